From an optimization exercise on the open Yosys and OpenROAD flow, aimed at a short achievable clock period and few clock cycles per item; shortcuts taken in it are not production practice.
RTL that was checked went through simulation tests only; none was proved equivalent to the original.
The runs stand in the order in which they began. Some may have run side by side, so a run need not build on the results above it, and the first need not be the original design.
The series may have gaps, and a smaller design here may also do less where the tests do not look.
The RTL of runs 2 to 10 and 12 was laid out without a check of its function.
No activity file was given, so power comes from the tool's default toggle rates.

### flow/design.v
package swsnd_pkg;
   localparam logic [1:0] OP_START  = 2'd0;
   localparam logic [1:0] OP_ACK    = 2'd1;
   localparam logic [1:0] OP_HSDONE = 2'd2;
   localparam logic [1:0] OP_TICK   = 2'd3;
   localparam logic [2:0] EV_SEND      = 3'd0;
   localparam logic [2:0] EV_RESEND    = 3'd1;
   localparam logic [2:0] EV_HANDSHAKE = 3'd2;
   localparam logic [2:0] EV_EARLY     = 3'd3;
   localparam logic [2:0] EV_DONE      = 3'd4;
   localparam logic [1:0] PH_CLOSED   = 2'd0;
   localparam logic [1:0] PH_HANDSHK  = 2'd1;
   localparam logic [1:0] PH_TRANSFER = 2'd2;
   localparam int CMDQ_DEPTH = 2;
   localparam int CMDQ_AW    = 1;
   typedef struct packed {
      logic [15:0] packet_count;
      logic [10:0] last_len;
      logic [15:0] timeout_ticks;
   } cfg_type;
   typedef struct packed {
      logic [1:0]  op;
      logic [15:0] ack_seq;
      logic        seq_in_count;    
   } cmd_type;
   typedef struct packed {
      logic [2:0]  event_res;
      logic [15:0] packet_seq;
      logic [10:0] data_len;
   } result_type;
endpackage
module swsnd_front (
   input  logic                  req_tvalid,
   output logic                  req_tready,
   input  logic [1:0]            kind,
   input  logic [15:0]           ack_seq,
   input  swsnd_pkg::cfg_type    cfg,
   input  logic                  q_full,
   output logic                  q_push,
   output swsnd_pkg::cmd_type    q_cmd
);
   assign req_tready = !q_full;
   assign q_push     = req_tvalid && !q_full;
   always_comb begin
      q_cmd.op           = kind;
      q_cmd.ack_seq      = ack_seq;
      q_cmd.seq_in_count = (kind == swsnd_pkg::OP_ACK) && (ack_seq < cfg.packet_count);
   end
endmodule
module swsnd_cmdq (
   input  logic                  clock,
   input  logic                  reset,
   input  logic                  push,
   input  swsnd_pkg::cmd_type    push_cmd,
   output logic                  full,
   input  logic                  pop,
   output logic                  not_empty,
   output swsnd_pkg::cmd_type    head_cmd
);
   localparam int CNT_W = $clog2(swsnd_pkg::CMDQ_DEPTH + 1);
   localparam int DEPTH = swsnd_pkg::CMDQ_DEPTH;
   logic [18:0]          entry_ff [DEPTH];    
   logic [swsnd_pkg::CMDQ_AW-1:0]   wr_ptr_ff, wr_ptr_in;
   logic [swsnd_pkg::CMDQ_AW-1:0]   rd_ptr_ff, rd_ptr_in;
   logic [CNT_W-1:0]     count_ff, count_in;
   logic                 do_push, do_pop;
   assign full      = (count_ff == CNT_W'(swsnd_pkg::CMDQ_DEPTH));
   assign not_empty = (count_ff != '0);
   assign head_cmd  = entry_ff[rd_ptr_ff];
   assign do_push   = push && !full;
   assign do_pop    = pop && not_empty;
   always_comb begin
      wr_ptr_in = wr_ptr_ff;
      rd_ptr_in = rd_ptr_ff;
      count_in  = count_ff;
      if (do_push) begin
         wr_ptr_in = (wr_ptr_ff == swsnd_pkg::CMDQ_AW'(swsnd_pkg::CMDQ_DEPTH - 1)) ? '0 : wr_ptr_ff + 1'b1;
      end
      if (do_pop) begin
         rd_ptr_in = (rd_ptr_ff == swsnd_pkg::CMDQ_AW'(swsnd_pkg::CMDQ_DEPTH - 1)) ? '0 : rd_ptr_ff + 1'b1;
      end
      if (do_push && !do_pop) begin
         count_in = count_ff + 1'b1;
      end else if (do_pop && !do_push) begin
         count_in = count_ff - 1'b1;
      end
   end
   always_ff @(posedge clock) begin
      if (reset) begin
         wr_ptr_ff <= '0;
         rd_ptr_ff <= '0;
         count_ff  <= '0;
      end else begin
         wr_ptr_ff <= wr_ptr_in;
         rd_ptr_ff <= rd_ptr_in;
         count_ff  <= count_in;
      end
   end
   always_ff @(posedge clock) begin
      if (do_push) begin
         entry_ff[wr_ptr_ff] <= push_cmd;
      end
   end
endmodule
module swsnd_back #(
   parameter int WINDOW_SLOTS  = 8,
   parameter int PAYLOAD_BYTES = 1024
) (
   input  logic                  clock,
   input  logic                  reset,
   input  swsnd_pkg::cfg_type    cfg,
   input  logic                  q_not_empty,
   input  swsnd_pkg::cmd_type    q_cmd,
   output logic                  q_pop,
   output logic                  rsp_valid,
   input  logic                  rsp_ready,
   output swsnd_pkg::result_type rsp_res,
   output logic                  rsp_last
);
   localparam int SLOT_W = (WINDOW_SLOTS > 1) ? $clog2(WINDOW_SLOTS) : 1;
   localparam int IDX_W  = $clog2(WINDOW_SLOTS + 1);
   localparam logic [10:0] FULL_LEN = 11'(PAYLOAD_BYTES % 2048);
   localparam logic [2:0] ST_IDLE  = 3'd0;
   localparam logic [2:0] ST_SLIDE = 3'd1;
   localparam logic [2:0] ST_HSEND = 3'd2;
   localparam logic [2:0] ST_TICK  = 3'd3;
   localparam logic [2:0] ST_FLUSH = 3'd4;
   logic [2:0]              state_ff, state_in;
   logic [1:0]              phase_ff, phase_in;
   logic [15:0]             base_ff, base_in;
   logic [IDX_W-1:0]        bslot_ff, bslot_in;
   logic [WINDOW_SLOTS-1:0] acked_ff, acked_in;
   logic [WINDOW_SLOTS-1:0] outst_ff, outst_in;
   logic [15:0]             age_ff [WINDOW_SLOTS];
   logic [15:0]             age_in [WINDOW_SLOTS];
   logic [IDX_W-1:0]        cnt_ff, cnt_in;
   logic                    pend_valid_ff, pend_valid_in;
   swsnd_pkg::result_type              pend_ff, pend_in;
   logic                    out_valid_ff, out_valid_in;
   swsnd_pkg::result_type              out_ff, out_in;
   logic                    out_last_ff, out_last_in;
   logic                    step;
   logic                    gen_valid;
   swsnd_pkg::result_type              gen;
   logic                    flush;
   logic [16:0]             base_plus_w;
   logic [16:0]             ack_diff;
   logic [IDX_W:0]          ack_sum;
   logic [SLOT_W-1:0]       ack_slot;
   logic                    ack_in_win;
   logic [SLOT_W-1:0]       bslot_idx;
   logic [SLOT_W-1:0]       tick_idx;
   logic [IDX_W:0]          tick_off;
   logic [16:0]             tick_seq;
   logic [15:0]             aged;
   function automatic logic [10:0] length_of(input logic [16:0] seq,
                                             input swsnd_pkg::cfg_type c,
                                             input logic [10:0] full_len);
      logic [10:0] len;
      if (c.packet_count != '0 && seq == {1'b0, c.packet_count - 16'd1}) begin
         len = c.last_len;
      end else begin
         len = full_len;
      end
      length_of = len;
   endfunction
   assign step = !out_valid_ff || rsp_ready;
   assign base_plus_w = {1'b0, base_ff} + 17'(WINDOW_SLOTS);
   assign ack_diff    = {1'b0, q_cmd.ack_seq} - {1'b0, base_ff};
   assign ack_in_win  = (q_cmd.ack_seq >= base_ff) && ({1'b0, q_cmd.ack_seq} < base_plus_w);
   assign ack_sum     = {1'b0, bslot_ff} + {1'b0, ack_diff[IDX_W-1:0]};
   assign ack_slot    = (ack_sum >= (IDX_W+1)'(WINDOW_SLOTS))
                        ? SLOT_W'(ack_sum - (IDX_W+1)'(WINDOW_SLOTS))
                        : SLOT_W'(ack_sum);
   assign bslot_idx   = SLOT_W'(bslot_ff);
   assign tick_idx    = SLOT_W'(cnt_ff);
   assign tick_off    = (cnt_ff >= bslot_ff)
                        ? {1'b0, cnt_ff} - {1'b0, bslot_ff}
                        : {1'b0, cnt_ff} + (IDX_W+1)'(WINDOW_SLOTS) - {1'b0, bslot_ff};
   assign tick_seq    = {1'b0, base_ff} + 17'(tick_off);
   assign aged        = (age_ff[tick_idx] == 16'hFFFF) ? 16'hFFFF : age_ff[tick_idx] + 16'd1;
   always_comb begin
      state_in  = state_ff;
      phase_in  = phase_ff;
      base_in   = base_ff;
      bslot_in  = bslot_ff;
      acked_in  = acked_ff;
      outst_in  = outst_ff;
      for (int i = 0; i < WINDOW_SLOTS; i++) begin
         age_in[i] = age_ff[i];
      end
      cnt_in    = cnt_ff;
      gen_valid = 1'b0;
      gen       = '0;
      flush     = 1'b0;
      q_pop     = 1'b0;
      unique case (state_ff)
         ST_IDLE: begin
            if (step && q_not_empty) begin
               q_pop = 1'b1;
               unique case (q_cmd.op)
                  swsnd_pkg::OP_START: begin
                     base_in   = '0;
                     bslot_in  = '0;
                     acked_in  = '0;
                     outst_in  = '0;
                     for (int i = 0; i < WINDOW_SLOTS; i++) begin
                        age_in[i] = '0;
                     end
                     phase_in  = swsnd_pkg::PH_HANDSHK;
                     gen_valid = 1'b1;
                     gen       = {swsnd_pkg::EV_HANDSHAKE, cfg.packet_count, 11'd0};
                     state_in  = ST_FLUSH;
                  end
                  swsnd_pkg::OP_ACK: begin
                     if (phase_ff == swsnd_pkg::PH_HANDSHK) begin
                        gen_valid = 1'b1;
                        gen       = {swsnd_pkg::EV_EARLY, q_cmd.ack_seq, 11'd0};
                        state_in  = ST_FLUSH;
                     end else if (phase_ff == swsnd_pkg::PH_TRANSFER && q_cmd.seq_in_count &&
                                  ack_in_win && !acked_ff[ack_slot]) begin
                        acked_in[ack_slot] = 1'b1;
                        state_in           = ST_SLIDE;
                     end
                  end
                  swsnd_pkg::OP_HSDONE: begin
                     if (phase_ff != swsnd_pkg::PH_CLOSED) begin
                        base_in  = '0;
                        bslot_in = '0;
                        acked_in = '0;
                        outst_in = '0;
                        for (int i = 0; i < WINDOW_SLOTS; i++) begin
                           age_in[i] = '0;
                        end
                        phase_in = swsnd_pkg::PH_TRANSFER;
                        cnt_in   = '0;
                        state_in = ST_HSEND;
                     end
                  end
                  swsnd_pkg::OP_TICK: begin
                     if (phase_ff != swsnd_pkg::PH_CLOSED) begin
                        cnt_in   = '0;
                        state_in = ST_TICK;
                     end
                  end
                  default: ;
               endcase
            end
         end
         ST_SLIDE: begin
            if (step) begin
               if (!acked_ff[bslot_idx]) begin
                  if (base_ff == cfg.packet_count) begin
                     phase_in  = swsnd_pkg::PH_CLOSED;
                     gen_valid = 1'b1;
                     gen       = {swsnd_pkg::EV_DONE, cfg.packet_count, 11'd0};
                  end
                  state_in = ST_FLUSH;
               end else begin
                  acked_in[bslot_idx] = 1'b0;
                  age_in[bslot_idx]   = '0;
                  if (base_plus_w < {1'b0, cfg.packet_count}) begin
                     outst_in[bslot_idx] = 1'b1;
                     gen_valid           = 1'b1;
                     gen = {swsnd_pkg::EV_SEND, base_plus_w[15:0], length_of(base_plus_w, cfg, FULL_LEN)};
                  end else begin
                     outst_in[bslot_idx] = 1'b0;
                  end
                  base_in  = base_ff + 16'd1;
                  bslot_in = (bslot_ff == IDX_W'(WINDOW_SLOTS - 1)) ? '0 : bslot_ff + 1'b1;
               end
            end
         end
         ST_HSEND: begin
            if (step) begin
               if (cnt_ff < IDX_W'(WINDOW_SLOTS) && 16'(cnt_ff) < cfg.packet_count) begin
                  outst_in[tick_idx] = 1'b1;
                  gen_valid          = 1'b1;
                  gen = {swsnd_pkg::EV_SEND, 16'(cnt_ff), length_of(17'(cnt_ff), cfg, FULL_LEN)};
                  cnt_in             = cnt_ff + 1'b1;
               end else begin
                  state_in = ST_FLUSH;
               end
            end
         end
         ST_TICK: begin
            if (step) begin
               if (outst_ff[tick_idx]) begin
                  if (aged > cfg.timeout_ticks) begin
                     age_in[tick_idx] = '0;
                     gen_valid        = 1'b1;
                     gen = {swsnd_pkg::EV_RESEND, tick_seq[15:0], length_of(tick_seq, cfg, FULL_LEN)};
                  end else begin
                     age_in[tick_idx] = aged;
                  end
               end
               if (cnt_ff == IDX_W'(WINDOW_SLOTS - 1)) begin
                  state_in = ST_FLUSH;
               end
               cnt_in = cnt_ff + 1'b1;
            end
         end
         ST_FLUSH: begin
            if (step) begin
               flush    = 1'b1;
               state_in = ST_IDLE;
            end
         end
         default: state_in = ST_IDLE;
      endcase
   end
   always_comb begin
      pend_valid_in = pend_valid_ff;
      pend_in       = pend_ff;
      out_valid_in  = out_valid_ff;
      out_in        = out_ff;
      out_last_in   = out_last_ff;
      if (step) begin
         out_valid_in = 1'b0;
         if (gen_valid) begin
            pend_valid_in = 1'b1;
            pend_in       = gen;
            if (pend_valid_ff) begin
               out_valid_in = 1'b1;
               out_in       = pend_ff;
               out_last_in  = 1'b0;
            end
         end else if (flush) begin
            pend_valid_in = 1'b0;
            if (pend_valid_ff) begin
               out_valid_in = 1'b1;
               out_in       = pend_ff;
               out_last_in  = 1'b1;
            end
         end
      end
   end
   always_ff @(posedge clock) begin
      if (reset) begin
         state_ff      <= ST_IDLE;
         phase_ff      <= swsnd_pkg::PH_CLOSED;
         base_ff       <= '0;
         bslot_ff      <= '0;
         acked_ff      <= '0;
         outst_ff      <= '0;
         cnt_ff        <= '0;
         pend_valid_ff <= 1'b0;
         out_valid_ff  <= 1'b0;
         for (int i = 0; i < WINDOW_SLOTS; i++) begin
            age_ff[i] <= '0;
         end
      end else begin
         state_ff      <= state_in;
         phase_ff      <= phase_in;
         base_ff       <= base_in;
         bslot_ff      <= bslot_in;
         acked_ff      <= acked_in;
         outst_ff      <= outst_in;
         cnt_ff        <= cnt_in;
         pend_valid_ff <= pend_valid_in;
         out_valid_ff  <= out_valid_in;
         for (int i = 0; i < WINDOW_SLOTS; i++) begin
            age_ff[i] <= age_in[i];
         end
      end
   end
   always_ff @(posedge clock) begin
      pend_ff     <= pend_in;
      out_ff      <= out_in;
      out_last_ff <= out_last_in;
   end
   assign rsp_valid = out_valid_ff;
   assign rsp_res   = out_ff;
   assign rsp_last  = out_last_ff;
endmodule
module sliding_window_sender #(
   parameter int WINDOW_SLOTS  = 8,
   parameter int PAYLOAD_BYTES = 1024
) (
   input  logic        clock,
   input  logic        reset,
   input  logic        req_tvalid,
   output logic        req_tready,
   input  logic [15:0] req_tdata,    
   input  logic [1:0]  req_tuser,    
   output logic        rsp_tvalid,
   input  logic        rsp_tready,
   output logic [31:0] rsp_tdata,    
   output logic [2:0]  rsp_tuser,    
   output logic        rsp_tlast,    
   input  logic        csr_we,
   input  logic [1:0]  csr_index,
   input  logic [15:0] csr_wdata
);
   localparam logic [1:0] REG_PACKET_COUNT = 2'd0;
   localparam logic [1:0] REG_LAST_LEN     = 2'd1;
   localparam logic [1:0] REG_TIMEOUT      = 2'd2;
   swsnd_pkg::cfg_type    cfg_ff, cfg_in;
   logic       q_full, q_push, q_pop, q_not_empty;
   swsnd_pkg::cmd_type    push_cmd, head_cmd;
   swsnd_pkg::result_type rsp_res;
   always_comb begin
      cfg_in = cfg_ff;
      if (csr_we) begin
         unique case (csr_index)
            REG_PACKET_COUNT: cfg_in.packet_count  = csr_wdata;
            REG_LAST_LEN:     cfg_in.last_len      = csr_wdata[10:0];
            REG_TIMEOUT:      cfg_in.timeout_ticks = csr_wdata;
            default: ;
         endcase
      end
   end
   always_ff @(posedge clock) begin
      if (reset) begin
         cfg_ff.packet_count  <= 16'd1;
         cfg_ff.last_len      <= 11'd1024;
         cfg_ff.timeout_ticks <= 16'd100;
      end else begin
         cfg_ff <= cfg_in;
      end
   end
   swsnd_front u_front (
      .req_tvalid (req_tvalid),
      .req_tready (req_tready),
      .kind       (req_tuser),
      .ack_seq    (req_tdata),
      .cfg        (cfg_ff),
      .q_full     (q_full),
      .q_push     (q_push),
      .q_cmd      (push_cmd)
   );
   swsnd_cmdq u_cmdq (
      .clock     (clock),
      .reset     (reset),
      .push      (q_push),
      .push_cmd  (push_cmd),
      .full      (q_full),
      .pop       (q_pop),
      .not_empty (q_not_empty),
      .head_cmd  (head_cmd)
   );
   swsnd_back #(
      .WINDOW_SLOTS  (WINDOW_SLOTS),
      .PAYLOAD_BYTES (PAYLOAD_BYTES)
   ) u_back (
      .clock       (clock),
      .reset       (reset),
      .cfg         (cfg_ff),
      .q_not_empty (q_not_empty),
      .q_cmd       (head_cmd),
      .q_pop       (q_pop),
      .rsp_valid   (rsp_tvalid),
      .rsp_ready   (rsp_tready),
      .rsp_res     (rsp_res),
      .rsp_last    (rsp_tlast)
   );
   assign rsp_tdata = {5'd0, rsp_res.data_len, rsp_res.packet_seq};
   assign rsp_tuser = rsp_res.event_res;
endmodule
### flow/run.sh
#!/bin/bash
# synth_recipe.tcl (not shown) runs the flow's synth.tcl, then flattens the netlist and writes it again
# the make line also repeats each setting of config.mk as NAME=value (left out here)
make -C /OpenROAD-flow-scripts/flow DESIGN_CONFIG=/design/flow/config.mk WORK_HOME=/design/flow/orfs CLKGATE_MAP_FILE= SYNTH_SCRIPT=/design/flow/synth_recipe.tcl finish
### flow/config.mk
export PLATFORM = sky130hd
export DESIGN_NAME = sliding_window_sender
export DESIGN_NICKNAME = sliding_window_sender
export VERILOG_FILES = /design/flow/design.v
export SDC_FILE = /design/flow/constraint.sdc
export NUM_CORES = 4
export LEC_CHECK = 0
export CAP_MARGIN = 20
export CORE_MARGIN = 2
export CORE_UTILIZATION = 40
export SLEW_MARGIN = 20
### flow/constraint.sdc
create_clock -name core_clock -period 8.0 [get_ports {clock}]
set_input_delay 1.6000 -clock core_clock [delete_from_list [all_inputs] [get_ports {clock}]]
set_output_delay 1.6000 -clock core_clock [all_outputs]
set_load 0.01 [all_outputs]
==> results of run 1 <==
[flip-flops by register name (all words and copies together) (netlist names), named ones only]
signal and count:
u_back.age_ff 128, u_cmdq.wr_ptr_ff 1, u_back.out_valid_ff 1, u_back.out_last_ff 1, u_cmdq.rd_ptr_ff 1, u_back.state_ff 3, u_back.cnt_ff 4, u_back.pend_ff 30
u_back.out_ff 30, cfg_ff 43, u_back.pend_valid_ff 1, u_back.bslot_ff 4, u_back.outst_ff 8, u_cmdq.count_ff 2, u_back.phase_ff 2, u_cmdq.entry_ff 38
u_back.acked_ff 8, u_back.base_ff 16
[routing by layer]
metal,global-route usage,vias to the layer above
met3,0.0370,89
met5,0,-
li1,-,7096
met2,0.359,594
met4,0.0766,0
met1,0.322,7264
[report_power, final]
part	switching (mW)	leakage [nW]	internal (mW)
combinational	1.38	4.92	0.761
sequential	0.0870	2.72	1.82
clock	0.697	0.564	0.951
[placed cells by master (no fill, tap or decap), types with 56 or more instances in the layout]
master and n:
dfxtp_1 222, xnor2_1 92, inv_1 102, nor2_1 184
edfxtp_1 99, mux2i_1 111, nor3_1 56, clkdlybuf4s50_1 72
nand3_1 64, o21ai_0 76, ha_1 121, nand2_1 160
a21oi_1 88
[logic make-up after synthesis]
| family | after synthesis |
|---|---|
| simple gates | 631 |
| buf+inv | 223 |
| xor+xnor | 120 |
| other cells | 1 |
| compound gates | 374 |
| mux | 150 |
| fa+ha+maj | 128 |
| flops | 322 |
[synthesized netlist by cell type, drive strengths merged (18+ instances only)]
cell,number
inv,105
a222oi,30
dfxtp,223
nor4,26
nor2b,32
a31oi,18
xnor2,92
xor2,24
o21ai,78
nand4,30
nand3,64
mux2i,111
nor2,185
a22o,25
buf,24
edfxtp,99
clkbuf,94
ha,121
a21oi,97
mux2,33
nand2,161
nor3,57
[metrics by stage]
stage               setup slack [ps]   util  cell area [um^2]  hold slack, ps  cells
floorplan                       16.1      -             18400             400   1953
global placement                1050  0.434             19700             401   2540
detailed placement               825  0.434             19700             405   2540
CTS                              775  0.459             20800             419   2603
global route                     300  0.459             20800             426   2603
finish                           783  0.459             20800             417   2603
[final cells by class]
cell class / count / area share
Multi-Input combinational cell: 1408 / 0.486
Sequential cell: 322 / 0.357
Timing Repair Buffer: 105 / 0.0465
Clock buffer: 45 / 0.0458
Tap cell: 600 / 0.0360
Inverter: 105 / 0.0189
Clock inverter: 18 / 0.00943
[worst paths after layout]
path / from / endpoint / cells past startpoint
max: u_back.cnt_ff[1] / u_back.out_ff[7] / 24
min reg2reg: u_back.pend_ff[23] / u_back.out_ff[23] / 0
max reg2reg: u_back.cnt_ff[1] / u_back.out_ff[7] / 24
min: u_back.pend_ff[23] / u_back.out_ff[23] / 0
==> run_results.csv, run 1 <==
group,metric,value,unit
synthesis,synth-xor-area-share,0.0600,
final_layout,antenna_cells,0,
grt,antenna_found_initial,0,
timing,fin_crit_sh,0.902,
clock_tree,cts.path.max_buffers,3,
timing,tns,0,ps
run,cap_viol_max_count,0,
clock_tree,clock_sinks,322,
timing,finalSetupViolCount,0,
synthesis,synth_cell_type_count,81,
floorplanning,dieWidth,219,um
clock_tree,cts_tree,"done",
route,wl_met1,24800,um
timing,max-slew-margin-rel,0.293,
grt,grt_usage,0.230,
floorplanning,io_pins,79,
floorplanning,initial_core_util,0.406,
timing,fin_worst_skew,16.9,ps
critical_path,cp_data_arrival_time,7420,ps
synthesis,synth_comb_area_leader,"simple AND/OR/NAND/NOR gates",
route,wl_met2,24700,um
clock_tree,post_cts_buffers,0,
synthesis,avgSynthCellArea,9.45,um^2
critical_path,path_class,"register to register",
critical_path,crit_path_frequent_cell,"ha_1",
pwr,p_per_area,274,nW/um^2
grt,grt_pass1_wl,85000,um
timing,fin_crit,7220,ps
synthesis,netlist_top_cells_area,"dfxtp_1, edfxtp_1, ha_1",
synthesis,yosys_most_used_dff,"dfxtp_1",
clock_tree,cts_resized,0,
placed_design,hpwl,40400,um
pwr,ir_worst_vdd,0.144,mV
floorplanning,fp.coreArea,45400,um^2
clock_tree,cts_buffers,36,
synthesis,synth.area.mux_share,0.0878,
synthesis,synth_compound_area_frac,0.146,
timing,finalHoldViolCount,0,
synthesis,synth_top_area_cell,"dfxtp_1",
timing,worstMarginPinSlew,1060,ps
critical_path,critPathTopFamily,"simple AND/OR/NAND/NOR gates",
placed_design,gp_congestion,0.978,
timing,drv_slew,0,
route,drc_errors,0,
synthesis,synth_fa_ha_area_frac,0.0898,
synthesis,ys_async_sr_fraction,0,
worst_hold_path,worstHoldPathType,"register to register",
route,drt-total-wl,55100,um
route,drtIter0Drc,1642,
critical_path,required,8200,ps
final_layout,n_fill_cell,4271,
timing,rsz0062_at_grt,"no",
clock_tree,clk_latency,560,ps
critical_path,critical_path.max_stage_delay,760,ps
floorplanning,dieHeight,219,um
status,status,"complete, no violations",
synthesis,synth_cells,1949,
critical_path,cp-start-kind,"register",
floorplanning,dieArea,47800,um^2
route,first_pass_iters,6,
critical_path,path_cells,"inv_1, ha_1, ha_1, or4_4, or2_0, a41oi_1, ha_1, inv_1, a311oi_1, nand4_2, or4_4, and2_1, inv_2, ha_1, a21o_1, nand3_1, a21oi_1, nor2_1, a31oi_1, and3_1, o211ai_1, and3b_1, a21oi_4, buf_4",
route,via_count,15000,
synthesis,yosysWarnings,6,
synthesis,synth-simple-area-share,0.164,
grt,grt_max_degree,98,
final_layout,layout.nets,2147,
critical_path,crit_fanout,31,
clock_tree,root_buffer,"clkbuf_16",
pwr,leakage,8.21,nW
grt,gr-total-overflow,0,
synthesis,synth-edff-count,99,
clock_tree,ctsHoldBuffers,0,
route,antenna_left,0,
critical_path,crit_slowest_cell,"or4_4",
grt,grt_pass1_vias,14300,
synthesis,ys_seq_elements,322,
final_layout,drive_above_1_share,0.0824,
route,wire_per_inst,21.2,um
synthesis,syn_area,18400,um^2
pwr,power.total,5.70,mW
synthesis,seq_area_frac_synth,0.404,
critical_path,r2r_slack,780,ps
route,top_layer_used,"met4",
floorplanning,rows,78,
final_layout,multiInputGateArea,10100,um^2
clock_tree,clk_pin_slew,60,ps
route,dr_wl_met3,4100,um
final_layout,regArea,7440,um^2
route,avgViaCountPerCell,5.78,
timing,fmax,139,MHz
synthesis,synth_top_area_frac,0.242,
critical_path,cp-end-kind,"register",
critical_path,path_buf_inv,4,
final_layout,area_delta_synth_final,13.1,%
placed_design,place.port_buffers,73,
clock_tree,htreeDepth,2,
Testbench counts, summed over its fixed seeds: cycles 87,572, items 19,083.
==> run 2, diff against run 1 <==
==> flow/design.v (replaced) <==
package swsnd_pkg;
   localparam logic [1:0] OP_START  = 2'd0;
   localparam logic [1:0] OP_ACK    = 2'd1;
   localparam logic [1:0] OP_HSDONE = 2'd2;
   localparam logic [1:0] OP_TICK   = 2'd3;
   localparam logic [2:0] EV_SEND      = 3'd0;
   localparam logic [2:0] EV_RESEND    = 3'd1;
   localparam logic [2:0] EV_HANDSHAKE = 3'd2;
   localparam logic [2:0] EV_EARLY     = 3'd3;
   localparam logic [2:0] EV_DONE      = 3'd4;
   localparam logic [1:0] PH_CLOSED   = 2'd0;
   localparam logic [1:0] PH_HANDSHK  = 2'd1;
   localparam logic [1:0] PH_TRANSFER = 2'd2;
   localparam int CMDQ_DEPTH = 2;
   localparam int CMDQ_AW    = 1;
   typedef struct packed {
      logic [15:0] packet_count;
      logic [10:0] last_len;
      logic [15:0] timeout_ticks;
   } cfg_type;
   typedef struct packed {
      logic [1:0]  op;
      logic [15:0] ack_seq;
      logic        seq_in_count;    
   } cmd_type;
   typedef struct packed {
      logic [2:0]  event_res;
      logic [15:0] packet_seq;
      logic [10:0] data_len;
   } result_type;
endpackage
module swsnd_front (
   input  logic        clock,
   input  logic        reset,
   input  logic        req_tvalid,
   output logic        req_tready,
   input  logic [1:0]  kind,
   input  logic [15:0] ack_seq,
   output logic        item_valid,
   output logic [1:0]  item_kind,
   output logic [15:0] item_seq,
   input  logic        item_take
);
   logic        main_valid_ff, skid_valid_ff;
   logic [1:0]  main_kind_ff, skid_kind_ff;
   logic [15:0] main_seq_ff, skid_seq_ff;
   logic        accept, main_free;
   assign req_tready = !skid_valid_ff;
   assign accept     = req_tvalid && !skid_valid_ff;
   assign main_free  = !main_valid_ff || item_take;
   always_ff @(posedge clock) begin
      if (reset) begin
         main_valid_ff <= 1'b0;
         skid_valid_ff <= 1'b0;
      end else begin
         if (main_free) begin
            main_valid_ff <= skid_valid_ff || accept;
            skid_valid_ff <= 1'b0;
         end else if (accept) begin
            skid_valid_ff <= 1'b1;
         end
      end
   end
   always_ff @(posedge clock) begin
      if (main_free) begin
         main_kind_ff <= skid_valid_ff ? skid_kind_ff : kind;
         main_seq_ff  <= skid_valid_ff ? skid_seq_ff  : ack_seq;
      end
      if (!skid_valid_ff) begin
         skid_kind_ff <= kind;
         skid_seq_ff  <= ack_seq;
      end
   end
   assign item_valid = main_valid_ff;
   assign item_kind  = main_kind_ff;
   assign item_seq   = main_seq_ff;
endmodule
module swsnd_cmdq #(
   parameter int W     = 8,
   parameter int DEPTH = 4
) (
   input  logic         clock,
   input  logic         reset,
   input  logic         write,
   input  logic         push,
   input  logic [W-1:0] push_data,
   output logic         full,
   input  logic         pop,
   output logic         not_empty,
   output logic [W-1:0] head
);
   localparam int AW = $clog2(DEPTH);
   logic [W-1:0]  entry_ff [DEPTH];
   logic [AW-1:0] wr_ptr_ff, rd_ptr_ff;
   logic [AW:0]   count_ff, count_in;
   logic          full_ff, not_empty_ff;
   assign full      = full_ff;
   assign not_empty = not_empty_ff;
   assign head      = entry_ff[rd_ptr_ff];
   always_comb begin
      count_in = count_ff;
      if (push && !pop) count_in = count_ff + 1'b1;
      else if (pop && !push) count_in = count_ff - 1'b1;
   end
   always_ff @(posedge clock) begin
      if (reset) begin
         wr_ptr_ff    <= '0;
         rd_ptr_ff    <= '0;
         count_ff     <= '0;
         full_ff      <= 1'b0;
         not_empty_ff <= 1'b0;
      end else begin
         if (push) wr_ptr_ff <= wr_ptr_ff + 1'b1;
         if (pop)  rd_ptr_ff <= rd_ptr_ff + 1'b1;
         count_ff     <= count_in;
         full_ff      <= (count_in == (AW+1)'(DEPTH));
         not_empty_ff <= (count_in != '0);
      end
   end
   always_ff @(posedge clock) begin
      if (write) entry_ff[wr_ptr_ff] <= push_data;
   end
endmodule
module swsnd_back #(
   parameter int DW = 63
) (
   input  logic          clock,
   input  logic          reset,
   input  logic [15:0]   packet_count,
   input  logic [15:0]   timeout_ticks,
   input  logic [15:0]   pc_minus1,
   input  logic [7:0]    pc_lo_onehot,
   input  logic [15:0]   to_minus1,
   input  logic          timeout_zero,
   input  logic          timeout_max,
   input  logic          item_valid,
   input  logic [1:0]    item_kind,
   input  logic [15:0]   item_seq,
   output logic          item_take,
   input  logic          q_full,
   output logic          q_write,
   output logic          q_push,
   output logic [DW-1:0] q_data
);
   localparam logic [1:0] PH_CLOSED   = 2'd0;
   localparam logic [1:0] PH_HANDSHK  = 2'd1;
   localparam logic [1:0] PH_TRANSFER = 2'd2;
   logic [1:0]  phase_ff, phase_in;
   logic [12:0] bh_ff, bh_in;          
   logic [13:0] bhp1_ff, bhp1_in;      
   logic [13:0] bhp2_ff, bhp2_in;      
   logic [2:0]  bl_ff, bl_in;          
   logic [7:0]  bloh_ff, bloh_in;      
   logic [7:0]  acked_ff, acked_in;
   logic [7:0]  outst_ff, outst_in;
   logic [15:0] age_ff [8];
   logic [15:0] age_in [8];
   logic [7:0]  ge_ff, ge_in;          
   logic [12:0] pc_hi;
   logic [2:0]  pc_lo;
   logic [15:0] a;
   logic        a_lt_pc, a_hi0, a_hi1, inwin, ack_ok, slide, set_only;
   logic        is_start, is_ack, is_hsdone, is_tick, active, clear;
   logic [7:0]  run_s, run_j, nlt_s, nlt_j, lt1_s, lt2_s, fire, hs_mask, bln_oh, arot;
   logic [7:0]  age_gep, age_get;
   logic [2:0]  bl_n;
   logic        carry, done, allrun;
   logic        eq_pc0, eq_pc1;
   logic [7:0]  d_emask;
   logic        d_resend;
   logic [2:0]  d_start, d_bl;
   logic [12:0] d_hi0, d_hi1;
   logic        d_lq0, d_lq1;
   logic        d_tail;
   logic [2:0]  d_tail_ev;
   logic [15:0] d_tail_seq;
   assign pc_hi = packet_count[15:3];
   assign pc_lo = packet_count[2:0];
   assign a     = item_seq;
   assign item_take = item_valid && !q_full;
   assign active    = item_take;
   assign is_start  = active && item_kind == 2'd0;
   assign is_ack    = active && item_kind == 2'd1;
   assign is_hsdone = active && item_kind == 2'd2 && phase_ff != PH_CLOSED;
   assign is_tick   = active && item_kind == 2'd3 && phase_ff != PH_CLOSED;
   assign clear     = is_start || is_hsdone;
   assign a_lt_pc  = a < packet_count;
   assign a_hi0    = a[15:3] == bh_ff;
   assign a_hi1    = {1'b0, a[15:3]} == bhp1_ff;
   assign inwin    = (a_hi0 && a[2:0] >= bl_ff) || (a_hi1 && a[2:0] < bl_ff);
   assign ack_ok   = is_ack && phase_ff == PH_TRANSFER && a_lt_pc && inwin && !acked_ff[a[2:0]];
   assign slide    = ack_ok && a_hi0 && a[2:0] == bl_ff;
   assign set_only = ack_ok && !slide;
   always_comb begin
      for (int i = 0; i < 8; i++) begin
         run_s[i] = 1'b0;
         for (int b = 0; b < 8; b++) begin
            logic t;
            t = bloh_ff[b];
            for (int m = 1; m < 8; m++) begin
               if (m <= ((i - b + 8) % 8)) t = t && acked_ff[(b + m) % 8];
            end
            run_s[i] = run_s[i] || t;
         end
      end
      for (int j = 0; j < 8; j++) arot[j] = acked_ff[3'(bl_ff + 3'(j))];
      run_j[0] = 1'b1;
      for (int j = 1; j < 8; j++) run_j[j] = run_j[j-1] && arot[j];
      allrun = &(acked_ff | bloh_ff);
      for (int i = 0; i < 8; i++) bln_oh[i] = allrun ? bloh_ff[i] : (run_s[(i + 7) % 8] && !run_s[i]);
   end
   always_comb begin
      bl_n = '0;
      for (int i = 0; i < 8; i++) if (bln_oh[i]) bl_n = bl_n | 3'(i);
   end
   assign carry  = run_s[7];
   assign eq_pc0 = {1'b0, bh_ff} == {1'b0, pc_hi};
   assign eq_pc1 = bhp1_ff == {1'b0, pc_hi};
   assign done   = (carry ? eq_pc1 : eq_pc0) && ((bln_oh & pc_lo_onehot) != '0);
   always_comb begin
      for (int i = 0; i < 8; i++) begin
         lt1_s[i] = {bhp1_ff, 3'(i)} < {1'b0, packet_count};
         lt2_s[i] = {bhp2_ff, 3'(i)} < {1'b0, packet_count};
         nlt_s[i] = (3'(i) >= bl_ff) ? lt1_s[i] : lt2_s[i];
      end
      for (int j = 0; j < 8; j++) nlt_j[j] = nlt_s[3'(bl_ff + 3'(j))];
      for (int i = 0; i < 8; i++) hs_mask[i] = (pc_hi != '0) || (3'(i) < pc_lo);
   end
   always_comb begin
      for (int i = 0; i < 8; i++) begin
         fire[i]    = is_tick && outst_ff[i] && ge_ff[i] && !timeout_max;
         age_get[i] = age_ff[i] >= timeout_ticks;
         age_gep[i] = timeout_zero || age_ff[i] >= to_minus1;
      end
   end
   always_comb begin
      phase_in = phase_ff;
      bh_in    = bh_ff;
      bhp1_in  = bhp1_ff;
      bhp2_in  = bhp2_ff;
      bl_in    = bl_ff;
      bloh_in  = bloh_ff;
      acked_in = acked_ff;
      outst_in = outst_ff;
      for (int i = 0; i < 8; i++) begin
         if (clear || (slide && run_s[i]) || fire[i]) begin
            age_in[i] = '0;
            ge_in[i]  = timeout_zero;
         end else if (is_tick && outst_ff[i]) begin
            age_in[i] = (age_ff[i] == 16'hFFFF) ? 16'hFFFF : age_ff[i] + 16'd1;
            ge_in[i]  = age_gep[i];
         end else begin
            age_in[i] = age_ff[i];
            ge_in[i]  = age_get[i];
         end
      end
      if (clear) begin
         phase_in = is_start ? PH_HANDSHK : PH_TRANSFER;
         bh_in    = '0;
         bhp1_in  = 14'd1;
         bhp2_in  = 14'd2;
         bl_in    = '0;
         bloh_in  = 8'd1;
         acked_in = '0;
         outst_in = is_start ? 8'd0 : hs_mask;
      end
      if (slide) begin
         if (done) phase_in = PH_CLOSED;
         bl_in   = bl_n;
         bloh_in = bln_oh;
         if (carry) begin
            bh_in   = bhp1_ff[12:0];
            bhp1_in = bhp2_ff;
            bhp2_in = bhp2_ff + 14'd1;
         end
         acked_in = acked_ff & ~run_s;
         outst_in = (outst_ff & ~run_s) | (nlt_s & run_s);
      end
      if (set_only) begin
         acked_in[a[2:0]] = 1'b1;
      end
   end
   always_ff @(posedge clock) begin
      if (reset) phase_ff <= PH_CLOSED;
      else       phase_ff <= phase_in;
   end
   always_ff @(posedge clock) begin
      bh_ff    <= bh_in;
      bhp1_ff  <= bhp1_in;
      bhp2_ff  <= bhp2_in;
      bl_ff    <= bl_in;
      bloh_ff  <= bloh_in;
      acked_ff <= acked_in;
      outst_ff <= outst_in;
      ge_ff    <= ge_in;
      for (int i = 0; i < 8; i++) age_ff[i] <= age_in[i];
   end
   always_comb begin
      d_emask    = '0;
      d_resend   = 1'b0;
      d_start    = '0;
      d_bl       = '0;
      d_hi0      = '0;
      d_hi1      = 13'd1;
      d_lq0      = pc_minus1[15:3] == 13'd0;
      d_lq1      = pc_minus1[15:3] == 13'd1;
      d_tail     = 1'b0;
      d_tail_ev  = 3'd4;
      d_tail_seq = packet_count;
      q_push     = 1'b0;
      if (is_start) begin
         d_tail    = 1'b1;
         d_tail_ev = 3'd2;
         q_push    = 1'b1;
      end
      if (is_ack && phase_ff == PH_HANDSHK) begin
         d_tail     = 1'b1;
         d_tail_ev  = 3'd3;
         d_tail_seq = a;
         q_push     = 1'b1;
      end
      if (is_hsdone) begin
         d_emask = hs_mask;
         q_push  = packet_count != '0;
      end
      if (slide) begin
         d_emask = run_j & nlt_j;
         d_start = bl_ff;
         d_bl    = bl_ff;
         d_hi0   = bhp1_ff[12:0];
         d_hi1   = bhp2_ff[12:0];
         d_lq0   = {1'b0, pc_minus1[15:3]} == bhp1_ff;
         d_lq1   = {1'b0, pc_minus1[15:3]} == bhp2_ff;
         d_tail  = done;
         q_push  = nlt_j[0] || done;
      end
      if (is_tick) begin
         d_emask  = fire;
         d_resend = 1'b1;
         d_bl     = bl_ff;
         d_hi0    = bh_ff;
         d_hi1    = bhp1_ff[12:0];
         d_lq0    = pc_minus1[15:3] == bh_ff;
         d_lq1    = {1'b0, pc_minus1[15:3]} == bhp1_ff;
         q_push   = fire != '0;
      end
   end
   assign q_write = item_take;
   assign q_data  = {d_emask, d_resend, d_start, d_bl, d_hi0, d_hi1, d_lq0, d_lq1,
                     d_tail, d_tail_ev, d_tail_seq};
endmodule
module swsnd_seq #(
   parameter int DW = 63
) (
   input  logic          clock,
   input  logic          reset,
   input  logic [15:0]   pc_minus1,
   input  logic          pc_nonzero,
   input  logic [10:0]   last_len,
   input  logic          q_not_empty,
   input  logic [DW-1:0] q_head,
   output logic          q_pop,
   output logic          rsp_valid,
   input  logic          rsp_ready,
   output logic [2:0]    rsp_ev,
   output logic [15:0]   rsp_seq,
   output logic [10:0]   rsp_len,
   output logic          rsp_last
);
   logic          c_valid_ff;
   logic [DW-1:0] c_ff;
   logic [7:0]    c_emask_ff;
   logic [7:0]    h_emask;
   logic          h_resend;
   logic [2:0]    h_start, h_bl;
   logic [12:0]   h_hi0, h_hi1;
   logic          h_lq0, h_lq1, h_tail;
   logic [2:0]    h_tail_ev;
   logic [15:0]   h_tail_seq;
   logic [2:0]    j, s;
   logic [7:0]    rest;
   logic          has_pkt, wrap, lastlen, emit, finish;
   logic [30:0]   beat;
   logic          o_valid_ff, k_valid_ff;
   logic [30:0]   o_ff, k_ff;
   assign {h_emask, h_resend, h_start, h_bl, h_hi0, h_hi1, h_lq0, h_lq1,
           h_tail, h_tail_ev, h_tail_seq} = c_ff;
   always_comb begin
      j = '0;
      for (int i = 7; i >= 0; i--) if (c_emask_ff[i]) j = 3'(i);
   end
   assign rest    = c_emask_ff & (c_emask_ff - 8'd1);
   assign has_pkt = c_emask_ff != '0;
   assign s       = h_start + j;
   assign wrap    = s < h_bl;
   assign lastlen = pc_nonzero && (wrap ? h_lq1 : h_lq0) && s == pc_minus1[2:0];
   always_comb begin
      if (has_pkt) begin
         beat = {h_resend ? 3'd1 : 3'd0, wrap ? h_hi1 : h_hi0, s,
                 lastlen ? last_len : 11'd1024, rest == '0 && !h_tail};
      end else begin
         beat = {h_tail_ev, h_tail_seq, 11'd0, 1'b1};
      end
   end
   assign emit   = c_valid_ff && !k_valid_ff;
   assign finish = emit && beat[0];
   assign q_pop  = q_not_empty && (!c_valid_ff || finish);
   always_ff @(posedge clock) begin
      if (reset) begin
         c_valid_ff <= 1'b0;
      end else if (!c_valid_ff || finish) begin
         c_valid_ff <= q_not_empty;
      end
   end
   always_ff @(posedge clock) begin
      if (!c_valid_ff || finish) begin
         c_ff       <= q_head;
         c_emask_ff <= q_head[DW-1 -: 8];
      end else if (emit) begin
         c_emask_ff <= rest;
      end
   end
   always_ff @(posedge clock) begin
      if (reset) begin
         o_valid_ff <= 1'b0;
         k_valid_ff <= 1'b0;
      end else if (!o_valid_ff || rsp_ready) begin
         o_valid_ff <= k_valid_ff || emit;
         k_valid_ff <= 1'b0;
      end else if (emit) begin
         k_valid_ff <= 1'b1;
      end
   end
   always_ff @(posedge clock) begin
      if (!o_valid_ff || rsp_ready) o_ff <= k_valid_ff ? k_ff : beat;
      if (!k_valid_ff) k_ff <= beat;
   end
   assign rsp_valid = o_valid_ff;
   assign {rsp_ev, rsp_seq, rsp_len, rsp_last} = o_ff;
endmodule
module sliding_window_sender #(
   parameter int WINDOW_SLOTS  = 8,
   parameter int PAYLOAD_BYTES = 1024
) (
   input  logic        clock,
   input  logic        reset,
   input  logic        req_tvalid,
   output logic        req_tready,
   input  logic [15:0] req_tdata,    
   input  logic [1:0]  req_tuser,    
   output logic        rsp_tvalid,
   input  logic        rsp_tready,
   output logic [31:0] rsp_tdata,    
   output logic [2:0]  rsp_tuser,    
   output logic        rsp_tlast,    
   input  logic        csr_we,
   input  logic [1:0]  csr_index,
   input  logic [15:0] csr_wdata
);
   localparam int DW = 63;
   localparam int QDEPTH = 8;
   logic [15:0] packet_count_ff, timeout_ff, pcm1_ff, tom1_ff;
   logic [7:0]  pcl_oh_ff;
   logic [10:0] last_len_ff;
   logic        pc_nz_ff, tmax_ff, tzero_ff;
   logic          item_valid, item_take;
   logic [1:0]    item_kind;
   logic [15:0]   item_seq;
   logic          q_full, q_write, q_push, q_pop, q_not_empty;
   logic [DW-1:0] q_data, q_head;
   logic [15:0]   rsp_seq;
   logic [10:0]   rsp_len;
   always_ff @(posedge clock) begin
      if (reset) begin
         packet_count_ff <= 16'd1;
         last_len_ff     <= 11'd1024;
         timeout_ff      <= 16'd100;
      end else if (csr_we) begin
         if (csr_index == 2'd0) packet_count_ff <= csr_wdata;
         if (csr_index == 2'd1) last_len_ff     <= csr_wdata[10:0];
         if (csr_index == 2'd2) timeout_ff      <= csr_wdata;
      end
   end
   always_ff @(posedge clock) begin
      pcm1_ff  <= packet_count_ff - 16'd1;
      pc_nz_ff <= packet_count_ff != '0;
      tmax_ff  <= timeout_ff == 16'hFFFF;
      tzero_ff <= timeout_ff == 16'd0;
      tom1_ff  <= timeout_ff - 16'd1;
      pcl_oh_ff <= 8'd1 << packet_count_ff[2:0];
   end
   swsnd_front u_front (
      .clock      (clock),
      .reset      (reset),
      .req_tvalid (req_tvalid),
      .req_tready (req_tready),
      .kind       (req_tuser),
      .ack_seq    (req_tdata),
      .item_valid (item_valid),
      .item_kind  (item_kind),
      .item_seq   (item_seq),
      .item_take  (item_take)
   );
   swsnd_back #(.DW(DW)) u_back (
      .clock         (clock),
      .reset         (reset),
      .packet_count  (packet_count_ff),
      .timeout_ticks (timeout_ff),
      .pc_minus1     (pcm1_ff),
      .pc_lo_onehot  (pcl_oh_ff),
      .to_minus1     (tom1_ff),
      .timeout_zero  (tzero_ff),
      .timeout_max   (tmax_ff),
      .item_valid    (item_valid),
      .item_kind     (item_kind),
      .item_seq      (item_seq),
      .item_take     (item_take),
      .q_full        (q_full),
      .q_write       (q_write),
      .q_push        (q_push),
      .q_data        (q_data)
   );
   swsnd_cmdq #(.W(DW), .DEPTH(QDEPTH)) u_cmdq (
      .clock     (clock),
      .reset     (reset),
      .write     (q_write),
      .push      (q_push),
      .push_data (q_data),
      .full      (q_full),
      .pop       (q_pop),
      .not_empty (q_not_empty),
      .head      (q_head)
   );
   swsnd_seq #(.DW(DW)) u_seq (
      .clock       (clock),
      .reset       (reset),
      .pc_minus1   (pcm1_ff),
      .pc_nonzero  (pc_nz_ff),
      .last_len    (last_len_ff),
      .q_not_empty (q_not_empty),
      .q_head      (q_head),
      .q_pop       (q_pop),
      .rsp_valid   (rsp_tvalid),
      .rsp_ready   (rsp_tready),
      .rsp_ev      (rsp_tuser),
      .rsp_seq     (rsp_seq),
      .rsp_len     (rsp_len),
      .rsp_last    (rsp_tlast)
   );
   assign rsp_tdata = {5'd0, rsp_len, rsp_seq};
endmodule
--- a/flow/config.mk
+++ b/flow/config.mk
@@ -6,6 +6,8 @@
 export NUM_CORES = 4
 export LEC_CHECK = 0
+export ABC_CLOCK_PERIOD_IN_PS = 2500
 export CAP_MARGIN = 20
 export CORE_MARGIN = 2
 export CORE_UTILIZATION = 40
+export SETUP_SLACK_MARGIN = 5
 export SLEW_MARGIN = 20
==> run 2 against run 1 <==
Die area grew to 2.5 times the previous value. Critical path depth shrank 12. Worst setup slack gained 3500 ps. Still clean. Non-clock buffer count grew 225. Sequential share of layout area grew 9.1 points. Area after synthesis grew to 2.6 times the previous value. Combinational power grew about 50%. Global-route usage shrank 0.53 points. Clock skew grew 87 ps. Count of clock-buffer cells in the layout grew 94. Worst hold slack gained 44 ps. Total power grew to 2.5 times the previous value.
==> run_results.csv, run 2 <==
group,metric,value,unit
worst_hold_path,hold_depth,2,
clock_tree,root_buffer,"clkbuf_16",
run,cap_viol_max_count,0,
synthesis,ys_async_sr_fraction,0,
final_layout,final_common_cell,"edfxtp_1",
floorplanning,dieWidth,349,um
route,drt-total-wl,141000,um
placed_design,place.port_buffers,73,
final_layout,regArea,26100,um^2
pwr,leakage,21.8,nW
final_layout,final_cells,5778,
synthesis,netlist_top_cells_area,"edfxtp_1, dfxtp_1, ha_1",
placed_design,place_inst,5348,
route,antenna_left,0,
timing,finalHoldViolCount,0,
worst_hold_path,hp-start,"u_seq.k_ff[15]",
synthesis,syn_area,47600,um^2
route,wl_met2,62800,um
route,wl_met1,62900,um
timing,tns,0,ps
synthesis,avgSynthCellArea,12.3,um^2
floorplanning,dieHeight,349,um
timing,drv_slew,0,
route,wire_per_inst,24.4,um
clock_tree,cts.path.max_buffers,3,
route,drc_errors,0,
clock_tree,clk_pin_slew,60,ps
timing,hold_slack,460,ps
route,drtIter0Drc,3449,
critical_path,crit_fanout,10,
floorplanning,initial_core_util,0.403,
critical_path,required,8600,ps
worst_hold_path,worstHoldPathType,"register to register",
critical_path,critical_path.max_stage_delay,580,ps
timing,rsz0062_at_grt,"yes",
timing,worstMarginPinSlew,1180,ps
critical_path,cp-end-kind,"register",
floorplanning,rows,126,
clock_tree,htreeDepth,3,
placed_design,gp_congestion,0.910,
floorplanning,io_pins,79,
final_layout,most-common-layout-cells,"edfxtp_1, ha_1, nand2_1",
synthesis,ys_seq_elements,977,
critical_path,cp-start-kind,"register",
synthesis,synth_cell_type_count,94,
final_layout,largest_register_ff_count,504,
critical_path,r2r-start,"u_front.main_seq_ff[15]",
timing,fmax,272,MHz
critical_path,path_class,"register to register",
route,via_count,33600,
critical_path,r2r_slack,4330,ps
synthesis,synth-edff-count,635,
synthesis,seq_area_frac_synth,0.545,
clock_tree,cts_buffers,106,
timing,fin_worst_skew,104,ps
floorplanning,fp.coreArea,118000,um^2
placed_design,hpwl,86400,um
critical_path,cp_data_arrival_time,4270,ps
synthesis,synth.most_common_cell,"edfxtp_1",
grt,grt_usage,0.224,
timing,max-slew-margin-rel,0.202,
pwr,ir_worst_vdd,0.246,mV
clock_tree,ctsHoldBuffers,0,
final_layout,area_delta_synth_final,22.3,%
route,avgViaCountPerCell,5.81,
status,status,"complete, no violations",
route,dr_wl_met3,10400,um
final_layout,n_fill_cell,10200,
grt,grt_pass1_vias,32100,
timing,finalSetupViolCount,0,
final_layout,drive_above_1_share,0.260,
clock_tree,cts_tree,"done",
route,top_layer_used,"met4",
grt,gr-total-overflow,0,
pwr,p_per_area,246,nW/um^2
grt,grt_max_degree,63,
critical_path,path_cells,"ha_1, nor2_1, nand2_1, nor3_1, and3_4, o311ai_4, or4_4, o21a_4, a21o_4, a22oi_4, xor2_2, nor4bb_4",
critical_path,reg2regPathDepth,12,
timing,fin_ws,4330,ps
critical_path,crit_slowest_cell,"or4_4",
placed_design,place_ws,3730,ps
timing,fin_crit_sh,0.459,
worst_hold_path,hold_path_end,"u_seq.k_ff[15]",
synthesis,yosys_most_used_dff,"edfxtp_1",
critical_path,rr_endpoint,"u_cmdq.full_ff",
grt,grt_pass1_wl,206000,um
grt,antenna_found_initial,2,
floorplanning,dieArea,122000,um^2
synthesis,synth_top_area_frac,0.401,
timing,fin_crit,3670,ps
synthesis,synth.top_cells.by_count,"edfxtp_1, dfxtp_1, ha_1",
clock_tree,clk_latency,750,ps
final_layout,multiInputGateArea,22800,um^2
synthesis,synth_cells,3873,
synthesis,yosysWarnings,7,
route,first_pass_iters,6,
clock_tree,clock_sinks,977,
synthesis,synth_top_area_cell,"edfxtp_1",
final_layout,layout.nets,4527,
## run 2: logic make-up (layout without fill, tap and decap cells)
kind of cell | after synthesis | count (layout) | synth area share
AOI/OAI and AO/OA | 795 | 804 | 0.108
other | 1 | 6 | 0.0000789
xor gates and xnor gates | 180 | 180 | 0.0333
and+or+nand+nor | 1015 | 1023 | 0.103
muxes | 275 | 275 | 0.0971
buffers and inverters | 292 | 639 | 0.0240
DFF | 977 | 977 | 0.545
adders and majority gates | 338 | 338 | 0.0890
## run 2: how the worst max path moves through the flow
stage,start,end,slack (ps),depth (start not counted)
finish,u_front.main_seq_ff[15],u_cmdq.full_ff,4330,12
floorplan,u_cmdq.full_ff,u_cmdq.entry_ff[3][0],4040,3
global route,u_front.main_seq_ff[5],u_cmdq.full_ff,4250,12
detailed placement,u_seq.c_emask_ff[6],u_seq.o_ff[6],3730,18
global placement,u_seq.c_emask_ff[6],u_seq.o_ff[3],3640,18
CTS,u_front.main_seq_ff[5],u_cmdq.full_ff,4320,12
## run 2: cell type report
class,instances,area share
Antenna cell,1,0.0000430
Clock buffer,139,0.0488
Clock inverter,60,0.0114
Inverter,110,0.00841
Multi-Input combinational cell,2625,0.392
Sequential cell,977,0.448
Tap cell,1536,0.0330
Timing Repair Buffer,330,0.0579
## run 2: through the flow
| step | utilization | cell area, um^2 | power [mW] |
|---|---|---|---|
| final | 0.493 | 58200 | 14.3 |
| after global placement | 0.426 | 50300 | 8.71 |
| after floorplan | - | 48000 | 7.92 |
| after global routing | 0.493 | 58200 | 14.8 |
| after detailed placement | 0.426 | 50300 | 8.73 |
| after CTS | 0.478 | 56400 | 14.0 |
## run 2: report_power, final
group	internal [mW]	switching (mW)	leakage, nW	total, mW
Sequential	5.87	0.293	8.57	6.16
Clock	2.79	2.11	1.70	4.89
Combinational	1.61	1.62	11.5	3.23
Total	10.3	4.02	21.8	14.3
## run 2: repair_timing
action / 4_1_cts / 5_1_grt
gates cloned: 19 / 9
setup buffers: 134 / 68
setup endpoints to repair: 712 / 678
resized for setup: 420 / 273
pin swaps: 64 / 88
## run 2: critical path, delay by kind of cell, from the launching register on
| family | cells | cell delay, ps |
|---|---|---|
| simple gates | 6 | 1650 |
| compound gates | 4 | 850 |
| flops | 1 | 530 |
| fa+ha+maj | 1 | 300 |
| xor+xnor | 1 | 210 |
## run 2: layer usage
metal | global-route usage | up-vias
li1 | - | 15300
met1 | 0.322 | 16700
met2 | 0.344 | 1351
met3 | 0.0383 | 286
met4 | 0.0762 | 0
met5 | 0 | -
==> run 3, diff against run 2 <==
--- a/flow/design.v
+++ b/flow/design.v
@@ -93,29 +93,23 @@
    logic [W-1:0]  entry_ff [DEPTH];
    logic [AW-1:0] wr_ptr_ff, rd_ptr_ff;
-   logic [AW:0]   count_ff, count_in;
+   logic [DEPTH:0] count_ff;           
    logic          full_ff, not_empty_ff;
    assign full      = full_ff;
    assign not_empty = not_empty_ff;
    assign head      = entry_ff[rd_ptr_ff];
-   always_comb begin
-      count_in = count_ff;
-      if (push && !pop) count_in = count_ff + 1'b1;
-      else if (pop && !push) count_in = count_ff - 1'b1;
-   end
    always_ff @(posedge clock) begin
       if (reset) begin
-         wr_ptr_ff    <= '0;
-         rd_ptr_ff    <= '0;
-         count_ff     <= '0;
-         full_ff      <= 1'b0;
-         not_empty_ff <= 1'b0;
+         wr_ptr_ff <= '0;
+         rd_ptr_ff <= '0;
+         count_ff  <= (DEPTH+1)'(1);
       end else begin
          if (push) wr_ptr_ff <= wr_ptr_ff + 1'b1;
          if (pop)  rd_ptr_ff <= rd_ptr_ff + 1'b1;
-         count_ff     <= count_in;
-         full_ff      <= (count_in == (AW+1)'(DEPTH));
-         not_empty_ff <= (count_in != '0);
+         if (push && !pop) count_ff <= {count_ff[DEPTH-1:0], 1'b0};
+         if (pop && !push) count_ff <= {1'b0, count_ff[DEPTH:1]};
       end
    end
+   assign full_ff      = count_ff[DEPTH];
+   assign not_empty_ff = !count_ff[0];
    always_ff @(posedge clock) begin
       if (write) entry_ff[wr_ptr_ff] <= push_data;
@@ -123,12 +117,13 @@
 endmodule
 module swsnd_back #(
-   parameter int DW = 63
+   parameter int DW = 38
 ) (
    input  logic          clock,
    input  logic          reset,
    input  logic [15:0]   packet_count,
-   input  logic [15:0]   timeout_ticks,
    input  logic [15:0]   pc_minus1,
+   input  logic          pc_nonzero,
    input  logic [7:0]    pc_lo_onehot,
+   input  logic [15:0]   timeout_ticks,
    input  logic [15:0]   to_minus1,
    input  logic          timeout_zero,
@@ -146,4 +141,11 @@
    localparam logic [1:0] PH_HANDSHK  = 2'd1;
    localparam logic [1:0] PH_TRANSFER = 2'd2;
+   logic        x_valid_ff;
+   logic [3:0]  x_kind_ff;             
+   logic [15:0] x_seq_ff;
+   logic [7:0]  x_lo_ff;               
+   logic        x_lt_ff;               
+   logic        x_e0_ff, x_e1_ff, x_e2_ff, x_z0_ff, x_z1_ff;
+   logic        mv_carry_ff, mv_clear_ff;
    logic [1:0]  phase_ff, phase_in;
    logic [12:0] bh_ff, bh_in;          
@@ -157,39 +159,77 @@
    logic [15:0] age_in [8];
    logic [7:0]  ge_ff, ge_in;          
-   logic [12:0] pc_hi;
-   logic [2:0]  pc_lo;
-   logic [15:0] a;
-   logic        a_lt_pc, a_hi0, a_hi1, inwin, ack_ok, slide, set_only;
-   logic        is_start, is_ack, is_hsdone, is_tick, active, clear;
-   logic [7:0]  run_s, run_j, nlt_s, nlt_j, lt1_s, lt2_s, fire, hs_mask, bln_oh, arot;
+   logic [13:0] dist_ff, dist_in;      
+   logic [5:0]  df_ff, df_in;          
+   logic [5:0]  df_dec, df_cur, df_pc;
+   logic        proc, x_free;
+   logic        hi0, hi1, inwin, ack_tr, slide, set_only;
+   logic        is_start, is_hsdone, is_tick, clear, early;
+   logic [7:0]  run_s, nlt_s, lt1_s, lt2_s, fire, hs_mask, bln_oh, abovebl;
    logic [7:0]  age_gep, age_get;
    logic [2:0]  bl_n;
    logic        carry, done, allrun;
    logic        eq_pc0, eq_pc1;
+   logic        lq0, lq1, lq2, lqz, dz, d1, d2, d3, dgt1, dgt2, pml;
+   logic [7:0]  lo_lt;
+   logic [12:0] pc_hi, pm_hi;
+   logic [2:0]  pc_lo, pm_lo;
    logic [7:0]  d_emask;
-   logic        d_resend;
-   logic [2:0]  d_start, d_bl;
-   logic [12:0] d_hi0, d_hi1;
-   logic        d_lq0, d_lq1;
+   logic        d_resend, d_sorder;
+   logic [2:0]  d_bl;
+   logic [12:0] d_hi;
+   logic [7:0]  d_lenm;
    logic        d_tail;
    logic [2:0]  d_tail_ev;
-   logic [15:0] d_tail_seq;
+   logic [7:0]  len_slide, len_tick, len_hs;
    assign pc_hi = packet_count[15:3];
    assign pc_lo = packet_count[2:0];
-   assign a     = item_seq;
-   assign item_take = item_valid && !q_full;
-   assign active    = item_take;
-   assign is_start  = active && item_kind == 2'd0;
-   assign is_ack    = active && item_kind == 2'd1;
-   assign is_hsdone = active && item_kind == 2'd2 && phase_ff != PH_CLOSED;
-   assign is_tick   = active && item_kind == 2'd3 && phase_ff != PH_CLOSED;
+   assign pm_hi = pc_minus1[15:3];
+   assign pm_lo = pc_minus1[2:0];
+   assign proc      = x_valid_ff && !q_full;
+   assign x_free    = !x_valid_ff || proc;
+   assign item_take = item_valid && x_free;
+   always_ff @(posedge clock) begin
+      if (reset) begin
+         x_valid_ff  <= 1'b0;
+         mv_carry_ff <= 1'b0;
+         mv_clear_ff <= 1'b0;
+      end else begin
+         if (x_free) x_valid_ff <= item_valid;
+         if (proc) begin
+            mv_carry_ff <= slide && carry;
+            mv_clear_ff <= clear;
+         end else if (x_free) begin
+            mv_carry_ff <= 1'b0;
+            mv_clear_ff <= 1'b0;
+         end
+      end
+   end
+   always_ff @(posedge clock) begin
+      if (x_free) begin
+         x_kind_ff <= 4'd1 << item_kind;
+         x_seq_ff  <= item_seq;
+         x_lo_ff   <= 8'd1 << item_seq[2:0];
+         x_lt_ff   <= item_seq < packet_count;
+         x_e0_ff   <= item_seq[15:3] == bh_ff;
+         x_e1_ff   <= {1'b0, item_seq[15:3]} == bhp1_ff;
+         x_e2_ff   <= {1'b0, item_seq[15:3]} == bhp2_ff;
+         x_z0_ff   <= item_seq[15:3] == 13'd0;
+         x_z1_ff   <= item_seq[15:3] == 13'd1;
+      end
+   end
+   assign is_start  = proc && x_kind_ff[0];
+   assign is_hsdone = proc && x_kind_ff[2] && phase_ff != PH_CLOSED;
+   assign is_tick   = proc && x_kind_ff[3] && phase_ff != PH_CLOSED;
    assign clear     = is_start || is_hsdone;
-   assign a_lt_pc  = a < packet_count;
-   assign a_hi0    = a[15:3] == bh_ff;
-   assign a_hi1    = {1'b0, a[15:3]} == bhp1_ff;
-   assign inwin    = (a_hi0 && a[2:0] >= bl_ff) || (a_hi1 && a[2:0] < bl_ff);
-   assign ack_ok   = is_ack && phase_ff == PH_TRANSFER && a_lt_pc && inwin && !acked_ff[a[2:0]];
-   assign slide    = ack_ok && a_hi0 && a[2:0] == bl_ff;
-   assign set_only = ack_ok && !slide;
+   assign early     = proc && x_kind_ff[1] && phase_ff == PH_HANDSHK;
+   assign hi0 = mv_clear_ff ? x_z0_ff : mv_carry_ff ? x_e1_ff : x_e0_ff;
+   assign hi1 = mv_clear_ff ? x_z1_ff : mv_carry_ff ? x_e2_ff : x_e1_ff;
+   always_comb begin
+      for (int i = 0; i < 8; i++) abovebl[i] = 3'(i) >= bl_ff;
+   end
+   assign ack_tr   = proc && x_kind_ff[1] && phase_ff == PH_TRANSFER && x_lt_ff;
+   assign inwin    = (hi0 && (x_lo_ff & abovebl) != '0) || (hi1 && (x_lo_ff & ~abovebl) != '0);
+   assign slide    = ack_tr && hi0 && (x_lo_ff & bloh_ff) != '0;
+   assign set_only = ack_tr && inwin;
    always_comb begin
       for (int i = 0; i < 8; i++) begin
@@ -204,7 +244,4 @@
          end
       end
-      for (int j = 0; j < 8; j++) arot[j] = acked_ff[3'(bl_ff + 3'(j))];
-      run_j[0] = 1'b1;
-      for (int j = 1; j < 8; j++) run_j[j] = run_j[j-1] && arot[j];
       allrun = &(acked_ff | bloh_ff);
       for (int i = 0; i < 8; i++) bln_oh[i] = allrun ? bloh_ff[i] : (run_s[(i + 7) % 8] && !run_s[i]);
@@ -215,15 +252,23 @@
    end
    assign carry  = run_s[7];
-   assign eq_pc0 = {1'b0, bh_ff} == {1'b0, pc_hi};
-   assign eq_pc1 = bhp1_ff == {1'b0, pc_hi};
+   function automatic logic [5:0] dflags(input logic [13:0] d);
+      dflags = {$signed(d) > 14'sd2, $signed(d) > 14'sd1, d == 14'd3, d == 14'd2,
+                d == 14'd1, d == 14'd0};
+   endfunction
+   assign df_cur = dflags({1'b0, pc_hi} - {1'b0, bh_ff});
+   assign df_pc  = dflags({1'b0, pc_hi});
+   assign df_dec = {$signed(dist_ff) > 14'sd3, df_ff[5], dist_ff == 14'd4, df_ff[3:1]};
+   assign {dgt2, dgt1, d3, d2, d1, dz} = df_ff;
+   assign eq_pc0 = dz;
+   assign eq_pc1 = d1;
    assign done   = (carry ? eq_pc1 : eq_pc0) && ((bln_oh & pc_lo_onehot) != '0);
    always_comb begin
       for (int i = 0; i < 8; i++) begin
-         lt1_s[i] = {bhp1_ff, 3'(i)} < {1'b0, packet_count};
-         lt2_s[i] = {bhp2_ff, 3'(i)} < {1'b0, packet_count};
-         nlt_s[i] = (3'(i) >= bl_ff) ? lt1_s[i] : lt2_s[i];
+         lo_lt[i] = 3'(i) < pc_lo;
+         lt1_s[i] = dgt1 || (d1 && lo_lt[i]);
+         lt2_s[i] = dgt2 || (d2 && lo_lt[i]);
+         nlt_s[i] = abovebl[i] ? lt1_s[i] : lt2_s[i];
       end
-      for (int j = 0; j < 8; j++) nlt_j[j] = nlt_s[3'(bl_ff + 3'(j))];
-      for (int i = 0; i < 8; i++) hs_mask[i] = (pc_hi != '0) || (3'(i) < pc_lo);
+      for (int i = 0; i < 8; i++) hs_mask[i] = (pc_hi != '0) || lo_lt[i];
    end
    always_comb begin
@@ -243,4 +288,6 @@
       acked_in = acked_ff;
       outst_in = outst_ff;
+      dist_in  = proc ? dist_ff : {1'b0, pc_hi} - {1'b0, bh_ff};
+      df_in    = proc ? df_ff : df_cur;
       for (int i = 0; i < 8; i++) begin
          if (clear || (slide && run_s[i]) || fire[i]) begin
@@ -262,7 +309,12 @@
          bl_in    = '0;
          bloh_in  = 8'd1;
+         dist_in  = {1'b0, pc_hi};
+         df_in    = df_pc;
          acked_in = '0;
          outst_in = is_start ? 8'd0 : hs_mask;
       end
+      if (set_only) begin
+         acked_in = acked_ff | x_lo_ff;
+      end
       if (slide) begin
          if (done) phase_in = PH_CLOSED;
@@ -273,11 +325,10 @@
             bhp1_in = bhp2_ff;
             bhp2_in = bhp2_ff + 14'd1;
+            dist_in = dist_ff - 14'd1;
+            df_in   = df_dec;
          end
          acked_in = acked_ff & ~run_s;
          outst_in = (outst_ff & ~run_s) | (nlt_s & run_s);
       end
-      if (set_only) begin
-         acked_in[a[2:0]] = 1'b1;
-      end
    end
    always_ff @(posedge clock) begin
@@ -294,44 +345,52 @@
       outst_ff <= outst_in;
       ge_ff    <= ge_in;
+      dist_ff  <= dist_in;
+      df_ff    <= df_in;
       for (int i = 0; i < 8; i++) age_ff[i] <= age_in[i];
    end
+   assign pml = pc_lo == 3'd0;
+   assign lqz = pc_nonzero && pm_hi == 13'd0;
+   assign lq0 = pc_nonzero && (pml ? d1 : dz);
+   assign lq1 = pc_nonzero && (pml ? d2 : d1);
+   assign lq2 = pc_nonzero && (pml ? d3 : d2);
    always_comb begin
-      d_emask    = '0;
-      d_resend   = 1'b0;
-      d_start    = '0;
-      d_bl       = '0;
-      d_hi0      = '0;
-      d_hi1      = 13'd1;
-      d_lq0      = pc_minus1[15:3] == 13'd0;
-      d_lq1      = pc_minus1[15:3] == 13'd1;
-      d_tail     = 1'b0;
-      d_tail_ev  = 3'd4;
-      d_tail_seq = packet_count;
-      q_push     = 1'b0;
+      for (int j = 0; j < 8; j++) begin
+         len_slide[j] = (!abovebl[j] ? lq2 : lq1) && 3'(j) == pm_lo;
+         len_tick[j]  = (!abovebl[j] ? lq1 : lq0) && 3'(j) == pm_lo;
+         len_hs[j]    = lqz && 3'(j) == pm_lo;
+      end
+   end
+   always_comb begin
+      d_emask   = hs_mask;
+      d_resend  = 1'b0;
+      d_sorder  = 1'b0;
+      d_bl      = '0;
+      d_hi      = '0;
+      d_lenm    = len_hs;
+      d_tail    = 1'b0;
+      d_tail_ev = 3'd4;
+      q_push    = is_hsdone && pc_nonzero;
       if (is_start) begin
+         d_emask   = '0;
          d_tail    = 1'b1;
          d_tail_ev = 3'd2;
          q_push    = 1'b1;
       end
-      if (is_ack && phase_ff == PH_HANDSHK) begin
-         d_tail     = 1'b1;
-         d_tail_ev  = 3'd3;
-         d_tail_seq = a;
-         q_push     = 1'b1;
-      end
-      if (is_hsdone) begin
-         d_emask = hs_mask;
-         q_push  = packet_count != '0;
+      if (early) begin
+         d_emask   = '0;
+         d_tail    = 1'b1;
+         d_tail_ev = 3'd3;
+         d_hi      = x_seq_ff[15:3];
+         d_bl      = x_seq_ff[2:0];
+         q_push    = 1'b1;
       end
       if (slide) begin
-         d_emask = run_j & nlt_j;
-         d_start = bl_ff;
-         d_bl    = bl_ff;
-         d_hi0   = bhp1_ff[12:0];
-         d_hi1   = bhp2_ff[12:0];
-         d_lq0   = {1'b0, pc_minus1[15:3]} == bhp1_ff;
-         d_lq1   = {1'b0, pc_minus1[15:3]} == bhp2_ff;
-         d_tail  = done;
-         q_push  = nlt_j[0] || done;
+         d_emask  = run_s & nlt_s;
+         d_sorder = 1'b1;
+         d_bl     = bl_ff;
+         d_hi     = bhp1_ff[12:0];
+         d_lenm   = len_slide;
+         d_tail   = done;
+         q_push   = (nlt_s & bloh_ff) != '0 || done;
       end
       if (is_tick) begin
@@ -339,22 +398,18 @@
          d_resend = 1'b1;
          d_bl     = bl_ff;
-         d_hi0    = bh_ff;
-         d_hi1    = bhp1_ff[12:0];
-         d_lq0    = pc_minus1[15:3] == bh_ff;
-         d_lq1    = {1'b0, pc_minus1[15:3]} == bhp1_ff;
+         d_hi     = bh_ff;
+         d_lenm   = len_tick;
          q_push   = fire != '0;
       end
    end
-   assign q_write = item_take;
-   assign q_data  = {d_emask, d_resend, d_start, d_bl, d_hi0, d_hi1, d_lq0, d_lq1,
-                     d_tail, d_tail_ev, d_tail_seq};
+   assign q_write = proc;
+   assign q_data  = {d_emask, d_resend, d_sorder, d_bl, d_hi, d_lenm, d_tail, d_tail_ev};
 endmodule
 module swsnd_seq #(
-   parameter int DW = 63
+   parameter int DW = 38
 ) (
    input  logic          clock,
    input  logic          reset,
-   input  logic [15:0]   pc_minus1,
-   input  logic          pc_nonzero,
+   input  logic [15:0]   packet_count,
    input  logic [10:0]   last_len,
    input  logic          q_not_empty,
@@ -368,55 +423,113 @@
    output logic          rsp_last
 );
+   logic [7:0]    q_emask;
+   logic          q_resend, q_sorder;
+   logic [2:0]    q_bl;
+   logic [12:0]   q_hi;
+   logic [7:0]    q_lenm;
+   logic          q_tail;
+   logic [2:0]    q_tail_ev;
+   logic [7:0]    q_geb, q_ltb;
+   logic          q_one, rest_one;
+   logic          c_one_ff;           
    logic          c_valid_ff;
-   logic [DW-1:0] c_ff;
    logic [7:0]    c_emask_ff;
-   logic [7:0]    h_emask;
-   logic          h_resend;
-   logic [2:0]    h_start, h_bl;
-   logic [12:0]   h_hi0, h_hi1;
-   logic          h_lq0, h_lq1, h_tail;
-   logic [2:0]    h_tail_ev;
-   logic [15:0]   h_tail_seq;
-   logic [2:0]    j, s;
-   logic [7:0]    rest;
-   logic          has_pkt, wrap, lastlen, emit, finish;
+   logic          c_resend_ff;
+   logic [7:0]    c_geb_ff, c_ltb_ff, c_lenm_ff;
+   logic [12:0]   c_hi0_ff, c_hi1_ff;
+   logic          c_tail_ff;
+   logic [2:0]    c_tail_ev_ff;
+   logic [15:0]   c_tail_seq_ff;
+   logic [7:0]    low, rest;
+   logic [2:0]    s;
+   logic          has_pkt, wrap, lastlen, emit, finish, load;
    logic [30:0]   beat;
    logic          o_valid_ff, k_valid_ff;
    logic [30:0]   o_ff, k_ff;
-   assign {h_emask, h_resend, h_start, h_bl, h_hi0, h_hi1, h_lq0, h_lq1,
-           h_tail, h_tail_ev, h_tail_seq} = c_ff;
+   assign {q_emask, q_resend, q_sorder, q_bl, q_hi, q_lenm, q_tail, q_tail_ev} = q_head;
+   always_comb begin
+      for (int i = 0; i < 8; i++) begin
+         q_ltb[i] = 3'(i) < q_bl;
+         q_geb[i] = !q_sorder || !q_ltb[i];
+      end
+   end
+   function automatic logic atmost1(input logic [7:0] m);
+      logic seen, two;
+      seen = 1'b0;
+      two  = 1'b0;
+      for (int i = 0; i < 8; i++) begin
+         two  = two || (seen && m[i]);
+         seen = seen || m[i];
+      end
+      atmost1 = !two;
+   endfunction
+   function automatic logic atmost2(input logic [7:0] m);
+      logic seen1, seen2, three;
+      seen1 = 1'b0;
+      seen2 = 1'b0;
+      three = 1'b0;
+      for (int i = 0; i < 8; i++) begin
+         three = three || (seen2 && m[i]);
+         seen2 = seen2 || (seen1 && m[i]);
+         seen1 = seen1 || m[i];
+      end
+      atmost2 = !three;
+   endfunction
+   function automatic logic [7:0] lowest(input logic [7:0] m);
+      logic seen;
+      seen = 1'b0;
+      for (int i = 0; i < 8; i++) begin
+         lowest[i] = m[i] && !seen;
+         seen      = seen || m[i];
+      end
+   endfunction
+   assign q_one    = atmost1(q_emask);
+   assign rest_one = atmost2(c_emask_ff);
    always_comb begin
-      j = '0;
-      for (int i = 7; i >= 0; i--) if (c_emask_ff[i]) j = 3'(i);
+      logic [7:0] hi_m;
+      hi_m = c_emask_ff & c_geb_ff;
+      low  = (hi_m != '0) ? lowest(hi_m) : lowest(c_emask_ff);
+      s = '0;
+      for (int i = 0; i < 8; i++) if (low[i]) s = s | 3'(i);
    end
-   assign rest    = c_emask_ff & (c_emask_ff - 8'd1);
+   assign rest    = c_emask_ff & ~low;
    assign has_pkt = c_emask_ff != '0;
-   assign s       = h_start + j;
-   assign wrap    = s < h_bl;
-   assign lastlen = pc_nonzero && (wrap ? h_lq1 : h_lq0) && s == pc_minus1[2:0];
+   assign wrap    = (low & c_ltb_ff) != '0;
+   assign lastlen = (low & c_lenm_ff) != '0;
    always_comb begin
       if (has_pkt) begin
-         beat = {h_resend ? 3'd1 : 3'd0, wrap ? h_hi1 : h_hi0, s,
-                 lastlen ? last_len : 11'd1024, rest == '0 && !h_tail};
+         beat = {c_resend_ff ? 3'd1 : 3'd0, wrap ? c_hi1_ff : c_hi0_ff, s,
+                 lastlen ? last_len : 11'd1024, c_one_ff && !c_tail_ff};
       end else begin
-         beat = {h_tail_ev, h_tail_seq, 11'd0, 1'b1};
+         beat = {c_tail_ev_ff, c_tail_seq_ff, 11'd0, 1'b1};
       end
    end
    assign emit   = c_valid_ff && !k_valid_ff;
    assign finish = emit && beat[0];
-   assign q_pop  = q_not_empty && (!c_valid_ff || finish);
+   assign load   = !c_valid_ff || finish;
+   assign q_pop  = q_not_empty && load;
    always_ff @(posedge clock) begin
       if (reset) begin
          c_valid_ff <= 1'b0;
-      end else if (!c_valid_ff || finish) begin
+      end else if (load) begin
          c_valid_ff <= q_not_empty;
       end
    end
    always_ff @(posedge clock) begin
-      if (!c_valid_ff || finish) begin
-         c_ff       <= q_head;
-         c_emask_ff <= q_head[DW-1 -: 8];
+      if (load) begin
+         c_emask_ff    <= q_emask;
+         c_one_ff      <= q_one;
+         c_resend_ff   <= q_resend;
+         c_geb_ff      <= q_geb;
+         c_ltb_ff      <= q_ltb;
+         c_lenm_ff     <= q_lenm;
+         c_hi0_ff      <= q_hi;
+         c_hi1_ff      <= q_hi + 13'd1;
+         c_tail_ff     <= q_tail;
+         c_tail_ev_ff  <= q_tail_ev;
+         c_tail_seq_ff <= (q_tail_ev == 3'd3) ? {q_hi, q_bl} : packet_count;
       end else if (emit) begin
          c_emask_ff <= rest;
+         c_one_ff   <= rest_one;
       end
    end
@@ -458,5 +571,5 @@
    input  logic [15:0] csr_wdata
 );
-   localparam int DW = 63;
+   localparam int DW = 38;
    localparam int QDEPTH = 8;
    logic [15:0] packet_count_ff, timeout_ff, pcm1_ff, tom1_ff;
@@ -508,4 +621,5 @@
       .timeout_ticks (timeout_ff),
       .pc_minus1     (pcm1_ff),
+      .pc_nonzero    (pc_nz_ff),
       .pc_lo_onehot  (pcl_oh_ff),
       .to_minus1     (tom1_ff),
@@ -535,6 +649,5 @@
       .clock       (clock),
       .reset       (reset),
-      .pc_minus1   (pcm1_ff),
-      .pc_nonzero  (pc_nz_ff),
+      .packet_count(packet_count_ff),
       .last_len    (last_len_ff),
       .q_not_empty (q_not_empty),
==> run 3 against run 2 <==
Sequential share of layout area fell by 0.92 points. Worst hold slack about the same. Die area fell by 10%. Clock power is 11% lower. Final area is 14% lower. Sequential power fell by 16%. Largest power group unchanged.
==> run_results.csv, run 3 <==
group,metric,value,unit
critical_path,path_class,"register to register",
status,status,"complete, no violations",
final_layout,drive_above_1_share,0.156,
synthesis,synth.area.mux_share,0.0701,
clock_tree,cts_tree,"done",
critical_path,path_buf_inv,5,
floorplanning,rows,119,
grt,antenna_found_initial,2,
placed_design,place.port_buffers,73,
floorplanning,io_pins,79,
clock_tree,root_buffer,"clkbuf_16",
synthesis,synth_fa_ha_area_frac,0.0908,
pwr,power.total,11.1,mW
route,first_pass_iters,6,
final_layout,largest_register_ff_count,304,
placed_design,hpwl,80500,um
synthesis,synth_comb_area_leader,"simple AND/OR/NAND/NOR gates",
critical_path,required,8510,ps
clock_tree,clk_latency,680,ps
timing,max-slew-margin-rel,0.312,
synthesis,synth.most_common_cell,"edfxtp_1",
pwr,ir_worst_vdd,0.179,mV
route,dr_wl_met3,7670,um
grt,grt_pass1_vias,29800,
final_layout,area_delta_synth_final,17.6,%
critical_path,critical_path.max_stage_delay,520,ps
timing,worstMarginPinSlew,1030,ps
floorplanning,fp.coreArea,106000,um^2
route,wire_per_inst,22.6,um
final_layout,most-common-layout-cells,"edfxtp_1, nand2_1, dfxtp_1",
route,drtIter0Drc,3206,
timing,rsz0062_at_grt,"yes",
clock_tree,clk_pin_slew,60,ps
clock_tree,cts.path.max_buffers,3,
floorplanning,initial_core_util,0.404,
synthesis,seq_area_frac_synth,0.515,
synthesis,syn_area,42700,um^2
route,wl_met1,55600,um
final_layout,final_cells,5501,
timing,finalHoldViolCount,0,
timing,fin_worst_skew,29.6,ps
grt,gr-total-overflow,0,
clock_tree,clock_sinks,852,
synthesis,yosysWarnings,7,
synthesis,synth_cells,3850,
pwr,p_per_area,222,nW/um^2
route,top_layer_used,"met4",
critical_path,cp-start-kind,"register",
floorplanning,dieWidth,331,um
route,avgViaCountPerCell,5.74,
synthesis,synth-edff-count,492,
final_layout,final_common_cell,"edfxtp_1",
timing,fin_crit_sh,0.404,
grt,grt_usage,0.222,
synthesis,synth_compound_area_frac,0.126,
synthesis,yosys_most_used_dff,"edfxtp_1",
critical_path,cp-end-kind,"register",
route,wl_met2,57500,um
critical_path,path_cells,"buf_4, buf_4, nor2_2, mux2i_1, o21ai_0, a22oi_2, a41oi_4, o22ai_4, buf_4, buf_6, inv_2, ha_2, mux2i_1, nor3_1",
final_layout,n_fill_cell,9413,
synthesis,synth-xor-area-share,0.0341,
worst_hold_path,worstHoldPathType,"register to register",
timing,tns,0,ps
synthesis,synth_cell_type_count,88,
synthesis,synth-simple-area-share,0.134,
clock_tree,htreeDepth,3,
route,via_count,31600,
synthesis,synth_top_area_cell,"edfxtp_1",
synthesis,synth_top_area_frac,0.346,
floorplanning,dieArea,109000,um^2
final_layout,layout.nets,4377,
critical_path,crit_slowest_cell,"edfxtp_1",
timing,drv_slew,0,
critical_path,crit_fanout,6,
critical_path,cp_data_arrival_time,3740,ps
critical_path,crit_path_frequent_cell,"buf_4",
synthesis,netlist_top_cells_area,"edfxtp_1, dfxtp_1, ha_1",
placed_design,place_inst,5191,
timing,finalSetupViolCount,0,
grt,grt_pass1_wl,185000,um
synthesis,avgSynthCellArea,11.1,um^2
placed_design,place_ws,3530,ps
timing,fin_ws,4770,ps
grt,grt_max_degree,70,
synthesis,ys_async_sr_fraction,0,
clock_tree,ctsHoldBuffers,0,
clock_tree,cts_buffers,93,
floorplanning,dieHeight,331,um
pwr,leakage,19.0,nW
route,drc_errors,0,
route,drt-total-wl,124000,um
synthesis,synth.top_cells.by_count,"edfxtp_1, nand2_1, dfxtp_1",
run,cap_viol_max_count,0,
placed_design,gp_congestion,0.885,
route,antenna_left,0,
final_layout,final_core_util,0.475,
timing,fmax,310,MHz
synthesis,ys_seq_elements,852,
critical_path,critPathTopFamily,"compound AO/OA/AOI/OAI gates",
timing,fin_crit,3230,ps
## run 3: worst paths after layout
check / start / depth (start not counted) / endpoint / slack, ps
setup / recovery: u_back.bl_ff[2] / 14 / u_cmdq.count_ff[8] / 4770
hold / removal: u_seq.k_ff[0] / 2 / u_seq.k_ff[0] / 460
setup reg to reg: u_back.bl_ff[2] / 14 / u_cmdq.count_ff[8] / 4770
hold reg to reg: u_seq.k_ff[0] / 2 / u_seq.k_ff[0] / 460
## run 3: logic make-up (layout without fill, tap and decap cells)
logic type	after synthesis	count (layout)
simple gates	1187	1187
flops	852	852
fa+ha+maj	309	309
other cells	1	6
mux	197	197
compound gates	827	828
xor+xnor	166	166
buf+inv	311	565
## run 3: area by class of cell
class,instances,area [um^2],area share
Sequential cell,852,22000,0.439
Multi-Input combinational cell,2692,20300,0.405
Clock buffer,135,2710,0.0540
Timing Repair Buffer,253,2430,0.0484
Tap cell,1391,1740,0.0347
Inverter,136,539,0.0108
Clock inverter,41,415,0.00828
Antenna cell,1,2.50,0.0000499
## run 3: metrics by stage
| step | cell area, um^2 | hold WS (ps) |
|---|---|---|
| after global routing | 50200 | 484 |
| after floorplan | 42800 | 430 |
| after global placement | 44900 | 447 |
| after detailed placement | 44900 | 455 |
| after CTS | 49400 | 467 |
| final | 50200 | 460 |
## run 3: what timing repair did
item                                    CTS  global route
pin swaps                                33            41
setup buffers                            83            42
gates resized for setup                 179            91
gates cloned                              6             2
endpoints found under the setup margin  688           376
## run 3: power breakdown
| part | switching, mW | internal [mW] | leakage, nW |
|---|---|---|---|
| Clock | 1.82 | 2.53 | 1.52 |
| Sequential | 0.217 | 4.97 | 7.66 |
| Combinational | 0.905 | 0.701 | 9.81 |
## run 3: worst reg2reg max path: cells and delay by family, from the launching register on
family / cells / cell delay [ps]
DFF: 1 / 520
muxes: 2 / 310
AOI/OAI and AO/OA: 4 / 1060
and+or+nand+nor: 2 / 340
adders and majority gates: 1 / 160
buffers and inverters: 5 / 690
## run 3: per-layer routing
layer	vias up	track usage
met5	-	0
met4	0	0.0730
met3	241	0.0314
met2	1118	0.357
met1	15400	0.310
li1	14800	-
==> run 4, diff against run 3 <==
--- a/flow/config.mk
+++ b/flow/config.mk
@@ -9,5 +9,8 @@
 export CAP_MARGIN = 20
 export CORE_MARGIN = 2
-export CORE_UTILIZATION = 40
+export CORE_UTILIZATION = 65
+export CTS_CLUSTER_DIAMETER = 60
+export CTS_CLUSTER_SIZE = 30
+export PLACE_DENSITY = 0.75
 export SETUP_SLACK_MARGIN = 5
 export SLEW_MARGIN = 20
==> run 4 against run 3 <==
Flip-flop and latch count stayed put. Final area is 3.7% lower. Register-to-register slack better by 90 ps. Maximum frequency is 2.8% higher. Largest cell class unchanged.
==> run_results.csv, run 4 <==
group,metric,value,unit
critical_path,critical_path.max_stage_delay,650,ps
timing,fin_crit_sh,0.393,
critical_path,r2r_slack,4860,ps
critical_path,path_class,"register to register",
pwr,power.total,9.95,mW
timing,finalHoldViolCount,0,
synthesis,netlist_top_cells_area,"edfxtp_1, dfxtp_1, ha_1",
synthesis,synth_top_area_cell,"edfxtp_1",
route,antenna_left,0,
clock_tree,htreeDepth,2,
synthesis,synth.top_cells.by_count,"edfxtp_1, nand2_1, dfxtp_1",
synthesis,synth_top_area_frac,0.346,
placed_design,place.port_buffers,73,
critical_path,required,8590,ps
final_layout,drive_above_1_share,0.151,
final_layout,layout.nets,4347,
timing,fmax,318,MHz
route,wire_per_inst,24.9,um
synthesis,yosys_most_used_dff,"edfxtp_1",
floorplanning,dieWidth,260,um
route,first_pass_iters,6,
synthesis,synth-edff-count,492,
final_layout,largest_register_ff_count,304,
clock_tree,clk_pin_slew,110,ps
critical_path,crit_slowest_cell,"dfxtp_1",
synthesis,ys_seq_elements,852,
placed_design,hpwl,81600,um
synthesis,yosysWarnings,7,
timing,finalSetupViolCount,0,
timing,fin_crit,3140,ps
worst_hold_path,hold_depth,1,
critical_path,critPathTopFamily,"compound AO/OA/AOI/OAI gates",
clock_tree,cts_tree,"done",
synthesis,synth_cell_type_count,88,
critical_path,cp-end-kind,"register",
timing,worstMarginPinSlew,1080,ps
final_layout,most-common-layout-cells,"edfxtp_1, nand2_1, dfxtp_1",
route,via_count,32800,
grt,grt_pass1_wl,184000,um
worst_hold_path,hold_path_end,"u_front.skid_seq_ff[11]",
worst_hold_path,worstHoldPathType,"register to register",
timing,max-slew-margin-rel,0.276,
status,status,"complete, no violations",
timing,tns,0,ps
critical_path,path_buf_inv,0,
worst_hold_path,hp-start,"u_front.skid_seq_ff[11]",
synthesis,synth.most_common_cell,"edfxtp_1",
clock_tree,root_buffer,"clkbuf_16",
clock_tree,ctsHoldBuffers,0,
synthesis,synth_cells,3850,
final_layout,area_delta_synth_final,13.3,%
critical_path,rr_endpoint,"u_back.df_ff[0]",
grt,gr-total-overflow,0,
floorplanning,fp.coreArea,64700,um^2
critical_path,cp-start-kind,"register",
timing,rsz0062_at_grt,"yes",
clock_tree,cts_buffers,53,
route,drtIter0Drc,3581,
clock_tree,clock_sinks,852,
placed_design,gp_congestion,0.940,
route,avgViaCountPerCell,6.69,
grt,grt_max_degree,70,
route,drt-total-wl,122000,um
grt,grt_pass1_vias,31500,
synthesis,avgSynthCellArea,11.1,um^2
grt,grt_usage,0.355,
timing,fin_ws,4860,ps
floorplanning,dieArea,67700,um^2
timing,fin_worst_skew,36.9,ps
synthesis,ys_async_sr_fraction,0,
clock_tree,clk_latency,660,ps
pwr,p_per_area,206,nW/um^2
critical_path,crit_fanout,9,
critical_path,path_cells,"ha_1, a2111oi_2, a211o_1, a211oi_2, nor4_4, nor4b_4, nor2b_4, a221o_1",
clock_tree,cts.path.max_buffers,3,
route,drc_errors,0,
final_layout,final_core_util,0.747,
final_layout,final_common_cell,"edfxtp_1",
critical_path,r2r-start,"packet_count_ff[9]",
synthesis,seq_area_frac_synth,0.515,
pwr,ir_worst_vdd,0.217,mV
floorplanning,io_pins,79,
floorplanning,dieHeight,260,um
floorplanning,initial_core_util,0.659,
placed_design,place_ws,3180,ps
pwr,leakage,18.5,nW
synthesis,syn_area,42700,um^2
floorplanning,rows,93,
timing,hold_slack,479,ps
timing,drv_slew,0,
run,cap_viol_max_count,0,
critical_path,cp_data_arrival_time,3730,ps
critical_path,reg2regPathDepth,8,
final_layout,antenna_cells,0,
grt,antenna_found_initial,0,
run 4: cell counts after synthesis:
No cell type changed its count.
run 4: timing repair:
item | CTS | global route
pin swaps | 34 | 25
endpoints found under the setup margin | 689 | 388
cloned | 6 | 1
setup buffers | 98 | 40
resized for setup | 179 | 88
run 4: final cells by class:
cell class                      count  area [um^2]
Fill cell                        4317        16400
Timing Repair inverter              1         8.76
Timing Repair Buffer              262         2390
Multi-Input combinational cell   2692        20300
Clock buffer                       63         1500
Tap cell                          855         1070
Sequential cell                   852        22000
Clock inverter                     37          462
Inverter                          136          543
run 4: worst max-delay path by stage:
stage,from,to,slack [ps],depth (start not counted)
3_3_place_gp,u_cmdq.count_ff[8],u_cmdq.entry_ff[0][37],3440,11
5_1_grt,u_back.acked_ff[1],u_cmdq.count_ff[7],4750,15
3_5_place_dp,u_cmdq.count_ff[8],u_cmdq.entry_ff[5][37],3180,11
4_1_cts,u_back.bloh_ff[0],u_cmdq.count_ff[6],4960,13
2_1_floorplan,u_cmdq.count_ff[8],u_cmdq.entry_ff[2][0],3890,5
6_report,packet_count_ff[9],u_back.df_ff[0],4860,8
run 4: layer usage:
metal / vias up / global-route usage / part of all wire
met2: 1777 / 0.563 / 0.46
li1: 14700 / - / -
met4: 0 / 0.143 / 0.045
met1: 16000 / 0.490 / 0.40
met3: 334 / 0.0581 / 0.096
met5: - / 0 / 0
run 4: cell families (layout without fill, tap and decap cells):
family	Yosys count	after routing	synth area share
XOR/XNOR	166	166	0.0341
multiplexers	197	197	0.0701
AND/OR/NAND/NOR	1187	1188	0.134
adder cells (fa/ha/maj)	309	309	0.0908
AO/OA/AOI/OAI	827	827	0.126
other	1	5	0.0000879
flip-flops	852	852	0.515
buffers and inverters	311	499	0.0302
run 4: metrics by stage:
step                instances  area [um^2]
floorplan                3854        42800
global placement         4652        44200
detailed placement       4653        44200
CTS                      4857        47600
global route             4898        48300
finish                   4898        48300
run 4: power breakdown:
| group | switching (mW) | internal, mW |
|---|---|---|
| clock network | 1.68 | 1.46 |
| registers | 0.217 | 4.96 |
| logic | 0.936 | 0.706 |
==> run 5, diff against run 4 <==
--- a/flow/design.v
+++ b/flow/design.v
@@ -160,6 +160,6 @@
    logic [7:0]  ge_ff, ge_in;          
    logic [13:0] dist_ff, dist_in;      
-   logic [5:0]  df_ff, df_in;          
-   logic [5:0]  df_dec, df_cur, df_pc;
+   logic [6:0]  df_ff, df_in;          
+   logic [6:0]  df_dec, df_pc;
    logic        proc, x_free;
    logic        hi0, hi1, inwin, ack_tr, slide, set_only;
@@ -169,7 +169,8 @@
    logic [2:0]  bl_n;
    logic        carry, done, allrun;
-   logic        eq_pc0, eq_pc1;
-   logic        lq0, lq1, lq2, lqz, dz, d1, d2, d3, dgt1, dgt2, pml;
-   logic [7:0]  lo_lt;
+   logic        lq0, lq1, lq2, dz, d1, d2, d3, dgt0, dgt1, dgt2, pml;
+   logic [7:0]  lo_lt, lt0_s, ltc_s, needm;
+   logic [7:0]  lo_lt_ff, hs_mask_ff, len_hs_ff;
+   logic        done_pre, pc_top;
    logic [12:0] pc_hi, pm_hi;
    logic [2:0]  pc_lo, pm_lo;
@@ -186,4 +187,11 @@
    assign pm_hi = pc_minus1[15:3];
    assign pm_lo = pc_minus1[2:0];
+   always_ff @(posedge clock) begin
+      for (int i = 0; i < 8; i++) begin
+         lo_lt_ff[i]   <= 3'(i) < pc_lo;
+         hs_mask_ff[i] <= pc_hi != '0 || 3'(i) < pc_lo;
+         len_hs_ff[i]  <= pc_nonzero && pm_hi == 13'd0 && 3'(i) == pm_lo;
+      end
+   end
    assign proc      = x_valid_ff && !q_full;
    assign x_free    = !x_valid_ff || proc;
@@ -252,23 +260,26 @@
    end
    assign carry  = run_s[7];
-   function automatic logic [5:0] dflags(input logic [13:0] d);
-      dflags = {$signed(d) > 14'sd2, $signed(d) > 14'sd1, d == 14'd3, d == 14'd2,
-                d == 14'd1, d == 14'd0};
+   function automatic logic [6:0] dflags(input logic [13:0] d);
+      dflags = {$signed(d) > 14'sd2, $signed(d) > 14'sd1, $signed(d) > 14'sd0,
+                d == 14'd3, d == 14'd2, d == 14'd1, d == 14'd0};
    endfunction
-   assign df_cur = dflags({1'b0, pc_hi} - {1'b0, bh_ff});
    assign df_pc  = dflags({1'b0, pc_hi});
-   assign df_dec = {$signed(dist_ff) > 14'sd3, df_ff[5], dist_ff == 14'd4, df_ff[3:1]};
-   assign {dgt2, dgt1, d3, d2, d1, dz} = df_ff;
-   assign eq_pc0 = dz;
-   assign eq_pc1 = d1;
-   assign done   = (carry ? eq_pc1 : eq_pc0) && ((bln_oh & pc_lo_onehot) != '0);
+   assign df_dec = {$signed(dist_ff) > 14'sd3, df_ff[6:5], dist_ff == 14'd4, df_ff[3:1]};
+   assign {dgt2, dgt1, dgt0, d3, d2, d1, dz} = df_ff;
+   assign pc_top   = d1 && (pc_lo_onehot & bloh_ff) != '0;     
+   assign done_pre = (ltc_s & bloh_ff) != '0 && (nlt_s & bloh_ff) == '0;
+   assign done     = done_pre && (needm & ~acked_ff) == '0 &&
+                     (pc_top || (acked_ff & pc_lo_onehot) == '0);
    always_comb begin
       for (int i = 0; i < 8; i++) begin
-         lo_lt[i] = 3'(i) < pc_lo;
+         lt0_s[i] = dgt0 || (dz && lo_lt[i]);
          lt1_s[i] = dgt1 || (d1 && lo_lt[i]);
          lt2_s[i] = dgt2 || (d2 && lo_lt[i]);
          nlt_s[i] = abovebl[i] ? lt1_s[i] : lt2_s[i];
+         ltc_s[i] = abovebl[i] ? lt0_s[i] : lt1_s[i];    
+         needm[i] = ltc_s[i] && !bloh_ff[i];
       end
-      for (int i = 0; i < 8; i++) hs_mask[i] = (pc_hi != '0) || lo_lt[i];
+      lo_lt   = lo_lt_ff;
+      hs_mask = hs_mask_ff;
    end
    always_comb begin
@@ -289,5 +300,5 @@
       outst_in = outst_ff;
       dist_in  = proc ? dist_ff : {1'b0, pc_hi} - {1'b0, bh_ff};
-      df_in    = proc ? df_ff : df_cur;
+      df_in    = proc ? df_ff : dflags(dist_ff);
       for (int i = 0; i < 8; i++) begin
          if (clear || (slide && run_s[i]) || fire[i]) begin
@@ -350,5 +361,5 @@
    end
    assign pml = pc_lo == 3'd0;
-   assign lqz = pc_nonzero && pm_hi == 13'd0;
+   assign len_hs = len_hs_ff;
    assign lq0 = pc_nonzero && (pml ? d1 : dz);
    assign lq1 = pc_nonzero && (pml ? d2 : d1);
@@ -358,48 +369,30 @@
          len_slide[j] = (!abovebl[j] ? lq2 : lq1) && 3'(j) == pm_lo;
          len_tick[j]  = (!abovebl[j] ? lq1 : lq0) && 3'(j) == pm_lo;
-         len_hs[j]    = lqz && 3'(j) == pm_lo;
       end
    end
    always_comb begin
-      d_emask   = hs_mask;
-      d_resend  = 1'b0;
-      d_sorder  = 1'b0;
-      d_bl      = '0;
-      d_hi      = '0;
-      d_lenm    = len_hs;
-      d_tail    = 1'b0;
-      d_tail_ev = 3'd4;
-      q_push    = is_hsdone && pc_nonzero;
-      if (is_start) begin
-         d_emask   = '0;
-         d_tail    = 1'b1;
-         d_tail_ev = 3'd2;
-         q_push    = 1'b1;
-      end
-      if (early) begin
-         d_emask   = '0;
-         d_tail    = 1'b1;
-         d_tail_ev = 3'd3;
-         d_hi      = x_seq_ff[15:3];
-         d_bl      = x_seq_ff[2:0];
-         q_push    = 1'b1;
-      end
-      if (slide) begin
-         d_emask  = run_s & nlt_s;
-         d_sorder = 1'b1;
-         d_bl     = bl_ff;
-         d_hi     = bhp1_ff[12:0];
-         d_lenm   = len_slide;
-         d_tail   = done;
-         q_push   = (nlt_s & bloh_ff) != '0 || done;
-      end
-      if (is_tick) begin
-         d_emask  = fire;
-         d_resend = 1'b1;
-         d_bl     = bl_ff;
-         d_hi     = bh_ff;
-         d_lenm   = len_tick;
-         q_push   = fire != '0;
+      d_resend  = x_kind_ff[3];
+      d_sorder  = x_kind_ff[1];
+      d_bl      = (x_kind_ff[1] && phase_ff == PH_HANDSHK) ? x_seq_ff[2:0] :
+                  x_kind_ff[2] ? 3'd0 : bl_ff;
+      d_tail_ev = x_kind_ff[0] ? 3'd2 : (phase_ff == PH_HANDSHK) ? 3'd3 : 3'd4;
+      if (x_kind_ff[1]) begin
+         d_hi   = (phase_ff == PH_HANDSHK) ? x_seq_ff[15:3] : bhp1_ff[12:0];
+         d_lenm = len_slide;
+         d_emask = (phase_ff == PH_HANDSHK) ? 8'd0 : run_s & nlt_s;
+         d_tail  = (phase_ff == PH_HANDSHK) || done;
+      end else if (x_kind_ff[3]) begin
+         d_hi    = bh_ff;
+         d_lenm  = len_tick;
+         d_emask = fire;
+         d_tail  = 1'b0;
+      end else begin
+         d_hi    = '0;
+         d_lenm  = len_hs;
+         d_emask = x_kind_ff[2] ? hs_mask : 8'd0;
+         d_tail  = x_kind_ff[0];
       end
+      q_push = is_start || early || (is_hsdone && pc_nonzero) ||
+               (slide && ((nlt_s & bloh_ff) != '0 || done)) || (fire != '0);
    end
    assign q_write = proc;
==> run 5 against run 4 <==
Still clean on timing, DRC and antenna. Sequential share of layout area rose by 1.3 points. Routed wire length shrank 4.3%. Non-clock buffer count is 60 lower. Via count shrank 2.0%. Count of clock-buffer cells in the layout down 1. Clock skew increased by 5.7 ps. Core utilization decreased by 2.0 points. Maximum frequency rose by 1.3%. Synthesized cell count rose by 2.1%. Critical path type unchanged. Largest cell class unchanged. Highest routed layer unchanged.
==> run_results.csv, run 5 <==
group,metric,value,unit
status,status,"complete, no violations",
critical_path,required,8530,ps
clock_tree,ctsHoldBuffers,0,
synthesis,synth-edff-count,492,
timing,drv_slew,0,
floorplanning,initial_core_util,0.660,
route,antenna_left,0,
pwr,ir_worst_vdd,0.149,mV
route,first_pass_iters,8,
synthesis,netlist_top_cells_area,"edfxtp_1, dfxtp_1, ha_1",
route,wire_per_inst,23.7,um
critical_path,cp-start-kind,"register",
final_layout,layout.nets,4372,
route,wl_met2,53700,um
synthesis,synth_cells,3930,
synthesis,ys_seq_elements,876,
clock_tree,clock_sinks,876,
grt,grt_pass1_wl,177000,um
final_layout,antenna_cells,0,
timing,finalHoldViolCount,0,
synthesis,seq_area_frac_synth,0.516,
grt,grt_max_degree,81,
timing,rsz0062_at_grt,"yes",
final_layout,drive_above_1_share,0.112,
timing,fin_crit_sh,0.388,
timing,hold_slack,466,ps
placed_design,hpwl,79500,um
placed_design,place.port_buffers,73,
critical_path,cp-end-kind,"register",
placed_design,gp_congestion,0.958,
synthesis,synth_top_area_cell,"edfxtp_1",
floorplanning,rows,94,
synthesis,ys_async_sr_fraction,0,
synthesis,syn_area,43500,um^2
synthesis,synth_top_area_frac,0.339,
timing,worstMarginPinSlew,1130,ps
final_layout,final_area,48000,um^2
run,cap_viol_max_count,0,
synthesis,avgSynthCellArea,11.1,um^2
critical_path,cp_data_arrival_time,3630,ps
final_layout,largest_register_ff_count,304,
clock_tree,clk_pin_slew,100,ps
route,dr_wl_met3,9730,um
synthesis,synth_cell_type_count,91,
floorplanning,dieArea,69000,um^2
timing,tns,0,ps
floorplanning,io_pins,79,
grt,gr-total-overflow,0,
clock_tree,cts_buffers,54,
timing,fmax,322,MHz
synthesis,synth.top_cells.by_count,"edfxtp_1, dfxtp_1, nand2_1",
timing,fin_worst_skew,42.6,ps
pwr,p_per_area,207,nW/um^2
synthesis,yosys_most_used_dff,"edfxtp_1",
clock_tree,cts.path.max_buffers,3,
floorplanning,dieHeight,263,um
route,wl_met1,48400,um
route,top_layer_used,"met4",
worst_hold_path,worstHoldPathType,"register to register",
timing,fin_crit,3100,ps
clock_tree,cts_tree,"done",
timing,max-slew-margin-rel,0.242,
placed_design,placed_area,45100,um^2
route,drc_errors,0,
clock_tree,htreeDepth,2,
floorplanning,fp.coreArea,66000,um^2
timing,finalSetupViolCount,0,
synthesis,synth.most_common_cell,"edfxtp_1",
final_layout,most-common-layout-cells,"edfxtp_1, dfxtp_1, nand2_1",
synthesis,yosysWarnings,7,
grt,grt_usage,0.332,
grt,antenna_found_initial,0,
final_layout,final_common_cell,"edfxtp_1",
route,avgViaCountPerCell,6.51,
final_layout,area_delta_synth_final,10.3,%
critical_path,path_class,"register to register",
pwr,leakage,18.3,nW
route,drtIter0Drc,3772,
critical_path,crit_fanout,5,
route,drt-total-wl,117000,um
route,via_count,32100,
grt,grt_pass1_vias,29900,
clock_tree,clk_latency,680,ps
clock_tree,root_buffer,"clkbuf_16",
floorplanning,dieWidth,263,um
[run 5: cell types whose count changed after synthesis, moves of 12 or more]
| cell | change |
|---|---|
| a21o_1 | +18 |
| a22o_1 | -13 |
| and2_1 | -15 |
| nor2_1 | -13 |
| nand2_1 | -17 |
| dfxtp_1 | +24 |
| mux2i_1 | +17 |
| o21ai_0 | +12 |
| nand3_1 | +39 |
[run 5: worst paths after layout]
path	start	cells after the start	endpoint	slack, ps
setup / recovery	u_back.bl_ff[1]	15	u_cmdq.count_ff[1]	4900
setup reg to reg	u_back.bl_ff[1]	15	u_cmdq.count_ff[1]	4900
hold / removal	u_back.bhp1_ff[13]	2	u_back.bhp1_ff[13]	470
hold reg to reg	u_back.bhp1_ff[13]	2	u_back.bhp1_ff[13]	470
[run 5: power breakdown]
| group | total, mW | switching [mW] | internal (mW) |
|---|---|---|---|
| Sequential | 5.35 | 0.248 | 5.10 |
| Clock | 3.14 | 1.71 | 1.43 |
| Combinational | 1.46 | 0.831 | 0.634 |
[run 5: area by class of cell]
cell class / instances / area, um^2
Sequential cell: 876 / 22500
Tap cell: 864 / 1080
Clock buffer: 62 / 1420
Fill cell: 4622 / 18000
Timing Repair Buffer: 202 / 1740
Clock inverter: 40 / 537
Multi-Input combinational cell: 2737 / 20200
Inverter: 148 / 573
[run 5: metrics by stage]
step,util,cells,setup WS (ps),total power [mW]
after floorplan,-,3934,4550,6.32
after global placement,0.683,4746,4210,6.78
after detailed placement,0.683,4747,4150,6.81
after CTS,0.720,4884,4960,9.91
after global routing,0.727,4929,4780,10.3
final,0.727,4929,4900,9.95
[run 5: logic make-up (layout without fill, tap and decap cells)]
logic type / Yosys count / count (layout) / share of synthesized area
xor+xnor: 166 / 166 / 0.0334
compound gates: 850 / 850 / 0.125
simple gates: 1183 / 1183 / 0.131
flops: 876 / 876 / 0.516
other cells: 1 / 5 / 0.0000862
fa+ha+maj: 316 / 316 / 0.0908
buf+inv: 321 / 452 / 0.0300
mux: 217 / 217 / 0.0735
[run 5: per-layer routing]
metal,up-vias,GRT usage
li1,14900,-
met1,15500,0.460
met2,1491,0.531
met3,266,0.0482
met4,0,0.134
met5,-,0
[run 5: worst max-delay path: stages (launching register included)]
cell and delay, ps:
edfxtp_1 530, buf_6 180, a21oi_4 160, mux2i_2 120, a222oi_1 350, o221ai_1 230, a211oi_2 300, o21a_1 220
nor3_4 50, buf_6 150, ha_4 180, buf_4 140, mux2i_1 150, nor2_1 60, a21oi_1 120, nor2_1 50
[run 5: what timing repair did]
action	CTS	global route
resized for setup	87	60
endpoints found under the setup margin	283	263
setup buffers	35	45
pin swaps	13	14
==> run 6, diff against run 5 <==
--- a/flow/config.mk
+++ b/flow/config.mk
@@ -10,6 +10,4 @@
 export CORE_MARGIN = 2
 export CORE_UTILIZATION = 65
-export CTS_CLUSTER_DIAMETER = 60
-export CTS_CLUSTER_SIZE = 30
 export PLACE_DENSITY = 0.75
 export SETUP_SLACK_MARGIN = 5
==> run 6 against run 5 <==
Still clean on timing, DRC and antenna. Count of clock-buffer cells in the layout up 64. Register-to-register slack improved by 90 ps. Synthesized cell count unchanged. Combinational power about the same. Flip-flop and latch count unchanged. Critical path type unchanged.
==> run_results.csv, run 6 <==
group,metric,value,unit
timing,rsz0062_at_grt,"yes",
floorplanning,dieWidth,263,um
timing,fin_crit_sh,0.377,
final_layout,largest_register_ff_count,304,
final_layout,final_common_cell,"edfxtp_1",
timing,fin_crit,3020,ps
synthesis,netlist_top_cells_area,"edfxtp_1, dfxtp_1, ha_1",
clock_tree,cts_tree,"done",
critical_path,critical_path.max_stage_delay,400,ps
route,first_pass_iters,8,
placed_design,placed_area,45100,um^2
synthesis,synth_top_area_cell,"edfxtp_1",
clock_tree,root_buffer,"clkbuf_16",
clock_tree,cts.path.max_buffers,3,
grt,grt_pass1_vias,30800,
critical_path,cp_data_arrival_time,3520,ps
run,cap_viol_max_count,0,
floorplanning,io_pins,79,
grt,gr-total-overflow,0,
critical_path,cp-end-kind,"register",
grt,grt_max_degree,81,
clock_tree,clock_sinks,876,
critical_path,required,8510,ps
route,via_count,32500,
critical_path,critPathTopFamily,"compound AO/OA/AOI/OAI gates",
route,avgViaCountPerCell,6.52,
floorplanning,rows,94,
clock_tree,clk_latency,660,ps
status,status,"complete, no violations",
pwr,p_per_area,227,nW/um^2
final_layout,most-common-layout-cells,"edfxtp_1, dfxtp_1, nand2_1",
floorplanning,dieHeight,263,um
grt,grt_usage,0.342,
pwr,leakage,18.9,nW
final_layout,antenna_cells,0,
synthesis,ys_seq_elements,876,
placed_design,place.port_buffers,73,
placed_design,gp_congestion,0.958,
synthesis,avgSynthCellArea,11.1,um^2
clock_tree,htreeDepth,3,
pwr,ir_worst_vdd,0.179,mV
timing,max-slew-margin-rel,0.212,
synthesis,syn_area,43500,um^2
synthesis,synth.top_cells.by_count,"edfxtp_1, dfxtp_1, nand2_1",
synthesis,seq_area_frac_synth,0.516,
timing,fin_worst_skew,40.5,ps
final_layout,drive_above_1_share,0.120,
placed_design,hpwl,79500,um
final_layout,area_delta_synth_final,13.0,%
timing,fmax,332,MHz
route,drc_errors,0,
route,drtIter0Drc,3683,
synthesis,ys_async_sr_fraction,0,
route,antenna_left,0,
worst_hold_path,worstHoldPathType,"register to register",
clock_tree,cts_buffers,89,
pwr,power.total,11.2,mW
synthesis,synth_cells,3930,
timing,worstMarginPinSlew,1170,ps
floorplanning,fp.coreArea,66000,um^2
clock_tree,clk_pin_slew,60,ps
synthesis,synth-edff-count,492,
synthesis,synth_top_area_frac,0.339,
placed_design,place_ws,4150,ps
critical_path,crit_slowest_cell,"edfxtp_1",
synthesis,synth.most_common_cell,"edfxtp_1",
timing,finalHoldViolCount,0,
critical_path,crit_fanout,5,
floorplanning,initial_core_util,0.660,
critical_path,crit_path_frequent_cell,"buf_6",
synthesis,synth_cell_type_count,91,
synthesis,yosys_most_used_dff,"edfxtp_1",
timing,finalSetupViolCount,0,
critical_path,path_cells,"buf_6, buf_4, o21ai_4, mux2i_1, o21ai_0, a22oi_1, nand4_1, o21a_1, nor3_4, buf_6, ha_4, buf_6, mux2i_1, nor2_1, a21oi_1, nor2_1",
timing,tns,0,ps
timing,fin_ws,4980,ps
final_layout,final_core_util,0.745,
route,drt-total-wl,121000,um
critical_path,path_buf_inv,4,
grt,antenna_found_initial,0,
timing,drv_slew,0,
grt,grt_pass1_wl,182000,um
synthesis,yosysWarnings,7,
route,wire_per_inst,24.2,um
final_layout,layout.nets,4403,
final_layout,final_area,49200,um^2
critical_path,cp-start-kind,"register",
floorplanning,dieArea,69000,um^2
critical_path,path_class,"register to register",
## run 6: cell count changes in the layout (fill, tap and decap cells not counted), sizes merged, moves of 4 or more
cell           previous run  this run
clkbuf                   66       127
inv                     163       147
dlygate4sd2              18        27
bufinv                    1         8
clkinv                   18        25
buf                     131       125
clkdlybuf4s15            10         6
## run 6: final timing paths
| kind | startpoint | end | slack [ps] | cells after the start |
|---|---|---|---|---|
| worst max-delay path | u_back.bl_ff[1] | u_cmdq.count_ff[4] | 4980 | 16 |
| worst min-delay path | u_seq.k_ff[11] | u_seq.k_ff[11] | 460 | 2 |
| worst max register to register | u_back.bl_ff[1] | u_cmdq.count_ff[4] | 4980 | 16 |
| worst min register to register | u_seq.k_ff[11] | u_seq.k_ff[11] | 460 | 2 |
## run 6: metrics by stage
step | std cells | hold slack [ps]
after floorplan | 3934 | 354
after global placement | 4746 | 440
after detailed placement | 4747 | 445
after CTS | 4955 | 461
after global routing | 4988 | 478
final | 4988 | 459
## run 6: repair_timing
action	CTS	global route
pin swaps	10	20
resized for setup	74	55
endpoints found under the setup margin	305	219
setup buffers	43	33
gates cloned	0	0
hold buffers	0	0
## run 6: routing by layer
metal  track usage  vias up  part of all wire
met4         0.148        0             0.045
li1              -    14900                 -
met5             0        -                 0
met1         0.463    15700              0.40
met2         0.545     1614              0.46
met3        0.0603      268             0.095
## run 6: cells by family after synthesis
group                      after synthesis  synth area share
and+or+nand+nor                       1183             0.131
DFF                                    876             0.516
AOI/OAI and AO/OA                      850             0.125
buffers and inverters                  321            0.0300
adders and majority gates              316            0.0908
muxes                                  217            0.0735
xor gates and xnor gates               166            0.0334
other                                    1         0.0000862
## run 6: layout make-up
cell class	count	area [um^2]
Clock buffer	126	2560
Clock inverter	39	554
Fill cell	4451	16800
Inverter	148	571
Multi-Input combinational cell	2737	20200
Sequential cell	876	22500
Tap cell	864	1080
Timing Repair Buffer	198	1740
## run 6: power breakdown
part | total, mW | switching (mW) | internal [mW]
sequential | 5.36 | 0.249 | 5.11
combinational | 1.49 | 0.852 | 0.636
clock | 4.33 | 1.81 | 2.52
total | 11.2 | 2.91 | 8.26
## run 6: worst register-to-register path, cell delays in order (launching register included)
cell and delay (ps):
edfxtp_1 400, buf_6 160, buf_4 140, o21ai_4 250
mux2i_1 220, o21ai_0 170, a22oi_1 180, nand4_1 150
o21a_1 230, nor3_4 120, buf_6 150, ha_4 180
buf_6 130, mux2i_1 170, nor2_1 50, a21oi_1 130
nor2_1 60
==> run 7, diff against run 6 <==
--- a/flow/design.v
+++ b/flow/design.v
@@ -78,5 +78,5 @@
 module swsnd_cmdq #(
    parameter int W     = 8,
-   parameter int DEPTH = 4
+   parameter int DEPTH = 8
 ) (
    input  logic         clock,
@@ -91,27 +91,38 @@
 );
    localparam int AW = $clog2(DEPTH);
-   logic [W-1:0]  entry_ff [DEPTH];
-   logic [AW-1:0] wr_ptr_ff, rd_ptr_ff;
-   logic [DEPTH:0] count_ff;           
-   logic          full_ff, not_empty_ff;
-   assign full      = full_ff;
+   logic [W-1:0]   entry_ff [DEPTH];
+   logic [AW:0]    wr_ptr_ff, rd_ptr_ff;    
+   logic [AW:0]    rd_next;
+   logic [DEPTH:0] level_ff;                
+   logic           give_back_ff;            
+   logic           not_empty_ff;
+   logic [1:0]     up;
+   assign full      = level_ff[DEPTH];
    assign not_empty = not_empty_ff;
-   assign head      = entry_ff[rd_ptr_ff];
+   assign head      = entry_ff[rd_ptr_ff[AW-1:0]];
+   assign rd_next   = rd_ptr_ff + (AW+1)'(pop);
+   assign up = 2'(write) - 2'(pop) - 2'(give_back_ff);
    always_ff @(posedge clock) begin
       if (reset) begin
-         wr_ptr_ff <= '0;
-         rd_ptr_ff <= '0;
-         count_ff  <= (DEPTH+1)'(1);
+         wr_ptr_ff    <= '0;
+         rd_ptr_ff    <= '0;
+         level_ff     <= (DEPTH+1)'(1);
+         give_back_ff <= 1'b0;
+         not_empty_ff <= 1'b0;
       end else begin
          if (push) wr_ptr_ff <= wr_ptr_ff + 1'b1;
-         if (pop)  rd_ptr_ff <= rd_ptr_ff + 1'b1;
-         if (push && !pop) count_ff <= {count_ff[DEPTH-1:0], 1'b0};
-         if (pop && !push) count_ff <= {1'b0, count_ff[DEPTH:1]};
+         rd_ptr_ff    <= rd_next;
+         give_back_ff <= write && !push;
+         not_empty_ff <= push || rd_next != wr_ptr_ff;
+         unique case (up)
+            2'd1: level_ff <= {level_ff[DEPTH-1:0], 1'b0};
+            2'd3: level_ff <= {1'b0, level_ff[DEPTH:1]};
+            2'd2: level_ff <= {2'b0, level_ff[DEPTH:2]};
+            default: ;
+         endcase
       end
    end
-   assign full_ff      = count_ff[DEPTH];
-   assign not_empty_ff = !count_ff[0];
    always_ff @(posedge clock) begin
-      if (write) entry_ff[wr_ptr_ff] <= push_data;
+      if (write) entry_ff[wr_ptr_ff[AW-1:0]] <= push_data;
    end
 endmodule
@@ -424,6 +435,8 @@
    logic [2:0]    q_tail_ev;
    logic [7:0]    q_geb, q_ltb;
-   logic          q_one, rest_one;
+   logic          q_one;
    logic          c_one_ff;           
+   logic          c_has_ff;           
+   logic [7:0]    c_low_ff;           
    logic          c_valid_ff;
    logic [7:0]    c_emask_ff;
@@ -457,16 +470,4 @@
       atmost1 = !two;
    endfunction
-   function automatic logic atmost2(input logic [7:0] m);
-      logic seen1, seen2, three;
-      seen1 = 1'b0;
-      seen2 = 1'b0;
-      three = 1'b0;
-      for (int i = 0; i < 8; i++) begin
-         three = three || (seen2 && m[i]);
-         seen2 = seen2 || (seen1 && m[i]);
-         seen1 = seen1 || m[i];
-      end
-      atmost2 = !three;
-   endfunction
    function automatic logic [7:0] lowest(input logic [7:0] m);
       logic seen;
@@ -478,14 +479,14 @@
    endfunction
    assign q_one    = atmost1(q_emask);
-   assign rest_one = atmost2(c_emask_ff);
+   function automatic logic [7:0] next_beat(input logic [7:0] m, input logic [7:0] geb);
+      next_beat = ((m & geb) != '0) ? lowest(m & geb) : lowest(m);
+   endfunction
    always_comb begin
-      logic [7:0] hi_m;
-      hi_m = c_emask_ff & c_geb_ff;
-      low  = (hi_m != '0) ? lowest(hi_m) : lowest(c_emask_ff);
+      low = c_low_ff;
       s = '0;
       for (int i = 0; i < 8; i++) if (low[i]) s = s | 3'(i);
    end
    assign rest    = c_emask_ff & ~low;
-   assign has_pkt = c_emask_ff != '0;
+   assign has_pkt = c_has_ff;
    assign wrap    = (low & c_ltb_ff) != '0;
    assign lastlen = (low & c_lenm_ff) != '0;
@@ -513,4 +514,6 @@
          c_emask_ff    <= q_emask;
          c_one_ff      <= q_one;
+         c_has_ff      <= q_emask != '0;
+         c_low_ff      <= next_beat(q_emask, q_geb);
          c_resend_ff   <= q_resend;
          c_geb_ff      <= q_geb;
@@ -524,5 +527,7 @@
       end else if (emit) begin
          c_emask_ff <= rest;
-         c_one_ff   <= rest_one;
+         c_one_ff   <= atmost1(rest);
+         c_has_ff   <= !c_one_ff;
+         c_low_ff   <= next_beat(rest, c_geb_ff);
       end
    end
--- a/flow/config.mk
+++ b/flow/config.mk
@@ -10,4 +10,6 @@
 export CORE_MARGIN = 2
 export CORE_UTILIZATION = 65
+export CTS_CLUSTER_DIAMETER = 60
+export CTS_CLUSTER_SIZE = 30
 export PLACE_DENSITY = 0.75
 export SETUP_SLACK_MARGIN = 5
==> run 7 against run 6 <==
Clock power fell by 21%. Worst hold slack gained 14 ps. Register-to-register slack is essentially flat. Still clean. Critical path type unchanged. Maximum frequency rose by 0.28%. Worst setup slack improved by 8.5 ps. Routed wire length is 3.0% lower. Synthesized cell count is 1.1% higher. Largest power group unchanged.
==> run_results.csv, run 7 <==
group,metric,value,unit
floorplanning,rows,95,
route,drt-total-wl,117000,um
grt,gr-total-overflow,0,
worst_hold_path,hp-start,"u_front.main_valid_ff",
clock_tree,cts.path.max_buffers,3,
timing,fin_crit,3010,ps
final_layout,final_common_cell,"edfxtp_1",
floorplanning,dieWidth,264,um
critical_path,crit_fanout,8,
pwr,leakage,18.5,nW
final_layout,drive_above_1_share,0.101,
clock_tree,cts_buffers,57,
synthesis,ys_seq_elements,886,
synthesis,synth-simple-area-share,0.130,
floorplanning,fp.coreArea,67000,um^2
floorplanning,dieArea,69700,um^2
placed_design,gp_congestion,0.961,
final_layout,final_core_util,0.720,
timing,rsz0062_at_grt,"no",
clock_tree,cts_tree,"done",
grt,grt_usage,0.330,
run,cap_viol_max_count,0,
timing,max-slew-margin-rel,0.276,
critical_path,path_class,"register to register",
clock_tree,clk_latency,670,ps
synthesis,yosys_most_used_dff,"edfxtp_1",
placed_design,place.port_buffers,73,
timing,finalHoldViolCount,0,
final_layout,largest_register_ff_count,304,
floorplanning,initial_core_util,0.655,
synthesis,synth-xor-area-share,0.0339,
placed_design,hpwl,77700,um
final_layout,final_cells,4935,
critical_path,reg2regPathDepth,8,
synthesis,avgSynthCellArea,11.1,um^2
floorplanning,io_pins,79,
synthesis,netlist_top_cells_area,"edfxtp_1, dfxtp_1, ha_1",
synthesis,syn_area,43900,um^2
route,avgViaCountPerCell,6.57,
timing,fin_worst_skew,33.8,ps
critical_path,cp-start-kind,"register",
timing,finalSetupViolCount,0,
grt,grt_pass1_vias,30300,
synthesis,ys_async_sr_fraction,0,
synthesis,seq_area_frac_synth,0.518,
critical_path,required,8420,ps
grt,grt_max_degree,74,
synthesis,synth.most_common_cell,"edfxtp_1",
route,wire_per_inst,23.7,um
worst_hold_path,hold_path_end,"u_back.x_valid_ff",
route,drtIter0Drc,3795,
clock_tree,ctsHoldBuffers,0,
route,first_pass_iters,6,
synthesis,synth_comb_area_leader,"compound AO/OA/AOI/OAI gates",
synthesis,synth_top_area_cell,"edfxtp_1",
placed_design,place_ws,4140,ps
critical_path,cp-end-kind,"register",
synthesis,synth_fa_ha_area_frac,0.0895,
worst_hold_path,hold_depth,2,
synthesis,synth-edff-count,501,
placed_design,place_inst,4794,
clock_tree,root_buffer,"clkbuf_16",
pwr,ir_worst_vdd,0.195,mV
critical_path,rr_endpoint,"u_cmdq.entry_ff[3][3]",
route,antenna_left,0,
route,drc_errors,0,
pwr,p_per_area,232,nW/um^2
timing,tns,0,ps
synthesis,synth_top_area_frac,0.343,
grt,antenna_found_initial,3,
critical_path,r2r_slack,4990,ps
synthesis,synth_cells,3974,
worst_hold_path,worstHoldPathType,"register to register",
grt,grt_pass1_wl,178000,um
synthesis,synth_cell_type_count,94,
timing,drv_slew,0,
synthesis,synth.top_cells.by_count,"edfxtp_1, dfxtp_1, nand2_1",
final_layout,layout.nets,4366,
status,status,"complete, no violations",
timing,worstMarginPinSlew,1080,ps
timing,fin_crit_sh,0.376,
clock_tree,htreeDepth,2,
final_layout,most-common-layout-cells,"edfxtp_1, dfxtp_1, nand2_1",
timing,fin_ws,4990,ps
timing,fmax,332,MHz
timing,hold_slack,473,ps
final_layout,area_delta_synth_final,9.85,%
final_layout,antenna_cells,0,
clock_tree,clock_sinks,886,
route,via_count,32400,
floorplanning,dieHeight,264,um
synthesis,synth_compound_area_frac,0.132,
synthesis,synth.area.mux_share,0.0680,
critical_path,cp_data_arrival_time,3420,ps
critical_path,r2r-start,"u_back.bl_ff[2]",
synthesis,yosysWarnings,7,
clock_tree,clk_pin_slew,90,ps
run 7: cell families (layout without fill, tap and decap cells):
| logic type | Yosys count | in the layout |
|---|---|---|
| flip-flops | 886 | 886 |
| adder cells (fa/ha/maj) | 313 | 313 |
| multiplexers | 193 | 193 |
| AO/OA/AOI/OAI | 924 | 924 |
| AND/OR/NAND/NOR | 1179 | 1179 |
| buffers and inverters | 308 | 392 |
| other | 1 | 5 |
| XOR/XNOR | 170 | 170 |
run 7: critical path: stages, from the launching register on:
cell and delay [ps]:
edfxtp_1 530, buf_4 230, nor3_4 350, mux2i_1 350
a221oi_1 200, a211o_1 330, nor3_1 340, nor2_1 100
a21oi_2 360
run 7: layout make-up:
cell class	instances	area [um^2]
Fill cell	4753	18800
Sequential cell	886	22800
Clock inverter	42	576
Clock buffer	66	1550
Inverter	137	541
Multi-Input combinational cell	2784	20300
Timing Repair Buffer	147	1440
Tap cell	873	1090
run 7: what timing repair did:
| action | CTS | global route |
|---|---|---|
| pin swaps | 1 | 4 |
| endpoints found under the setup margin | 406 | 111 |
| gates cloned | 1 | 0 |
| resized for setup | 100 | 41 |
| setup buffers | 19 | 13 |
run 7: per-stage QoR:
stage               instance area, um^2  total power, mW
floorplan                         44000             7.14
global placement                  45400             7.74
detailed placement                45400             7.79
CTS                               48000             11.2
global route                      48200             11.6
finish                            48200             11.2
run 7: per-layer routing:
metal | track usage | part of all wire | wire [um] | up-vias
li1 | - | - | - | 14900
met1 | 0.477 | 0.43 | 49900 | 15800
met2 | 0.515 | 0.45 | 52900 | 1487
met3 | 0.0512 | 0.088 | 10300 | 235
met4 | 0.109 | 0.033 | 3810 | 2
met5 | 0 | 0.00013 | 15 | -
run 7: report_power, final:
group	switching, mW	total (mW)	internal [mW]	leakage (nW)
Clock	1.79	3.40	1.61	1.04
Combinational	1.27	2.21	0.937	9.43
Sequential	0.266	5.60	5.34	8.05
run 7: how the worst max path moves through the flow:
| stage | from | to | slack (ps) | cells after the start |
|---|---|---|---|---|
| 6_report | u_back.bl_ff[2] | u_cmdq.entry_ff[3][3] | 4990 | 8 |
| 5_1_grt | u_back.bl_ff[0] | u_cmdq.wr_ptr_ff[1] | 4950 | 11 |
| 4_1_cts | u_cmdq.level_ff[8] | u_cmdq.wr_ptr_ff[3] | 5000 | 11 |
| 3_5_place_dp | u_seq.c_has_ff | u_cmdq.level_ff[7] | 4140 | 9 |
| 3_3_place_gp | u_back.x_kind_ff[1] | u_back.ge_ff[7] | 4110 | 8 |
| 2_1_floorplan | u_cmdq.level_ff[8] | u_cmdq.entry_ff[2][0] | 3900 | 4 |
==> run 8, diff against run 7 <==
==> flow/flow/run.sh (new file) <==
#!/bin/bash
set -euo pipefail
bash standard.sh SETUP_SLACK_MARGIN=5.4 \
  "BUFFER_PORTS_ARGS=-buffer_cell sky130_fd_sc_hd__buf_4" \
  finish > run_standard.log 2>&1
==> flow/standard.sh (new file) <==
#!/bin/bash
# synth_recipe.tcl (not shown) runs the flow's synth.tcl, then flattens the netlist and writes it again
# the make line also repeats each setting of config.mk as NAME=value (left out here)
make -C /OpenROAD-flow-scripts/flow DESIGN_CONFIG=/design/flow/config.mk WORK_HOME=/design/flow/orfs CLKGATE_MAP_FILE= SYNTH_SCRIPT=/design/flow/synth_recipe.tcl "${@:-finish}"
--- a/flow/config.mk
+++ b/flow/config.mk
@@ -10,7 +10,4 @@
 export CORE_MARGIN = 2
 export CORE_UTILIZATION = 65
-export CTS_CLUSTER_DIAMETER = 60
-export CTS_CLUSTER_SIZE = 30
 export PLACE_DENSITY = 0.75
-export SETUP_SLACK_MARGIN = 5
 export SLEW_MARGIN = 20
removed: flow/run.sh
==> run 8 against run 7 <==
Still clean on timing, DRC and antenna. First-iteration DRC count increased by 12%. Area after synthesis unchanged. Final area increased by 6.3%. Total power increased by 14%. Count of clock-buffer cells in the layout increased by 59. Core utilization increased by 4.5 points. Critical path depth increased by 4. Maximum frequency increased by 1.2%. Sequential share of layout area decreased by 2.8 points. Flip-flop and latch count unchanged. Worst hold slack got worse by 5.3 ps. Highest routed layer unchanged. Worst setup slack improved by 36 ps.
==> run_results.csv, run 8 <==
group,metric,value,unit
status,status,"complete, no violations",
grt,gr-total-overflow,0,
final_layout,drive_above_1_share,0.178,
floorplanning,dieHeight,264,um
final_layout,final_core_util,0.765,
route,wire_per_inst,25.0,um
floorplanning,io_pins,79,
timing,fin_crit_sh,0.371,
final_layout,largest_register_ff_count,304,
placed_design,place_ws,3940,ps
route,antenna_left,0,
route,first_pass_iters,8,
final_layout,area_delta_synth_final,16.7,%
synthesis,ys_seq_elements,886,
pwr,p_sw_frac,0.285,
final_layout,most-common-layout-cells,"edfxtp_1, dfxtp_1, nand2_1",
run,cap_viol_max_count,0,
critical_path,cp-end-kind,"register",
timing,finalSetupViolCount,0,
timing,max-slew-margin-rel,0.312,
synthesis,synth.top_cells.by_count,"edfxtp_1, dfxtp_1, nand2_1",
synthesis,synth_cell_type_count,94,
pwr,p_per_area,249,nW/um^2
pwr,p_int,9.12,mW
final_layout,final_common_cell,"edfxtp_1",
critical_path,crit_fanout,8,
floorplanning,dieWidth,264,um
route,drtIter0Drc,4269,
placed_design,place.port_buffers,73,
grt,grt_max_degree,89,
pwr,combinationalPowerShare,0.209,
timing,finalHoldViolCount,0,
clock_tree,clock_sinks,886,
route,drt-total-wl,128000,um
timing,drv_slew,0,
clock_tree,cts.path.max_buffers,3,
synthesis,seq_area_frac_synth,0.518,
final_layout,layout.nets,4518,
pwr,leakage,19.9,nW
clock_tree,htreeDepth,3,
floorplanning,initial_core_util,0.655,
clock_tree,cts_tree,"done",
clock_tree,clk_pin_slew,60,ps
route,avgViaCountPerCell,6.69,
timing,fin_ws,5030,ps
timing,fmax,336,MHz
timing,fin_worst_skew,38.0,ps
clock_tree,root_buffer,"clkbuf_16",
pwr,p_clk_frac,0.349,
timing,tns,0,ps
worst_hold_path,worstHoldPathType,"register to register",
floorplanning,rows,95,
synthesis,synth_cells,3974,
grt,antenna_found_initial,2,
placed_design,gp_congestion,0.968,
placed_design,hpwl,77300,um
final_layout,antenna_cells,0,
critical_path,cp-start-kind,"register",
final_layout,n_fill_cell,4296,
synthesis,synth.most_common_cell,"edfxtp_1",
timing,fin_crit,2970,ps
grt,grt_pass1_vias,31700,
timing,worstMarginPinSlew,1030,ps
grt,grt_usage,0.345,
pwr,ir_worst_vdd,0.189,mV
floorplanning,fp.coreArea,67000,um^2
pwr,pwr-share-seq,0.442,
grt,grt_pass1_wl,185000,um
clock_tree,cts_buffers,91,
clock_tree,clk_latency,660,ps
synthesis,yosysWarnings,7,
critical_path,path_class,"register to register",
synthesis,synth-edff-count,501,
route,drc_errors,0,
synthesis,synth_top_area_cell,"edfxtp_1",
timing,rsz0062_at_grt,"yes",
floorplanning,dieArea,69700,um^2
critical_path,required,8460,ps
synthesis,netlist_top_cells_area,"edfxtp_1, dfxtp_1, ha_1",
synthesis,syn_area,43900,um^2
synthesis,synth_top_area_frac,0.343,
synthesis,ys_async_sr_fraction,0,
route,via_count,34200,
synthesis,avgSynthCellArea,11.1,um^2
synthesis,yosys_most_used_dff,"edfxtp_1",
pwr,power.switching,3.64,mW
critical_path,cp_data_arrival_time,3430,ps
## run 8: worst paths after layout
check	start	endpoint	slack, ps	cells past startpoint
setup / recovery	u_cmdq.rd_ptr_ff[0]	u_seq.c_low_ff[6]	5030	12
hold / removal	u_seq.k_ff[0]	u_seq.k_ff[0]	470	2
setup reg to reg	u_cmdq.rd_ptr_ff[0]	u_seq.c_low_ff[6]	5030	12
hold reg to reg	u_seq.k_ff[0]	u_seq.k_ff[0]	470	2
## run 8: what timing repair did
action,CTS,global route
setup buffers,77,67
endpoints found under the setup margin,736,353
pin swaps,22,48
hold buffers,0,0
resized for setup,178,174
hold endpoints to repair,0,0
cloned,7,4
## run 8: metal layers
layer,part of all wire,GRT usage,wire (um),vias to the layer above
li1,-,-,-,15300
met1,0.39,0.476,49900,16400
met2,0.46,0.547,58700,2072
met3,0.10,0.0606,13300,472
met4,0.048,0.139,6210,4
met5,0.00023,0,29,-
## run 8: layout make-up
cell class                 instances  area, um^2  share of cell area
clock buffer                     125        2580              0.0502
clock inverter                    47         583              0.0114
sequential                       886       22800               0.445
timing repair buffer             261        2610              0.0509
inverter                         137         559              0.0109
tap                              873        1090              0.0213
multi-input combinational       2788       21100               0.411
## run 8: power by group through the flow
stage / registers [mW] / logic [mW] / clock network (mW)
floorplan: 5.62 / 1.55 / 0
global placement: 5.72 / 1.99 / 0
detailed placement: 5.74 / 2.03 / 0
CTS: 5.62 / 2.38 / 4.47
global route: 5.68 / 2.85 / 4.66
finish: 5.65 / 2.66 / 4.46
## run 8: critical path, cell delays in order (launching register included)
cell and delay [ps]:
dfxtp_4 400, buf_12 110, buf_12 130, mux4_2 540, mux2i_4 220, buf_4 160
buf_6 90, buf_4 130, and3_4 190, nand4_1 240, a21oi_2 210, a21oi_1 50
o31ai_1 290
## run 8: logic make-up (layout without fill, tap and decap cells)
family / Yosys count / in the layout / share of synthesized area
buffers and inverters: 308 / 570 / 0.0291
multiplexers: 193 / 193 / 0.0680
AND/OR/NAND/NOR: 1179 / 1182 / 0.130
flip-flops: 886 / 886 / 0.518
adder cells (fa/ha/maj): 313 / 313 / 0.0895
other: 1 / 5 / 0.0000854
XOR/XNOR: 170 / 170 / 0.0339
AO/OA/AOI/OAI: 924 / 925 / 0.132
## run 8: metrics by stage
stage	hold slack [ps]	std cells	power, mW	area (um^2)
2_1_floorplan	363	3978	7.17	44200
3_3_place_gp	447	4789	7.71	45200
3_5_place_dp	459	4790	7.77	45300
4_1_cts	471	5046	12.5	50000
5_1_grt	486	5117	13.2	51300
6_report	468	5117	12.8	51300
==> run 9, diff against run 8 <==
--- a/flow/design.v
+++ b/flow/design.v
@@ -42,29 +42,21 @@
    input  logic        item_take
 );
-   logic        main_valid_ff, skid_valid_ff;
-   logic [1:0]  main_kind_ff, skid_kind_ff;
-   logic [15:0] main_seq_ff, skid_seq_ff;
-   logic        accept, main_free;
+   logic        skid_valid_ff;
+   logic [1:0]  skid_kind_ff;
+   logic [15:0] skid_seq_ff;
    assign req_tready = !skid_valid_ff;
-   assign accept     = req_tvalid && !skid_valid_ff;
-   assign main_free  = !main_valid_ff || item_take;
+   assign item_valid = skid_valid_ff || req_tvalid;
+   assign item_kind  = skid_valid_ff ? skid_kind_ff : kind;
+   assign item_seq   = skid_valid_ff ? skid_seq_ff  : ack_seq;
    always_ff @(posedge clock) begin
       if (reset) begin
-         main_valid_ff <= 1'b0;
          skid_valid_ff <= 1'b0;
-      end else begin
-         if (main_free) begin
-            main_valid_ff <= skid_valid_ff || accept;
-            skid_valid_ff <= 1'b0;
-         end else if (accept) begin
-            skid_valid_ff <= 1'b1;
-         end
+      end else if (skid_valid_ff) begin
+         if (item_take) skid_valid_ff <= 1'b0;
+      end else if (req_tvalid && !item_take) begin
+         skid_valid_ff <= 1'b1;
       end
    end
    always_ff @(posedge clock) begin
-      if (main_free) begin
-         main_kind_ff <= skid_valid_ff ? skid_kind_ff : kind;
-         main_seq_ff  <= skid_valid_ff ? skid_seq_ff  : ack_seq;
-      end
       if (!skid_valid_ff) begin
          skid_kind_ff <= kind;
@@ -72,7 +64,4 @@
       end
    end
-   assign item_valid = main_valid_ff;
-   assign item_kind  = main_kind_ff;
-   assign item_seq   = main_seq_ff;
 endmodule
 module swsnd_cmdq #(
@@ -128,5 +117,5 @@
 endmodule
 module swsnd_back #(
-   parameter int DW = 38
+   parameter int DW = 46
 ) (
    input  logic          clock,
@@ -136,4 +125,9 @@
    input  logic          pc_nonzero,
    input  logic [7:0]    pc_lo_onehot,
+   input  logic [7:0]    pc_lo_less,      
+   input  logic [7:0]    hsdone_mask,     
+   input  logic [7:0]    hsdone_len,      
+   input  logic          pc_write,        
+   input  logic [15:0]   pc_wdata,
    input  logic [15:0]   timeout_ticks,
    input  logic [15:0]   to_minus1,
@@ -156,5 +150,4 @@
    logic [15:0] x_seq_ff;
    logic [7:0]  x_lo_ff;               
-   logic        x_lt_ff;               
    logic        x_e0_ff, x_e1_ff, x_e2_ff, x_z0_ff, x_z1_ff;
    logic        mv_carry_ff, mv_clear_ff;
@@ -165,4 +158,5 @@
    logic [2:0]  bl_ff, bl_in;          
    logic [7:0]  bloh_ff, bloh_in;      
+   logic [7:0]  abovebl, geb_in;       
    logic [7:0]  acked_ff, acked_in;
    logic [7:0]  outst_ff, outst_in;
@@ -176,5 +170,5 @@
    logic        hi0, hi1, inwin, ack_tr, slide, set_only;
    logic        is_start, is_hsdone, is_tick, clear, early;
-   logic [7:0]  run_s, nlt_s, lt1_s, lt2_s, fire, hs_mask, bln_oh, abovebl;
+   logic [7:0]  run_s, nlt_s, lt1_s, lt2_s, fire, hs_mask, bln_oh;
    logic [7:0]  age_gep, age_get;
    logic [2:0]  bl_n;
@@ -182,9 +176,11 @@
    logic        lq0, lq1, lq2, dz, d1, d2, d3, dgt0, dgt1, dgt2, pml;
    logic [7:0]  lo_lt, lt0_s, ltc_s, needm;
-   logic [7:0]  lo_lt_ff, hs_mask_ff, len_hs_ff;
-   logic        done_pre, pc_top;
+   logic [13:0] bhp3, new_hi;
+   logic [6:0]  df_new;
+   logic        pc_wrote_ff;           
+   logic        done_pre, pc_top, base_lt;
    logic [12:0] pc_hi, pm_hi;
    logic [2:0]  pc_lo, pm_lo;
-   logic [7:0]  d_emask;
+   logic [7:0]  d_emask, d_first;
    logic        d_resend, d_sorder;
    logic [2:0]  d_bl;
@@ -194,15 +190,9 @@
    logic [2:0]  d_tail_ev;
    logic [7:0]  len_slide, len_tick, len_hs;
+   logic [7:0]  fire_any, first_fire;
    assign pc_hi = packet_count[15:3];
    assign pc_lo = packet_count[2:0];
    assign pm_hi = pc_minus1[15:3];
    assign pm_lo = pc_minus1[2:0];
-   always_ff @(posedge clock) begin
-      for (int i = 0; i < 8; i++) begin
-         lo_lt_ff[i]   <= 3'(i) < pc_lo;
-         hs_mask_ff[i] <= pc_hi != '0 || 3'(i) < pc_lo;
-         len_hs_ff[i]  <= pc_nonzero && pm_hi == 13'd0 && 3'(i) == pm_lo;
-      end
-   end
    assign proc      = x_valid_ff && !q_full;
    assign x_free    = !x_valid_ff || proc;
@@ -229,5 +219,4 @@
          x_seq_ff  <= item_seq;
          x_lo_ff   <= 8'd1 << item_seq[2:0];
-         x_lt_ff   <= item_seq < packet_count;
          x_e0_ff   <= item_seq[15:3] == bh_ff;
          x_e1_ff   <= {1'b0, item_seq[15:3]} == bhp1_ff;
@@ -244,11 +233,9 @@
    assign hi0 = mv_clear_ff ? x_z0_ff : mv_carry_ff ? x_e1_ff : x_e0_ff;
    assign hi1 = mv_clear_ff ? x_z1_ff : mv_carry_ff ? x_e2_ff : x_e1_ff;
-   always_comb begin
-      for (int i = 0; i < 8; i++) abovebl[i] = 3'(i) >= bl_ff;
-   end
-   assign ack_tr   = proc && x_kind_ff[1] && phase_ff == PH_TRANSFER && x_lt_ff;
+   assign ack_tr   = proc && x_kind_ff[1] && phase_ff == PH_TRANSFER;
    assign inwin    = (hi0 && (x_lo_ff & abovebl) != '0) || (hi1 && (x_lo_ff & ~abovebl) != '0);
-   assign slide    = ack_tr && hi0 && (x_lo_ff & bloh_ff) != '0;
-   assign set_only = ack_tr && inwin;
+   assign base_lt  = dgt0 || (dz && (lo_lt & bloh_ff) != '0);    
+   assign slide    = ack_tr && hi0 && (x_lo_ff & bloh_ff) != '0 && base_lt;
+   assign set_only = ack_tr && inwin && (x_lo_ff & ltc_s) != '0;
    always_comb begin
       for (int i = 0; i < 8; i++) begin
@@ -276,4 +263,8 @@
    endfunction
    assign df_pc  = dflags({1'b0, pc_hi});
+   assign new_hi = {1'b0, pc_wdata[15:3]};
+   assign bhp3   = bhp2_ff + 14'd1;
+   assign df_new = {new_hi > bhp2_ff, new_hi > bhp1_ff, new_hi > {1'b0, bh_ff},
+                    new_hi == bhp3, new_hi == bhp2_ff, new_hi == bhp1_ff, new_hi == {1'b0, bh_ff}};
    assign df_dec = {$signed(dist_ff) > 14'sd3, df_ff[6:5], dist_ff == 14'd4, df_ff[3:1]};
    assign {dgt2, dgt1, dgt0, d3, d2, d1, dz} = df_ff;
@@ -291,6 +282,15 @@
          needm[i] = ltc_s[i] && !bloh_ff[i];
       end
-      lo_lt   = lo_lt_ff;
-      hs_mask = hs_mask_ff;
+      lo_lt   = pc_lo_less;
+      hs_mask = hsdone_mask;
+   end
+   always_comb begin
+      logic seen;
+      seen = 1'b0;
+      for (int i = 0; i < 8; i++) begin
+         fire_any[i]   = outst_ff[i] && ge_ff[i];
+         first_fire[i] = fire_any[i] && !seen;
+         seen          = seen || fire_any[i];
+      end
    end
    always_comb begin
@@ -308,8 +308,9 @@
       bl_in    = bl_ff;
       bloh_in  = bloh_ff;
+      geb_in   = abovebl;
       acked_in = acked_ff;
       outst_in = outst_ff;
       dist_in  = proc ? dist_ff : {1'b0, pc_hi} - {1'b0, bh_ff};
-      df_in    = proc ? df_ff : dflags(dist_ff);
+      df_in    = proc ? df_ff : pc_write ? df_new : pc_wrote_ff ? df_ff : dflags(dist_ff);
       for (int i = 0; i < 8; i++) begin
          if (clear || (slide && run_s[i]) || fire[i]) begin
@@ -331,4 +332,5 @@
          bl_in    = '0;
          bloh_in  = 8'd1;
+         geb_in   = 8'hFF;
          dist_in  = {1'b0, pc_hi};
          df_in    = df_pc;
@@ -343,4 +345,5 @@
          bl_in   = bl_n;
          bloh_in = bln_oh;
+         for (int i = 0; i < 8; i++) geb_in[i] = (bln_oh & ~(8'hFE << i)) != '0;
          if (carry) begin
             bh_in   = bhp1_ff[12:0];
@@ -364,4 +367,5 @@
       bl_ff    <= bl_in;
       bloh_ff  <= bloh_in;
+      abovebl  <= geb_in;
       acked_ff <= acked_in;
       outst_ff <= outst_in;
@@ -369,8 +373,9 @@
       dist_ff  <= dist_in;
       df_ff    <= df_in;
+      pc_wrote_ff <= pc_write;
       for (int i = 0; i < 8; i++) age_ff[i] <= age_in[i];
    end
    assign pml = pc_lo == 3'd0;
-   assign len_hs = len_hs_ff;
+   assign len_hs = hsdone_len;
    assign lq0 = pc_nonzero && (pml ? d1 : dz);
    assign lq1 = pc_nonzero && (pml ? d2 : d1);
@@ -392,4 +397,5 @@
          d_lenm = len_slide;
          d_emask = (phase_ff == PH_HANDSHK) ? 8'd0 : run_s & nlt_s;
+         d_first = bloh_ff;
          d_tail  = (phase_ff == PH_HANDSHK) || done;
       end else if (x_kind_ff[3]) begin
@@ -397,4 +403,5 @@
          d_lenm  = len_tick;
          d_emask = fire;
+         d_first = first_fire;
          d_tail  = 1'b0;
       end else begin
@@ -402,4 +409,5 @@
          d_lenm  = len_hs;
          d_emask = x_kind_ff[2] ? hs_mask : 8'd0;
+         d_first = 8'd1;
          d_tail  = x_kind_ff[0];
       end
@@ -408,8 +416,8 @@
    end
    assign q_write = proc;
-   assign q_data  = {d_emask, d_resend, d_sorder, d_bl, d_hi, d_lenm, d_tail, d_tail_ev};
+   assign q_data  = {d_emask, d_first, d_resend, d_sorder, d_bl, d_hi, d_lenm, d_tail, d_tail_ev};
 endmodule
 module swsnd_seq #(
-   parameter int DW = 38
+   parameter int DW = 46
 ) (
    input  logic          clock,
@@ -427,5 +435,5 @@
    output logic          rsp_last
 );
-   logic [7:0]    q_emask;
+   logic [7:0]    q_emask, q_first;
    logic          q_resend, q_sorder;
    logic [2:0]    q_bl;
@@ -453,5 +461,5 @@
    logic          o_valid_ff, k_valid_ff;
    logic [30:0]   o_ff, k_ff;
-   assign {q_emask, q_resend, q_sorder, q_bl, q_hi, q_lenm, q_tail, q_tail_ev} = q_head;
+   assign {q_emask, q_first, q_resend, q_sorder, q_bl, q_hi, q_lenm, q_tail, q_tail_ev} = q_head;
    always_comb begin
       for (int i = 0; i < 8; i++) begin
@@ -515,5 +523,5 @@
          c_one_ff      <= q_one;
          c_has_ff      <= q_emask != '0;
-         c_low_ff      <= next_beat(q_emask, q_geb);
+         c_low_ff      <= q_first;
          c_resend_ff   <= q_resend;
          c_geb_ff      <= q_geb;
@@ -569,8 +577,9 @@
    input  logic [15:0] csr_wdata
 );
-   localparam int DW = 38;
+   localparam int DW = 46;
    localparam int QDEPTH = 8;
    logic [15:0] packet_count_ff, timeout_ff, pcm1_ff, tom1_ff;
-   logic [7:0]  pcl_oh_ff;
+   logic [7:0]  pcl_oh_ff, lo_lt_ff, hs_mask_ff, len_hs_ff;
+   logic        pc_wr;
    logic [10:0] last_len_ff;
    logic        pc_nz_ff, tmax_ff, tzero_ff;
@@ -582,23 +591,40 @@
    logic [15:0]   rsp_seq;
    logic [10:0]   rsp_len;
+   assign pc_wr = csr_we && csr_index == 2'd0;
    always_ff @(posedge clock) begin
       if (reset) begin
          packet_count_ff <= 16'd1;
+         pcm1_ff         <= 16'd0;
+         pc_nz_ff        <= 1'b1;
+         pcl_oh_ff       <= 8'b0000_0010;
+         lo_lt_ff        <= 8'b0000_0001;
+         hs_mask_ff      <= 8'b0000_0001;
+         len_hs_ff       <= 8'b0000_0001;
          last_len_ff     <= 11'd1024;
          timeout_ff      <= 16'd100;
+         tom1_ff         <= 16'd99;
+         tzero_ff        <= 1'b0;
+         tmax_ff         <= 1'b0;
       end else if (csr_we) begin
-         if (csr_index == 2'd0) packet_count_ff <= csr_wdata;
-         if (csr_index == 2'd1) last_len_ff     <= csr_wdata[10:0];
-         if (csr_index == 2'd2) timeout_ff      <= csr_wdata;
+         if (csr_index == 2'd0) begin
+            packet_count_ff <= csr_wdata;
+            pcm1_ff         <= csr_wdata - 16'd1;
+            pc_nz_ff        <= csr_wdata != '0;
+            pcl_oh_ff       <= 8'd1 << csr_wdata[2:0];
+            for (int i = 0; i < 8; i++) begin
+               lo_lt_ff[i]   <= 3'(i) < csr_wdata[2:0];
+               hs_mask_ff[i] <= csr_wdata[15:3] != '0 || 3'(i) < csr_wdata[2:0];
+               len_hs_ff[i]  <= csr_wdata == 16'(i + 1);    
+            end
+         end
+         if (csr_index == 2'd1) last_len_ff <= csr_wdata[10:0];
+         if (csr_index == 2'd2) begin
+            timeout_ff <= csr_wdata;
+            tom1_ff    <= csr_wdata - 16'd1;
+            tzero_ff   <= csr_wdata == 16'd0;
+            tmax_ff    <= csr_wdata == 16'hFFFF;
+         end
       end
    end
-   always_ff @(posedge clock) begin
-      pcm1_ff  <= packet_count_ff - 16'd1;
-      pc_nz_ff <= packet_count_ff != '0;
-      tmax_ff  <= timeout_ff == 16'hFFFF;
-      tzero_ff <= timeout_ff == 16'd0;
-      tom1_ff  <= timeout_ff - 16'd1;
-      pcl_oh_ff <= 8'd1 << packet_count_ff[2:0];
-   end
    swsnd_front u_front (
       .clock      (clock),
@@ -621,4 +647,9 @@
       .pc_nonzero    (pc_nz_ff),
       .pc_lo_onehot  (pcl_oh_ff),
+      .pc_lo_less    (lo_lt_ff),
+      .hsdone_mask   (hs_mask_ff),
+      .hsdone_len    (len_hs_ff),
+      .pc_write      (pc_wr),
+      .pc_wdata      (csr_wdata),
       .to_minus1     (tom1_ff),
       .timeout_zero  (tzero_ff),
==> flow/run.sh (new file) <==
#!/bin/bash
# synth_recipe.tcl (not shown) runs the flow's synth.tcl, then flattens the netlist and writes it again
# the make line also repeats each setting of config.mk as NAME=value (left out here)
make -C /OpenROAD-flow-scripts/flow DESIGN_CONFIG=/design/flow/config.mk WORK_HOME=/design/flow/orfs CLKGATE_MAP_FILE= SYNTH_SCRIPT=/design/flow/synth_recipe.tcl finish
--- a/flow/config.mk
+++ b/flow/config.mk
@@ -11,3 +11,4 @@
 export CORE_UTILIZATION = 65
 export PLACE_DENSITY = 0.75
+export SETUP_SLACK_MARGIN = 5
 export SLEW_MARGIN = 20
removed: flow/flow/run.sh
removed: flow/standard.sh
==> run 9 against run 8 <==
Worst hold slack lost 12 ps. Sequential power grew 3%. Flip-flop and latch count grew 38. Final area grew 3.6%. Die area grew 7.7%. Critical path depth shrank 5. Routed wire length grew 9.8%. Critical path type unchanged. Largest cell class unchanged.
==> run_results.csv, run 9 <==
group,metric,value,unit
status,status,"complete, no violations",
timing,finalSetupViolCount,0,
route,drc_errors,0,
critical_path,path_cells,"mux2_4, a221oi_2, o2111ai_1, nor4_2, and2_1, nor2b_1, a2bb2oi_4",
pwr,power.total,12.5,mW
grt,grt_usage,0.370,
critical_path,crit_slowest_cell,"dfxtp_1",
final_layout,area_delta_synth_final,12.1,%
grt,antenna_found_initial,4,
final_layout,multiInputGateArea,22500,um^2
clock_tree,cts_buffers,96,
timing,rsz0062_at_grt,"yes",
pwr,ir_worst_vdd,0.215,mV
synthesis,yosys_most_used_dff,"edfxtp_1",
final_layout,regArea,24100,um^2
synthesis,synth-edff-count,553,
synthesis,yosysWarnings,7,
clock_tree,ctsHoldBuffers,0,
final_layout,layout.nets,4768,
placed_design,place.port_buffers,73,
critical_path,critPathTopFamily,"compound AO/OA/AOI/OAI gates",
clock_tree,root_buffer,"clkbuf_16",
critical_path,cp-end-kind,"register",
synthesis,ys_async_sr_fraction,0,
placed_design,gp_congestion,1.01,
final_layout,final_common_cell,"edfxtp_1",
critical_path,crit_fanout,11,
grt,grt_max_degree,92,
synthesis,netlist_top_cells_area,"edfxtp_1, dfxtp_1, ha_1",
route,first_pass_iters,8,
timing,fin_crit,3030,ps
worst_hold_path,hold_depth,2,
pwr,leakage,19.8,nW
grt,grt_pass1_vias,34100,
final_layout,largest_register_ff_count,368,
critical_path,critical_path.max_stage_delay,510,ps
timing,max-slew-margin-rel,0.201,
critical_path,r2r-start,"u_back.df_ff[0]",
placed_design,hpwl,89400,um
synthesis,synth_top_area_frac,0.351,
grt,grt_pass1_wl,210000,um
route,wire_per_inst,25.9,um
placed_design,place_ws,3710,ps
final_layout,most-common-layout-cells,"edfxtp_1, nand2_1, dfxtp_1",
synthesis,synth.most_common_cell,"edfxtp_1",
synthesis,synth_cells,4312,
clock_tree,htreeDepth,3,
critical_path,cp.depth,7,
final_layout,n_fill_cell,4961,
synthesis,ys_seq_elements,924,
placed_design,placed_area,48900,um^2
synthesis,synth_top_area_cell,"edfxtp_1",
floorplanning,dieHeight,274,um
timing,fin_worst_skew,59.0,ps
critical_path,required,8470,ps
floorplanning,io_pins,79,
critical_path,path_buf_inv,0,
pwr,p_per_area,235,nW/um^2
floorplanning,fp.coreArea,71900,um^2
worst_hold_path,worstHoldPathType,"register to register",
floorplanning,dieWidth,274,um
final_layout,drive_above_1_share,0.129,
clock_tree,clk_pin_slew,60,ps
critical_path,cp-start-kind,"register",
synthesis,syn_area,47400,um^2
route,via_count,36400,
timing,tns,0,ps
synthesis,avgSynthCellArea,11.0,um^2
clock_tree,clock_sinks,924,
route,avgViaCountPerCell,6.70,
timing,worstMarginPinSlew,1190,ps
synthesis,seq_area_frac_synth,0.507,
clock_tree,cts_tree,"done",
critical_path,crit_start,"u_back.df_ff[0]",
floorplanning,rows,98,
timing,fmax,330,MHz
timing,drv_slew,0,
synthesis,synth_cell_type_count,104,
worst_hold_path,hp-start,"timeout_ff[14]",
route,drt-total-wl,141000,um
timing,fin_crit_sh,0.378,
floorplanning,initial_core_util,0.659,
final_layout,final_core_util,0.739,
final_layout,final_area,53100,um^2
route,drtIter0Drc,4167,
critical_path,path_class,"register to register",
clock_tree,cts.path.max_buffers,3,
clock_tree,clk_latency,700,ps
run,cap_viol_max_count,0,
synthesis,synth.top_cells.by_count,"edfxtp_1, nand2_1, dfxtp_1",
critical_path,reg2regPathDepth,7,
timing,fin_ws,4970,ps
floorplanning,dieArea,75000,um^2
critical_path,cp_data_arrival_time,3500,ps
timing,finalHoldViolCount,0,
route,antenna_left,0,
grt,gr-total-overflow,0,
run 9: changes by cell type after synthesis, sizes merged, moves of 25 or more:
| cell | delta |
|---|---|
| buf | +37 |
| xor2 | -26 |
| a21o | -44 |
| nand2 | +48 |
| edfxtp | +52 |
| xnor2 | +25 |
| nor2 | +84 |
run 9: worst paths after layout:
check	endpoint	slack [ps]
worst max-delay path	u_cmdq.entry_ff[2][3]	4970
worst min register to register	timeout_ff[14]	460
worst min-delay path	timeout_ff[14]	460
worst max register to register	u_cmdq.entry_ff[2][3]	4970
run 9: routing by layer:
metal,wire length (um),GRT usage,share of wire
met2,63000,0.572,0.45
met1,56300,0.520,0.40
met3,15700,0.0730,0.11
met4,5330,0.139,0.038
met5,54,0,0.00038
run 9: cells by family after synthesis:
group                      synth area share
other                              0.000159
and+or+nand+nor                       0.136
DFF                                   0.507
muxes                                0.0776
xor gates and xnor gates             0.0312
buffers and inverters                0.0316
adders and majority gates            0.0892
AOI/OAI and AO/OA                     0.127
run 9: worst min-delay path: stages (launching register included):
cell and delay [ps]:
dfxtp_1 310, nand2_1 50, a21oi_1 50
run 9: final cells by class:
| type | count | area share |
|---|---|---|
| well taps | 950 | 0.0224 |
| clock inverters | 44 | 0.00846 |
| flip-flops and latches | 924 | 0.453 |
| diodes | 1 | 0.0000471 |
| inverters | 155 | 0.0112 |
| clock buffers | 137 | 0.0515 |
| repair buffers | 181 | 0.0300 |
| multi-input cells | 3035 | 0.424 |
run 9: through the flow:
step           hold WS [ps]  cells
6_report                456   5427
5_1_grt                 481   5427
4_1_cts                 454   5389
3_5_place_dp            446   5183
3_3_place_gp            442   5183
2_1_floorplan           431   4316
run 9: timing repair:
| item | 4_1_cts | 5_1_grt |
|---|---|---|
| resized for setup | 142 | 87 |
| endpoints found under the setup margin | 499 | 252 |
| setup buffers | 21 | 35 |
| pin swaps | 6 | 16 |
| cloned | 4 | 0 |
run 9: where the power goes:
| part | switching (mW) | internal, mW |
|---|---|---|
| clock | 1.96 | 2.56 |
| combinational | 1.22 | 0.883 |
| sequential | 0.296 | 5.54 |
==> run 10, diff against run 9 <==
==> flow/flow/run.sh (new file) <==
#!/bin/bash
set -euo pipefail
bash standard.sh SETUP_SLACK_MARGIN=5.4 \
  "BUFFER_PORTS_ARGS=-buffer_cell sky130_fd_sc_hd__buf_4" \
  finish > run_standard.log 2>&1
==> flow/standard.sh (new file) <==
#!/bin/bash
# synth_recipe.tcl (not shown) runs the flow's synth.tcl, then flattens the netlist and writes it again
# the make line also repeats each setting of config.mk as NAME=value (left out here)
make -C /OpenROAD-flow-scripts/flow DESIGN_CONFIG=/design/flow/config.mk WORK_HOME=/design/flow/orfs CLKGATE_MAP_FILE= SYNTH_SCRIPT=/design/flow/synth_recipe.tcl "${@:-finish}"
--- a/flow/config.mk
+++ b/flow/config.mk
@@ -11,4 +11,3 @@
 export CORE_UTILIZATION = 65
 export PLACE_DENSITY = 0.75
-export SETUP_SLACK_MARGIN = 5
 export SLEW_MARGIN = 20
removed: flow/run.sh
==> run 10 against run 9 <==
Sequential power barely moved. Core utilization rose by 3.0 points. Critical endpoint is now rsp_tdata[23]. Largest cell class unchanged. Clock power barely moved. Sequential share of layout area fell by 1.7 points. Count of clock-buffer cells in the layout fell by 10. Total power rose by 2.2%. Still clean. Global-route usage rose by 0.36 points. Maximum frequency rose by 5.5%. Routed wire length rose by 1.7%. Critical path type is now register to output port.
==> run_results.csv, run 10 <==
group,metric,value,unit
status,status,"complete, no violations",
critical_path,required,6400,ps
timing,max-slew-margin-rel,0.164,
final_layout,final_area,55200,um^2
route,via_count,37200,
route,drc_errors,0,
critical_path,cp_data_arrival_time,1270,ps
timing,rsz0062_at_grt,"yes",
grt,gr-total-overflow,0,
worst_hold_path,hold_depth,2,
clock_tree,clk_pin_slew,60,ps
critical_path,crit_fanout,1,
critical_path,reg2regPathDepth,8,
final_layout,largest_register_ff_count,368,
timing,finalSetupViolCount,0,
timing,fin_crit,2870,ps
floorplanning,rows,98,
critical_path,r2r-start,"u_back.bhp2_ff[0]",
clock_tree,htreeDepth,3,
route,avgViaCountPerCell,6.74,
route,drt-total-wl,143000,um
critical_path,cp-end-kind,"output port",
critical_path,cp-start-kind,"register",
synthesis,yosysWarnings,7,
synthesis,avgSynthCellArea,11.0,um^2
final_layout,most-common-layout-cells,"edfxtp_1, nand2_1, dfxtp_1",
timing,tns,0,ps
synthesis,yosys_most_used_dff,"edfxtp_1",
timing,finalHoldViolCount,0,
pwr,p_per_area,231,nW/um^2
critical_path,path_class,"register to output port",
critical_path,critPathTopFamily,"flip-flops",
grt,met3_usage,0.0661,
timing,worstMarginPinSlew,1250,ps
timing,drv_slew,0,
synthesis,synth.top_cells.by_count,"edfxtp_1, nand2_1, dfxtp_1",
floorplanning,io_pins,79,
synthesis,synth.most_common_cell,"edfxtp_1",
grt,grt_pass1_wl,212000,um
worst_hold_path,worstHoldPathType,"register to register",
placed_design,hpwl,88500,um
synthesis,netlist_top_cells_area,"edfxtp_1, dfxtp_1, ha_1",
floorplanning,dieArea,75000,um^2
critical_path,crit_slowest_cell,"edfxtp_1",
timing,fin_worst_skew,62.4,ps
grt,antenna_found_initial,7,
pwr,leakage,20.6,nW
grt,grt_use_met1,0.525,
floorplanning,fp.coreArea,71900,um^2
synthesis,syn_area,47400,um^2
synthesis,synth_top_area_cell,"edfxtp_1",
clock_tree,root_buffer,"clkbuf_16",
clock_tree,cts.path.max_buffers,3,
run,cap_viol_max_count,0,
route,wire_per_inst,25.9,um
grt,grt_usage,0.374,
synthesis,seq_area_frac_synth,0.507,
grt,grt_max_degree,96,
synthesis,synth_cells,4312,
floorplanning,dieHeight,274,um
final_layout,n_fill_cell,4573,
clock_tree,cts_buffers,93,
worst_hold_path,hp-start,"timeout_ff[12]",
critical_path,critical_path.max_stage_delay,420,ps
placed_design,gp_congestion,1.02,
grt,grt_pass1_vias,35200,
synthesis,synth-edff-count,553,
route,first_pass_iters,7,
timing,fin_crit_sh,0.359,
critical_path,path_cells,"buf_6",
final_layout,final_common_cell,"edfxtp_1",
clock_tree,clock_sinks,924,
floorplanning,initial_core_util,0.659,
placed_design,place.port_buffers,73,
synthesis,ys_seq_elements,924,
placed_design,placed_area,49100,um^2
floorplanning,dieWidth,274,um
final_layout,layout.nets,4855,
timing,fmax,349,MHz
clock_tree,cts_tree,"done",
synthesis,synth_top_area_frac,0.351,
route,drtIter0Drc,4981,
synthesis,ys_async_sr_fraction,0,
final_layout,drive_above_1_share,0.182,
timing,fin_ws,5130,ps
critical_path,path_buf_inv,1,
final_layout,area_delta_synth_final,16.6,%
critical_path,crit_start,"u_seq.o_ff[8]",
clock_tree,clk_latency,700,ps
grt,use_met2,0.581,
grt,top_usage_layer,"met2",
placed_design,place_ws,3980,ps
pwr,ir_worst_vdd,0.293,mV
route,antenna_left,0,
critical_path,cp.depth,1,
synthesis,synth_cell_type_count,104,
## run 10: cell counts after synthesis
Identical to the previous run, type by type.
## run 10: kinds of logic after synthesis
kind of cell,count (synthesis),synth area share
and+or+nand+nor,1336,0.136
AOI/OAI and AO/OA,941,0.127
DFF,924,0.507
buffers and inverters,361,0.0316
adders and majority gates,337,0.0892
muxes,242,0.0776
xor gates and xnor gates,169,0.0312
other,2,0.000159
## run 10: power by group
| part | leakage, nW | switching, mW | internal [mW] |
|---|---|---|---|
| combinational | 10.7 | 1.34 | 1.06 |
| clock | 1.55 | 1.95 | 2.56 |
| sequential | 8.35 | 0.286 | 5.54 |
| total | 20.6 | 3.58 | 9.16 |
## run 10: layer usage
metal  vias to the layer above  part of all wire  routed length, um
li1                      16500                 -                  -
met1                     17900              0.40              56900
met2                      2289              0.45              64200
met3                       420              0.11              15600
met4                         0             0.043               6180
met5                         -                 0                  0
## run 10: final timing paths
path	endpoint	slack (ps)
worst max-delay path	rsp_tdata[23]	5130
worst min-delay path	timeout_ff[12]	460
worst max register to register	u_back.df_ff[3]	5380
worst min register to register	timeout_ff[12]	460
## run 10: final cells by class
cell class | instances | area [um^2] | share of cell area
tap | 950 | 1190 | 0.0215
clock inverter | 49 | 612 | 0.0111
multi-input combinational | 3036 | 23400 | 0.423
sequential | 924 | 24100 | 0.436
timing repair inverter | 3 | 26.3 | 0.000476
antenna | 3 | 7.51 | 0.000136
inverter | 155 | 652 | 0.0118
clock buffer | 127 | 2580 | 0.0468
timing repair buffer | 267 | 2720 | 0.0492
## run 10: metrics by stage
stage	hold WS, ps	utilization	power, mW	std cells
2_1_floorplan	431	-	7.36	4316
3_3_place_gp	443	0.684	7.85	5174
3_5_place_dp	448	0.684	7.91	5175
4_1_cts	456	0.754	12.6	5457
5_1_grt	476	0.769	13.2	5511
6_report	456	0.769	12.7	5514
## run 10: what timing repair did
item,in CTS,in global routing
setup buffers,96,49
pin swaps,35,37
endpoints found under the setup margin,702,361
resized for setup,183,122
hold buffers,0,0
cloned,10,4
==> run 11, diff against run 10 <==
--- a/flow/design.v
+++ b/flow/design.v
@@ -259,5 +259,5 @@
    assign carry  = run_s[7];
    function automatic logic [6:0] dflags(input logic [13:0] d);
-      dflags = {$signed(d) > 14'sd2, $signed(d) > 14'sd1, $signed(d) > 14'sd0,
+      dflags = {!d[13] && d[12:0] > 13'd2, !d[13] && d[12:0] > 13'd1, !d[13] && d[12:0] != '0,
                 d == 14'd3, d == 14'd2, d == 14'd1, d == 14'd0};
    endfunction
@@ -267,5 +267,5 @@
    assign df_new = {new_hi > bhp2_ff, new_hi > bhp1_ff, new_hi > {1'b0, bh_ff},
                     new_hi == bhp3, new_hi == bhp2_ff, new_hi == bhp1_ff, new_hi == {1'b0, bh_ff}};
-   assign df_dec = {$signed(dist_ff) > 14'sd3, df_ff[6:5], dist_ff == 14'd4, df_ff[3:1]};
+   assign df_dec = {!dist_ff[13] && dist_ff[12:0] > 13'd3, df_ff[6:5], dist_ff == 14'd4, df_ff[3:1]};
    assign {dgt2, dgt1, dgt0, d3, d2, d1, dz} = df_ff;
    assign pc_top   = d1 && (pc_lo_onehot & bloh_ff) != '0;     
==> flow/run.sh (new file) <==
#!/bin/bash
# synth_recipe.tcl (not shown) runs the flow's synth.tcl, then flattens the netlist and writes it again
# the make line also repeats each setting of config.mk as NAME=value (left out here)
make -C /OpenROAD-flow-scripts/flow DESIGN_CONFIG=/design/flow/config.mk WORK_HOME=/design/flow/orfs CLKGATE_MAP_FILE= SYNTH_SCRIPT=/design/flow/synth_recipe.tcl finish
--- a/flow/config.mk
+++ b/flow/config.mk
@@ -11,3 +11,4 @@
 export CORE_UTILIZATION = 65
 export PLACE_DENSITY = 0.75
+export SETUP_SLACK_MARGIN = 5
 export SLEW_MARGIN = 20
removed: flow/flow/run.sh
removed: flow/standard.sh
==> run 11 against run 10 <==
Still clean. Maximum frequency shrank 4.2%. Total power rose by 1.2%. Final area shrank 3.0%. First-iteration DRC count shrank 16%. Global-route usage decreased by 1.2 points. Critical path type is now register to register. Largest cell class unchanged. Highest routed layer is now met5.
==> run_results.csv, run 11 <==
group,metric,value,unit
final_layout,final_area,53600,um^2
critical_path,required,8570,ps
final_layout,largest_register_ff_count,368,
route,antenna_left,0,
synthesis,syn_area,47300,um^2
clock_tree,cts_buffers,95,
worst_hold_path,hold_depth,2,
timing,fin_worst_skew,46.8,ps
route,drc_errors,0,
critical_path,cp-start-kind,"register",
timing,tns,0,ps
synthesis,ys_async_sr_fraction,0,
route,first_pass_iters,6,
timing,finalSetupViolCount,0,
critical_path,r2r_slack,5000,ps
synthesis,synth_cell_type_count,89,
synthesis,synth-xor-area-share,0.0322,
critical_path,rr_endpoint,"u_cmdq.wr_ptr_ff[0]",
timing,fmax,334,MHz
final_layout,regArea,24000,um^2
timing,fin_crit,3000,ps
grt,grt_max_degree,92,
clock_tree,clk_latency,690,ps
route,drt-total-wl,137000,um
clock_tree,clock_sinks,924,
synthesis,synth_cells,4286,
synthesis,synth-edff-count,553,
critical_path,path_class,"register to register",
synthesis,synth-simple-area-share,0.132,
floorplanning,initial_core_util,0.659,
synthesis,seq_area_frac_synth,0.508,
grt,gr-total-overflow,0,
route,wire_per_inst,25.3,um
final_layout,most-common-layout-cells,"edfxtp_1, dfxtp_1, nand2_1",
final_layout,n_fill_cell,4803,
critical_path,crit_fanout,5,
clock_tree,root_buffer,"clkbuf_16",
synthesis,synth.area.mux_share,0.0783,
critical_path,path_buf_inv,0,
pwr,power.total,12.9,mW
timing,finalHoldViolCount,0,
synthesis,ys_seq_elements,924,
final_layout,multiInputGateArea,22400,um^2
timing,max-slew-margin-rel,0.278,
final_layout,final_common_cell,"edfxtp_1",
route,avgViaCountPerCell,6.69,
floorplanning,dieArea,74900,um^2
synthesis,synth_compound_area_frac,0.129,
placed_design,placed_area,49000,um^2
clock_tree,htreeDepth,3,
placed_design,place.port_buffers,73,
critical_path,cp-end-kind,"register",
synthesis,synth.top_cells.by_count,"edfxtp_1, dfxtp_1, nand2_1",
worst_hold_path,hold_path_end,"timeout_ff[14]",
final_layout,area_delta_synth_final,13.3,%
placed_design,gp_congestion,1.01,
synthesis,netlist_top_cells_area,"edfxtp_1, dfxtp_1, ha_1",
timing,rsz0062_at_grt,"yes",
final_layout,layout.nets,4753,
timing,worstMarginPinSlew,1070,ps
floorplanning,dieHeight,274,um
critical_path,critPathTopFamily,"compound AO/OA/AOI/OAI gates",
synthesis,synth_comb_area_leader,"simple AND/OR/NAND/NOR gates",
run,cap_viol_max_count,0,
pwr,p_per_area,240,nW/um^2
critical_path,reg2regPathDepth,7,
critical_path,crit_slowest_cell,"a222oi_1",
floorplanning,rows,98,
worst_hold_path,hp-start,"timeout_ff[14]",
worst_hold_path,worstHoldPathType,"register to register",
status,status,"complete, no violations",
critical_path,cp.depth,7,
synthesis,synth_top_area_frac,0.351,
floorplanning,dieWidth,274,um
grt,grt_pass1_wl,206000,um
route,drtIter0Drc,4161,
critical_path,cp_data_arrival_time,3570,ps
synthesis,yosysWarnings,7,
timing,drv_slew,0,
clock_tree,clk_pin_slew,60,ps
critical_path,critical_path.max_stage_delay,700,ps
synthesis,synth_top_area_cell,"edfxtp_1",
grt,antenna_found_initial,9,
placed_design,hpwl,89400,um
synthesis,synth_fa_ha_area_frac,0.0888,
pwr,leakage,20.1,nW
synthesis,avgSynthCellArea,11.0,um^2
grt,grt_pass1_vias,34600,
final_layout,drive_above_1_share,0.130,
grt,grt_usage,0.361,
route,via_count,36200,
timing,fin_crit_sh,0.375,
floorplanning,io_pins,79,
synthesis,yosys_most_used_dff,"edfxtp_1",
clock_tree,cts_tree,"done",
synthesis,synth.most_common_cell,"edfxtp_1",
critical_path,path_cells,"a222oi_1, nand2_1, nor2_1, o22ai_1, a211oi_2, o21bai_1, mux2_1",
pwr,ir_worst_vdd,0.255,mV
floorplanning,fp.coreArea,71700,um^2
clock_tree,cts.path.max_buffers,3,
## run 11: cell types whose count changed after synthesis, sizes merged, moves of 13 or more
cell / previous run / this run
nand2: 394 / 353
and3: 29 / 53
nand2b: 28 / 42
nor2: 351 / 297
nand4: 89 / 74
a211oi: 57 / 76
clkbuf: 124 / 137
o21ai: 213 / 195
## run 11: cell type report
class,count,area share
Inverter,160,0.0118
Clock inverter,41,0.0124
Tap cell,950,0.0222
Sequential cell,924,0.449
Antenna cell,5,0.000233
Timing Repair inverter,1,0.000163
Timing Repair Buffer,202,0.0354
Clock buffer,139,0.0506
Multi-Input combinational cell,2995,0.419
## run 11: metrics by stage
stage	utilization	instances	hold WS (ps)	setup slack [ps]
final	0.747	5417	451	5000
after global routing	0.747	5415	466	4930
after CTS	0.740	5375	455	5000
after detailed placement	0.683	5152	446	3640
after global placement	0.683	5152	444	3730
after floorplan	-	4290	430	4790
## run 11: report_power, final
| group | switching [mW] | internal [mW] |
|---|---|---|
| combinational | 1.33 | 0.976 |
| sequential | 0.302 | 5.55 |
| clock | 1.95 | 2.78 |
## run 11: repair_timing
action,CTS,global route
pin swaps,16,17
cloned,4,3
hold buffers,0,0
setup buffers,39,34
resized for setup,162,77
endpoints found under the setup margin,662,183
## run 11: worst max-delay path by stage
stage	endpoint	slack, ps	from
after floorplan	u_back.df_ff[3]	4790	csr_index[1]
after global placement	u_back.df_ff[1]	3730	csr_we
after detailed placement	u_back.df_ff[3]	3640	csr_wdata[3]
after CTS	rsp_tdata[17]	5000	u_seq.o_ff[2]
after global routing	u_cmdq.entry_ff[4][40]	4930	u_back.acked_ff[6]
final	u_cmdq.wr_ptr_ff[0]	5000	register
## run 11: per-layer routing
metal / routed length, um / vias to the layer above / global-route usage / part of all wire
met2: 61900 / 1926 / 0.554 / 0.45
met5: 12 / - / 0 / 0.000087
li1: - / 16300 / - / -
met4: 5740 / 2 / 0.157 / 0.042
met1: 56300 / 17600 / 0.505 / 0.41
met3: 13200 / 351 / 0.0667 / 0.096
## run 11: cells by family (layout without fill, tap and decap cells)
logic type / after synthesis / count (layout)
AND/OR/NAND/NOR: 1283 / 1285
AO/OA/AOI/OAI: 948 / 948
flip-flops: 924 / 924
buffers and inverters: 373 / 543
adder cells (fa/ha/maj): 335 / 335
multiplexers: 247 / 247
XOR/XNOR: 174 / 174
other: 2 / 11
## run 11: tightest hold or removal path, stage by stage (launching register included)
cell and delay (ps):
dfxtp_1 300, nand2_1 50, a21oi_1 50
Testbench counts for the RTL of run 11, summed over its fixed seeds: cycles 21,144, items 19,083.
==> run 12, diff against run 11 <==
--- a/flow/design.v
+++ b/flow/design.v
@@ -43,7 +43,8 @@
 );
    logic        skid_valid_ff;
+   logic        ready_ff;             
    logic [1:0]  skid_kind_ff;
    logic [15:0] skid_seq_ff;
-   assign req_tready = !skid_valid_ff;
+   assign req_tready = ready_ff;
    assign item_valid = skid_valid_ff || req_tvalid;
    assign item_kind  = skid_valid_ff ? skid_kind_ff : kind;
@@ -52,8 +53,13 @@
       if (reset) begin
          skid_valid_ff <= 1'b0;
+         ready_ff      <= 1'b1;
       end else if (skid_valid_ff) begin
-         if (item_take) skid_valid_ff <= 1'b0;
+         if (item_take) begin
+            skid_valid_ff <= 1'b0;
+            ready_ff      <= 1'b1;
+         end
       end else if (req_tvalid && !item_take) begin
          skid_valid_ff <= 1'b1;
+         ready_ff      <= 1'b0;
       end
    end
@@ -117,5 +123,5 @@
 endmodule
 module swsnd_back #(
-   parameter int DW = 46
+   parameter int DW = 38
 ) (
    input  logic          clock,
@@ -182,5 +188,7 @@
    logic [12:0] pc_hi, pm_hi;
    logic [2:0]  pc_lo, pm_lo;
-   logic [7:0]  d_emask, d_first;
+   logic [7:0]  d_emask;
+   logic [2:0]  d_first, fire_idx, d_lasts;
+   logic        d_lastv, d_has, d_one;
    logic        d_resend, d_sorder;
    logic [2:0]  d_bl;
@@ -188,7 +196,8 @@
    logic [7:0]  d_lenm;
    logic        d_tail;
-   logic [2:0]  d_tail_ev;
+   logic [1:0]  d_tail_ev;
    logic [7:0]  len_slide, len_tick, len_hs;
    logic [7:0]  fire_any, first_fire;
+   logic        fire_one;
    assign pc_hi = packet_count[15:3];
    assign pc_lo = packet_count[2:0];
@@ -293,4 +302,12 @@
          seen          = seen || fire_any[i];
       end
+      fire_one = 1'b1;
+      seen     = 1'b0;
+      for (int i = 0; i < 8; i++) begin
+         if (seen && fire_any[i]) fire_one = 1'b0;
+         seen = seen || fire_any[i];
+      end
+      fire_idx = '0;
+      for (int i = 0; i < 8; i++) if (first_fire[i]) fire_idx = fire_idx | 3'(i);
    end
    always_comb begin
@@ -392,10 +409,12 @@
       d_bl      = (x_kind_ff[1] && phase_ff == PH_HANDSHK) ? x_seq_ff[2:0] :
                   x_kind_ff[2] ? 3'd0 : bl_ff;
-      d_tail_ev = x_kind_ff[0] ? 3'd2 : (phase_ff == PH_HANDSHK) ? 3'd3 : 3'd4;
+      d_tail_ev = x_kind_ff[0] ? 2'd1 : (phase_ff == PH_HANDSHK) ? 2'd2 : 2'd0;
       if (x_kind_ff[1]) begin
          d_hi   = (phase_ff == PH_HANDSHK) ? x_seq_ff[15:3] : bhp1_ff[12:0];
          d_lenm = len_slide;
          d_emask = (phase_ff == PH_HANDSHK) ? 8'd0 : run_s & nlt_s;
-         d_first = bloh_ff;
+         d_first = bl_ff;
+         d_has   = phase_ff != PH_HANDSHK && (nlt_s & bloh_ff) != '0;
+         d_one   = (nlt_s & run_s & {bloh_ff[6:0], bloh_ff[7]}) == '0;
          d_tail  = (phase_ff == PH_HANDSHK) || done;
       end else if (x_kind_ff[3]) begin
@@ -403,5 +422,7 @@
          d_lenm  = len_tick;
          d_emask = fire;
-         d_first = first_fire;
+         d_first = fire_idx;
+         d_has   = fire_any != '0 && !timeout_max;
+         d_one   = fire_one;
          d_tail  = 1'b0;
       end else begin
@@ -409,5 +430,7 @@
          d_lenm  = len_hs;
          d_emask = x_kind_ff[2] ? hs_mask : 8'd0;
-         d_first = 8'd1;
+         d_first = 3'd0;
+         d_has   = x_kind_ff[2] && hs_mask[0];
+         d_one   = !hs_mask[1];
          d_tail  = x_kind_ff[0];
       end
@@ -416,8 +439,14 @@
    end
    assign q_write = proc;
-   assign q_data  = {d_emask, d_first, d_resend, d_sorder, d_bl, d_hi, d_lenm, d_tail, d_tail_ev};
+   always_comb begin
+      d_lastv = d_lenm != '0;
+      d_lasts = '0;
+      for (int i = 0; i < 8; i++) if (d_lenm[i]) d_lasts = d_lasts | 3'(i);
+   end
+   assign q_data  = {d_emask, d_first, d_has, d_one, d_resend, d_sorder, d_bl, d_hi, d_lastv, d_lasts,
+                     d_tail, d_tail_ev};
 endmodule
 module swsnd_seq #(
-   parameter int DW = 46
+   parameter int DW = 38
 ) (
    input  logic          clock,
@@ -428,4 +457,7 @@
    input  logic [DW-1:0] q_head,
    output logic          q_pop,
+   input  logic          w_push,      
+   input  logic [DW-1:0] w_data,
+   output logic          w_take,      
    output logic          rsp_valid,
    input  logic          rsp_ready,
@@ -435,13 +467,14 @@
    output logic          rsp_last
 );
-   logic [7:0]    q_emask, q_first;
+   logic [7:0]    q_emask;
+   logic [2:0]    q_first, q_lasts;
+   logic          q_lastv, q_has, q_one_f;
+   logic [DW-1:0] h;
    logic          q_resend, q_sorder;
    logic [2:0]    q_bl;
    logic [12:0]   q_hi;
-   logic [7:0]    q_lenm;
    logic          q_tail;
-   logic [2:0]    q_tail_ev;
+   logic [1:0]    q_tail_ev;
    logic [7:0]    q_geb, q_ltb;
-   logic          q_one;
    logic          c_one_ff;           
    logic          c_has_ff;           
@@ -461,5 +494,7 @@
    logic          o_valid_ff, k_valid_ff;
    logic [30:0]   o_ff, k_ff;
-   assign {q_emask, q_first, q_resend, q_sorder, q_bl, q_hi, q_lenm, q_tail, q_tail_ev} = q_head;
+   assign h = q_not_empty ? q_head : w_data;
+   assign {q_emask, q_first, q_has, q_one_f, q_resend, q_sorder, q_bl, q_hi, q_lastv, q_lasts,
+           q_tail, q_tail_ev} = h;
    always_comb begin
       for (int i = 0; i < 8; i++) begin
@@ -486,5 +521,4 @@
       end
    endfunction
-   assign q_one    = atmost1(q_emask);
    function automatic logic [7:0] next_beat(input logic [7:0] m, input logic [7:0] geb);
       next_beat = ((m & geb) != '0) ? lowest(m & geb) : lowest(m);
@@ -511,9 +545,10 @@
    assign load   = !c_valid_ff || finish;
    assign q_pop  = q_not_empty && load;
+   assign w_take = !q_not_empty && load;
    always_ff @(posedge clock) begin
       if (reset) begin
          c_valid_ff <= 1'b0;
       end else if (load) begin
-         c_valid_ff <= q_not_empty;
+         c_valid_ff <= q_not_empty || w_push;
       end
    end
@@ -521,16 +556,16 @@
       if (load) begin
          c_emask_ff    <= q_emask;
-         c_one_ff      <= q_one;
-         c_has_ff      <= q_emask != '0;
-         c_low_ff      <= q_first;
+         c_one_ff      <= q_one_f;
+         c_has_ff      <= q_has;
+         c_low_ff      <= 8'd1 << q_first;
          c_resend_ff   <= q_resend;
          c_geb_ff      <= q_geb;
          c_ltb_ff      <= q_ltb;
-         c_lenm_ff     <= q_lenm;
+         c_lenm_ff     <= q_lastv ? 8'd1 << q_lasts : 8'd0;
          c_hi0_ff      <= q_hi;
          c_hi1_ff      <= q_hi + 13'd1;
          c_tail_ff     <= q_tail;
-         c_tail_ev_ff  <= q_tail_ev;
-         c_tail_seq_ff <= (q_tail_ev == 3'd3) ? {q_hi, q_bl} : packet_count;
+         c_tail_ev_ff  <= (q_tail_ev == 2'd0) ? 3'd4 : (q_tail_ev == 2'd1) ? 3'd2 : 3'd3;
+         c_tail_seq_ff <= (q_tail_ev == 2'd2) ? {q_hi, q_bl} : packet_count;
       end else if (emit) begin
          c_emask_ff <= rest;
@@ -577,5 +612,5 @@
    input  logic [15:0] csr_wdata
 );
-   localparam int DW = 46;
+   localparam int DW = 38;
    localparam int QDEPTH = 8;
    logic [15:0] packet_count_ff, timeout_ff, pcm1_ff, tom1_ff;
@@ -587,5 +622,5 @@
    logic [1:0]    item_kind;
    logic [15:0]   item_seq;
-   logic          q_full, q_write, q_push, q_pop, q_not_empty;
+   logic          q_full, q_write, q_push, q_pop, q_not_empty, w_take, q_keep;
    logic [DW-1:0] q_data, q_head;
    logic [15:0]   rsp_seq;
@@ -664,9 +699,10 @@
       .q_data        (q_data)
    );
+   assign q_keep = q_push && !w_take;
    swsnd_cmdq #(.W(DW), .DEPTH(QDEPTH)) u_cmdq (
       .clock     (clock),
       .reset     (reset),
       .write     (q_write),
-      .push      (q_push),
+      .push      (q_keep),
       .push_data (q_data),
       .full      (q_full),
@@ -683,4 +719,7 @@
       .q_head      (q_head),
       .q_pop       (q_pop),
+      .w_push      (q_push),
+      .w_data      (q_data),
+      .w_take      (w_take),
       .rsp_valid   (rsp_tvalid),
       .rsp_ready   (rsp_tready),
==> flow/flow/run.sh (new file) <==
#!/bin/bash
set -euo pipefail
bash standard.sh SETUP_SLACK_MARGIN=5.4 \
  "BUFFER_PORTS_ARGS=-buffer_cell sky130_fd_sc_hd__buf_4" \
  finish > run_standard.log 2>&1
==> flow/standard.sh (new file) <==
#!/bin/bash
# synth_recipe.tcl (not shown) runs the flow's synth.tcl, then flattens the netlist and writes it again
# the make line also repeats each setting of config.mk as NAME=value (left out here)
make -C /OpenROAD-flow-scripts/flow DESIGN_CONFIG=/design/flow/config.mk WORK_HOME=/design/flow/orfs CLKGATE_MAP_FILE= SYNTH_SCRIPT=/design/flow/synth_recipe.tcl "${@:-finish}"
--- a/flow/config.mk
+++ b/flow/config.mk
@@ -11,4 +11,3 @@
 export CORE_UTILIZATION = 65
 export PLACE_DENSITY = 0.75
-export SETUP_SLACK_MARGIN = 5
 export SLEW_MARGIN = 20
removed: flow/run.sh
==> run 12 against run 11 <==
Cell count up 2.4%. Worst setup slack gained 50 ps. Clock skew shrank 27 ps. Critical path depth is 4 higher. Global-route usage increased by 2.4 points. First-iteration DRC count rose by 29%. Routed wire length is 6.3% higher. Flip-flop and latch count decreased by 63. Via count increased by 4.3%. Count of clock-buffer cells in the layout down 9. Critical path type unchanged. Total power is 8.6% lower. Maximum frequency grew 1.7%. Largest power group unchanged.
==> run_results.csv, run 12 <==
group,metric,value,unit
final_layout,multiInputGateArea,23800,um^2
synthesis,synth_top_area_cell,"edfxtp_1",
final_layout,regArea,22200,um^2
timing,drv_slew,0,
pwr,p_sw_frac,0.283,
synthesis,synth_cells,4299,
timing,fin_crit,2950,ps
final_layout,most-common-layout-cells,"edfxtp_1, dfxtp_1, nand2_1",
pwr,p_clk_frac,0.359,
clock_tree,clk_latency,660,ps
grt,grt_max_degree,86,
critical_path,cp-end-kind,"register",
route,avgViaCountPerCell,6.82,
synthesis,yosys_most_used_dff,"edfxtp_1",
floorplanning,initial_core_util,0.660,
final_layout,n_fill_cell,4322,
floorplanning,fp.coreArea,68900,um^2
grt,grt_usage,0.385,
critical_path,reg2regPathDepth,11,
critical_path,critical_path.max_stage_delay,480,ps
timing,tns,0,ps
route,wire_per_inst,26.3,um
clock_tree,clk_pin_slew,70,ps
clock_tree,htreeDepth,3,
synthesis,ys_async_sr_fraction,0,
floorplanning,dieWidth,268,um
worst_hold_path,hold_depth,2,
timing,hold_slack,457,ps
placed_design,place.port_buffers,73,
pwr,leakage,20.8,nW
timing,fin_crit_sh,0.368,
pwr,p_per_area,217,nW/um^2
clock_tree,cts.path.max_buffers,3,
pwr,power.switching,3.33,mW
synthesis,synth.top_cells.by_count,"edfxtp_1, dfxtp_1, nand2_1",
run,cap_viol_max_count,0,
placed_design,hpwl,90400,um
timing,fmax,339,MHz
synthesis,synth_cell_type_count,93,
critical_path,required,8590,ps
critical_path,cp_data_arrival_time,3530,ps
synthesis,syn_area,45500,um^2
route,via_count,37800,
final_layout,area_delta_synth_final,19.6,%
route,drc_errors,0,
clock_tree,cts_buffers,89,
floorplanning,io_pins,79,
grt,antenna_found_initial,8,
synthesis,synth-edff-count,489,
critical_path,cp-start-kind,"register",
grt,gr-total-overflow,0,
timing,fin_ws,5050,ps
final_layout,final_common_cell,"edfxtp_1",
grt,grt_pass1_wl,209000,um
route,first_pass_iters,10,
synthesis,seq_area_frac_synth,0.487,
timing,finalHoldViolCount,0,
clock_tree,root_buffer,"clkbuf_16",
synthesis,yosysWarnings,7,
placed_design,gp_congestion,0.979,
critical_path,crit_slowest_cell,"edfxtp_1",
critical_path,path_class,"register to register",
clock_tree,clock_sinks,861,
pwr,ir_worst_vdd,0.181,mV
route,antenna_left,0,
floorplanning,dieArea,72100,um^2
floorplanning,dieHeight,268,um
grt,grt_pass1_vias,34600,
final_layout,layout.nets,4910,
worst_hold_path,worstHoldPathType,"register to register",
final_layout,drive_above_1_share,0.200,
synthesis,synth_top_area_frac,0.323,
floorplanning,rows,96,
pwr,p_int,8.45,mW
timing,max-slew-margin-rel,0.328,
timing,rsz0062_at_grt,"yes",
route,drtIter0Drc,5374,
synthesis,synth.most_common_cell,"edfxtp_1",
clock_tree,cts_tree,"done",
pwr,pwr-share-seq,0.447,
route,drt-total-wl,146000,um
clock_tree,ctsHoldBuffers,0,
placed_design,place_ws,4140,ps
status,status,"complete, no violations",
pwr,power.total,11.8,mW
synthesis,avgSynthCellArea,10.6,um^2
final_layout,largest_register_ff_count,304,
critical_path,crit_fanout,8,
timing,fin_worst_skew,19.4,ps
synthesis,ys_seq_elements,861,
timing,worstMarginPinSlew,1010,ps
synthesis,netlist_top_cells_area,"edfxtp_1, dfxtp_1, ha_1",
critical_path,path_cells,"buf_4, nand2_1, o221ai_1, a221oi_1, nand3_2, nor4_4, buf_6, o31ai_4, buf_12, or3_4, a21oi_2",
pwr,combinationalPowerShare,0.193,
timing,finalSetupViolCount,0,
run 12: final cells by class:
type / instances / share of cell area
Multi-Input combinational cell: 3062 / 0.437
Sequential cell: 861 / 0.408
Timing Repair Buffer: 352 / 0.0644
Clock buffer: 130 / 0.0475
Tap cell: 931 / 0.0214
Inverter: 166 / 0.0130
Clock inverter: 36 / 0.00766
Timing Repair inverter: 4 / 0.000667
Antenna cell: 3 / 0.000138
run 12: metrics by stage:
step	util	instances	cell area, um^2
final	0.789	5545	54400
after global routing	0.789	5544	54400
after CTS	0.763	5437	52600
after detailed placement	0.685	5136	47200
after global placement	0.685	5135	47200
after floorplan	-	4303	46400
run 12: kinds of logic (layout without fill, tap and decap cells):
group,Yosys count,after routing,synth area share
other,2,9,0.000165
buffers and inverters,384,688,0.0342
adder cells (fa/ha/maj),335,335,0.0924
flip-flops,861,861,0.487
XOR/XNOR,185,185,0.0356
AND/OR/NAND/NOR,1277,1281,0.136
multiplexers,217,217,0.0692
AO/OA/AOI/OAI,1038,1038,0.146
run 12: repair_timing:
action / 4_1_cts / 5_1_grt
cloned: 9 / 10
setup buffers: 126 / 95
gates resized for setup: 295 / 161
pin swaps: 69 / 78
endpoints found under the setup margin: 655 / 273
run 12: final timing paths:
check        slack, ps         startpoint                   to
max reg2reg       5050  u_back.abovebl[5]  u_cmdq.wr_ptr_ff[3]
min reg2reg        460     timeout_ff[15]       timeout_ff[15]
max               5050  u_back.abovebl[5]  u_cmdq.wr_ptr_ff[3]
min                460     timeout_ff[15]       timeout_ff[15]
run 12: power by group through the flow:
stage | sequential (mW) | combinational (mW) | clock (mW)
after global routing | 5.29 | 2.41 | 4.41
after global placement | 5.36 | 1.76 | 0
after CTS | 5.25 | 2.06 | 4.23
after detailed placement | 5.37 | 1.78 | 0
final | 5.27 | 2.28 | 4.23
after floorplan | 5.25 | 1.28 | 0
run 12: routing by layer:
layer	track usage	wire, um	up-vias
met5	0	0	-
met4	0.193	9150	0
met3	0.0823	17300	568
met2	0.579	63600	2515
met1	0.532	55800	18100
li1	-	-	16600
run 12: critical path, delay by kind of cell, from the launching register on:
kind / cells / cell delay, ps
flops: 1 / 480
compound gates: 4 / 1000
simple gates: 4 / 840
buf+inv: 3 / 540
==> run 13, diff against run 12 <==
--- a/flow/design.v
+++ b/flow/design.v
@@ -123,5 +123,5 @@
 endmodule
 module swsnd_back #(
-   parameter int DW = 38
+   parameter int DW = 36
 ) (
    input  logic          clock,
@@ -134,6 +134,4 @@
    input  logic [7:0]    hsdone_mask,     
    input  logic [7:0]    hsdone_len,      
-   input  logic          pc_write,        
-   input  logic [15:0]   pc_wdata,
    input  logic [15:0]   timeout_ticks,
    input  logic [15:0]   to_minus1,
@@ -182,7 +180,6 @@
    logic        lq0, lq1, lq2, dz, d1, d2, d3, dgt0, dgt1, dgt2, pml;
    logic [7:0]  lo_lt, lt0_s, ltc_s, needm;
-   logic [13:0] bhp3, new_hi;
-   logic [6:0]  df_new;
-   logic        pc_wrote_ff;           
+   logic [13:0] bhp3, pc_hi14;
+   logic [6:0]  df_cmp;
    logic        done_pre, pc_top, base_lt;
    logic [12:0] pc_hi, pm_hi;
@@ -190,5 +187,5 @@
    logic [7:0]  d_emask;
    logic [2:0]  d_first, fire_idx, d_lasts;
-   logic        d_lastv, d_has, d_one;
+   logic        d_lastv;
    logic        d_resend, d_sorder;
    logic [2:0]  d_bl;
@@ -199,5 +196,4 @@
    logic [7:0]  len_slide, len_tick, len_hs;
    logic [7:0]  fire_any, first_fire;
-   logic        fire_one;
    assign pc_hi = packet_count[15:3];
    assign pc_lo = packet_count[2:0];
@@ -272,8 +268,8 @@
    endfunction
    assign df_pc  = dflags({1'b0, pc_hi});
-   assign new_hi = {1'b0, pc_wdata[15:3]};
-   assign bhp3   = bhp2_ff + 14'd1;
-   assign df_new = {new_hi > bhp2_ff, new_hi > bhp1_ff, new_hi > {1'b0, bh_ff},
-                    new_hi == bhp3, new_hi == bhp2_ff, new_hi == bhp1_ff, new_hi == {1'b0, bh_ff}};
+   assign pc_hi14 = {1'b0, pc_hi};
+   assign bhp3    = bhp2_ff + 14'd1;
+   assign df_cmp  = {pc_hi14 > bhp2_ff, pc_hi14 > bhp1_ff, pc_hi14 > {1'b0, bh_ff},
+                     pc_hi14 == bhp3, pc_hi14 == bhp2_ff, pc_hi14 == bhp1_ff, pc_hi14 == {1'b0, bh_ff}};
    assign df_dec = {!dist_ff[13] && dist_ff[12:0] > 13'd3, df_ff[6:5], dist_ff == 14'd4, df_ff[3:1]};
    assign {dgt2, dgt1, dgt0, d3, d2, d1, dz} = df_ff;
@@ -302,10 +298,4 @@
          seen          = seen || fire_any[i];
       end
-      fire_one = 1'b1;
-      seen     = 1'b0;
-      for (int i = 0; i < 8; i++) begin
-         if (seen && fire_any[i]) fire_one = 1'b0;
-         seen = seen || fire_any[i];
-      end
       fire_idx = '0;
       for (int i = 0; i < 8; i++) if (first_fire[i]) fire_idx = fire_idx | 3'(i);
@@ -329,5 +319,5 @@
       outst_in = outst_ff;
       dist_in  = proc ? dist_ff : {1'b0, pc_hi} - {1'b0, bh_ff};
-      df_in    = proc ? df_ff : pc_write ? df_new : pc_wrote_ff ? df_ff : dflags(dist_ff);
+      df_in    = proc ? df_ff : df_cmp;
       for (int i = 0; i < 8; i++) begin
          if (clear || (slide && run_s[i]) || fire[i]) begin
@@ -390,5 +380,4 @@
       dist_ff  <= dist_in;
       df_ff    <= df_in;
-      pc_wrote_ff <= pc_write;
       for (int i = 0; i < 8; i++) age_ff[i] <= age_in[i];
    end
@@ -415,6 +404,4 @@
          d_emask = (phase_ff == PH_HANDSHK) ? 8'd0 : run_s & nlt_s;
          d_first = bl_ff;
-         d_has   = phase_ff != PH_HANDSHK && (nlt_s & bloh_ff) != '0;
-         d_one   = (nlt_s & run_s & {bloh_ff[6:0], bloh_ff[7]}) == '0;
          d_tail  = (phase_ff == PH_HANDSHK) || done;
       end else if (x_kind_ff[3]) begin
@@ -423,6 +410,4 @@
          d_emask = fire;
          d_first = fire_idx;
-         d_has   = fire_any != '0 && !timeout_max;
-         d_one   = fire_one;
          d_tail  = 1'b0;
       end else begin
@@ -431,6 +416,4 @@
          d_emask = x_kind_ff[2] ? hs_mask : 8'd0;
          d_first = 3'd0;
-         d_has   = x_kind_ff[2] && hs_mask[0];
-         d_one   = !hs_mask[1];
          d_tail  = x_kind_ff[0];
       end
@@ -444,9 +427,9 @@
       for (int i = 0; i < 8; i++) if (d_lenm[i]) d_lasts = d_lasts | 3'(i);
    end
-   assign q_data  = {d_emask, d_first, d_has, d_one, d_resend, d_sorder, d_bl, d_hi, d_lastv, d_lasts,
+   assign q_data  = {d_emask, d_first, d_resend, d_sorder, d_bl, d_hi, d_lastv, d_lasts,
                      d_tail, d_tail_ev};
 endmodule
 module swsnd_seq #(
-   parameter int DW = 38
+   parameter int DW = 36
 ) (
    input  logic          clock,
@@ -457,7 +440,4 @@
    input  logic [DW-1:0] q_head,
    output logic          q_pop,
-   input  logic          w_push,      
-   input  logic [DW-1:0] w_data,
-   output logic          w_take,      
    output logic          rsp_valid,
    input  logic          rsp_ready,
@@ -469,6 +449,5 @@
    logic [7:0]    q_emask;
    logic [2:0]    q_first, q_lasts;
-   logic          q_lastv, q_has, q_one_f;
-   logic [DW-1:0] h;
+   logic          q_lastv;
    logic          q_resend, q_sorder;
    logic [2:0]    q_bl;
@@ -477,4 +456,5 @@
    logic [1:0]    q_tail_ev;
    logic [7:0]    q_geb, q_ltb;
+   logic          q_one;
    logic          c_one_ff;           
    logic          c_has_ff;           
@@ -493,8 +473,7 @@
    logic [30:0]   beat;
    logic          o_valid_ff, k_valid_ff;
-   logic [30:0]   o_ff, k_ff;
-   assign h = q_not_empty ? q_head : w_data;
-   assign {q_emask, q_first, q_has, q_one_f, q_resend, q_sorder, q_bl, q_hi, q_lastv, q_lasts,
-           q_tail, q_tail_ev} = h;
+   logic [30:0]   o_ff, k_ff, o_in;
+   assign {q_emask, q_first, q_resend, q_sorder, q_bl, q_hi, q_lastv, q_lasts,
+           q_tail, q_tail_ev} = q_head;
    always_comb begin
       for (int i = 0; i < 8; i++) begin
@@ -521,4 +500,5 @@
       end
    endfunction
+   assign q_one    = atmost1(q_emask);
    function automatic logic [7:0] next_beat(input logic [7:0] m, input logic [7:0] geb);
       next_beat = ((m & geb) != '0) ? lowest(m & geb) : lowest(m);
@@ -545,10 +525,9 @@
    assign load   = !c_valid_ff || finish;
    assign q_pop  = q_not_empty && load;
-   assign w_take = !q_not_empty && load;
    always_ff @(posedge clock) begin
       if (reset) begin
          c_valid_ff <= 1'b0;
       end else if (load) begin
-         c_valid_ff <= q_not_empty || w_push;
+         c_valid_ff <= q_not_empty;
       end
    end
@@ -556,6 +535,6 @@
       if (load) begin
          c_emask_ff    <= q_emask;
-         c_one_ff      <= q_one_f;
-         c_has_ff      <= q_has;
+         c_one_ff      <= q_one;
+         c_has_ff      <= q_emask != '0;
          c_low_ff      <= 8'd1 << q_first;
          c_resend_ff   <= q_resend;
@@ -586,6 +565,13 @@
       end
    end
+   always_comb begin
+      logic o_move;
+      o_move = !o_valid_ff || rsp_ready;
+      o_in   = ({31{!o_move}} & o_ff) |
+               ({31{o_move && k_valid_ff}} & k_ff) |
+               ({31{o_move && !k_valid_ff}} & beat);
+   end
    always_ff @(posedge clock) begin
-      if (!o_valid_ff || rsp_ready) o_ff <= k_valid_ff ? k_ff : beat;
+      o_ff <= o_in;
       if (!k_valid_ff) k_ff <= beat;
    end
@@ -612,9 +598,8 @@
    input  logic [15:0] csr_wdata
 );
-   localparam int DW = 38;
+   localparam int DW = 36;
    localparam int QDEPTH = 8;
    logic [15:0] packet_count_ff, timeout_ff, pcm1_ff, tom1_ff;
    logic [7:0]  pcl_oh_ff, lo_lt_ff, hs_mask_ff, len_hs_ff;
-   logic        pc_wr;
    logic [10:0] last_len_ff;
    logic        pc_nz_ff, tmax_ff, tzero_ff;
@@ -622,44 +607,32 @@
    logic [1:0]    item_kind;
    logic [15:0]   item_seq;
-   logic          q_full, q_write, q_push, q_pop, q_not_empty, w_take, q_keep;
+   logic          q_full, q_write, q_push, q_pop, q_not_empty;
    logic [DW-1:0] q_data, q_head;
    logic [15:0]   rsp_seq;
    logic [10:0]   rsp_len;
-   assign pc_wr = csr_we && csr_index == 2'd0;
    always_ff @(posedge clock) begin
       if (reset) begin
          packet_count_ff <= 16'd1;
-         pcm1_ff         <= 16'd0;
-         pc_nz_ff        <= 1'b1;
-         pcl_oh_ff       <= 8'b0000_0010;
-         lo_lt_ff        <= 8'b0000_0001;
-         hs_mask_ff      <= 8'b0000_0001;
-         len_hs_ff       <= 8'b0000_0001;
          last_len_ff     <= 11'd1024;
          timeout_ff      <= 16'd100;
-         tom1_ff         <= 16'd99;
-         tzero_ff        <= 1'b0;
-         tmax_ff         <= 1'b0;
       end else if (csr_we) begin
-         if (csr_index == 2'd0) begin
-            packet_count_ff <= csr_wdata;
-            pcm1_ff         <= csr_wdata - 16'd1;
-            pc_nz_ff        <= csr_wdata != '0;
-            pcl_oh_ff       <= 8'd1 << csr_wdata[2:0];
-            for (int i = 0; i < 8; i++) begin
-               lo_lt_ff[i]   <= 3'(i) < csr_wdata[2:0];
-               hs_mask_ff[i] <= csr_wdata[15:3] != '0 || 3'(i) < csr_wdata[2:0];
-               len_hs_ff[i]  <= csr_wdata == 16'(i + 1);    
-            end
-         end
-         if (csr_index == 2'd1) last_len_ff <= csr_wdata[10:0];
-         if (csr_index == 2'd2) begin
-            timeout_ff <= csr_wdata;
-            tom1_ff    <= csr_wdata - 16'd1;
-            tzero_ff   <= csr_wdata == 16'd0;
-            tmax_ff    <= csr_wdata == 16'hFFFF;
-         end
+         if (csr_index == 2'd0) packet_count_ff <= csr_wdata;
+         if (csr_index == 2'd1) last_len_ff     <= csr_wdata[10:0];
+         if (csr_index == 2'd2) timeout_ff      <= csr_wdata;
       end
    end
+   always_ff @(posedge clock) begin
+      pcm1_ff   <= packet_count_ff - 16'd1;
+      pc_nz_ff  <= packet_count_ff != '0;
+      pcl_oh_ff <= 8'd1 << packet_count_ff[2:0];
+      for (int i = 0; i < 8; i++) begin
+         lo_lt_ff[i]   <= 3'(i) < packet_count_ff[2:0];
+         hs_mask_ff[i] <= packet_count_ff[15:3] != '0 || 3'(i) < packet_count_ff[2:0];
+         len_hs_ff[i]  <= packet_count_ff == 16'(i + 1);    
+      end
+      tom1_ff   <= timeout_ff - 16'd1;
+      tzero_ff  <= timeout_ff == 16'd0;
+      tmax_ff   <= timeout_ff == 16'hFFFF;
+   end
    swsnd_front u_front (
       .clock      (clock),
@@ -685,6 +658,4 @@
       .hsdone_mask   (hs_mask_ff),
       .hsdone_len    (len_hs_ff),
-      .pc_write      (pc_wr),
-      .pc_wdata      (csr_wdata),
       .to_minus1     (tom1_ff),
       .timeout_zero  (tzero_ff),
@@ -699,10 +670,9 @@
       .q_data        (q_data)
    );
-   assign q_keep = q_push && !w_take;
    swsnd_cmdq #(.W(DW), .DEPTH(QDEPTH)) u_cmdq (
       .clock     (clock),
       .reset     (reset),
       .write     (q_write),
-      .push      (q_keep),
+      .push      (q_push),
       .push_data (q_data),
       .full      (q_full),
@@ -719,7 +689,4 @@
       .q_head      (q_head),
       .q_pop       (q_pop),
-      .w_push      (q_push),
-      .w_data      (q_data),
-      .w_take      (w_take),
       .rsp_valid   (rsp_tvalid),
       .rsp_ready   (rsp_tready),
==> run 13 against run 12 <==
Still clean on timing, DRC and antenna. Combinational power is 6% higher. Register-to-register slack better by 170 ps. Synthesized cell count shrank 5.6%. Worst hold slack got worse by 3.9 ps. Clock skew up 42 ps. Critical path depth down 1. Global-route usage down 3.3 points. Die area down 4.3%. Critical endpoint is now u_cmdq.entry_ff[5][6].
==> run_results.csv, run 13 <==
group,metric,value,unit
status,status,"complete, no violations",
synthesis,synth_top_area_cell,"edfxtp_1",
timing,fmax,360,MHz
grt,gr-total-overflow,0,
synthesis,ys_async_sr_fraction,0,
grt,grt_pass1_wl,188000,um
timing,tns,0,ps
floorplanning,initial_core_util,0.659,
placed_design,placed_area,45000,um^2
final_layout,largest_register_ff_count,288,
clock_tree,clock_sinks,845,
route,drt-total-wl,126000,um
grt,grt_pass1_vias,32000,
synthesis,synth.top_cells.by_count,"edfxtp_1, nand2_1, dfxtp_1",
timing,rsz0062_at_grt,"yes",
worst_hold_path,worstHoldPathType,"register to register",
final_layout,final_core_util,0.757,
synthesis,ys_seq_elements,845,
synthesis,synth.most_common_cell,"edfxtp_1",
clock_tree,root_buffer,"clkbuf_16",
final_layout,most-common-layout-cells,"edfxtp_1, nand2_1, dfxtp_1",
route,first_pass_iters,9,
synthesis,yosysWarnings,7,
timing,fin_ws,5220,ps
synthesis,synth_cell_type_count,96,
critical_path,crit_fanout,8,
floorplanning,fp.coreArea,66000,um^2
route,drc_errors,0,
synthesis,synth_cells,4057,
grt,grt_max_degree,84,
pwr,leakage,19.2,nW
synthesis,yosys_most_used_dff,"edfxtp_1",
clock_tree,cts_tree,"done",
timing,worstMarginPinSlew,1150,ps
final_layout,drive_above_1_share,0.160,
timing,finalHoldViolCount,0,
timing,fin_crit_sh,0.347,
clock_tree,ctsHoldBuffers,0,
placed_design,gp_congestion,0.958,
clock_tree,clk_latency,670,ps
clock_tree,cts.path.max_buffers,3,
floorplanning,dieWidth,263,um
final_layout,area_delta_synth_final,14.8,%
critical_path,cp_data_arrival_time,3150,ps
synthesis,synth-edff-count,473,
synthesis,netlist_top_cells_area,"edfxtp_1, dfxtp_1, ha_1",
synthesis,seq_area_frac_synth,0.498,
route,antenna_left,0,
pwr,p_per_area,238,nW/um^2
critical_path,cp-start-kind,"register",
clock_tree,clk_pin_slew,60,ps
timing,drv_slew,0,
critical_path,path_class,"register to register",
synthesis,syn_area,43500,um^2
pwr,power.total,11.9,mW
timing,fin_worst_skew,61.1,ps
critical_path,required,8370,ps
floorplanning,io_pins,79,
synthesis,synth_top_area_frac,0.326,
clock_tree,cts_buffers,87,
final_layout,final_common_cell,"edfxtp_1",
synthesis,avgSynthCellArea,10.7,um^2
critical_path,cp-end-kind,"register",
floorplanning,dieArea,69000,um^2
final_layout,n_fill_cell,4423,
pwr,ir_worst_vdd,0.186,mV
route,avgViaCountPerCell,6.62,
final_layout,layout.nets,4577,
grt,antenna_found_initial,0,
final_layout,final_area,50000,um^2
run,cap_viol_max_count,0,
timing,fin_crit,2780,ps
floorplanning,dieHeight,263,um
route,drtIter0Drc,4389,
placed_design,place_ws,4380,ps
floorplanning,rows,94,
timing,finalSetupViolCount,0,
placed_design,hpwl,80300,um
route,wire_per_inst,24.4,um
timing,max-slew-margin-rel,0.227,
clock_tree,htreeDepth,3,
placed_design,place.port_buffers,73,
route,via_count,34100,
grt,grt_usage,0.352,
run 13: area by class of cell:
type | instances | area (um^2) | share of cell area
timing repair buffer | 245 | 2370 | 0.0474
sequential | 845 | 21700 | 0.435
inverter | 171 | 681 | 0.0136
antenna | 1 | 2.50 | 0.0000501
clock buffer | 122 | 2470 | 0.0494
multi-input combinational | 2866 | 21200 | 0.425
tap | 864 | 1080 | 0.0216
clock inverter | 42 | 389 | 0.00779
run 13: cells by family after synthesis:
kind of cell / count (synthesis) / synth area share
buf+inv: 355 / 0.0338
other cells: 2 / 0.000173
flops: 845 / 0.498
fa+ha+maj: 323 / 0.0931
mux: 214 / 0.0710
xor+xnor: 179 / 0.0360
simple gates: 1238 / 0.138
compound gates: 901 / 0.130
run 13: power breakdown:
part	total, mW	switching, mW	internal [mW]
clock network	4.05	1.77	2.28
registers	5.42	0.283	5.14
logic	2.41	1.34	1.07
total	11.9	3.39	8.49
run 13: worst paths after layout:
kind                                    startpoint                     to  slack, ps  depth (start not counted)
worst max-delay path            packet_count_ff[1]  u_cmdq.entry_ff[5][6]       5220                         10
worst min-delay path                last_len_ff[2]         last_len_ff[2]        450                          2
worst max register to register  packet_count_ff[1]  u_cmdq.entry_ff[5][6]       5220                         10
worst min register to register      last_len_ff[2]         last_len_ff[2]        450                          2
run 13: routing by layer:
layer  track usage  vias up  routed length (um)
met5             0        -                   0
met4         0.174        0                6550
met3        0.0688      350               12300
met2         0.540     1892               56400
met1         0.483    16400               50400
li1              -    15500                   -
run 13: critical path, stage by stage (launching register included):
cell,delay (ps)
dfxtp_4,390
inv_6,40
ha_4,160
ha_4,170
mux2_4,340
nand2_4,120
o21ai_2,60
a22o_1,280
a32oi_2,240
nand3_1,130
or4_4,570
run 13: repair_timing:
action | in CTS | in global routing
gates resized for setup | 179 | 64
pin swaps | 26 | 23
setup buffers | 66 | 48
endpoints found under the setup margin | 657 | 282
gates cloned | 8 | 3
run 13: through the flow:
stage,hold WS (ps),instances
3_3_place_gp,437,4864
5_1_grt,468,5155
3_5_place_dp,443,4864
6_report,453,5156
4_1_cts,455,5102
2_1_floorplan,388,4061
Testbench counts for the RTL of run 13, summed over its fixed seeds: cycles 21,144, items 19,083.
==> run 14, diff against run 13 <==
--- a/flow/config.mk
+++ b/flow/config.mk
@@ -9,5 +9,5 @@
 export CAP_MARGIN = 20
 export CORE_MARGIN = 2
-export CORE_UTILIZATION = 65
-export PLACE_DENSITY = 0.75
+export CORE_UTILIZATION = 80
+export PLACE_DENSITY = 0.85
 export SLEW_MARGIN = 20
==> run 14 against run 13 <==
The flow now stops in 5_1_grt. Area after synthesis is the same. Synthesized cell count is the same.
==> run_results.csv, run 14 <==
group,metric,value,unit
status,status,"did not finish",
status,haltStage,"5_1_grt",
status,error_message,"[ERROR GRT-0116] Global routing finished with congestion. Check the congestion regions in the DRC Viewer.",
synthesis,synth-edff-count,473,
floorplanning,io_pins,79,
placed_design,place.port_buffers,73,
floorplanning,dieWidth,237,um
clock_tree,clock_sinks,845,
grt,grt_pass1_wl,316000,um
synthesis,netlist_top_cells_area,"edfxtp_1, dfxtp_1, ha_1",
synthesis,synth.top_cells.by_count,"edfxtp_1, nand2_1, dfxtp_1",
synthesis,synth_top_area_cell,"edfxtp_1",
synthesis,avgSynthCellArea,10.7,um^2
floorplanning,dieHeight,237,um
clock_tree,cts.path.max_buffers,3,
grt,gr-total-overflow,72,
grt,grt_pass1_vias,45500,
synthesis,syn_area,43500,um^2
placed_design,gp_congestion,0.996,
synthesis,ys_async_sr_fraction,0,
grt,grt_max_degree,84,
synthesis,seq_area_frac_synth,0.498,
clock_tree,root_buffer,"clkbuf_16",
synthesis,synth.most_common_cell,"edfxtp_1",
synthesis,ys_seq_elements,845,
floorplanning,rows,85,
clock_tree,cts_buffers,82,
synthesis,yosys_most_used_dff,"edfxtp_1",
synthesis,synth_top_area_frac,0.326,
synthesis,yosysWarnings,7,
clock_tree,htreeDepth,3,
grt,grt_usage,0.780,
synthesis,synth_cells,4057,
floorplanning,initial_core_util,0.808,
placed_design,hpwl,92800,um
synthesis,synth_cell_type_count,96,
-- run 14: logic make-up after synthesis --
| kind of cell | synth area share |
|---|---|
| simple gates | 0.138 |
| compound gates | 0.130 |
| flops | 0.498 |
| buf+inv | 0.0338 |
| fa+ha+maj | 0.0931 |
| mux | 0.0710 |
| xor+xnor | 0.0360 |
| other cells | 0.000173 |
-- run 14: through the flow --
step / instances / cell area, um^2 / utilization / setup WS (ps)
2_1_floorplan: 4061 / 43800 / - / 5280
3_3_place_gp: 4689 / 44700 / 0.831 / 4340
3_5_place_dp: 4689 / 44700 / 0.831 / 4140
4_1_cts: 4940 / 49400 / 0.918 / 5160
-- run 14: how the worst max path moves through the flow --
stage                     cells past startpoint                    end  slack [ps]
after CTS                                    10  u_cmdq.entry_ff[0][6]        5160
after global placement                        4     packet_count_ff[1]        4340
after detailed placement                      9     u_seq.c_hi1_ff[10]        4140
after floorplan                               5         u_back.x_e0_ff        5280
-- run 14: layer usage --
metal | GRT overflow | track usage
met3 | 4 | 0.662
met1 | 1 | 0.791
met2 | 36 | 0.929
met4 | 30 | 0.716
met5 | 1 | 0.372
-- run 14: timing repair --
action / in CTS
hold buffers: 0
endpoints found under the hold margin: 0
pin swaps: 27
gates cloned: 12
setup buffers: 86
resized for setup: 235
setup endpoints to repair: 741
-- run 14: power by group through the flow --
stage,clock network (mW),registers [mW],logic [mW]
3_5_place_dp,0,5.55,2.22
4_1_cts,4.13,5.48,2.84
3_3_place_gp,0,5.50,2.04
2_1_floorplan,0,5.37,1.56
==> run 15, diff against run 14 <==
--- a/flow/design.v
+++ b/flow/design.v
@@ -182,5 +182,6 @@
    logic [13:0] bhp3, pc_hi14;
    logic [6:0]  df_cmp;
-   logic        done_pre, pc_top, base_lt;
+   logic        done_pre, pc_top;
+   logic        base_lt_ff, base_lt_in;    
    logic [12:0] pc_hi, pm_hi;
    logic [2:0]  pc_lo, pm_lo;
@@ -191,8 +192,8 @@
    logic [2:0]  d_bl;
    logic [12:0] d_hi;
-   logic [7:0]  d_lenm;
    logic        d_tail;
    logic [1:0]  d_tail_ev;
-   logic [7:0]  len_slide, len_tick, len_hs;
+   logic [7:0]  len_hs;
+   logic        pm_above;              
    logic [7:0]  fire_any, first_fire;
    assign pc_hi = packet_count[15:3];
@@ -240,6 +241,5 @@
    assign ack_tr   = proc && x_kind_ff[1] && phase_ff == PH_TRANSFER;
    assign inwin    = (hi0 && (x_lo_ff & abovebl) != '0) || (hi1 && (x_lo_ff & ~abovebl) != '0);
-   assign base_lt  = dgt0 || (dz && (lo_lt & bloh_ff) != '0);    
-   assign slide    = ack_tr && hi0 && (x_lo_ff & bloh_ff) != '0 && base_lt;
+   assign slide    = ack_tr && hi0 && (x_lo_ff & bloh_ff) != '0 && base_lt_ff;
    assign set_only = ack_tr && inwin && (x_lo_ff & ltc_s) != '0;
    always_comb begin
@@ -320,4 +320,5 @@
       dist_in  = proc ? dist_ff : {1'b0, pc_hi} - {1'b0, bh_ff};
       df_in    = proc ? df_ff : df_cmp;
+      base_lt_in = proc ? base_lt_ff : {bh_ff, bl_ff} < packet_count;
       for (int i = 0; i < 8; i++) begin
          if (clear || (slide && run_s[i]) || fire[i]) begin
@@ -340,4 +341,5 @@
          bloh_in  = 8'd1;
          geb_in   = 8'hFF;
+         base_lt_in = pc_nonzero;
          dist_in  = {1'b0, pc_hi};
          df_in    = df_pc;
@@ -350,4 +352,6 @@
       if (slide) begin
          if (done) phase_in = PH_CLOSED;
+         base_lt_in = carry ? dgt1 || (d1 && (bln_oh & lo_lt) != '0)
+                            : dgt0 || (dz && (bln_oh & lo_lt) != '0);
          bl_in   = bl_n;
          bloh_in = bln_oh;
@@ -380,4 +384,5 @@
       dist_ff  <= dist_in;
       df_ff    <= df_in;
+      base_lt_ff <= base_lt_in;
       for (int i = 0; i < 8; i++) age_ff[i] <= age_in[i];
    end
@@ -387,10 +392,5 @@
    assign lq1 = pc_nonzero && (pml ? d2 : d1);
    assign lq2 = pc_nonzero && (pml ? d3 : d2);
-   always_comb begin
-      for (int j = 0; j < 8; j++) begin
-         len_slide[j] = (!abovebl[j] ? lq2 : lq1) && 3'(j) == pm_lo;
-         len_tick[j]  = (!abovebl[j] ? lq1 : lq0) && 3'(j) == pm_lo;
-      end
-   end
+   assign pm_above = abovebl[pm_lo];
    always_comb begin
       d_resend  = x_kind_ff[3];
@@ -401,5 +401,5 @@
       if (x_kind_ff[1]) begin
          d_hi   = (phase_ff == PH_HANDSHK) ? x_seq_ff[15:3] : bhp1_ff[12:0];
-         d_lenm = len_slide;
+         d_lastv = pm_above ? lq1 : lq2;
          d_emask = (phase_ff == PH_HANDSHK) ? 8'd0 : run_s & nlt_s;
          d_first = bl_ff;
@@ -407,5 +407,5 @@
       end else if (x_kind_ff[3]) begin
          d_hi    = bh_ff;
-         d_lenm  = len_tick;
+         d_lastv = pm_above ? lq0 : lq1;
          d_emask = fire;
          d_first = fire_idx;
@@ -413,5 +413,5 @@
       end else begin
          d_hi    = '0;
-         d_lenm  = len_hs;
+         d_lastv = len_hs != '0;
          d_emask = x_kind_ff[2] ? hs_mask : 8'd0;
          d_first = 3'd0;
@@ -422,9 +422,5 @@
    end
    assign q_write = proc;
-   always_comb begin
-      d_lastv = d_lenm != '0;
-      d_lasts = '0;
-      for (int i = 0; i < 8; i++) if (d_lenm[i]) d_lasts = d_lasts | 3'(i);
-   end
+   assign d_lasts = pm_lo;    
    assign q_data  = {d_emask, d_first, d_resend, d_sorder, d_bl, d_hi, d_lastv, d_lasts,
                      d_tail, d_tail_ev};
@@ -464,5 +460,5 @@
    logic          c_resend_ff;
    logic [7:0]    c_geb_ff, c_ltb_ff, c_lenm_ff;
-   logic [12:0]   c_hi0_ff, c_hi1_ff;
+   logic [12:0]   c_hi0_ff, c_hi1;
    logic          c_tail_ff;
    logic [2:0]    c_tail_ev_ff;
@@ -510,4 +506,5 @@
    end
    assign rest    = c_emask_ff & ~low;
+   assign c_hi1   = c_hi0_ff + 13'd1;
    assign has_pkt = c_has_ff;
    assign wrap    = (low & c_ltb_ff) != '0;
@@ -515,5 +512,5 @@
    always_comb begin
       if (has_pkt) begin
-         beat = {c_resend_ff ? 3'd1 : 3'd0, wrap ? c_hi1_ff : c_hi0_ff, s,
+         beat = {c_resend_ff ? 3'd1 : 3'd0, wrap ? c_hi1 : c_hi0_ff, s,
                  lastlen ? last_len : 11'd1024, c_one_ff && !c_tail_ff};
       end else begin
@@ -543,5 +540,4 @@
          c_lenm_ff     <= q_lastv ? 8'd1 << q_lasts : 8'd0;
          c_hi0_ff      <= q_hi;
-         c_hi1_ff      <= q_hi + 13'd1;
          c_tail_ff     <= q_tail;
          c_tail_ev_ff  <= (q_tail_ev == 2'd0) ? 3'd4 : (q_tail_ev == 2'd1) ? 3'd2 : 3'd3;
--- a/flow/config.mk
+++ b/flow/config.mk
@@ -9,5 +9,5 @@
 export CAP_MARGIN = 20
 export CORE_MARGIN = 2
-export CORE_UTILIZATION = 80
-export PLACE_DENSITY = 0.85
+export CORE_UTILIZATION = 65
+export PLACE_DENSITY = 0.75
 export SLEW_MARGIN = 20
==> run 15 against run 14 <==
The run now finishes clean. Synthesized cell count shrank 0.96%. Area after synthesis shrank 0.82%.
==> run_results.csv, run 15 <==
group,metric,value,unit
critical_path,worstSetupEndpoint,"u_cmdq.wr_ptr_ff[3]",
worst_hold_path,hp-start,"u_seq.o_ff[19]",
grt,grt_pass1_vias,31900,
synthesis,yosysWarnings,7,
floorplanning,initial_core_util,0.656,
synthesis,synth.most_common_cell,"edfxtp_1",
synthesis,synth-edff-count,461,
critical_path,path_cells,"mux2_4, a221o_1, a211o_1, nand4b_1, or4b_4, a21oi_2, mux2_4",
clock_tree,clock_sinks,833,
synthesis,synth.area.mux_share,0.0696,
critical_path,critPathTopFamily,"simple AND/OR/NAND/NOR gates",
route,avgViaCountPerCell,6.62,
pwr,p_per_area,231,nW/um^2
final_layout,area_delta_synth_final,16.8,%
critical_path,r2r_slack,5020,ps
critical_path,critical_path.max_stage_delay,620,ps
critical_path,r2r-start,"u_back.abovebl[6]",
timing,drv_slew,0,
floorplanning,fp.coreArea,65700,um^2
clock_tree,htreeDepth,3,
placed_design,gp_congestion,0.961,
synthesis,synth_top_area_frac,0.321,
synthesis,ys_async_sr_fraction,0,
critical_path,path_class,"register to register",
timing,finalHoldViolCount,0,
critical_path,crit_path_frequent_cell,"mux2_4",
timing,tns,0,ps
timing,fin_crit,2980,ps
timing,fin_ws,5020,ps
clock_tree,root_buffer,"clkbuf_16",
route,drtIter0Drc,3919,
route,drc_errors,0,
timing,max-slew-margin-rel,0.250,
placed_design,place_ws,4430,ps
final_layout,n_fill_cell,4166,
final_layout,final_cells,5167,
timing,fmax,335,MHz
final_layout,drive_above_1_share,0.184,
synthesis,syn_area,43200,um^2
worst_hold_path,worstHoldPathType,"register to register",
placed_design,hpwl,81100,um
placed_design,placed_area,44700,um^2
route,via_count,34200,
grt,antenna_found_initial,0,
synthesis,synth-xor-area-share,0.0361,
floorplanning,dieArea,68500,um^2
synthesis,synth_cells,4018,
synthesis,synth-simple-area-share,0.135,
clock_tree,clk_pin_slew,60,ps
route,antenna_left,0,
timing,worstMarginPinSlew,1110,ps
critical_path,cp-start-kind,"register",
final_layout,final_common_cell,"edfxtp_1",
timing,rsz0062_at_grt,"yes",
critical_path,reg2regPathDepth,7,
floorplanning,dieHeight,262,um
critical_path,crit_fanout,5,
placed_design,place_inst,4828,
clock_tree,cts_buffers,88,
pwr,leakage,19.7,nW
final_layout,layout.nets,4601,
grt,gr-total-overflow,0,
synthesis,synth_fa_ha_area_frac,0.0979,
clock_tree,cts_tree,"done",
synthesis,synth_compound_area_frac,0.135,
final_layout,most-common-layout-cells,"edfxtp_1, nor2_1, ha_1",
route,drt-total-wl,127000,um
synthesis,netlist_top_cells_area,"edfxtp_1, dfxtp_1, ha_1",
placed_design,place.port_buffers,73,
timing,fin_crit_sh,0.373,
critical_path,rr_endpoint,"u_cmdq.wr_ptr_ff[3]",
critical_path,cp_data_arrival_time,3520,ps
synthesis,synth_cell_type_count,93,
synthesis,ys_seq_elements,833,
grt,grt_pass1_wl,187000,um
synthesis,avgSynthCellArea,10.7,um^2
clock_tree,clk_latency,650,ps
pwr,ir_worst_vdd,0.181,mV
critical_path,cp-end-kind,"register",
grt,grt_usage,0.359,
floorplanning,io_pins,79,
run,cap_viol_max_count,0,
synthesis,seq_area_frac_synth,0.493,
floorplanning,dieWidth,262,um
critical_path,crit_slowest_cell,"or4b_4",
timing,finalSetupViolCount,0,
critical_path,cp.depth,7,
floorplanning,rows,94,
final_layout,final_area,50400,um^2
route,wire_per_inst,24.5,um
pwr,power.total,11.7,mW
synthesis,yosys_most_used_dff,"edfxtp_1",
critical_path,crit_start,"u_back.abovebl[6]",
synthesis,synth.top_cells.by_count,"edfxtp_1, dfxtp_1, ha_1",
critical_path,required,8540,ps
synthesis,synth_top_area_cell,"edfxtp_1",
timing,fin_worst_skew,22.9,ps
grt,grt_max_degree,97,
critical_path,path_buf_inv,0,
clock_tree,cts.path.max_buffers,3,
synthesis,synth_comb_area_leader,"simple AND/OR/NAND/NOR gates",
status,status,"complete, no violations",
final_layout,largest_register_ff_count,288,
route,first_pass_iters,9,
## run 15: cell types whose count changed after synthesis, moves of 14 or more
cell	previous run	this run
nand2_1	386	286
nor2_1	254	330
o21ai_0	217	153
a21o_1	50	86
buf_2	46	14
clkbuf_1	103	128
inv_1	169	193
nand3_1	163	143
ha_1	318	333
nand2b_1	32	46
## run 15: power by group
group          internal [mW]  total [mW]  leakage, nW  switching, mW
sequential              5.00        5.29         7.46          0.297
clock                   2.50        4.28         1.48           1.78
combinational          0.923        2.09         10.7           1.17
total                   8.42        11.7         19.7           3.24
## run 15: how the worst min path moves through the flow
stage	to	cells past startpoint
after floorplan	lo_lt_ff[3]	0
after global placement	u_seq.o_ff[23]	1
after detailed placement	u_seq.o_ff[23]	1
after CTS	u_seq.o_ff[23]	1
after global routing	u_seq.o_ff[19]	1
final	u_seq.o_ff[19]	1
## run 15: kinds of logic after synthesis
logic type               Yosys count
multiplexers                     203
flip-flops                       833
XOR/XNOR                         178
buffers and inverters            364
other                              2
AND/OR/NAND/NOR                 1198
AO/OA/AOI/OAI                    903
adder cells (fa/ha/maj)          337
## run 15: area by class of cell
class	count	area (um^2)	share of cell area
clock buffers	118	2400	0.0477
multi-input cells	2826	21500	0.427
diodes	2	5.00	0.0000993
well taps	864	1080	0.0215
flip-flops and latches	833	21400	0.425
inverters	194	796	0.0158
clock inverters	48	632	0.0125
repair buffers	282	2560	0.0507
## run 15: layer usage
layer / vias to the layer above / track usage / wire length [um]
met2: 1972 / 0.554 / 56800
li1: 15400 / - / -
met3: 358 / 0.0720 / 13700
met5: - / 0 / 0
met4: 0 / 0.150 / 5380
met1: 16500 / 0.499 / 50800
## run 15: stage by stage
step           hold slack [ps]  utilization
5_1_grt                    488        0.766
3_3_place_gp               450        0.679
4_1_cts                    478        0.746
3_5_place_dp               468        0.680
2_1_floorplan              399            -
6_report                   476        0.767
## run 15: what timing repair did
item                                    in CTS  in global routing
pin swaps                                   23                 48
resized for setup                          197                143
hold buffers                                 0                  0
cloned                                       2                  5
setup buffers                               82                 82
endpoints found under the setup margin     583                315
Testbench counts for the RTL of run 15, summed over its fixed seeds: cycles 21,144, items 19,083.
==> run 16, diff against run 15 <==
==> flow/flow/run.sh (replaced) <==
#!/bin/bash
set -euo pipefail
bash standard.sh SETUP_SLACK_MARGIN=5.7 \
  "BUFFER_PORTS_ARGS=-buffer_cell sky130_fd_sc_hd__buf_4" \
  finish > run_standard.log 2>&1
==> run 16 against run 15 <==
Maximum frequency shrank 3.0%. Count of clock-buffer cells in the layout shrank 14. Critical path depth stayed put. Critical path type unchanged. Largest cell class unchanged.
==> run_results.csv, run 16 <==
group,metric,value,unit
placed_design,hpwl,81500,um
grt,grt_use_met1,0.523,
floorplanning,initial_core_util,0.656,
synthesis,synth_top_area_frac,0.321,
critical_path,cp-end-kind,"register",
pwr,p_int,8.52,mW
synthesis,synth_fa_ha_area_frac,0.0979,
clock_tree,clock_sinks,833,
grt,top_usage_layer,"met2",
critical_path,crit_start,"u_back.abovebl[6]",
synthesis,synth_top_area_cell,"edfxtp_1",
synthesis,synth-xor-area-share,0.0361,
clock_tree,ctsHoldBuffers,0,
timing,fmax,325,MHz
timing,hold_slack,470,ps
grt,grt_max_degree,73,
route,wire_per_inst,27.6,um
grt,met3_usage,0.0884,
critical_path,r2r-start,"u_back.abovebl[6]",
final_layout,area_delta_synth_final,25.6,%
timing,rsz0062_at_grt,"yes",
synthesis,synth-simple-area-share,0.135,
critical_path,path_class,"register to register",
floorplanning,fp.coreArea,65700,um^2
timing,fin_worst_skew,45.4,ps
worst_hold_path,hp-start,"u_seq.o_ff[23]",
synthesis,yosys_most_used_dff,"edfxtp_1",
critical_path,cp-start-kind,"register",
grt,antenna_found_initial,7,
synthesis,synth_cell_type_count,93,
pwr,power.switching,3.55,mW
pwr,p_sw_frac,0.294,
pwr,p_clk_frac,0.355,
final_layout,largest_register_ff_count,288,
critical_path,required,8550,ps
clock_tree,cts_tree,"done",
placed_design,place.port_buffers,73,
timing,drv_slew,0,
timing,fin_crit,3080,ps
placed_design,gp_congestion,0.938,
route,avgViaCountPerCell,7.00,
pwr,pwr-share-seq,0.440,
grt,grt_pass1_wl,196000,um
final_layout,multiInputGateArea,22900,um^2
grt,gr-total-overflow,0,
route,antenna_left,0,
synthesis,synth.top_cells.by_count,"edfxtp_1, dfxtp_1, ha_1",
pwr,p_per_area,223,nW/um^2
route,drc_errors,0,
status,status,"complete, no violations",
run,cap_viol_max_count,0,
route,first_pass_iters,9,
floorplanning,dieWidth,262,um
grt,grt_pass1_vias,32600,
timing,worstMarginPinSlew,1090,ps
route,via_count,37500,
final_layout,final_core_util,0.825,
floorplanning,rows,94,
timing,fin_crit_sh,0.384,
final_layout,n_fill_cell,3389,
synthesis,synth_comb_area_leader,"simple AND/OR/NAND/NOR gates",
final_layout,drive_above_1_share,0.266,
final_layout,regArea,21500,um^2
floorplanning,io_pins,79,
route,drtIter0Drc,5915,
pwr,combinationalPowerShare,0.205,
synthesis,avgSynthCellArea,10.7,um^2
grt,grt_usage,0.379,
clock_tree,clk_latency,680,ps
worst_hold_path,worstHoldPathType,"register to register",
grt,use_met2,0.578,
synthesis,yosysWarnings,7,
pwr,leakage,21.1,nW
synthesis,netlist_top_cells_area,"edfxtp_1, dfxtp_1, ha_1",
pwr,ir_worst_vdd,0.171,mV
final_layout,final_common_cell,"edfxtp_1",
timing,tns,0,ps
critical_path,crit_fanout,4,
timing,max-slew-margin-rel,0.269,
route,drt-total-wl,148000,um
synthesis,synth.most_common_cell,"edfxtp_1",
clock_tree,clk_pin_slew,60,ps
synthesis,synth_compound_area_frac,0.135,
timing,finalHoldViolCount,0,
synthesis,seq_area_frac_synth,0.493,
synthesis,ys_seq_elements,833,
synthesis,ys_async_sr_fraction,0,
final_layout,most-common-layout-cells,"edfxtp_1, ha_1, nor2_1",
synthesis,synth_cells,4018,
clock_tree,root_buffer,"clkbuf_16",
clock_tree,htreeDepth,3,
critical_path,cp_data_arrival_time,3630,ps
synthesis,syn_area,43200,um^2
timing,finalSetupViolCount,0,
synthesis,synth-edff-count,461,
clock_tree,cts.path.max_buffers,3,
pwr,power.total,12.1,mW
final_layout,layout.nets,4797,
synthesis,synth.area.mux_share,0.0696,
clock_tree,cts_buffers,86,
floorplanning,dieHeight,262,um
floorplanning,dieArea,68500,um^2
[run 16: cell counts after synthesis]
Identical to the previous run, type by type.
[run 16: critical path, cell delays in order, from the launching register on]
cell and delay, ps:
edfxtp_1 490, mux2_4 330, a221o_1 360, a211o_1 280, nand4b_1 410, or4b_4 630
a21oi_2 160, mux2_4 310
[run 16: worst paths after layout]
| kind | slack, ps | endpoint | cells after the start |
|---|---|---|---|
| max | 4920 | u_cmdq.wr_ptr_ff[3] | 7 |
| min | 470 | u_seq.o_ff[23] | 1 |
| max reg2reg | 4920 | u_cmdq.wr_ptr_ff[3] | 7 |
| min reg2reg | 470 | u_seq.o_ff[23] | 1 |
[run 16: repair_timing]
action | 4_1_cts | 5_1_grt
gates cloned | 13 | 34
setup endpoints to repair | 781 | 483
pin swaps | 40 | 124
setup buffers | 125 | 204
resized for setup | 274 | 450
[run 16: power groups by stage]
| stage | registers, mW | logic (mW) | clock network [mW] |
|---|---|---|---|
| 4_1_cts | 5.28 | 2.14 | 4.23 |
| 3_5_place_dp | 5.37 | 1.82 | 0 |
| 6_report | 5.31 | 2.47 | 4.29 |
| 5_1_grt | 5.34 | 2.62 | 4.43 |
| 3_3_place_gp | 5.36 | 1.78 | 0 |
| 2_1_floorplan | 5.24 | 1.37 | 0 |
[run 16: layer usage]
metal | part of all wire | wire, um
met2 | 0.43 | 64300
met3 | 0.13 | 19900
met1 | 0.36 | 53800
met4 | 0.069 | 10200
met5 | 0.00022 | 33
[run 16: kinds of logic after synthesis]
family                   count (synthesis)
AND/OR/NAND/NOR                       1198
AO/OA/AOI/OAI                          903
flip-flops                             833
buffers and inverters                  364
adder cells (fa/ha/maj)                337
multiplexers                           203
XOR/XNOR                               178
other                                    2
[run 16: stage by stage]
step,worst slack [ps],instance area [um^2],cells
detailed placement,4470,44800,4821
global route,4950,54200,5358
floorplan,5340,43900,4022
finish,4920,54200,5360
CTS,5130,50200,5119
global placement,4510,44800,4821
[run 16: cell type report]
type / instances / area share
inverter: 194 / 0.0159
antenna: 3 / 0.000138
clock inverter: 56 / 0.0127
multi-input combinational: 2838 / 0.423
timing repair buffer: 467 / 0.0903
sequential: 833 / 0.396
tap: 864 / 0.0199
clock buffer: 104 / 0.0423
timing repair inverter: 1 / 0.000162
==> run 17, diff against run 16 <==
--- a/flow/design.v
+++ b/flow/design.v
@@ -179,8 +179,9 @@
    logic        carry, done, allrun;
    logic        lq0, lq1, lq2, dz, d1, d2, d3, dgt0, dgt1, dgt2, pml;
-   logic [7:0]  lo_lt, lt0_s, ltc_s, needm;
+   logic [7:0]  lo_lt, lt0_s, ltc_s;
    logic [13:0] bhp3, pc_hi14;
    logic [6:0]  df_cmp;
-   logic        done_pre, pc_top;
+   logic        done_pre, pc_top, lo_bl, adm0;
+   logic [7:0]  pm_oh;
    logic        base_lt_ff, base_lt_in;    
    logic [12:0] pc_hi, pm_hi;
@@ -274,8 +275,11 @@
    assign df_dec = {!dist_ff[13] && dist_ff[12:0] > 13'd3, df_ff[6:5], dist_ff == 14'd4, df_ff[3:1]};
    assign {dgt2, dgt1, dgt0, d3, d2, d1, dz} = df_ff;
-   assign pc_top   = d1 && (pc_lo_onehot & bloh_ff) != '0;     
-   assign done_pre = (ltc_s & bloh_ff) != '0 && (nlt_s & bloh_ff) == '0;
-   assign done     = done_pre && (needm & ~acked_ff) == '0 &&
-                     (pc_top || (acked_ff & pc_lo_onehot) == '0);
+   assign lo_bl    = (lo_lt & bloh_ff) != '0;                    
+   assign adm0     = dgt1 || (d1 && lo_bl);                       
+   assign pc_top   = d1 && (pc_lo_onehot & bloh_ff) != '0;        
+   assign done_pre = dz ? lo_bl : (d1 && !lo_bl);                 
+   assign pm_oh    = {pc_lo_onehot[0], pc_lo_onehot[7:1]};        
+   assign done     = done_pre && (run_s & pm_oh) != '0 &&
+                     (pc_top || (run_s & pc_lo_onehot) == '0);
    always_comb begin
       for (int i = 0; i < 8; i++) begin
@@ -285,5 +289,4 @@
          nlt_s[i] = abovebl[i] ? lt1_s[i] : lt2_s[i];
          ltc_s[i] = abovebl[i] ? lt0_s[i] : lt1_s[i];    
-         needm[i] = ltc_s[i] && !bloh_ff[i];
       end
       lo_lt   = pc_lo_less;
@@ -419,5 +422,5 @@
       end
       q_push = is_start || early || (is_hsdone && pc_nonzero) ||
-               (slide && ((nlt_s & bloh_ff) != '0 || done)) || (fire != '0);
+               (slide && (adm0 || done)) || (fire != '0);
    end
    assign q_write = proc;
==> flow/flow/run.sh (replaced) <==
#!/bin/bash
set -euo pipefail
bash standard.sh SETUP_SLACK_MARGIN=5.4 \
  "BUFFER_PORTS_ARGS=-buffer_cell sky130_fd_sc_hd__buf_4" \
  finish > run_standard.log 2>&1
==> run 17 against run 16 <==
Critical path depth is 2 higher. Core utilization is 5.1 points lower. Die area is 0.22% higher. Critical endpoint is now u_cmdq.wr_ptr_ff[0]. Still clean. Register-to-register slack better by 250 ps. Total power is 4.0% lower. Maximum frequency is 8.8% higher. Flip-flop and latch count stayed put. Non-clock buffer count is 152 lower.
==> run_results.csv, run 17 <==
group,metric,value,unit
final_layout,final_common_cell,"edfxtp_1",
clock_tree,clk_pin_slew,70,ps
critical_path,r2r_slack,5170,ps
grt,use_met2,0.550,
final_layout,drive_above_1_share,0.195,
floorplanning,dieWidth,262,um
clock_tree,htreeDepth,3,
synthesis,synth.top_cells.by_count,"edfxtp_1, dfxtp_1, ha_1",
synthesis,avgSynthCellArea,10.7,um^2
synthesis,ys_async_sr_fraction,0,
clock_tree,cts_tree,"done",
route,antenna_left,0,
final_layout,n_fill_cell,4151,
floorplanning,dieHeight,262,um
synthesis,synth_cells,4035,
timing,fin_crit_sh,0.353,
route,first_pass_iters,7,
floorplanning,io_pins,79,
synthesis,synth.most_common_cell,"edfxtp_1",
placed_design,gp_congestion,0.933,
timing,tns,0,ps
final_layout,layout.nets,4643,
floorplanning,dieArea,68600,um^2
timing,fin_worst_skew,47.3,ps
synthesis,synth_top_area_frac,0.320,
synthesis,ys_seq_elements,833,
synthesis,synth_top_area_cell,"edfxtp_1",
critical_path,required,8550,ps
synthesis,syn_area,43200,um^2
critical_path,critical_path.max_stage_delay,540,ps
grt,grt_pass1_vias,32100,
synthesis,yosysWarnings,7,
grt,top_usage_layer,"met2",
route,wire_per_inst,25.5,um
timing,fmax,354,MHz
run,cap_viol_max_count,0,
timing,drv_slew,0,
grt,grt_usage,0.365,
critical_path,crit_slowest_cell,"edfxtp_1",
route,drc_errors,0,
critical_path,rr_endpoint,"u_cmdq.wr_ptr_ff[0]",
grt,gr-total-overflow,0,
grt,grt_use_met1,0.523,
final_layout,largest_register_ff_count,288,
synthesis,synth_cell_type_count,99,
floorplanning,initial_core_util,0.657,
worst_hold_path,worstHoldPathType,"register to register",
grt,antenna_found_initial,1,
clock_tree,clk_latency,660,ps
floorplanning,fp.coreArea,65900,um^2
final_layout,final_core_util,0.774,
timing,rsz0062_at_grt,"yes",
route,via_count,35000,
timing,finalHoldViolCount,0,
route,drt-total-wl,132000,um
critical_path,path_class,"register to register",
grt,grt_max_degree,88,
placed_design,place.port_buffers,73,
timing,finalSetupViolCount,0,
critical_path,reg2regPathDepth,9,
route,avgViaCountPerCell,6.73,
pwr,leakage,20.0,nW
final_layout,most-common-layout-cells,"edfxtp_1, ha_1, dfxtp_1",
clock_tree,clock_sinks,833,
synthesis,synth-edff-count,461,
critical_path,crit_start,"u_back.bloh_ff[1]",
final_layout,antenna_cells,0,
critical_path,cp_data_arrival_time,3380,ps
synthesis,yosys_most_used_dff,"edfxtp_1",
critical_path,cp-start-kind,"register",
clock_tree,cts_buffers,85,
clock_tree,root_buffer,"clkbuf_16",
clock_tree,cts.path.max_buffers,3,
worst_hold_path,hold_path_end,"u_seq.o_ff[6]",
synthesis,seq_area_frac_synth,0.492,
timing,max-slew-margin-rel,0.210,
grt,grt_pass1_wl,190000,um
worst_hold_path,hp-start,"u_seq.o_ff[6]",
timing,fin_crit,2830,ps
pwr,p_per_area,227,nW/um^2
synthesis,netlist_top_cells_area,"edfxtp_1, dfxtp_1, ha_1",
status,status,"complete, no violations",
critical_path,path_cells,"a222oi_1, buf_4, a31o_4, a2111o_1, a2111oi_4, a41oi_2, o21ai_4, a21oi_4, mux2_4",
floorplanning,rows,94,
route,drtIter0Drc,4847,
final_layout,area_delta_synth_final,17.8,%
grt,met3_usage,0.0703,
placed_design,hpwl,81100,um
critical_path,crit_fanout,4,
clock_tree,ctsHoldBuffers,0,
worst_hold_path,hold_depth,2,
timing,worstMarginPinSlew,1180,ps
critical_path,r2r-start,"u_back.bloh_ff[1]",
critical_path,cp-end-kind,"register",
pwr,ir_worst_vdd,0.200,mV
==> run 17: cell types whose count changed after synthesis, moves of 11 or more <==
cell,delta
a21o_1,-21
a21oi_1,-32
a22oi_1,-11
clkbuf_1,-12
nand2_1,+40
nand4_1,-22
nor2_1,-46
nor2b_1,+12
o21ai_0,+59
==> run 17: how the worst max path moves through the flow <==
| stage | endpoint | slack [ps] | depth (start not counted) |
|---|---|---|---|
| final | u_cmdq.wr_ptr_ff[0] | 5170 | 9 |
| after global routing | u_cmdq.wr_ptr_ff[0] | 5110 | 8 |
| after CTS | rsp_tuser[0] | 5270 | 1 |
| after detailed placement | u_seq.c_tail_seq_ff[1] | 4130 | 5 |
| after global placement | u_seq.c_tail_seq_ff[1] | 4220 | 5 |
| after floorplan | u_back.x_e0_ff | 5330 | 5 |
==> run 17: layer usage <==
metal / vias up / wire length, um
met4: 0 / 5810
met5: - / 0
met1: 16800 / 52500
li1: 15500 / -
met3: 447 / 16200
met2: 2257 / 57900
==> run 17: timing repair <==
| item | CTS | global route |
|---|---|---|
| gates cloned | 6 | 12 |
| gates resized for setup | 218 | 190 |
| setup endpoints to repair | 645 | 331 |
| pin swaps | 31 | 61 |
| setup buffers | 108 | 74 |
==> run 17: metrics by stage <==
step | hold slack [ps] | cells | power, mW | setup slack [ps] | cell area [um^2]
after global placement | 438 | 4842 | 7.17 | 4220 | 44700
after detailed placement | 443 | 4843 | 7.22 | 4130 | 44700
after CTS | 458 | 5116 | 11.4 | 5270 | 49400
final | 454 | 5203 | 11.6 | 5170 | 51000
after floorplan | 399 | 4039 | 6.62 | 5330 | 43600
after global routing | 474 | 5203 | 12.0 | 5110 | 51000
==> run 17: kinds of logic after synthesis <==
logic type,share of synthesized area
buf+inv,0.0351
xor+xnor,0.0371
simple gates,0.132
fa+ha+maj,0.0977
mux,0.0687
flops,0.492
other cells,0.000174
compound gates,0.137
==> run 17: layout make-up <==
type | count | area [um^2] | area share
multi-input combinational | 2838 | 21800 | 0.427
sequential | 833 | 21400 | 0.420
timing repair buffer | 315 | 3090 | 0.0607
clock buffer | 115 | 2350 | 0.0462
tap | 864 | 1080 | 0.0212
inverter | 193 | 782 | 0.0153
clock inverter | 44 | 472 | 0.00926
timing repair inverter | 1 | 5.00 | 0.0000982
==> run 17: report_power, final <==
group | internal, mW | leakage (nW) | switching (mW)
Combinational | 1.00 | 11.0 | 1.26
Clock | 2.26 | 1.36 | 1.78
Sequential | 5.00 | 7.63 | 0.284
Total | 8.26 | 20.0 | 3.33
==> run 17: worst max-delay path: cells and delay by family, from the launching register on <==
kind | cells | cell delay [ps]
compound gates | 7 | 1680
buf+inv | 1 | 180
flops | 1 | 540
mux | 1 | 320
Testbench counts for the RTL of run 17, summed over its fixed seeds: cycles 21,144, items 19,083.
==> run 18, diff against run 17 <==
--- a/flow/config.mk
+++ b/flow/config.mk
@@ -6,5 +6,5 @@
 export NUM_CORES = 4
 export LEC_CHECK = 0
-export ABC_CLOCK_PERIOD_IN_PS = 2500
+export ABC_CLOCK_PERIOD_IN_PS = 2000
 export CAP_MARGIN = 20
 export CORE_MARGIN = 2
==> run 18 against run 17 <==
Clock power barely moved. Combinational power about the same. First-iteration DRC count unchanged. Core utilization stayed put. Worst setup slack stayed put. Routed wire length unchanged. Total power did not move. Count of clock-buffer cells in the layout unchanged. Cell count unchanged. Area after synthesis stayed put. Sequential power barely moved. Die area is the same. Critical endpoint unchanged. Largest power group unchanged.
==> run_results.csv, run 18 <==
group,metric,value,unit
route,avgViaCountPerCell,6.73,
synthesis,synth_cells,4035,
route,drtIter0Drc,4847,
timing,fin_worst_skew,47.3,ps
timing,max-slew-margin-rel,0.210,
worst_hold_path,hold_path_end,"u_seq.o_ff[6]",
synthesis,synth_compound_area_frac,0.137,
placed_design,place_ws,4130,ps
grt,antenna_found_initial,1,
timing,tns,0,ps
synthesis,synth-simple-area-share,0.132,
floorplanning,dieWidth,262,um
grt,grt_usage,0.365,
clock_tree,root_buffer,"clkbuf_16",
synthesis,synth-edff-count,461,
floorplanning,rows,94,
placed_design,hpwl,81100,um
critical_path,r2r_slack,5170,ps
route,drc_errors,0,
synthesis,avgSynthCellArea,10.7,um^2
route,antenna_left,0,
synthesis,synth.most_common_cell,"edfxtp_1",
critical_path,rr_endpoint,"u_cmdq.wr_ptr_ff[0]",
synthesis,synth_top_area_cell,"edfxtp_1",
final_layout,largest_register_ff_count,288,
final_layout,final_core_util,0.774,
final_layout,layout.nets,4643,
critical_path,cp_data_arrival_time,3380,ps
clock_tree,clock_sinks,833,
timing,fin_crit_sh,0.353,
timing,fin_crit,2830,ps
final_layout,drive_above_1_share,0.195,
final_layout,most-common-layout-cells,"edfxtp_1, ha_1, dfxtp_1",
grt,met3_usage,0.0703,
critical_path,crit_fanout,4,
synthesis,synth_cell_type_count,99,
floorplanning,dieArea,68600,um^2
clock_tree,htreeDepth,3,
run,cap_viol_max_count,0,
timing,fin_ws,5170,ps
route,wire_per_inst,25.5,um
synthesis,synth_fa_ha_area_frac,0.0977,
clock_tree,clk_latency,660,ps
clock_tree,cts.path.max_buffers,3,
clock_tree,cts_tree,"done",
route,via_count,35000,
synthesis,yosysWarnings,7,
clock_tree,ctsHoldBuffers,0,
placed_design,gp_congestion,0.933,
timing,hold_slack,454,ps
worst_hold_path,worstHoldPathType,"register to register",
grt,grt_pass1_vias,32100,
grt,use_met2,0.550,
critical_path,r2r-start,"u_back.bloh_ff[1]",
timing,fmax,354,MHz
timing,finalHoldViolCount,0,
placed_design,place.port_buffers,73,
critical_path,reg2regPathDepth,9,
critical_path,cp-start-kind,"register",
synthesis,synth_top_area_frac,0.320,
synthesis,yosys_most_used_dff,"edfxtp_1",
timing,drv_slew,0,
grt,gr-total-overflow,0,
synthesis,synth.top_cells.by_count,"edfxtp_1, dfxtp_1, ha_1",
synthesis,ys_seq_elements,833,
synthesis,netlist_top_cells_area,"edfxtp_1, dfxtp_1, ha_1",
critical_path,cp-end-kind,"register",
grt,top_usage_layer,"met2",
final_layout,area_delta_synth_final,17.8,%
synthesis,syn_area,43200,um^2
pwr,leakage,20.0,nW
grt,grt_max_degree,88,
pwr,p_per_area,227,nW/um^2
floorplanning,io_pins,79,
clock_tree,clk_pin_slew,70,ps
status,status,"complete, no violations",
worst_hold_path,hp-start,"u_seq.o_ff[6]",
critical_path,path_class,"register to register",
synthesis,ys_async_sr_fraction,0,
route,first_pass_iters,7,
worst_hold_path,hold_depth,2,
floorplanning,initial_core_util,0.657,
grt,grt_pass1_wl,190000,um
floorplanning,dieHeight,262,um
timing,worstMarginPinSlew,1180,ps
timing,finalSetupViolCount,0,
clock_tree,cts_buffers,85,
pwr,ir_worst_vdd,0.200,mV
grt,grt_use_met1,0.523,
synthesis,synth_comb_area_leader,"compound AO/OA/AOI/OAI gates",
floorplanning,fp.coreArea,65900,um^2
timing,rsz0062_at_grt,"yes",
synthesis,synth-xor-area-share,0.0371,
synthesis,synth.area.mux_share,0.0687,
synthesis,seq_area_frac_synth,0.492,
route,drt-total-wl,132000,um
pwr,power.total,11.6,mW
final_layout,antenna_cells,0,
final_layout,final_common_cell,"edfxtp_1",
critical_path,required,8550,ps
==> run 18: cell counts in the layout (fill, tap and decap cells not counted) <==
Identical to the previous run, type by type.
==> run 18: cell type report <==
class	instances	area [um^2]
Multi-Input combinational cell	2838	21800
Sequential cell	833	21400
Fill cell	4151	14900
Timing Repair Buffer	315	3090
Clock buffer	115	2350
Tap cell	864	1080
Inverter	193	782
Clock inverter	44	472
Timing Repair inverter	1	5.00
==> run 18: timing repair <==
item / CTS / global route
cloned: 6 / 12
setup endpoints to repair: 645 / 331
setup buffers: 108 / 74
pin swaps: 31 / 61
gates resized for setup: 218 / 190
==> run 18: stage by stage <==
stage	cell area, um^2	std cells
floorplan	43600	4039
global placement	44700	4842
detailed placement	44700	4843
CTS	49400	5116
global route	51000	5203
finish	51000	5203
==> run 18: critical path: stages, from the launching register on <==
cell and delay, ps:
edfxtp_1 540, a222oi_1 170, buf_4 180, a31o_4 210, a2111o_1 440, a2111oi_4 230
a41oi_2 260, o21ai_4 270, a21oi_4 100, mux2_4 320
==> run 18: per-layer routing <==
metal  vias to the layer above  part of all wire  wire length, um
met4                         0             0.044             5810
met3                       447              0.12            16200
met2                      2257              0.44            57900
li1                      15500                 -                -
met5                         -                 0                0
met1                     16800              0.40            52500
==> run 18: how the worst max path moves through the flow <==
stage | endpoint | cells past startpoint | start
3_5_place_dp | u_seq.c_tail_seq_ff[1] | 5 | u_cmdq.rd_ptr_ff[0]
5_1_grt | u_cmdq.wr_ptr_ff[0] | 8 | u_back.bloh_ff[6]
6_report | u_cmdq.wr_ptr_ff[0] | 9 | u_back.bloh_ff[1]
2_1_floorplan | u_back.x_e0_ff | 5 | req_tdata[12]
3_3_place_gp | u_seq.c_tail_seq_ff[1] | 5 | u_cmdq.rd_ptr_ff[0]
4_1_cts | rsp_tuser[0] | 1 | u_seq.o_ff[28]
==> run 18: kinds of logic after synthesis <==
group,count (synthesis)
AO/OA/AOI/OAI,931
XOR/XNOR,183
adder cells (fa/ha/maj),337
buffers and inverters,371
flip-flops,833
multiplexers,200
other,2
AND/OR/NAND/NOR,1178
==> run 18: power breakdown <==
part           switching (mW)  leakage, nW  internal, mW
logic                    1.26         11.0          1.00
registers               0.284         7.63          5.00
clock network            1.78         1.36          2.26
==> run 19, diff against run 18 <==
--- a/flow/design.v
+++ b/flow/design.v
@@ -87,37 +87,31 @@
    localparam int AW = $clog2(DEPTH);
    logic [W-1:0]   entry_ff [DEPTH];
-   logic [AW:0]    wr_ptr_ff, rd_ptr_ff;    
-   logic [AW:0]    rd_next;
+   logic [AW-1:0]  wr_ptr_ff, rd_ptr_ff;
    logic [DEPTH:0] level_ff;                
-   logic           give_back_ff;            
    logic           not_empty_ff;
-   logic [1:0]     up;
-   assign full      = level_ff[DEPTH];
+   logic           stage_valid_ff;          
+   logic [W-1:0]   stage_ff;
+   assign full      = level_ff[DEPTH] || (level_ff[DEPTH-1] && stage_valid_ff);
    assign not_empty = not_empty_ff;
-   assign head      = entry_ff[rd_ptr_ff[AW-1:0]];
-   assign rd_next   = rd_ptr_ff + (AW+1)'(pop);
-   assign up = 2'(write) - 2'(pop) - 2'(give_back_ff);
+   assign head      = entry_ff[rd_ptr_ff];
    always_ff @(posedge clock) begin
       if (reset) begin
-         wr_ptr_ff    <= '0;
-         rd_ptr_ff    <= '0;
-         level_ff     <= (DEPTH+1)'(1);
-         give_back_ff <= 1'b0;
-         not_empty_ff <= 1'b0;
+         wr_ptr_ff      <= '0;
+         rd_ptr_ff      <= '0;
+         level_ff       <= (DEPTH+1)'(1);
+         not_empty_ff   <= 1'b0;
+         stage_valid_ff <= 1'b0;
       end else begin
-         if (push) wr_ptr_ff <= wr_ptr_ff + 1'b1;
-         rd_ptr_ff    <= rd_next;
-         give_back_ff <= write && !push;
-         not_empty_ff <= push || rd_next != wr_ptr_ff;
-         unique case (up)
-            2'd1: level_ff <= {level_ff[DEPTH-1:0], 1'b0};
-            2'd3: level_ff <= {1'b0, level_ff[DEPTH:1]};
-            2'd2: level_ff <= {2'b0, level_ff[DEPTH:2]};
-            default: ;
-         endcase
+         stage_valid_ff <= write && push;
+         if (stage_valid_ff) wr_ptr_ff <= wr_ptr_ff + 1'b1;
+         if (pop)            rd_ptr_ff <= rd_ptr_ff + 1'b1;
+         if (stage_valid_ff && !pop) level_ff <= {level_ff[DEPTH-1:0], 1'b0};
+         if (pop && !stage_valid_ff) level_ff <= {1'b0, level_ff[DEPTH:1]};
+         not_empty_ff <= stage_valid_ff || !(level_ff[0] || (level_ff[1] && pop));
       end
    end
    always_ff @(posedge clock) begin
-      if (write) entry_ff[wr_ptr_ff[AW-1:0]] <= push_data;
+      if (write) stage_ff <= push_data;
+      if (stage_valid_ff) entry_ff[wr_ptr_ff] <= stage_ff;
    end
 endmodule
--- a/flow/config.mk
+++ b/flow/config.mk
@@ -6,5 +6,5 @@
 export NUM_CORES = 4
 export LEC_CHECK = 0
-export ABC_CLOCK_PERIOD_IN_PS = 2000
+export ABC_CLOCK_PERIOD_IN_PS = 2500
 export CAP_MARGIN = 20
 export CORE_MARGIN = 2
==> run 19 against run 18 <==
Critical path type is now register to output port. Largest power group unchanged. Non-clock buffer count decreased by 72. Routed wire length decreased by 4.6%. Die area increased by 1.5%. Sequential power decreased by 5.3%.
==> run_results.csv, run 19 <==
group,metric,value,unit
status,status,"complete, no violations",
timing,drv_slew,0,
final_layout,most-common-layout-cells,"edfxtp_1, a21oi_1, ha_1",
floorplanning,fp.coreArea,67000,um^2
placed_design,place.port_buffers,73,
run,cap_viol_max_count,0,
worst_hold_path,worstHoldPathType,"register to register",
synthesis,synth.most_common_cell,"edfxtp_1",
worst_hold_path,hold_path_end,"u_seq.o_ff[7]",
synthesis,synth_top_area_frac,0.340,
route,first_pass_iters,10,
clock_tree,cts.path.max_buffers,3,
critical_path,reg2regPathDepth,11,
final_layout,drive_above_1_share,0.164,
final_layout,final_area,50700,um^2
clock_tree,clock_sinks,870,
critical_path,required,6400,ps
floorplanning,io_pins,79,
final_layout,area_delta_synth_final,15.4,%
final_layout,regArea,22500,um^2
pwr,p_per_area,200,nW/um^2
timing,finalHoldViolCount,0,
synthesis,yosys_most_used_dff,"edfxtp_1",
timing,fin_crit,2740,ps
final_layout,largest_register_ff_count,288,
floorplanning,dieArea,69700,um^2
synthesis,ys_seq_elements,870,
grt,antenna_found_initial,0,
pwr,power.total,10.1,mW
placed_design,placed_area,45400,um^2
route,drt-total-wl,126000,um
clock_tree,clk_latency,670,ps
critical_path,r2r_slack,5290,ps
route,wire_per_inst,24.5,um
grt,grt_pass1_vias,31800,
grt,grt_usage,0.350,
clock_tree,ctsHoldBuffers,0,
synthesis,ys_async_sr_fraction,0,
route,via_count,33800,
critical_path,crit_fanout,2,
synthesis,synth-edff-count,497,
grt,grt_max_degree,72,
placed_design,gp_congestion,0.967,
final_layout,final_common_cell,"edfxtp_1",
worst_hold_path,hp-start,"u_seq.o_ff[7]",
pwr,leakage,19.7,nW
timing,fmax,365,MHz
synthesis,syn_area,43900,um^2
pwr,ir_worst_vdd,0.173,mV
critical_path,cp_data_arrival_time,1140,ps
critical_path,critPathTopFamily,"flip-flops",
clock_tree,cts_tree,"done",
route,avgViaCountPerCell,6.58,
grt,gr-total-overflow,0,
placed_design,place_ws,4320,ps
timing,worstMarginPinSlew,1070,ps
critical_path,cp-start-kind,"register",
synthesis,synth_top_area_cell,"edfxtp_1",
timing,fin_worst_skew,29.4,ps
critical_path,path_class,"register to output port",
worst_hold_path,hold_depth,2,
grt,grt_pass1_wl,187000,um
floorplanning,rows,95,
final_layout,n_fill_cell,4430,
placed_design,hpwl,80700,um
final_layout,multiInputGateArea,21000,um^2
critical_path,r2r-start,"u_back.x_e1_ff",
critical_path,crit_slowest_cell,"dfxtp_4",
synthesis,avgSynthCellArea,10.9,um^2
clock_tree,htreeDepth,3,
timing,tns,0,ps
final_layout,layout.nets,4574,
clock_tree,cts_buffers,89,
timing,finalSetupViolCount,0,
clock_tree,clk_pin_slew,60,ps
critical_path,cp-end-kind,"output port",
synthesis,synth_cells,4018,
timing,fin_crit_sh,0.343,
critical_path,path_cells,"buf_6",
synthesis,netlist_top_cells_area,"edfxtp_1, dfxtp_1, ha_1",
route,antenna_left,0,
synthesis,synth_cell_type_count,93,
timing,hold_slack,457,ps
synthesis,yosysWarnings,7,
timing,max-slew-margin-rel,0.277,
critical_path,path_buf_inv,1,
clock_tree,root_buffer,"clkbuf_16",
synthesis,seq_area_frac_synth,0.510,
floorplanning,initial_core_util,0.655,
route,drc_errors,0,
timing,rsz0062_at_grt,"yes",
synthesis,synth.top_cells.by_count,"edfxtp_1, dfxtp_1, a21oi_1",
timing,fin_ws,5260,ps
critical_path,critical_path.max_stage_delay,350,ps
floorplanning,dieHeight,264,um
floorplanning,dieWidth,264,um
route,drtIter0Drc,4228,
critical_path,rr_endpoint,"u_back.abovebl[6]",
==> run 19: changes by cell type in the layout (fill, tap and decap cells not counted), moves of 11 or more <==
cell | before | now
a21oi_1 | 268 | 329
edfxtp_1 | 461 | 497
buf_6 | 58 | 44
buf_4 | 219 | 180
nor2_1 | 271 | 295
mux2i_1 | 72 | 83
nand2_1 | 318 | 292
clkbuf_1 | 23 | 12
o21ai_0 | 191 | 175
a21o_1 | 63 | 82
a211oi_1 | 54 | 41
==> run 19: per-layer routing <==
layer,wire (um),share of wire,track usage
met1,48700,0.39,0.469
met2,59000,0.47,0.564
met3,13100,0.10,0.0703
met4,5530,0.044,0.139
met5,0,0,0
==> run 19: worst max-delay path by stage <==
stage                 startpoint                end  slack [ps]  cells after the start
2_1_floorplan      req_tdata[15]     u_back.x_e1_ff        5320                      5
3_3_place_gp            register     u_seq.c_one_ff        4530                      8
3_5_place_dp            register     u_seq.c_one_ff        4320                      8
4_1_cts           u_seq.o_ff[25]      rsp_tdata[13]        5220                      1
5_1_grt        u_back.bloh_ff[7]  u_back.abovebl[6]        5220                      6
6_report          u_seq.o_ff[25]      rsp_tdata[13]        5260                      1
==> run 19: cell families after synthesis <==
kind of cell	count (synthesis)	synth area share
and+or+nand+nor	1167	0.129
AOI/OAI and AO/OA	906	0.128
DFF	870	0.510
buffers and inverters	343	0.0311
adders and majority gates	337	0.0961
muxes	205	0.0686
xor gates and xnor gates	188	0.0375
other	2	0.000171
==> run 19: area by class of cell <==
| cell class | instances | share of cell area |
|---|---|---|
| Antenna cell | 4 | 0.000197 |
| Tap cell | 873 | 0.0216 |
| Sequential cell | 870 | 0.444 |
| Multi-Input combinational cell | 2812 | 0.415 |
| Clock buffer | 114 | 0.0488 |
| Inverter | 182 | 0.0145 |
| Timing Repair Buffer | 243 | 0.0446 |
| Clock inverter | 49 | 0.0120 |
==> run 19: through the flow <==
stage,std cells,util
finish,5147,0.756
global route,5143,0.756
CTS,5075,0.741
detailed placement,4845,0.677
global placement,4845,0.677
floorplan,4022,-
==> run 19: repair_timing <==
item                       CTS  global route
cloned                       3             3
setup buffers               64            65
pin swaps                   18            28
gates resized for setup    173           110
setup endpoints to repair  361           216
==> run 19: report_power, final <==
part | total (mW) | internal (mW) | switching [mW]
clock network | 4.33 | 2.53 | 1.80
logic | 0.785 | 0.324 | 0.461
registers | 5.00 | 4.86 | 0.146
==> run 19: worst reg2reg max path, cell delays in order, from the launching register on <==
cell and delay, ps:
edfxtp_1 420, mux2i_2 110, o21ai_2 210, o211ai_1 120
buf_4 180, buf_6 120, nor2_4 150, buf_12 140
nand2_4 40, or3_4 330, nand4b_4 180, or4_1 440
Testbench counts for the RTL of run 19, summed over its fixed seeds: cycles 21,242, items 19,083.
==> run 20, diff against run 19 <==
--- a/flow/config.mk
+++ b/flow/config.mk
@@ -9,5 +9,5 @@
 export CAP_MARGIN = 20
 export CORE_MARGIN = 2
-export CORE_UTILIZATION = 65
-export PLACE_DENSITY = 0.75
+export CORE_UTILIZATION = 71
+export PLACE_DENSITY = 0.8
 export SLEW_MARGIN = 20
==> run 20 against run 19 <==
Register-to-register slack worse by 240 ps. Maximum frequency is 6.9% lower. Routed wire length is 8.9% higher. Critical path depth is 9 higher. Clock power is 2% higher. Largest cell class unchanged. Highest routed layer unchanged.
==> run_results.csv, run 20 <==
group,metric,value,unit
floorplanning,dieHeight,253,um
grt,antenna_found_initial,0,
floorplanning,dieWidth,253,um
synthesis,ys_async_sr_fraction,0,
final_layout,largest_register_ff_count,288,
clock_tree,root_buffer,"clkbuf_16",
final_layout,multiInputGateArea,21100,um^2
synthesis,synth.most_common_cell,"edfxtp_1",
pwr,p_sw_frac,0.249,
critical_path,reg2regPathDepth,10,
floorplanning,rows,91,
synthesis,seq_area_frac_synth,0.510,
floorplanning,fp.coreArea,61400,um^2
grt,gr-total-overflow,0,
run,cap_viol_max_count,0,
status,status,"complete, no violations",
final_layout,regArea,22500,um^2
pwr,leakage,20.0,nW
placed_design,gp_congestion,0.974,
final_layout,area_delta_synth_final,16.4,%
critical_path,cp.depth,10,
placed_design,place_inst,4760,
critical_path,r2r_slack,5050,ps
clock_tree,cts_tree,"done",
synthesis,ys_seq_elements,870,
critical_path,critical_path.max_stage_delay,530,ps
critical_path,path_class,"register to register",
critical_path,cp-start-kind,"register",
route,antenna_left,0,
grt,grt_max_degree,79,
critical_path,r2r-start,"u_back.acked_ff[5]",
floorplanning,dieArea,63900,um^2
pwr,power.total,10.2,mW
route,drc_errors,0,
pwr,pwr-share-seq,0.488,
synthesis,synth.top_cells.by_count,"edfxtp_1, dfxtp_1, a21oi_1",
synthesis,synth_cell_type_count,93,
critical_path,required,8380,ps
critical_path,cp_data_arrival_time,3330,ps
final_layout,final_cells,5107,
floorplanning,initial_core_util,0.716,
synthesis,synth-xor-area-share,0.0375,
timing,finalSetupViolCount,0,
worst_hold_path,hold_depth,2,
clock_tree,cts_buffers,89,
route,drt-total-wl,138000,um
route,wire_per_inst,26.9,um
timing,fmax,339,MHz
clock_tree,htreeDepth,3,
pwr,p_clk_frac,0.430,
timing,fin_crit_sh,0.368,
critical_path,critPathTopFamily,"compound AO/OA/AOI/OAI gates",
final_layout,final_core_util,0.833,
route,first_pass_iters,10,
final_layout,layout.nets,4616,
timing,fin_crit,2950,ps
critical_path,path_buf_inv,2,
route,avgViaCountPerCell,6.97,
critical_path,cp-end-kind,"register",
worst_hold_path,hp-start,"u_seq.o_ff[24]",
synthesis,syn_area,43900,um^2
route,drtIter0Drc,5035,
final_layout,drive_above_1_share,0.175,
timing,max-slew-margin-rel,0.279,
grt,grt_pass1_vias,33200,
synthesis,yosysWarnings,7,
timing,drv_slew,0,
clock_tree,clock_sinks,870,
pwr,ir_worst_vdd,0.212,mV
timing,tns,0,ps
worst_hold_path,worstHoldPathType,"register to register",
clock_tree,clk_pin_slew,60,ps
synthesis,synth_top_area_cell,"edfxtp_1",
placed_design,place.port_buffers,73,
timing,fin_worst_skew,43.9,ps
timing,finalHoldViolCount,0,
final_layout,n_fill_cell,3258,
placed_design,place_ws,4100,ps
synthesis,synth_fa_ha_area_frac,0.0961,
synthesis,synth_compound_area_frac,0.128,
synthesis,synth-edff-count,497,
grt,grt_pass1_wl,198000,um
critical_path,crit_start,"u_back.acked_ff[5]",
synthesis,synth_comb_area_leader,"simple AND/OR/NAND/NOR gates",
synthesis,synth_top_area_frac,0.340,
final_layout,final_common_cell,"edfxtp_1",
timing,rsz0062_at_grt,"yes",
synthesis,yosys_most_used_dff,"edfxtp_1",
pwr,p_int,7.70,mW
pwr,p_per_area,201,nW/um^2
floorplanning,io_pins,79,
clock_tree,clk_latency,680,ps
synthesis,synth.area.mux_share,0.0686,
pwr,power.switching,2.55,mW
timing,worstMarginPinSlew,1080,ps
placed_design,hpwl,81500,um
pwr,combinationalPowerShare,0.082,
synthesis,synth_cells,4018,
synthesis,netlist_top_cells_area,"edfxtp_1, dfxtp_1, ha_1",
critical_path,path_cells,"o21ai_1, nor3_1, o21ai_1, nand2_2, nor2_2, buf_4, buf_4, a221o_1, a211oi_2, o221ai_1",
grt,grt_usage,0.412,
clock_tree,cts.path.max_buffers,3,
critical_path,crit_fanout,8,
synthesis,avgSynthCellArea,10.9,um^2
timing,fin_ws,5050,ps
final_layout,most-common-layout-cells,"edfxtp_1, ha_1, a21oi_1",
route,via_count,35600,
critical_path,crit_slowest_cell,"edfxtp_1",
synthesis,synth-simple-area-share,0.129,
-- run 20: worst min-delay path: cells and delay by family, from the launching register on --
family	cells	cell delay (ps)
and+or+nand+nor	1	40
AOI/OAI and AO/OA	1	50
DFF	1	320
-- run 20: final timing paths --
| check | end |
|---|---|
| setup / recovery | u_back.base_lt_ff |
| hold / removal | u_seq.o_ff[24] |
| setup reg to reg | u_back.base_lt_ff |
| hold reg to reg | u_seq.o_ff[24] |
-- run 20: cell families after synthesis --
family	after synthesis
xor+xnor	188
simple gates	1167
other cells	2
fa+ha+maj	337
buf+inv	343
compound gates	906
mux	205
flops	870
-- run 20: layout make-up --
cell class | count | area share
Inverter | 182 | 0.0146
Multi-Input combinational cell | 2811 | 0.412
Sequential cell | 870 | 0.440
Clock inverter | 59 | 0.0141
Timing Repair Buffer | 286 | 0.0531
Antenna cell | 1 | 0.0000490
Clock buffer | 108 | 0.0464
Tap cell | 790 | 0.0193
-- run 20: what timing repair did --
item | CTS | global route
pin swaps | 18 | 32
hold buffers | 0 | 0
setup buffers | 82 | 92
setup endpoints to repair | 438 | 276
endpoints found under the hold margin | 0 | 0
resized for setup | 172 | 123
cloned | 3 | 2
-- run 20: stage by stage --
stage / cell area, um^2 / hold slack [ps]
final: 51100 / 451
after global routing: 51100 / 477
after global placement: 45300 / 439
after detailed placement: 45300 / 445
after CTS: 49800 / 460
after floorplan: 44100 / 414
-- run 20: power by group through the flow --
| stage | Sequential, mW | Clock [mW] | Combinational [mW] |
|---|---|---|---|
| after floorplan | 5.02 | 0 | 0.487 |
| after global placement | 5.08 | 0 | 0.665 |
| after detailed placement | 5.09 | 0 | 0.683 |
| after CTS | 4.99 | 4.37 | 0.752 |
| after global routing | 5.01 | 4.55 | 0.891 |
| final | 5.01 | 4.41 | 0.838 |
-- run 20: per-layer routing --
layer | vias to the layer above | global-route usage | part of all wire | wire [um]
li1 | 15400 | - | - | -
met1 | 16800 | 0.540 | 0.36 | 49300
met2 | 2729 | 0.633 | 0.45 | 61200
met3 | 671 | 0.0965 | 0.13 | 17500
met4 | 0 | 0.239 | 0.069 | 9560
met5 | - | 0 | 0 | 0

port drivers added, routing unchanged:
Ports are ideal in the flow. The routed layouts listed here were re-timed in OpenROAD. Step 1: set_driving_cell puts a clkbuf_16 on clock and a buf_2 on each other input, an assumption about the parent block. Step 2 moves the port delays by t, midway between the first and last clock arrival at a register: inputs arrive t later, outputs are due t later. That takes back most of the time a late clock gives input paths. Slacks: ideal / step 1 / step 2; pairs: ideal / step 1.
run | t, ns | setup slack, ns | worst setup path after step 2
run 1 | 0.601 | 0.783 / 0.783 / 0.783 | register to register
run 2 | 0.771 | 4.328 / 4.328 / 4.328 | register to register
run 3 | 0.741 | 4.770 / 4.770 / 4.658 | input to register
run 4 | 0.705 | 4.858 / 4.858 / 4.671 | input to register
run 5 | 0.720 | 4.897 / 4.897 / 4.736 | input to register
run 6 | 0.712 | 4.984 / 4.963 / 4.711 | input to register
run 7 | 0.716 | 4.992 / 4.978 / 4.636 | input to register
run 8 | 0.717 | 5.028 / 5.028 / 4.947 | input to register
run 9 | 0.740 | 4.972 / 4.972 / 4.318 | input to register
run 10 | 0.743 | 5.131 / 5.059 / 4.452 | input to register
run 11 | 0.733 | 5.004 / 4.949 / 4.374 | input to register
run 12 | 0.715 | 5.054 / 5.054 / 4.434 | input to register
run 13 | 0.708 | 5.223 / 5.206 / 4.907 | input to register
run 15 | 0.711 | 5.018 / 5.018 / 4.858 | input to register
run 16 | 0.726 | 4.925 / 4.925 / 4.847 | input to register
run 17 | 0.705 | 5.174 / 5.174 / 4.750 | input to register
run 18 | 0.705 | 5.174 / 5.174 / 4.750 | input to register
run 19 | 0.726 | 5.257 / 5.187 / 4.925 | input to register
run 20 | 0.727 | 5.054 / 5.054 / 4.798 | input to register
After both steps every run listed still meets setup and hold. The setup slack of run 10, which loses most, moves by -0.072 ns with the drivers and by -0.679 ns with both steps.
